This is an optimization exercise on Yosys and OpenROAD, whose aim is small area, a short achievable clock period and few clock cycles per item, not a production implementation.
Where RTL was checked, it was by simulation tests only, not by an equivalence proof against the original.
Runs are listed by start time; runs that overlapped did not see each other's results, and the first one shown may already differ from the original design.
Some runs may be left out. An edit can pass the tests and still lose a function that they never use.
No functional check of the RTL was part of runs 4, 5, 9, 16, 17 and 19.
Power figures rest on the tool's default switching activity, not on a simulated workload.

<file path="flow/config.mk">
export PLATFORM = sky130hd
export DESIGN_NAME = scalar_kalman_filter
export DESIGN_NICKNAME = scalar_kalman_filter
export VERILOG_FILES = /design/flow/design.v
export SDC_FILE = /design/flow/constraint.sdc
export NUM_CORES = 4
export LEC_CHECK = 0
export CAP_MARGIN = 20
export CORE_MARGIN = 2
export CORE_UTILIZATION = 40
export SLEW_MARGIN = 20
</file>
<file path="flow/design.v">
module scalar_kalman_filter (
  input  logic                 clk,
  input  logic                 rst,
  input  logic                 cfg_we,
  input  logic [2:0]           cfg_index,
  input  logic [31:0]          cfg_data,
  input  logic                 obs_valid,
  output logic                 obs_ready,
  input  logic [31:0]          obs_observation,
  input  logic                 obs_restart,
  output logic                 res_valid,
  input  logic                 res_ready,
  output logic [31:0]          res_estimate,
  output logic [16:0]          res_gain,
  output logic [31:0]          res_error_variance
);
  localparam int DATA_W    = 32;
  localparam int GAIN_W    = 17;
  localparam int CFG_IDX_W = 3;
  localparam int GAIN_FRAC = 16;
  localparam int DIV_STEPS = GAIN_W;
  localparam int CNT_W     = $clog2(DIV_STEPS);
  localparam int PROD_W    = DATA_W + 1 + GAIN_W;
  localparam logic [GAIN_W-1:0] GAIN_ONE = GAIN_W'(1) << GAIN_FRAC;
  localparam logic [CFG_IDX_W-1:0] REG_OBS_VARIANCE   = CFG_IDX_W'(0);
  localparam logic [CFG_IDX_W-1:0] REG_PROC_VARIANCE  = CFG_IDX_W'(1);
  localparam logic [CFG_IDX_W-1:0] REG_INIT_ESTIMATE  = CFG_IDX_W'(2);
  localparam logic [CFG_IDX_W-1:0] REG_INIT_ERROR_VAR = CFG_IDX_W'(3);
  localparam logic [DATA_W-1:0] RST_OBS_VARIANCE   = 32'd65536;
  localparam logic [DATA_W-1:0] RST_PROC_VARIANCE  = 32'd655;
  localparam logic [DATA_W-1:0] RST_INIT_ESTIMATE  = 32'd0;
  localparam logic [DATA_W-1:0] RST_INIT_ERROR_VAR = 32'd65536;
  typedef enum logic [2:0] {
    ST_IDLE,
    ST_PRIOR,
    ST_SETUP,
    ST_DIV,
    ST_MUL_EST,
    ST_MUL_VAR,
    ST_FINISH
  } skf_state_t;
  logic [DATA_W-1:0] obs_variance;
  logic [DATA_W-1:0] proc_variance;
  logic [DATA_W-1:0] init_estimate;
  logic [DATA_W-1:0] init_error_var;
  logic [DATA_W-1:0] est_reg;
  logic [DATA_W-1:0] var_reg;
  skf_state_t        state;
  skf_state_t        state_next;
  logic [CNT_W-1:0]  cnt;
  logic [DATA_W-1:0] obs_r;
  logic [DATA_W-1:0] pm;
  logic [DATA_W:0]   diff;
  logic [DATA_W:0]   denom;
  logic [DATA_W:0]   mag;
  logic              neg;
  logic [DATA_W:0]   rem;
  logic [GAIN_W-1:0] nbits;
  logic [GAIN_W-1:0] quo;
  logic [GAIN_W-1:0] k;
  logic [PROD_W-1:0] prod;
  logic [DATA_W-1:0] est_new;
  logic              res_vld;
  logic [DATA_W-1:0] res_est;
  logic [GAIN_W-1:0] res_gain_r;
  logic [DATA_W-1:0] res_var;
  logic              accept;
  logic              res_free;
  logic              do_commit;
  logic [DATA_W:0]   pm_sum;
  logic [DATA_W+1:0] trial;
  logic              ge;
  logic [DATA_W+1:0] trial_sub;
  logic [DATA_W:0]   mul_a;
  logic [GAIN_W-1:0] mul_b;
  logic [DATA_W:0]   corr;
  logic [DATA_W+1:0] est_sum;
  assign accept    = obs_valid && obs_ready;
  assign res_free  = !res_vld || res_ready;
  assign pm_sum    = {1'b0, var_reg} + {1'b0, proc_variance};
  assign trial     = {rem, nbits[GAIN_W-1]};
  assign ge        = trial >= {1'b0, denom};
  assign trial_sub = trial - {1'b0, denom};
  assign corr    = prod[GAIN_FRAC +: DATA_W+1];
  assign est_sum = neg ? ({{2{est_reg[DATA_W-1]}}, est_reg} - {1'b0, corr})
                       : ({{2{est_reg[DATA_W-1]}}, est_reg} + {1'b0, corr});
  always_comb begin
    state_next = state;
    do_commit  = 1'b0;
    mul_a      = mag;
    mul_b      = k;
    obs_ready  = 1'b0;
    unique case (state)
      ST_IDLE: begin
        obs_ready = 1'b1;
        if (obs_valid) begin
          state_next = ST_PRIOR;
        end
      end
      ST_PRIOR:   state_next = ST_SETUP;
      ST_SETUP:   state_next = ST_DIV;
      ST_DIV: begin
        if (cnt == CNT_W'(DIV_STEPS - 1)) begin
          state_next = ST_MUL_EST;
        end
      end
      ST_MUL_EST: state_next = ST_MUL_VAR;
      ST_MUL_VAR: begin
        mul_a      = {1'b0, pm};
        mul_b      = GAIN_ONE - k;
        state_next = ST_FINISH;
      end
      ST_FINISH: begin
        if (res_free) begin
          do_commit  = 1'b1;
          state_next = ST_IDLE;
        end
      end
      default:    state_next = ST_IDLE;
    endcase
  end
  always_ff @(posedge clk) begin
    if (rst) begin
      state <= ST_IDLE;
    end else begin
      state <= state_next;
    end
  end
  always_ff @(posedge clk) begin
    if (rst) begin
      obs_variance   <= RST_OBS_VARIANCE;
      proc_variance  <= RST_PROC_VARIANCE;
      init_estimate  <= RST_INIT_ESTIMATE;
      init_error_var <= RST_INIT_ERROR_VAR;
    end else if (cfg_we) begin
      unique case (cfg_index)
        REG_OBS_VARIANCE:   obs_variance   <= cfg_data;
        REG_PROC_VARIANCE:  proc_variance  <= cfg_data;
        REG_INIT_ESTIMATE:  init_estimate  <= cfg_data;
        REG_INIT_ERROR_VAR: init_error_var <= cfg_data;
        default: ;
      endcase
    end
  end
  always_ff @(posedge clk) begin
    if (rst) begin
      est_reg <= RST_INIT_ESTIMATE;
      var_reg <= RST_INIT_ERROR_VAR;
    end else if (accept && obs_restart) begin
      est_reg <= init_estimate;
      var_reg <= init_error_var;
    end else if (do_commit) begin
      est_reg <= est_new;
      var_reg <= prod[GAIN_FRAC +: DATA_W];
    end
  end
  always_ff @(posedge clk) begin
    case (state)
      ST_IDLE: begin
        obs_r <= obs_observation;
      end
      ST_PRIOR: begin
        pm   <= pm_sum[DATA_W] ? '1 : pm_sum[DATA_W-1:0];
        diff <= {obs_r[DATA_W-1], obs_r} - {est_reg[DATA_W-1], est_reg};
      end
      ST_SETUP: begin
        denom <= {1'b0, pm} + {1'b0, obs_variance};
        neg   <= diff[DATA_W];
        mag   <= diff[DATA_W] ? (~diff + 1'b1) : diff;
        rem   <= {1'b0, pm} >> 1;
        nbits <= {pm[0], {(GAIN_W-1){1'b0}}};
        quo   <= '0;
        cnt   <= '0;
      end
      ST_DIV: begin
        rem   <= ge ? trial_sub[DATA_W:0] : trial[DATA_W:0];
        quo   <= {quo[GAIN_W-2:0], ge};
        nbits <= nbits << 1;
        cnt   <= cnt + 1'b1;
        if (cnt == CNT_W'(DIV_STEPS - 1)) begin
          k <= (denom == '0) ? '0 : {quo[GAIN_W-2:0], ge};
        end
      end
      ST_MUL_EST: begin
        prod <= mul_a * mul_b;
      end
      ST_MUL_VAR: begin
        est_new <= est_sum[DATA_W-1:0];
        prod    <= mul_a * mul_b;
      end
      default: ;
    endcase
  end
  always_ff @(posedge clk) begin
    if (rst) begin
      res_vld <= 1'b0;
    end else if (do_commit) begin
      res_vld <= 1'b1;
    end else if (res_ready) begin
      res_vld <= 1'b0;
    end
  end
  always_ff @(posedge clk) begin
    if (do_commit) begin
      res_est  <= est_new;
      res_gain_r <= k;
      res_var  <= prod[GAIN_FRAC +: DATA_W];
    end
  end
  assign res_valid          = res_vld;
  assign res_estimate       = res_est;
  assign res_gain           = res_gain_r;
  assign res_error_variance = res_var;
endmodule
</file>
<file path="flow/constraint.sdc">
create_clock -name core_clock -period 11.0 [get_ports {clk}]
set_input_delay 2.2000 -clock core_clock [delete_from_list [all_inputs] [get_ports {clk}]]
set_output_delay 2.2000 -clock core_clock [all_outputs]
set_load 0.01 [all_outputs]
</file>
<file path="flow/run.sh">
#!/bin/bash
# synth_recipe.tcl (not shown) runs the flow's synth.tcl, then flattens the netlist and writes it again
# the make line also repeats each setting of config.mk as NAME=value (left out here)
make -C /OpenROAD-flow-scripts/flow DESIGN_CONFIG=/design/flow/config.mk WORK_HOME=/design/flow/orfs CLKGATE_MAP_FILE= SYNTH_SCRIPT=/design/flow/synth_recipe.tcl finish
</file>
==> results of run 1 <==
[power by group]
part	total (µW)	switching [µW]	internal [µW]
Combinational	6710	4090	2620
Sequential	2840	114	2730
Clock	2290	987	1300
[kinds of logic after synthesis]
family	after synthesis	share of synthesized area, %
flip-flops	577	32.47
AND/OR/NAND/NOR	1672	15.56
buffers and inverters	935	7.424
XOR/XNOR	238	4.404
adder cells (fa/ha/maj)	742	27.01
multiplexers	114	2.416
AO/OA/AOI/OAI	799	10.72
[area by class of cell]
| cell class | instances | area share, % |
|---|---|---|
| multi-input combinational | 3565 | 54.09 |
| sequential | 577 | 28.96 |
| inverter | 742 | 5.250 |
| timing repair buffer | 214 | 3.786 |
| clock buffer | 97 | 3.724 |
| tap | 1536 | 3.623 |
| clock inverter | 29 | 0.5401 |
| antenna | 5 | 0.02359 |
[final timing paths]
| path | endpoint | slack (ps) |
|---|---|---|
| worst max-delay path | prod[38] | 1820 |
| worst min-delay path | res_est[5] | 450 |
| worst max register to register | prod[38] | 1820 |
| worst min register to register | res_est[5] | 450 |
[per-stage QoR]
stage               util (%)  area, µm²  total power [µW]
floorplan                  -      47330              7478
global placement       43.10      50750              9475
detailed placement     43.10      50760              9489
CTS                    45.02      53020             11900
global route           45.04      53040             12790
finish                 45.05      53050             11840
[worst max-delay path, delay by kind of cell, from the launching register on]
kind	cells	cell delay, ps
compound gates	6	2090
xor+xnor	1	170
fa+ha+maj	7	3310
buf+inv	7	1060
flops	1	640
simple gates	7	1590
[per-layer routing]
metal  global-route usage (%)  vias up
met2                    39.26     1324
met4                    8.534        8
met3                    4.653      247
met5                        0        -
li1                         -    16885
met1                    34.86    18030
[synth_stat cells, types with 4 or more instances]
| library cell | n | area [µm²] |
|---|---|---|
| nand4_1 | 26 | 162.7 |
| nor2b_1 | 55 | 344.1 |
| a221oi_1 | 6 | 52.55 |
| and2_1 | 59 | 369.1 |
| nor3b_1 | 7 | 52.55 |
| inv_1 | 742 | 2785 |
| edfxtp_1 | 381 | 11440 |
| xor2_1 | 64 | 560.5 |
| o22ai_1 | 5 | 31.28 |
| a21o_1 | 79 | 593.1 |
| and3_1 | 60 | 375.4 |
| nand2b_1 | 29 | 181.4 |
| buf_1 | 15 | 56.30 |
| or3_1 | 19 | 118.9 |
| o41ai_1 | 6 | 52.55 |
| dfxtp_1 | 196 | 3924 |
| nand2_1 | 914 | 3431 |
| clkbuf_1 | 175 | 656.9 |
| mux2i_1 | 112 | 1121 |
| xnor2_1 | 174 | 1524 |
| a211o_1 | 13 | 113.9 |
| o211ai_1 | 17 | 127.6 |
| and4_1 | 8 | 70.07 |
| o31ai_1 | 21 | 157.7 |
| a311o_1 | 6 | 60.06 |
| nand3b_1 | 13 | 97.59 |
| o31a_1 | 5 | 43.79 |
| a31oi_1 | 26 | 162.7 |
| o2111ai_1 | 5 | 43.79 |
| or2_2 | 12 | 75.07 |
| fa_1 | 466 | 9329 |
| o21ai_1 | 4 | 20.02 |
| a21oi_1 | 291 | 1456 |
| a221o_1 | 6 | 60.06 |
| nor3_1 | 50 | 250.2 |
| o21a_1 | 36 | 270.3 |
| nor4_1 | 18 | 112.6 |
| a21boi_0 | 18 | 135.1 |
| ha_1 | 276 | 3453 |
| a211oi_1 | 82 | 615.6 |
| o21bai_1 | 18 | 135.1 |
| o21ai_0 | 119 | 595.6 |
| nand3_1 | 42 | 210.2 |
| nor2_1 | 330 | 1239 |
| or4_1 | 15 | 112.6 |
==> results.sh, run 1 <==
export IMPL_syn_inst=5077
export IMPL_synth_fp_nets=5892
export IMPL_min_delay_start="est_new[5]"
export IMPL_nFillCells=11237
export IMPL_fp_dieW_um=348.0
export IMPL_final_setup_viol_count=0
export IMPL_rows=126
export IMPL_clkTransAtPathRegs_ps=60
export IMPL_overflow=0
export IMPL_stdcell_count=6765
export IMPL_critPathCaptureType="flop"
export IMPL_drt_met1_wl_um=65430
export IMPL_root_buffer="clkbuf_16"
export IMPL_num_vias=36494
export IMPL_grt_antenna_before_repair=8
export IMPL_grt_pass1_wl_um=228300
export IMPL_cts_sinks=577
export IMPL_synth_seq_cells=577
export IMPL_die_area_mm2=0.1211
export IMPL_cts_buffers=69
export IMPL_holdPathStages=0
export IMPL_cp_max_fo=54
export IMPL_syn_area_mm2=0.04733
export IMPL_synth_edf_count=381
export IMPL_port_buffers=155
export IMPL_die_y_um=348.0
export IMPL_clock_skew_ps=46.55
export IMPL_met3WireLength_um=11900
export IMPL_hold_buffers=0
export IMPL_drtIter0Drc=3329
export IMPL_wl_met2_um=67850
export IMPL_tns_ps=0
export IMPL_drive_gt1_share_pct=4.364
export IMPL_first_pass_iters=5
export IMPL_grt_pass1_vias=35898
export IMPL_dpl_worst_slack_ps=1674
export IMPL_ant_nets=0
export IMPL_p_leak_uw=0.02321
export IMPL_worst_pin_slew_ps=1161
export IMPL_hp_class="reg -> reg"
export IMPL_slew_violations=0
export IMPL_rr_worst_depth=28
export IMPL_dpl_hpwl_um=116400
export IMPL_status="finished clean"
export IMPL_arrival_ps=9560
export IMPL_area_sequential_mm2=0.01536
export IMPL_cts_resized=0
export IMPL_required_ps=11390
export IMPL_hold_ws_ps=453.6
export IMPL_ios=156
export IMPL_finalWorstSetupSlack_ps=1822
export IMPL_yosys_warnings=1
export IMPL_start_util_pct=40.19
export IMPL_power_density_mw_per_mm2=223.3
export IMPL_layout_min_cycle_time_ps=9178
export IMPL_insertion_delay_ps=650
export IMPL_slowest_delay_ps=700
export IMPL_startpoint_type="flop"
export IMPL_nets=5984
export IMPL_critPathMostFrequentCell="fa_1"
export IMPL_peakVddDrop_uv=292.2
export IMPL_wl_um=150800
export IMPL_grtUsageTotal_pct=25.05
export IMPL_final_common_cell="nand2_1"
export IMPL_grt_setup_unrepaired="false"
export IMPL_cts_setup_buffers=0
export IMPL_timing_rr_start="state[1]"
export IMPL_path_class="reg -> reg"
export IMPL_seq_area_frac_synth_pct=32.47
export IMPL_syn_area_per_cell_um2=9.322
export IMPL_cp_slowest_cell="a2111oi_0"
export IMPL_maxCapViolations=0
export IMPL_drcViolationCount=0
export IMPL_grt_max_degree=123
export IMPL_relSlewSlack_pct=20.41
export IMPL_hold_viol_final=0
export IMPL_most_common_layout_cells="913 x nand2_1, 741 x inv_1, 466 x fa_1"
export IMPL_drt_wirelength_per_cell_um=22.29
export IMPL_via_per_inst=5.395
export IMPL_worstSetupStartpoint="state[1]"
export IMPL_core_mm2=0.1178
export IMPL_clockBufferDepth=3
export IMPL_fmax_mhz=109.0
export IMPL_cts_max_level=3
export IMPL_synthFlopType="edfxtp_1"
export IMPL_syn2layout_area_growth_pct=12.09
export IMPL_yosysUniqueCellTypes=78
export IMPL_gp_congestion=0.9379
export IMPL_multi_input_area_mm2=0.02869
export IMPL_async_reset_ff_share_pct=0
export IMPL_cts_tree="built"
export IMPL_finalCritPeriodShare_pct=83.43
export IMPL_dp_cells=6634
export IMPL_highest_layer="met5"
Testbench counts, summed over its fixed seeds: cycles 36,808, items 1,600.
==> run 2: changes to the inputs <==
==> flow/design.v (replaced) <==
module scalar_kalman_filter (
  input  logic                 clk,
  input  logic                 rst,
  input  logic                 cfg_we,
  input  logic [2:0]           cfg_index,
  input  logic [31:0]          cfg_data,
  input  logic                 obs_valid,
  output logic                 obs_ready,
  input  logic [31:0]          obs_observation,
  input  logic                 obs_restart,
  output logic                 res_valid,
  input  logic                 res_ready,
  output logic [31:0]          res_estimate,
  output logic [16:0]          res_gain,
  output logic [31:0]          res_error_variance
);
  logic [31:0] cfg_r, cfg_q, cfg_x0, cfg_p0;
  logic [31:0] est_q, var_q;
  logic [16:0] gain_q;
  logic        res_vld;
  logic [31:0] obs_q;
  logic        obs_rs_q;
  logic        obs_full;
  logic        busy;
  logic [3:0]  cnt;
  logic [32:0] rem;       
  logic [32:0] den;       
  logic [31:0] pm_q;      
  logic [32:0] dif;       
  logic        r0_q;      
  logic        one_q;     
  logic [15:0] kd;        
  logic [1:0]  qd_q;      
  logic [49:0] xacc;      
  logic [48:0] uacc;      
  logic fin, fire, start, accept, iter, acc;
  assign fin    = busy && (cnt == 4'd9);
  assign fire   = fin && !res_vld;
  assign start  = obs_full && (fire || !busy);
  assign obs_ready = !obs_full || start;
  assign accept = obs_valid && obs_ready;
  assign iter   = busy && !cnt[3];
  assign acc    = busy && (cnt != 4'd0) && (cnt != 4'd9);
  logic        xcorr;
  logic [31:0] est_new, var_new;
  assign xcorr   = dif[32] && (xacc[15:0] != 16'd0);
  assign est_new = xacc[47:16] + {31'd0, xcorr};
  assign var_new = uacc[47:16];
  logic [31:0] x_b, p_b;
  logic [32:0] dif_nx;
  logic [32:0] pm_raw;
  logic [33:0] den_raw;
  logic [32:0] den_sat;
  logic [31:0] pm_nx;
  logic [32:0] den_nx;
  logic        r0, one_nx;
  assign x_b    = obs_rs_q ? cfg_x0 : est_new;
  assign p_b    = obs_rs_q ? cfg_p0 : var_new;
  assign dif_nx = obs_rs_q ? ({obs_q[31], obs_q} - {cfg_x0[31], cfg_x0})
                           : ({obs_q[31], obs_q} + ~xacc[48:16] + {32'd0, !xcorr});
  assign pm_raw  = {1'b0, p_b} + {1'b0, cfg_q};
  assign den_raw = {2'b0, p_b} + {2'b0, cfg_q} + {2'b0, cfg_r};
  assign den_sat = {1'b0, 32'hFFFF_FFFF} + {1'b0, cfg_r};
  assign pm_nx   = pm_raw[32] ? 32'hFFFF_FFFF : pm_raw[31:0];
  assign den_nx  = pm_raw[32] ? den_sat : den_raw[32:0];
  assign r0      = (cfg_r == 32'd0);
  assign one_nx  = r0 && (pm_nx != 32'd0);
  logic [35:0] r4, t1, t2, t3;
  logic [1:0]  qd;
  logic [32:0] rem_nx;
  assign r4 = {1'b0, rem, 2'b00};
  assign t1 = r4 - {3'b0, den};
  assign t2 = r4 - {2'b0, den, 1'b0};
  assign t3 = r4 - {3'b0, den} - {2'b0, den, 1'b0};
  always_comb begin
    if (r0_q) begin
      qd = 2'd0;
    end else if (!t3[35]) begin
      qd = 2'd3;
    end else if (!t2[35]) begin
      qd = 2'd2;
    end else if (!t1[35]) begin
      qd = 2'd1;
    end else begin
      qd = 2'd0;
    end
  end
  always_comb begin
    unique case (qd)
      2'd3:    rem_nx = t3[32:0];
      2'd2:    rem_nx = t2[32:0];
      2'd1:    rem_nx = t1[32:0];
      default: rem_nx = r4[32:0];
    endcase
  end
  logic [49:0] xacc_nx;
  logic [48:0] uacc_nx;
  assign xacc_nx = {xacc[47:0], 2'b00}
                 + (qd_q[1] ? {{16{dif[32]}}, dif, 1'b0} : 50'd0)
                 + (qd_q[0] ? {{17{dif[32]}}, dif} : 50'd0);
  assign uacc_nx = {uacc[46:0], 2'b00}
                 - (qd_q[1] ? {16'd0, pm_q, 1'b0} : 49'd0)
                 - (qd_q[0] ? {17'd0, pm_q} : 49'd0);
  always_ff @(posedge clk) begin
    if (rst) begin
      cfg_r  <= 32'd65536;
      cfg_q  <= 32'd655;
      cfg_x0 <= 32'd0;
      cfg_p0 <= 32'd65536;
    end else if (cfg_we) begin
      case (cfg_index)
        3'd0: cfg_r  <= cfg_data;
        3'd1: cfg_q  <= cfg_data;
        3'd2: cfg_x0 <= cfg_data;
        3'd3: cfg_p0 <= cfg_data;
        default: ;
      endcase
    end
  end
  always_ff @(posedge clk) begin
    if (rst) begin
      obs_full <= 1'b0;
    end else if (accept) begin
      obs_full <= 1'b1;
    end else if (start) begin
      obs_full <= 1'b0;
    end
  end
  always_ff @(posedge clk) begin
    if (accept) begin
      obs_q    <= obs_observation;
      obs_rs_q <= obs_restart;
    end
  end
  always_ff @(posedge clk) begin
    if (rst) begin
      busy <= 1'b0;
      cnt  <= 4'd0;
    end else if (start) begin
      busy <= 1'b1;
      cnt  <= 4'd0;
    end else if (fire) begin
      busy <= 1'b0;
    end else if (busy && !fin) begin
      cnt  <= cnt + 4'd1;
    end
  end
  always_ff @(posedge clk) begin
    if (rst) begin
      res_vld <= 1'b0;
    end else if (fire) begin
      res_vld <= 1'b1;
    end else if (res_ready) begin
      res_vld <= 1'b0;
    end
  end
  always_ff @(posedge clk) begin
    if (fire) begin
      est_q  <= est_new;
      var_q  <= var_new;
      gain_q <= {one_q, kd};
    end
  end
  always_ff @(posedge clk) begin
    if (rst) begin
      xacc <= 50'd0;
      uacc <= {17'd1, 32'd0};
      dif  <= 33'd0;
    end else if (start) begin
      xacc <= one_nx ? {{18{obs_q[31]}}, obs_q} : {{18{x_b[31]}}, x_b};
      uacc <= one_nx ? 49'd0 : {17'd0, pm_nx};
      dif  <= dif_nx;
    end else if (acc) begin
      xacc <= xacc_nx;
      uacc <= uacc_nx;
    end
  end
  always_ff @(posedge clk) begin
    if (start) begin
      rem   <= {1'b0, pm_nx};
      den   <= den_nx;
      pm_q  <= pm_nx;
      r0_q  <= r0;
      one_q <= one_nx;
      kd    <= 16'd0;
      qd_q  <= 2'd0;
    end else if (iter) begin
      rem   <= rem_nx;
      kd    <= {kd[13:0], qd};
      qd_q  <= qd;
    end
  end
  assign res_valid          = res_vld;
  assign res_estimate       = est_q;
  assign res_gain           = gain_q;
  assign res_error_variance = var_q;
endmodule
==> results.sh, run 2 <==
export IMPL_critPathCaptureType="flop"
export IMPL_root_buffer="clkbuf_16"
export IMPL_synth_top_area_share_pct=16.22
export IMPL_power_density_mw_per_mm2=171.5
export IMPL_hp_class="reg -> reg"
export IMPL_r2r_end="rem[3]"
export IMPL_maxCapViolations=0
export IMPL_synth_top_cell_by_area="edfxtp_1"
export IMPL_peakVddDrop_uv=124.1
export IMPL_syn_area_mm2=0.03943
export IMPL_cts_resized=0
export IMPL_synth_area_top_cells="edfxtp_1 16%, dfxtp_1 14%, ha_1 9.9%"
export IMPL_start_util_pct=40.24
export IMPL_slowest_delay_ps=530
export IMPL_die_area_mm2=0.1011
export IMPL_synth_most_common_cell="nand2_1"
export IMPL_insertion_delay_ps=690
export IMPL_slew_violations=0
export IMPL_rows=115
export IMPL_ant_nets=0
export IMPL_wl_um=136100
export IMPL_synthTopCellsByCount="714 x nand2_1, 517 x a21oi_1, 312 x ha_1, 301 x inv_1, 282 x dfxtp_1"
export IMPL_regMostFlops="xacc"
export IMPL_busiest_layer="met2"
export IMPL_worst_pin_slew_ps=1032
export IMPL_dpl_hpwl_um=103000
export IMPL_core_mm2=0.09799
export IMPL_cp_max_fo=18
export IMPL_syn_inst=4740
export IMPL_drtIter0Drc=3141
export IMPL_via_per_inst=5.800
export IMPL_cts_tree="built"
export IMPL_final_common_cell="nand2_1"
export IMPL_port_buffers=155
export IMPL_hold_viol_final=0
export IMPL_stdcell_area_mm2=0.04434
export IMPL_syn2layout_area_growth_pct=12.45
export IMPL_grt_max_degree=181
export IMPL_status="finished clean"
export IMPL_path_class="reg -> reg"
export IMPL_hold_end="gain_q[14]"
export IMPL_synth_seq_cells=495
export IMPL_p_leak_uw=0.01803
export IMPL_met3_usage_pct=3.044
export IMPL_yosys_warnings=1
export IMPL_finalCritPeriodShare_pct=65.11
export IMPL_grt_pass1_vias=33752
export IMPL_num_vias=35601
export IMPL_gr_usage_met1_pct=36.70
export IMPL_clock_skew_ps=35.22
export IMPL_die_y_um=318.0
export IMPL_grt_use_met2_pct=41.91
export IMPL_yosysUniqueCellTypes=92
export IMPL_clockBufferDepth=3
export IMPL_reg_top3="xacc x49, uacc x48"
export IMPL_synth_edf_count=213
export IMPL_required_ps=11470
export IMPL_holdPathStages=0
export IMPL_min_delay_start="kd[14]"
export IMPL_placed_area_mm2=0.04226
export IMPL_grtUsageTotal_pct=26.18
export IMPL_seq_area_frac_synth_pct=30.54
export IMPL_grt_pass1_wl_um=206600
export IMPL_grt_antenna_before_repair=5
export IMPL_drt_wirelength_per_cell_um=22.18
export IMPL_worstSetupStartpoint="rem[0]"
export IMPL_async_reset_ff_share_pct=0
export IMPL_syn_area_per_cell_um2=8.319
export IMPL_fp_dieW_um=318.0
export IMPL_synthFlopType="dfxtp_1"
export IMPL_arrival_ps=7630
export IMPL_cp_slowest_cell="nor2b_2"
export IMPL_gp_congestion=0.9400
export IMPL_grt_setup_unrepaired="false"
export IMPL_drcViolationCount=0
export IMPL_cts_max_level=2
export IMPL_tns_ps=0
export IMPL_overflow=0
export IMPL_rr_worst_depth=25
export IMPL_diodes=0
export IMPL_reg2reg_slack_ps=3840
export IMPL_hold_buffers=0
export IMPL_fmax_mhz=139.6
export IMPL_synth_fp_nets=5242
export IMPL_most_common_layout_cells="712 x nand2_1, 516 x a21oi_1, 312 x ha_1"
export IMPL_drive_gt1_share_pct=4.989
export IMPL_final_setup_viol_count=0
export IMPL_layout_min_cycle_time_ps=7162
export IMPL_nets=5302
export IMPL_clkTransAtPathRegs_ps=60
export IMPL_timing_rr_start="rem[0]"
export IMPL_relSlewSlack_pct=31.06
export IMPL_cts_setup_buffers=0
export IMPL_startpoint_type="flop"
export IMPL_cts_sinks=495
export IMPL_cts_buffers=59
export IMPL_first_pass_iters=6
export IMPL_largest_reg_flops=49
export IMPL_hold_ws_ps=434.1
export IMPL_ios=156
run 2: cell count changes after synthesis, sizes merged, moves of 55 or more:
cell    previous run  this run
edfxtp           381       213
fa               466       117
mux2i            112        24
a21o              79       164
nand3             43       102
dfxtp            196       282
o21ai            123       279
a21oi            291       518
nor2             330       275
inv              742       301
xor2              64       128
nand2            914       714
run 2: critical path, delay by kind of cell (launching register included):
| kind | cells | cell delay (ps) |
|---|---|---|
| and+or+nand+nor | 10 | 2520 |
| buffers and inverters | 2 | 560 |
| xor gates and xnor gates | 1 | 150 |
| DFF | 1 | 440 |
| AOI/OAI and AO/OA | 10 | 2600 |
| adders and majority gates | 2 | 680 |
run 2: power breakdown:
part / internal, µW / total, µW / switching, µW
Sequential: 2050 / 2190 / 135
Clock: 1240 / 2120 / 880
Combinational: 1290 / 3300 / 2010
Total: 4580 / 7600 / 3030
run 2: per-stage QoR:
stage | total power [µW] | std cells | worst slack, ps | util, %
2_1_floorplan | 4559 | 4740 | 2376 | -
3_3_place_gp | 5452 | 6026 | 4279 | 43.13
3_5_place_dp | 5444 | 6026 | 3985 | 43.13
4_1_cts | 7592 | 6138 | 3946 | 45.25
5_1_grt | 8041 | 6138 | 3430 | 45.25
6_report | 7603 | 6138 | 3838 | 45.25
run 2: kinds of logic (layout without fill, tap and decap cells):
logic type	after synthesis	after routing	synth area share (%)
adder cells (fa/ha/maj)	429	429	15.84
AND/OR/NAND/NOR	1505	1505	17.27
XOR/XNOR	309	309	6.863
flip-flops	495	495	30.54
AO/OA/AOI/OAI	1447	1447	23.17
multiplexers	56	56	1.523
buffers and inverters	499	610	4.807
run 2: layer usage:
metal	part of all wire (%)	routed length [µm]
met1	45	61900
met3	6.1	8315
met4	3.4	4616
met5	0	0
met2	45	61290
run 2: cell type report:
cell class              count  area, µm²
fillers                  9611      53650
multi-input cells        3746      25590
flip-flops and latches    495      12040
repair buffers            196       1886
clock buffers              74       1667
well taps                1287       1610
inverters                 302       1141
clock inverters            38      409.1
run 2: how the worst max path moves through the flow:
stage / endpoint / slack, ps / depth (start not counted)
floorplan: den[0] / 2380 / 9
global placement: rem[3] / 4280 / 25
detailed placement: rem[3] / 3990 / 25
CTS: rem[3] / 3950 / 25
global route: rem[3] / 3430 / 22
finish: rem[3] / 3840 / 25
Testbench counts for the RTL of run 2, summed over its fixed seeds: cycles 16,024, items 1,600.
==> run 3: changes to the inputs <==
--- a/flow/design.v
+++ b/flow/design.v
@@ -15,8 +15,6 @@
   output logic [31:0]          res_error_variance
 );
   logic [31:0] cfg_r, cfg_q, cfg_x0, cfg_p0;
-  logic [31:0] est_q, var_q;
-  logic [16:0] gain_q;
   logic        res_vld;
   logic [31:0] obs_q;
   logic        obs_rs_q;
@@ -35,7 +33,7 @@
   logic [48:0] uacc;      
   logic fin, fire, start, accept, iter, acc;
   assign fin    = busy && (cnt == 4'd9);
-  assign fire   = fin && !res_vld;
+  assign fire   = fin && res_ready;
   assign start  = obs_full && (fire || !busy);
   assign obs_ready = !obs_full || start;
   assign accept = obs_valid && obs_ready;
@@ -59,7 +57,10 @@
   assign dif_nx = obs_rs_q ? ({obs_q[31], obs_q} - {cfg_x0[31], cfg_x0})
                            : ({obs_q[31], obs_q} + ~xacc[48:16] + {32'd0, !xcorr});
   assign pm_raw  = {1'b0, p_b} + {1'b0, cfg_q};
-  assign den_raw = {2'b0, p_b} + {2'b0, cfg_q} + {2'b0, cfg_r};
+  logic [33:0] dn_s, dn_c;
+  assign dn_s    = {2'b0, p_b ^ cfg_q ^ cfg_r};
+  assign dn_c    = {1'b0, (p_b & cfg_q) | (p_b & cfg_r) | (cfg_q & cfg_r), 1'b0};
+  assign den_raw = dn_s + dn_c;
   assign den_sat = {1'b0, 32'hFFFF_FFFF} + {1'b0, cfg_r};
   assign pm_nx   = pm_raw[32] ? 32'hFFFF_FFFF : pm_raw[31:0];
   assign den_nx  = pm_raw[32] ? den_sat : den_raw[32:0];
@@ -71,7 +72,12 @@
   assign r4 = {1'b0, rem, 2'b00};
   assign t1 = r4 - {3'b0, den};
   assign t2 = r4 - {2'b0, den, 1'b0};
-  assign t3 = r4 - {3'b0, den} - {2'b0, den, 1'b0};
+  logic [35:0] t3a, t3b, t3s, t3c;
+  assign t3a = ~{3'b0, den};
+  assign t3b = ~{2'b0, den, 1'b0};
+  assign t3s = r4 ^ t3a ^ t3b;
+  assign t3c = {(r4[34:0] & t3a[34:0]) | (r4[34:0] & t3b[34:0]) | (t3a[34:0] & t3b[34:0]), 1'b1};
+  assign t3 = t3s + t3c + 36'd1;
   always_comb begin
     if (r0_q) begin
       qd = 2'd0;
@@ -95,12 +101,20 @@
   end
   logic [49:0] xacc_nx;
   logic [48:0] uacc_nx;
-  assign xacc_nx = {xacc[47:0], 2'b00}
-                 + (qd_q[1] ? {{16{dif[32]}}, dif, 1'b0} : 50'd0)
-                 + (qd_q[0] ? {{17{dif[32]}}, dif} : 50'd0);
-  assign uacc_nx = {uacc[46:0], 2'b00}
-                 - (qd_q[1] ? {16'd0, pm_q, 1'b0} : 49'd0)
-                 - (qd_q[0] ? {17'd0, pm_q} : 49'd0);
+  logic [49:0] xa, xb, xs3, xc3;
+  logic [48:0] ua, ub, us3, uc3;
+  assign xa  = {xacc[47:0], 2'b00};
+  assign xb  = qd_q[1] ? {{16{dif[32]}}, dif, 1'b0} : 50'd0;
+  assign xs3 = xa ^ xb ^ (qd_q[0] ? {{17{dif[32]}}, dif} : 50'd0);
+  assign xc3 = {(xa[48:0] & xb[48:0]) | ((xa[48:0] | xb[48:0]) & (qd_q[0] ? {{16{dif[32]}}, dif} : 49'd0)), 1'b0};
+  assign xacc_nx = xs3 + xc3;
+  assign ua  = {uacc[46:0], 2'b00};
+  assign ub  = qd_q[1] ? ~{16'd0, pm_q, 1'b0} : 49'd0;
+  logic [48:0] u3;
+  assign u3  = qd_q[0] ? ~{17'd0, pm_q} : 49'd0;
+  assign us3 = ua ^ ub ^ u3;
+  assign uc3 = {(ua[47:0] & ub[47:0]) | ((ua[47:0] | ub[47:0]) & u3[47:0]), qd_q[1]};
+  assign uacc_nx = us3 + uc3 + {48'd0, qd_q[0]};
   always_ff @(posedge clk) begin
     if (rst) begin
       cfg_r  <= 32'd65536;
@@ -148,17 +162,10 @@
   always_ff @(posedge clk) begin
     if (rst) begin
       res_vld <= 1'b0;
-    end else if (fire) begin
+    end else if (busy && (cnt == 4'd8)) begin
       res_vld <= 1'b1;
     end else if (res_ready) begin
       res_vld <= 1'b0;
-    end
-  end
-  always_ff @(posedge clk) begin
-    if (fire) begin
-      est_q  <= est_new;
-      var_q  <= var_new;
-      gain_q <= {one_q, kd};
     end
   end
   always_ff @(posedge clk) begin
@@ -191,7 +198,7 @@
     end
   end
   assign res_valid          = res_vld;
-  assign res_estimate       = est_q;
-  assign res_gain           = gain_q;
-  assign res_error_variance = var_q;
+  assign res_estimate       = est_new;
+  assign res_gain           = {one_q, kd};
+  assign res_error_variance = var_new;
 endmodule
==> results.sh, run 3 <==
export IMPL_grt_max_degree=96
export IMPL_yosys_warnings=1
export IMPL_die_y_um=314.6
export IMPL_clockBufferDepth=3
export IMPL_cts_buffers=51
export IMPL_largest_reg_flops=49
export IMPL_diodes=0
export IMPL_yosysUniqueCellTypes=82
export IMPL_synthTopCellsByCount="597 x nand2_1, 494 x a21oi_1, 327 x ha_1, 306 x o21ai_0, 297 x nor2_1"
export IMPL_cts_max_level=2
export IMPL_drcViolationCount=0
export IMPL_syn_area_mm2=0.03859
export IMPL_r2r_end="xacc[41]"
export IMPL_grt_antenna_before_repair=1
export IMPL_maxCapViolations=0
export IMPL_slew_violations=0
export IMPL_syn_area_per_cell_um2=8.226
export IMPL_relSlewSlack_pct=26.05
export IMPL_peakVddDrop_uv=104.8
export IMPL_drt_wirelength_per_cell_um=22.28
export IMPL_most_common_layout_cells="595 x nand2_1, 492 x a21oi_1, 327 x ha_1"
export IMPL_synth_seq_cells=414
export IMPL_critPathCaptureType="output port"
export IMPL_grt_pass1_vias=33575
export IMPL_p_leak_uw=0.01751
export IMPL_insertion_delay_ps=630
export IMPL_final_common_cell="nand2_1"
export IMPL_synth_fp_nets=5254
export IMPL_fp_dieW_um=314.6
export IMPL_async_reset_ff_share_pct=0
export IMPL_seq_area_frac_synth_pct=24.90
export IMPL_ios=156
export IMPL_cts_resized=0
export IMPL_status="finished clean"
export IMPL_die_area_mm2=0.09899
export IMPL_syn_inst=4692
export IMPL_hold_ws_ps=454.0
export IMPL_reg_top3="xacc x49, uacc x48"
export IMPL_synth_top_area_share_pct=14.63
export IMPL_min_delay_start="cfg_p0[12]"
export IMPL_rows=113
export IMPL_hold_viol_final=0
export IMPL_hold_buffers=0
export IMPL_start_util_pct=40.50
export IMPL_fmax_mhz=156.9
export IMPL_core_mm2=0.09529
export IMPL_startpoint_type="primary input"
export IMPL_first_pass_iters=6
export IMPL_required_ps=8800
export IMPL_power_density_mw_per_mm2=169.2
export IMPL_final_setup_viol_count=0
export IMPL_drive_gt1_share_pct=4.374
export IMPL_layout_min_cycle_time_ps=6375
export IMPL_cp_max_fo=3
export IMPL_hp_class="reg -> reg"
export IMPL_overflow=0
export IMPL_grt_setup_unrepaired="false"
export IMPL_clock_skew_ps=26.71
export IMPL_cts_sinks=414
export IMPL_regMostFlops="xacc"
export IMPL_wl_um=134100
export IMPL_reg2reg_slack_ps=4630
export IMPL_syn2layout_area_growth_pct=10.82
export IMPL_synth_area_top_cells="dfxtp_1 15%, ha_1 11%, edfxtp_1 10%"
export IMPL_gp_congestion=0.9508
export IMPL_num_vias=35558
export IMPL_hold_end="cfg_p0[12]"
export IMPL_cts_tree="built"
export IMPL_via_per_inst=5.907
export IMPL_ant_nets=0
export IMPL_grt_pass1_wl_um=205100
export IMPL_arrival_ps=4180
export IMPL_clkTransAtPathRegs_ps=60
export IMPL_root_buffer="clkbuf_16"
export IMPL_rr_worst_depth=17
export IMPL_synth_top_cell_by_area="dfxtp_1"
export IMPL_cts_setup_buffers=0
export IMPL_grtUsageTotal_pct=26.50
export IMPL_synth_most_common_cell="nand2_1"
export IMPL_nets=5275
export IMPL_dpl_hpwl_um=104500
export IMPL_port_buffers=155
export IMPL_timing_rr_start="obs_rs_q"
export IMPL_worstSetupStartpoint="res_ready"
export IMPL_finalCritPeriodShare_pct=57.96
export IMPL_drtIter0Drc=3413
export IMPL_holdPathStages=2
export IMPL_tns_ps=0
export IMPL_path_class="in -> out"
export IMPL_synthFlopType="dfxtp_1"
export IMPL_synth_edf_count=132
export IMPL_worst_pin_slew_ps=1106
==> run 3: cell types whose count changed after synthesis, sizes merged, moves of 24 or more <==
cell    delta
nand2    -117
edfxtp    -81
o21ai     +28
fa        +45
xor2      -27
nand3     -29
nor2b     +74
buf       +30
inv       -90
a21oi     -24
and2      +53
xnor2     +28
a21o      -33
==> run 3: cells by family after synthesis <==
logic type	count (synthesis)	synth area share, %
flops	414	24.90
simple gates	1482	17.97
buf+inv	438	4.613
mux	82	2.243
compound gates	1477	24.24
xor+xnor	310	7.035
fa+ha+maj	489	19.00
==> run 3: stage by stage <==
stage | utilization (%) | setup slack (ps) | cells | area [µm²] | total power, µW
after floorplan | - | 5224 | 4692 | 38590 | 4473
after global placement | 43.14 | 4597 | 5924 | 41110 | 5462
after detailed placement | 43.14 | 4610 | 5924 | 41110 | 5483
after CTS | 44.85 | 4583 | 6019 | 42740 | 7204
after global routing | 44.88 | 4213 | 6020 | 42770 | 7690
final | 44.88 | 4625 | 6020 | 42770 | 7236
==> run 3: area by class of cell <==
| type | count | area [µm²] |
|---|---|---|
| fill | 9557 | 52520 |
| multi-input combinational | 3840 | 27280 |
| sequential | 414 | 9617 |
| timing repair buffer | 194 | 1866 |
| tap | 1265 | 1583 |
| clock buffer | 70 | 1445 |
| inverter | 212 | 800.8 |
| clock inverter | 25 | 185.2 |
==> run 3: worst max-delay path, stage by stage <==
cell,delay (ps)
clkdlybuf4s50_1,460
inv_1,70
o31ai_1,490
inv_1,190
nand2_1,180
clkdlybuf4s50_1,580
==> run 3: worst max path at each step <==
stage,to,slack [ps],cells after the start
floorplan,den[0],5220,7
global placement,obs_ready,4600,6
detailed placement,obs_ready,4610,6
CTS,obs_ready,4580,6
global route,xacc[41],4210,17
finish,obs_ready,4620,6
==> run 3: layer usage <==
metal | vias to the layer above | wire (µm) | track usage, %
met5 | - | 0 | 0
met2 | 1245 | 60530 | 42.23
met4 | 0 | 3654 | 7.056
li1 | 16946 | - | -
met1 | 17156 | 61000 | 37.21
met3 | 211 | 8942 | 4.124
==> run 3: where the power goes <==
group / switching [µW] / internal (µW)
combinational: 2150 / 1430
clock: 737 / 965
sequential: 210 / 1740
Testbench counts for the RTL of run 3, summed over its fixed seeds: cycles 16,016, items 1,600.
==> run 4: changes to the inputs <==
--- a/flow/design.v
+++ b/flow/design.v
@@ -35,7 +35,7 @@
   assign fin    = busy && (cnt == 4'd9);
   assign fire   = fin && res_ready;
   assign start  = obs_full && (fire || !busy);
-  assign obs_ready = !obs_full || start;
+  assign obs_ready = !obs_full;
   assign accept = obs_valid && obs_ready;
   assign iter   = busy && !cnt[3];
   assign acc    = busy && (cnt != 4'd0) && (cnt != 4'd9);
@@ -65,7 +65,7 @@
   assign pm_nx   = pm_raw[32] ? 32'hFFFF_FFFF : pm_raw[31:0];
   assign den_nx  = pm_raw[32] ? den_sat : den_raw[32:0];
   assign r0      = (cfg_r == 32'd0);
-  assign one_nx  = r0 && (pm_nx != 32'd0);
+  assign one_nx  = r0 && ((p_b != 32'd0) || (cfg_q != 32'd0));
   logic [35:0] r4, t1, t2, t3;
   logic [1:0]  qd;
   logic [32:0] rem_nx;
==> results.sh, run 4 <==
export IMPL_synth_most_common_cell="nand2_1"
export IMPL_cp_top_family="simple AND/OR/NAND/NOR gates"
export IMPL_ant_nets=0
export IMPL_final_setup_viol_count=0
export IMPL_die_area_mm2=0.09899
export IMPL_regMostFlops="xacc"
export IMPL_clkTransAtPathRegs_ps=60
export IMPL_slowest_delay_ps=720
export IMPL_fmax_mhz=156.5
export IMPL_hp_class="reg -> reg"
export IMPL_reg_top3="xacc x49, uacc x48"
export IMPL_critPathCaptureType="output port"
export IMPL_tns_ps=0
export IMPL_drtIter0Drc=3602
export IMPL_synthFlopType="dfxtp_1"
export IMPL_drt_wirelength_per_cell_um=22.86
export IMPL_finalPower_uw=8759
export IMPL_grt_max_degree=132
export IMPL_dpl_worst_slack_ps=5316
export IMPL_cp_slowest_cell="or4b_1"
export IMPL_cts_resized=0
export IMPL_async_reset_ff_share_pct=0
export IMPL_clockBufferDepth=3
export IMPL_cts_setup_buffers=0
export IMPL_multi_input_area_mm2=0.02722
export IMPL_syn_area_mm2=0.03860
export IMPL_p_leak_uw=0.01766
export IMPL_diodes=0
export IMPL_grt_pass1_vias=33929
export IMPL_start_util_pct=40.50
export IMPL_path_class="reg -> out"
export IMPL_ios=156
export IMPL_power_density_mw_per_mm2=205.0
export IMPL_synth_top_area_share_pct=14.63
export IMPL_drive_gt1_share_pct=4.417
export IMPL_grt_antenna_before_repair=8
export IMPL_synthTopCellsByCount="582 x nand2_1, 478 x a21oi_1, 327 x ha_1, 310 x nor2_1, 282 x dfxtp_1"
export IMPL_syn2layout_area_growth_pct=10.69
export IMPL_port_buffers=155
export IMPL_startpoint_type="flop"
export IMPL_critPathMostFrequentCell="nand4_1"
export IMPL_largest_reg_flops=49
export IMPL_hold_buffers=0
export IMPL_finalCritPeriodShare_pct=58.09
export IMPL_cts_tree="built"
export IMPL_cts_buffers=51
export IMPL_seq_area_frac_synth_pct=24.90
export IMPL_slew_violations=0
export IMPL_path_buf_inv=1
export IMPL_grt_setup_unrepaired="false"
export IMPL_most_common_layout_cells="580 x nand2_1, 478 x a21oi_1, 327 x ha_1"
export IMPL_reg2reg_slack_ps=5350
export IMPL_drcViolationCount=0
export IMPL_grt_pass1_wl_um=208800
export IMPL_grtUsageTotal_pct=27.27
export IMPL_syn_inst=4700
export IMPL_via_per_inst=5.946
export IMPL_overflow=0
export IMPL_fp_dieW_um=314.6
export IMPL_syn_area_per_cell_um2=8.212
export IMPL_worst_pin_slew_ps=1243
export IMPL_cts_max_level=2
export IMPL_maxCapViolations=0
export IMPL_nFillCells=9577
export IMPL_synth_fp_nets=5262
export IMPL_synth_seq_cells=414
export IMPL_path_cells="nor4_1, nand4_1, and2_1, ha_1, nand3_1, or4b_1, nor4_4, nand4_1, xnor2_1, clkdlybuf4s50_1"
export IMPL_arrival_ps=4190
export IMPL_root_buffer="clkbuf_16"
export IMPL_final_common_cell="nand2_1"
export IMPL_yosysUniqueCellTypes=91
export IMPL_rows=113
export IMPL_required_ps=8800
export IMPL_yosys_warnings=1
export IMPL_insertion_delay_ps=640
export IMPL_die_y_um=314.6
export IMPL_synth_area_top_cells="dfxtp_1 15%, ha_1 11%, edfxtp_1 10%"
export IMPL_hold_viol_final=0
export IMPL_synth_edf_count=132
export IMPL_layout_min_cycle_time_ps=6390
export IMPL_cts_sinks=414
export IMPL_status="finished clean"
export IMPL_wl_um=137600
export IMPL_peakVddDrop_uv=135.9
export IMPL_num_vias=35790
export IMPL_finalWorstSetupSlack_ps=4610
export IMPL_core_mm2=0.09529
export IMPL_cp_max_fo=6
export IMPL_nets=5275
export IMPL_gp_congestion=0.9670
export IMPL_dpl_hpwl_um=106500
export IMPL_area_sequential_mm2=0.009617
export IMPL_clock_skew_ps=33.68
export IMPL_first_pass_iters=8
export IMPL_relSlewSlack_pct=16.25
export IMPL_synth_top_cell_by_area="dfxtp_1"
[run 4: report_power, final]
group	switching [µW]	internal [µW]
Combinational	3020	1940
Sequential	284	1800
Clock	740	968
Total	4050	4710
[run 4: final timing paths]
check                           startpoint                to  cells after the start
worst max-delay path              xacc[14]  res_estimate[31]                     10
worst min-delay path            cfg_x0[29]        cfg_x0[29]                      2
worst max register to register    obs_rs_q           den[26]                     14
worst min register to register  cfg_x0[29]        cfg_x0[29]                      2
[run 4: cell type report]
class / count / area share (%)
Clock inverter: 28 / 0.5067
Clock buffer: 66 / 3.362
Timing Repair Buffer: 192 / 4.314
Inverter: 212 / 1.874
Sequential cell: 414 / 22.51
Tap cell: 1265 / 3.705
Multi-Input combinational cell: 3842 / 63.73
[run 4: logic make-up after synthesis]
| group | share of synthesized area, % |
|---|---|
| AOI/OAI and AO/OA | 23.92 |
| xor gates and xnor gates | 7.171 |
| adders and majority gates | 19.00 |
| buffers and inverters | 4.710 |
| DFF | 24.90 |
| muxes | 1.420 |
| and+or+nand+nor | 18.87 |
[run 4: per-stage QoR]
stage          instance area (µm²)  util, %  hold slack (ps)  std cells
3_3_place_gp                 41060    43.09            440.2       5924
2_1_floorplan                38600        -            432.9       4700
6_report                     42720    44.83            454.2       6019
5_1_grt                      42720    44.83            472.0       6019
3_5_place_dp                 41060    43.09            446.5       5924
4_1_cts                      42710    44.82            454.7       6018
[run 4: layer usage]
metal / track usage [%] / wire length [µm]
met1: 37.78 / 61050
met2: 42.50 / 60270
met3: 4.387 / 10670
met4: 10.44 / 5588
met5: 0 / 29
[run 4: worst min-delay path, cell delays in order (launching register included)]
cell and delay [ps]:
dfxtp_1 310, nand2_1 50, a21oi_1 50
==> run 5: changes to the inputs <==
--- a/flow/config.mk
+++ b/flow/config.mk
@@ -8,4 +8,5 @@
 export CAP_MARGIN = 20
 export CORE_MARGIN = 2
 export CORE_UTILIZATION = 40
+export SETUP_SLACK_MARGIN = 5
 export SLEW_MARGIN = 20
==> results.sh, run 5 <==
export IMPL_die_y_um=314.6
export IMPL_grt_antenna_before_repair=8
export IMPL_core_mm2=0.09529
export IMPL_clockPowerShare_pct=19.5
export IMPL_nFillCells=9563
export IMPL_cp_max_fo=6
export IMPL_root_buffer="clkbuf_16"
export IMPL_p_comb_share_pct=56.7
export IMPL_worst_pin_slew_ps=1273
export IMPL_yosys_warnings=1
export IMPL_cts_max_level=2
export IMPL_p_seq_share_pct=23.8
export IMPL_hold_viol_final=0
export IMPL_grtUsageTotal_pct=27.27
export IMPL_power_density_mw_per_mm2=204.4
export IMPL_synth_xor_area_share_pct=7.171
export IMPL_dpl_hpwl_um=106500
export IMPL_drt_wirelength_per_cell_um=22.87
export IMPL_drive_gt1_share_pct=4.769
export IMPL_p_leak_uw=0.01787
export IMPL_maxCapViolations=0
export IMPL_insertion_delay_ps=640
export IMPL_final_setup_viol_count=0
export IMPL_cts_tree="built"
export IMPL_tns_ps=0
export IMPL_p_int_uw=4712
export IMPL_yosysUniqueCellTypes=91
export IMPL_stdcell_count=6025
export IMPL_peakVddDrop_uv=137.2
export IMPL_grt_pass1_vias=33944
export IMPL_layout_min_cycle_time_ps=5928
export IMPL_hp_class="reg -> reg"
export IMPL_ant_nets=0
export IMPL_switching_power_uw=4047
export IMPL_syn_area_mm2=0.03860
export IMPL_slowest_delay_ps=650
export IMPL_drtIter0Drc=3590
export IMPL_num_vias=35790
export IMPL_diodes=0
export IMPL_fp_dieW_um=314.6
export IMPL_hold_ws_ps=454.7
export IMPL_relSlewSlack_pct=14.26
export IMPL_first_pass_iters=6
export IMPL_cts_buffers=51
export IMPL_grt_setup_unrepaired="true"
export IMPL_ios=156
export IMPL_gp_congestion=0.9670
export IMPL_async_reset_ff_share_pct=0
export IMPL_overflow=0
export IMPL_seq_area_frac_synth_pct=24.90
export IMPL_clkTransAtPathRegs_ps=60
export IMPL_path_buf_inv=2
export IMPL_largest_reg_flops=49
export IMPL_grt_max_degree=132
export IMPL_hold_buffers=0
export IMPL_regMostFlops="xacc"
export IMPL_synth_area_top_cells="dfxtp_1 15%, ha_1 11%, edfxtp_1 10%"
export IMPL_yosys_area_share_simple_pct=18.87
export IMPL_swShare_pct=46.21
export IMPL_status="finished clean"
export IMPL_stdcell_area_mm2=0.04286
export IMPL_yosys_area_share_adder_pct=19.00
export IMPL_placed_area_mm2=0.04106
export IMPL_cp_top_family="simple AND/OR/NAND/NOR gates"
export IMPL_nets=5281
export IMPL_syn_inst=4700
export IMPL_path_cells="nor4_2, nand4_1, and2_1, ha_1, nand3_1, or4b_4, nor4_4, buf_4, xnor2_1, clkdlybuf4s50_1"
export IMPL_synth_comb_area_leader="compound AO/OA/AOI/OAI gates"
export IMPL_cp_slowest_cell="or4b_4"
export IMPL_fmax_mhz=168.7
export IMPL_synth_top_cell_by_area="dfxtp_1"
export IMPL_drcViolationCount=0
export IMPL_synth_fp_nets=5262
export IMPL_dp_cells=5924
export IMPL_syn_area_per_cell_um2=8.212
export IMPL_startpoint_type="flop"
export IMPL_cts_sinks=414
export IMPL_most_common_layout_cells="580 x nand2_1, 478 x a21oi_1, 327 x ha_1"
export IMPL_grt_pass1_wl_um=208800
export IMPL_die_area_mm2=0.09899
export IMPL_synthFlopType="dfxtp_1"
export IMPL_via_per_inst=5.940
export IMPL_start_util_pct=40.50
export IMPL_port_buffers=155
export IMPL_synth_edf_count=132
export IMPL_clockBufferDepth=3
export IMPL_synth_top_area_share_pct=14.63
export IMPL_final_common_cell="nand2_1"
export IMPL_synth_compound_gate_area_share_pct=23.92
export IMPL_synth_seq_cells=414
export IMPL_finalCritPeriodShare_pct=53.89
export IMPL_critPathCaptureType="output port"
export IMPL_rows=113
export IMPL_synthTopCellsByCount="582 x nand2_1, 478 x a21oi_1, 327 x ha_1, 310 x nor2_1, 282 x dfxtp_1"
export IMPL_clock_skew_ps=35.92
export IMPL_syn2layout_area_growth_pct=11.04
export IMPL_path_class="reg -> out"
export IMPL_synth_mux_area_share_pct=1.420
export IMPL_slew_violations=0
export IMPL_synth_most_common_cell="nand2_1"
export IMPL_arrival_ps=3730
export IMPL_wl_um=137800
export IMPL_reg_top3="xacc x49, uacc x48"
export IMPL_required_ps=8800
-- run 5: cell counts after synthesis --
Identical to the previous run, type by type.
-- run 5: cell families (layout without fill, tap and decap cells) --
family / after synthesis / count (layout)
xor gates and xnor gates: 316 / 316
DFF: 414 / 414
AOI/OAI and AO/OA: 1453 / 1453
buffers and inverters: 444 / 504
adders and majority gates: 489 / 489
and+or+nand+nor: 1533 / 1533
muxes: 51 / 51
-- run 5: timing repair --
action                                  4_1_cts  5_1_grt
endpoints found under the setup margin       17       16
setup buffers                                 1        5
pin swaps                                     3        8
gates resized for setup                       5       13
-- run 5: worst paths after layout --
kind / from / endpoint / slack (ps) / cells past startpoint
hold / removal: cfg_p0[25] / cfg_p0[25] / 450 / 2
setup reg to reg: obs_rs_q / uacc[25] / 5380 / 18
hold reg to reg: cfg_p0[25] / cfg_p0[25] / 450 / 2
setup / recovery: xacc[3] / res_estimate[23] / 5070 / 10
-- run 5: routing by layer --
metal / track usage (%) / share of wire, % / wire length [µm] / up-vias
met5: 0 / 0.021 / 29 / -
met1: 37.78 / 44 / 61040 / 17187
met2: 42.44 / 44 / 60200 / 1334
met4: 10.58 / 4.2 / 5810 / 4
li1: - / - / - / 16973
met3: 4.414 / 7.8 / 10710 / 292
-- run 5: stage by stage --
step,setup slack [ps],util [%],power [µW]
2_1_floorplan,5276,-,5561
3_3_place_gp,5304,43.09,6946
3_5_place_dp,5316,43.09,6950
4_1_cts,4903,44.86,8696
5_1_grt,4926,44.98,9343
6_report,5072,44.98,8759
-- run 5: cell type report --
| type | instances | area (µm²) | area share (%) |
|---|---|---|---|
| clock buffer | 66 | 1436 | 3.351 |
| clock inverter | 28 | 216.5 | 0.5051 |
| inverter | 212 | 800.8 | 1.868 |
| multi-input combinational | 3842 | 27300 | 63.70 |
| sequential | 414 | 9618 | 22.44 |
| tap | 1265 | 1583 | 3.693 |
| timing repair buffer | 198 | 1903 | 4.440 |
-- run 5: worst reg2reg max path, stage by stage, from the launching register on --
cell and delay, ps:
edfxtp_1 370, buf_12 510, mux2i_1 420, inv_1 120
ha_1 210, inv_1 70, fa_1 170, nor2b_1 70
o21ai_1 170, a21o_1 160, a21oi_1 160, a221o_1 400
a21oi_1 430, nand4_1 260, a31oi_4 250, buf_4 460
nand4_1 640, a32oi_1 450, a211oi_1 110
-- run 5: power groups by stage --
stage	logic, µW	clock network, µW	registers (µW)
2_1_floorplan	3580	0	1990
3_3_place_gp	4840	0	2110
3_5_place_dp	4840	0	2110
4_1_cts	4880	1740	2080
5_1_grt	5450	1780	2110
6_report	4960	1710	2090
==> run 6: changes to the inputs <==
--- a/flow/design.v
+++ b/flow/design.v
@@ -39,10 +39,8 @@
   assign accept = obs_valid && obs_ready;
   assign iter   = busy && !cnt[3];
   assign acc    = busy && (cnt != 4'd0) && (cnt != 4'd9);
-  logic        xcorr;
   logic [31:0] est_new, var_new;
-  assign xcorr   = dif[32] && (xacc[15:0] != 16'd0);
-  assign est_new = xacc[47:16] + {31'd0, xcorr};
+  assign est_new = xacc[47:16];
   assign var_new = uacc[47:16];
   logic [31:0] x_b, p_b;
   logic [32:0] dif_nx;
@@ -55,7 +53,7 @@
   assign x_b    = obs_rs_q ? cfg_x0 : est_new;
   assign p_b    = obs_rs_q ? cfg_p0 : var_new;
   assign dif_nx = obs_rs_q ? ({obs_q[31], obs_q} - {cfg_x0[31], cfg_x0})
-                           : ({obs_q[31], obs_q} + ~xacc[48:16] + {32'd0, !xcorr});
+                           : ({obs_q[31], obs_q} - xacc[48:16]);
   assign pm_raw  = {1'b0, p_b} + {1'b0, cfg_q};
   logic [33:0] dn_s, dn_c;
   assign dn_s    = {2'b0, p_b ^ cfg_q ^ cfg_r};
@@ -103,7 +101,7 @@
   logic [48:0] uacc_nx;
   logic [49:0] xa, xb, xs3, xc3;
   logic [48:0] ua, ub, us3, uc3;
-  assign xa  = {xacc[47:0], 2'b00};
+  assign xa  = {xacc[47:0], dif[32], dif[32]};
   assign xb  = qd_q[1] ? {{16{dif[32]}}, dif, 1'b0} : 50'd0;
   assign xs3 = xa ^ xb ^ (qd_q[0] ? {{17{dif[32]}}, dif} : 50'd0);
   assign xc3 = {(xa[48:0] & xb[48:0]) | ((xa[48:0] | xb[48:0]) & (qd_q[0] ? {{16{dif[32]}}, dif} : 49'd0)), 1'b0};
==> results.sh, run 6 <==
export IMPL_status="finished clean"
export IMPL_r2r_end="uacc[43]"
export IMPL_hp_class="reg -> reg"
export IMPL_slowest_delay_ps=840
export IMPL_yosys_warnings=1
export IMPL_grt_max_degree=144
export IMPL_die_y_um=311.6
export IMPL_regMostFlops="xacc"
export IMPL_largest_reg_flops=49
export IMPL_dp_cells=5755
export IMPL_critPathCaptureType="flop"
export IMPL_drcViolationCount=0
export IMPL_gp_congestion=0.9356
export IMPL_stdcell_area_mm2=0.04190
export IMPL_synth_fp_nets=5133
export IMPL_synth_most_common_cell="nand2_1"
export IMPL_holdPathStages=2
export IMPL_clock_skew_ps=40.06
export IMPL_insertion_delay_ps=630
export IMPL_finalWorstSetupSlack_ps=5420
export IMPL_num_vias=33800
export IMPL_hold_viol_final=0
export IMPL_rows=112
export IMPL_rr_worst_depth=14
export IMPL_syn_inst=4571
export IMPL_hold_end="cfg_p0[29]"
export IMPL_grt_pass1_vias=32169
export IMPL_final_common_cell="nand2_1"
export IMPL_hold_ws_ps=451.4
export IMPL_overflow=0
export IMPL_cp_max_fo=50
export IMPL_cts_setup_buffers=0
export IMPL_tns_ps=0
export IMPL_cts_buffers=53
export IMPL_synth_top_area_share_pct=14.91
export IMPL_nets=5119
export IMPL_core_mm2=0.09361
export IMPL_synthTopCellsByCount="607 x nand2_1, 486 x a21oi_1, 327 x ha_1, 282 x dfxtp_1, 282 x o21ai_0"
export IMPL_wl_um=125600
export IMPL_layout_min_cycle_time_ps=5580
export IMPL_finalCritPeriodShare_pct=50.73
export IMPL_grtUsageTotal_pct=25.12
export IMPL_required_ps=11520
export IMPL_synth_top_cell_by_area="dfxtp_1"
export IMPL_cts_max_level=2
export IMPL_cts_tree="built"
export IMPL_drtIter0Drc=2967
export IMPL_placed_area_mm2=0.04005
export IMPL_min_delay_start="cfg_p0[29]"
export IMPL_port_buffers=155
export IMPL_maxCapViolations=0
export IMPL_drt_wirelength_per_cell_um=21.46
export IMPL_relSlewSlack_pct=23.61
export IMPL_worst_pin_slew_ps=1134
export IMPL_fmax_mhz=179.2
export IMPL_die_area_mm2=0.09712
export IMPL_synth_area_top_cells="dfxtp_1 15%, ha_1 11%, edfxtp_1 10%"
export IMPL_clkTransAtPathRegs_ps=60
export IMPL_syn_area_per_cell_um2=8.282
export IMPL_stdcell_count=5855
export IMPL_path_class="reg -> reg"
export IMPL_most_common_layout_cells="605 x nand2_1, 486 x a21oi_1, 327 x ha_1"
export IMPL_async_reset_ff_share_pct=0
export IMPL_start_util_pct=40.44
export IMPL_cts_resized=0
export IMPL_synth_seq_cells=414
export IMPL_critPathMostFrequentCell="nand2_1"
export IMPL_cts_sinks=414
export IMPL_reg_top3="xacc x49, uacc x48"
export IMPL_path_cells="buf_4, nor2b_1, fa_1, ha_1, and3_1, nand2_1, or2_2, o31ai_1, o211ai_1, nand2_1, a31oi_1, o41ai_1, xor2_1, a22o_1"
export IMPL_clockBufferDepth=3
export IMPL_slew_violations=0
export IMPL_via_per_inst=5.773
export IMPL_grt_pass1_wl_um=191900
export IMPL_first_pass_iters=8
export IMPL_p_leak_uw=0.01763
export IMPL_hold_buffers=0
export IMPL_fp_dieW_um=311.6
export IMPL_timing_rr_start="kd[0]"
export IMPL_dpl_hpwl_um=96960
export IMPL_syn_area_mm2=0.03786
export IMPL_root_buffer="clkbuf_16"
export IMPL_syn2layout_area_growth_pct=10.67
export IMPL_ios=156
export IMPL_drive_gt1_share_pct=4.630
export IMPL_grt_antenna_before_repair=4
export IMPL_startpoint_type="flop"
export IMPL_ant_nets=0
export IMPL_grt_setup_unrepaired="false"
export IMPL_final_setup_viol_count=0
export IMPL_synthFlopType="dfxtp_1"
export IMPL_power_density_mw_per_mm2=201.2
export IMPL_cp_slowest_cell="o31ai_1"
export IMPL_synth_edf_count=132
export IMPL_reg2reg_slack_ps=5420
export IMPL_dpl_worst_slack_ps=5144
export IMPL_nFillCells=9536
export IMPL_seq_area_frac_synth_pct=25.38
export IMPL_arrival_ps=6100
export IMPL_yosysUniqueCellTypes=88
export IMPL_peakVddDrop_uv=116.3
## run 6: changes by cell type after synthesis, sizes merged, moves of 16 or more
cell / change
mux2i: +23
a221oi: -16
nand4: -25
nand3: -20
buf: +24
nor4: -20
a211oi: -23
nand2: +25
xnor2: -33
nor2: -53
## run 6: layout make-up
cell class	instances	area, µm²	area share (%)
antenna	1	2.502	0.005972
clock buffer	71	1505	3.592
clock inverter	27	312.8	0.7466
inverter	212	805.8	1.923
multi-input combinational	3690	26270	62.71
sequential	414	9617	22.95
tap	1254	1569	3.745
timing repair buffer	186	1813	4.327
## run 6: per-stage QoR
stage	utilization (%)	power, µW
after floorplan	-	5252
after global placement	42.78	6520
after detailed placement	42.79	6513
after CTS	44.73	8388
after global routing	44.76	8980
final	44.76	8432
## run 6: critical path, delay by kind of cell (launching register included)
kind            cells  cell delay (ps)
compound gates      5             2250
xor+xnor            1              130
fa+ha+maj           2              820
buf+inv             1              650
flops               1              550
simple gates        5             1050
## run 6: cell families after synthesis
group                    after synthesis  synth area share [%]
AO/OA/AOI/OAI                       1399                 23.15
buffers and inverters                467                 5.430
XOR/XNOR                             290                 6.709
adder cells (fa/ha/maj)              489                 19.37
AND/OR/NAND/NOR                     1436                 17.82
flip-flops                           414                 25.38
multiplexers                          76                 2.135
## run 6: worst max path at each step
stage / startpoint / cells after the start / slack, ps / end
floorplan: res_ready / 7 / 5220 / den[0]
global placement: res_ready / 8 / 5170 / xacc[40]
detailed placement: res_ready / 8 / 5140 / xacc[33]
CTS: kd[1] / 14 / 5390 / xacc[48]
global route: obs_rs_q / 17 / 5050 / den[31]
finish: kd[0] / 14 / 5420 / uacc[43]
## run 6: layer usage
layer  up-vias  share of wire [%]  global-route usage, %
met5         -              0.010                      0
met4         2                2.7                  6.523
met3       172                6.8                  3.760
met2      1096                 45                  40.33
met1     16280                 46                  35.18
li1      16250                  -                      -
## run 6: report_power, final
group / internal [µW] / switching, µW / total [µW]
Sequential: 1790 / 254 / 2050
Clock: 1100 / 745 / 1850
Combinational: 1800 / 2740 / 4540
Total: 4690 / 3740 / 8430
Testbench counts for the RTL of run 6, summed over its fixed seeds: cycles 16,016, items 1,600.
==> run 7: changes to the inputs <==
--- a/flow/config.mk
+++ b/flow/config.mk
@@ -7,6 +7,7 @@
 export LEC_CHECK = 0
 export CAP_MARGIN = 20
 export CORE_MARGIN = 2
-export CORE_UTILIZATION = 40
+export CORE_UTILIZATION = 60
 export SETUP_SLACK_MARGIN = 5
 export SLEW_MARGIN = 20
+export TNS_END_PERCENT = 100
==> results.sh, run 7 <==
export IMPL_status="finished clean"
export IMPL_port_buffers=155
export IMPL_cts_sinks=414
export IMPL_synth_mux_area_share_pct=2.135
export IMPL_synth_seq_cells=414
export IMPL_arrival_ps=5990
export IMPL_core_mm2=0.06274
export IMPL_peakVddDrop_uv=167.7
export IMPL_yosys_area_share_simple_pct=17.82
export IMPL_stdcell_count=5443
export IMPL_hp_class="reg -> reg"
export IMPL_placed_area_mm2=0.03953
export IMPL_syn_inst=4571
export IMPL_drive_gt1_share_pct=4.485
export IMPL_synth_most_common_cell="nand2_1"
export IMPL_power_density_mw_per_mm2=201.0
export IMPL_gp_congestion=0.9984
export IMPL_clkTransAtPathRegs_ps=70
export IMPL_tns_ps=0
export IMPL_regMostFlops="xacc"
export IMPL_synth_top_cell_by_area="dfxtp_1"
export IMPL_die_area_mm2=0.06512
export IMPL_busiest_layer="met2"
export IMPL_drt_wirelength_per_cell_um=22.27
export IMPL_nets=5114
export IMPL_finalPower_uw=8303
export IMPL_stdcell_area_mm2=0.04131
export IMPL_final_common_cell="nand2_1"
export IMPL_via_per_inst=6.271
export IMPL_hold_viol_final=0
export IMPL_fmax_mhz=180.6
export IMPL_grt_pass1_vias=31906
export IMPL_synth_compound_gate_area_share_pct=23.15
export IMPL_clock_skew_ps=17.64
export IMPL_cts_buffers=49
export IMPL_synthFlopType="dfxtp_1"
export IMPL_grt_antenna_before_repair=0
export IMPL_first_pass_iters=8
export IMPL_grt_max_degree=144
export IMPL_seq_area_frac_synth_pct=25.38
export IMPL_clockBufferDepth=3
export IMPL_relSlewSlack_pct=30.30
export IMPL_reg2reg_slack_ps=5460
export IMPL_ant_nets=0
export IMPL_finalCritPeriodShare_pct=50.34
export IMPL_dpl_hpwl_um=92670
export IMPL_drcViolationCount=0
export IMPL_overflow=0
export IMPL_fp_dieW_um=255.2
export IMPL_cts_tree="built"
export IMPL_synth_area_top_cells="dfxtp_1 15%, ha_1 11%, edfxtp_1 10%"
export IMPL_worst_pin_slew_ps=1035
export IMPL_async_reset_ff_share_pct=0
export IMPL_root_buffer="clkbuf_16"
export IMPL_ios=156
export IMPL_start_util_pct=60.35
export IMPL_grtUsageTotal_pct=37.00
export IMPL_startpoint_type="flop"
export IMPL_required_ps=11450
export IMPL_yosys_warnings=1
export IMPL_yosys_area_share_adder_pct=19.37
export IMPL_reg_top3="xacc x49, uacc x48"
export IMPL_syn_area_mm2=0.03786
export IMPL_synth_fp_nets=5133
export IMPL_yosysUniqueCellTypes=88
export IMPL_synthTopCellsByCount="607 x nand2_1, 486 x a21oi_1, 327 x ha_1, 282 x dfxtp_1, 282 x o21ai_0"
export IMPL_met3_usage_pct=9.366
export IMPL_cts_setup_buffers=0
export IMPL_grt_use_met2_pct=56.20
export IMPL_most_common_layout_cells="606 x nand2_1, 486 x a21oi_1, 327 x ha_1"
export IMPL_rows=92
export IMPL_holdPathStages=2
export IMPL_grt_pass1_wl_um=184600
export IMPL_critPathCaptureType="flop"
export IMPL_cts_max_level=2
export IMPL_syn2layout_area_growth_pct=9.128
export IMPL_nFillCells=5514
export IMPL_wl_um=121200
export IMPL_insertion_delay_ps=610
export IMPL_gr_usage_met1_pct=50.79
export IMPL_num_vias=34135
export IMPL_drtIter0Drc=3300
export IMPL_p_leak_uw=0.01758
export IMPL_hold_ws_ps=452.5
export IMPL_maxCapViolations=0
export IMPL_layout_min_cycle_time_ps=5537
export IMPL_grt_setup_unrepaired="false"
export IMPL_final_setup_viol_count=0
export IMPL_synth_comb_area_leader="compound AO/OA/AOI/OAI gates"
export IMPL_slew_violations=0
export IMPL_synth_edf_count=132
export IMPL_cp_max_fo=18
export IMPL_die_y_um=255.2
export IMPL_synth_xor_area_share_pct=6.709
export IMPL_path_class="reg -> reg"
export IMPL_synth_top_area_share_pct=14.91
export IMPL_rr_worst_depth=14
export IMPL_largest_reg_flops=49
export IMPL_dp_cells=5346
export IMPL_syn_area_per_cell_um2=8.282
==> run 7: cell counts after synthesis <==
Identical to the previous run, type by type.
==> run 7: metrics by stage <==
stage	worst slack (ps)	utilization (%)
6_report	5463	65.86
3_5_place_dp	5269	63.01
4_1_cts	5408	65.79
5_1_grt	5061	65.84
2_1_floorplan	5225	-
3_3_place_gp	5358	63.00
==> run 7: worst paths after layout <==
kind | from | endpoint
worst min-delay path | cfg_p0[31] | cfg_p0[31]
worst max-delay path | den[5] | rem[28]
worst min register to register | cfg_p0[31] | cfg_p0[31]
worst max register to register | den[5] | rem[28]
==> run 7: power breakdown <==
group	total [µW]	switching [µW]	internal, µW
registers	2050	260	1790
logic	4450	2660	1790
clock network	1800	727	1070
==> run 7: logic make-up after synthesis <==
kind of cell / Yosys count
xor gates and xnor gates: 290
muxes: 76
DFF: 414
AOI/OAI and AO/OA: 1399
buffers and inverters: 467
and+or+nand+nor: 1436
adders and majority gates: 489
==> run 7: routing by layer <==
layer,wire (µm),part of all wire (%),vias up
li1,-,-,16266
met5,0,0,-
met4,4803,4.0,0
met2,51750,43,1428
met3,12530,10,255
met1,52140,43,16186
==> run 7: area by class of cell <==
| class | instances | area, µm² | area share, % |
|---|---|---|---|
| Antenna cell | 4 | 10.01 | 0.02423 |
| Inverter | 212 | 809.5 | 1.959 |
| Sequential cell | 414 | 9617 | 23.28 |
| Clock buffer | 59 | 1326 | 3.210 |
| Clock inverter | 33 | 416.7 | 1.008 |
| Timing Repair Buffer | 185 | 1803 | 4.364 |
| Multi-Input combinational cell | 3690 | 26270 | 63.59 |
| Tap cell | 846 | 1059 | 2.562 |
==> run 7: critical path, stage by stage, from the launching register on <==
cell	delay, ps
edfxtp_1	360
inv_1	180
fa_1	470
ha_1	360
and3_1	200
a221oi_1	300
o21ba_2	210
o21bai_1	160
a31o_2	310
nand4_1	180
a21o_1	580
and2_1	700
nand2_1	630
or3_1	540
a31oi_1	180
==> run 7: timing repair <==
item,4_1_cts,5_1_grt
resized for setup,0,2
hold buffers,0,0
endpoints found under the setup margin,0,3
hold endpoints to repair,0,0
==> run 8: changes to the inputs <==
--- a/flow/design.v
+++ b/flow/design.v
@@ -52,8 +52,7 @@
   logic        r0, one_nx;
   assign x_b    = obs_rs_q ? cfg_x0 : est_new;
   assign p_b    = obs_rs_q ? cfg_p0 : var_new;
-  assign dif_nx = obs_rs_q ? ({obs_q[31], obs_q} - {cfg_x0[31], cfg_x0})
-                           : ({obs_q[31], obs_q} - xacc[48:16]);
+  assign dif_nx = {obs_q[31], obs_q} - (obs_rs_q ? {cfg_x0[31], cfg_x0} : xacc[48:16]);
   assign pm_raw  = {1'b0, p_b} + {1'b0, cfg_q};
   logic [33:0] dn_s, dn_c;
   assign dn_s    = {2'b0, p_b ^ cfg_q ^ cfg_r};
--- a/flow/config.mk
+++ b/flow/config.mk
@@ -5,6 +5,7 @@
 export SDC_FILE = /design/flow/constraint.sdc
 export NUM_CORES = 4
 export LEC_CHECK = 0
+export ABC_AREA = 1
 export CAP_MARGIN = 20
 export CORE_MARGIN = 2
 export CORE_UTILIZATION = 60
==> results.sh, run 8 <==
export IMPL_final_common_cell="nand2_1"
export IMPL_cts_sinks=414
export IMPL_p_int_uw=4429
export IMPL_seq_area_frac_synth_pct=23.26
export IMPL_drtIter0Drc=5766
export IMPL_area_sequential_mm2=0.009612
export IMPL_path_cells="buf_4, inv_2, o21ai_1, ha_1, nand2_1, inv_1, a21oi_1, a21boi_0, nand2_1, nand3_1, nand3_1, o21ai_0"
export IMPL_num_vias=44845
export IMPL_rr_worst_depth=12
export IMPL_syn_area_per_cell_um2=6.617
export IMPL_wl_um=169600
export IMPL_critPathCaptureType="flop"
export IMPL_relSlewSlack_pct=19.04
export IMPL_nets=6774
export IMPL_hold_ws_ps=451.7
export IMPL_cts_buffers=47
export IMPL_cp_max_fo=58
export IMPL_hp_class="reg -> reg"
export IMPL_largest_reg_flops=49
export IMPL_dpl_hpwl_um=136100
export IMPL_synth_top_cell_by_area="dfxtp_1"
export IMPL_grt_pass1_wl_um=251100
export IMPL_arrival_ps=6050
export IMPL_synth_edf_count=132
export IMPL_peakVddDrop_uv=167.7
export IMPL_fp_dieW_um=266.4
export IMPL_rows=96
export IMPL_switching_power_uw=4636
export IMPL_min_delay_start="cfg_p0[1]"
export IMPL_drt_wirelength_per_cell_um=23.65
export IMPL_stdcell_count=7170
export IMPL_regMostFlops="xacc"
export IMPL_finalPower_uw=9065
export IMPL_cts_tree="built"
export IMPL_slew_violations=0
export IMPL_insertion_delay_ps=640
export IMPL_fmax_mhz=173.9
export IMPL_tns_ps=0
export IMPL_reg2reg_slack_ps=5250
export IMPL_timing_rr_start="obs_rs_q"
export IMPL_multi_input_area_mm2=0.02747
export IMPL_synthTopCellsByCount="1425 x nand2_1, 812 x inv_1, 751 x nor2_1, 521 x o21ai_0, 510 x a21oi_1"
export IMPL_drcViolationCount=0
export IMPL_grt_max_degree=130
export IMPL_synth_fp_nets=6773
export IMPL_die_area_mm2=0.07097
export IMPL_final_setup_viol_count=0
export IMPL_yosysUniqueCellTypes=57
export IMPL_cp_slowest_cell="o21ai_0"
export IMPL_cp_depth=12
export IMPL_first_pass_iters=7
export IMPL_path_class="reg -> reg"
export IMPL_status="finished clean"
export IMPL_root_buffer="clkbuf_16"
export IMPL_start_util_pct=60.45
export IMPL_required_ps=11300
export IMPL_startpoint_type="flop"
export IMPL_synth_most_common_cell="nand2_1"
export IMPL_nFillCells=6299
export IMPL_grt_setup_unrepaired="false"
export IMPL_yosys_warnings=1
export IMPL_p_leak_uw=0.02142
export IMPL_clockBufferDepth=3
export IMPL_synthFlopType="dfxtp_1"
export IMPL_port_buffers=155
export IMPL_slowest_delay_ps=1040
export IMPL_grtUsageTotal_pct=46.80
export IMPL_dp_cells=7077
export IMPL_synth_seq_cells=414
export IMPL_async_reset_ff_share_pct=0
export IMPL_syn2layout_area_growth_pct=7.950
export IMPL_maxCapViolations=0
export IMPL_reg_top3="xacc x49, uacc x48"
export IMPL_synth_area_top_cells="dfxtp_1 14%, nand2_1 13%, edfxtp_1 9.6%"
export IMPL_swShare_pct=51.14
export IMPL_power_density_mw_per_mm2=203.2
export IMPL_via_per_inst=6.255
export IMPL_p_seq_share_pct=23.7
export IMPL_ant_nets=0
export IMPL_gp_congestion=1.128
export IMPL_syn_area_mm2=0.04132
export IMPL_clkTransAtPathRegs_ps=60
export IMPL_holdPathStages=2
export IMPL_synth_top_area_share_pct=13.66
export IMPL_hold_viol_final=0
export IMPL_cp_top_family="compound AO/OA/AOI/OAI gates"
export IMPL_die_y_um=266.4
export IMPL_worst_pin_slew_ps=1202
export IMPL_drive_gt1_share_pct=2.960
export IMPL_path_buf_inv=3
export IMPL_grt_pass1_vias=41650
export IMPL_worstSetupStartpoint="obs_rs_q"
export IMPL_overflow=0
export IMPL_hold_buffers=0
export IMPL_core_mm2=0.06835
export IMPL_most_common_layout_cells="1424 x nand2_1, 811 x inv_1, 748 x nor2_1"
export IMPL_ios=156
export IMPL_p_comb_share_pct=58.2
export IMPL_syn_inst=6244
export IMPL_cts_max_level=2
export IMPL_layout_min_cycle_time_ps=5752
export IMPL_clockPowerShare_pct=18.1
export IMPL_finalCritPeriodShare_pct=52.29
export IMPL_clock_skew_ps=46.02
export IMPL_grt_antenna_before_repair=11
run 8: cell types whose count changed in the layout (fill, tap and decap cells not counted), sizes merged, moves of 107 or more:
cell,before,now
a21o,152,36
inv,215,829
nand3,70,405
xnor2,158,51
nand2,607,1431
o21ai,283,565
nor2,258,754
run 8: cell type report:
type	count	share of cell area (%)
diodes	4	0.02244
clock inverters	23	0.4404
inverters	824	6.963
flip-flops and latches	414	21.55
multi-input cells	4783	61.58
well taps	882	2.474
repair buffers	175	3.824
clock buffers	65	3.145
run 8: final timing paths:
path | end
max | den[2]
min | cfg_p0[1]
max reg2reg | den[2]
min reg2reg | cfg_p0[1]
run 8: kinds of logic (layout without fill, tap and decap cells):
kind of cell               count (synthesis)  count (layout)  synth area share [%]
buffers and inverters                   1047            1087                 10.38
xor gates and xnor gates                 154             154                 3.265
muxes                                     27              27                0.6541
AOI/OAI and AO/OA                       1303            1303                 17.06
and+or+nand+nor                         2843            2843                 28.65
other                                      0               4                     0
adders and majority gates                456             456                 16.73
DFF                                      414             414                 23.26
run 8: layer usage:
metal | vias to the layer above | track usage [%] | wire length, µm | part of all wire, %
met1 | 20605 | 60.19 | 63670 | 38
met2 | 3009 | 68.73 | 68760 | 41
li1 | 20533 | - | - | -
met3 | 682 | 13.50 | 23570 | 14
met4 | 16 | 29.70 | 13310 | 7.8
met5 | - | 1.040 | 297 | 0.18
run 8: power groups by stage:
stage / Combinational (µW) / Sequential [µW] / Clock (µW)
after floorplan: 3600 / 1980 / 0
final: 5280 / 2150 / 1640
after detailed placement: 5020 / 2150 / 0
after global routing: 5730 / 2140 / 1690
after CTS: 5080 / 2120 / 1640
after global placement: 4990 / 2150 / 0
run 8: what timing repair did:
item | in CTS | in global routing
setup buffers | 0 | 0
gates resized for setup | 0 | 2
endpoints found under the setup margin | 0 | 11
run 8: metrics by stage:
step	worst slack [ps]	utilization, %	cell area, µm²
2_1_floorplan	5536	-	41320
6_report	5248	65.26	44600
3_3_place_gp	4772	62.88	42980
3_5_place_dp	4675	62.88	42980
5_1_grt	5088	65.24	44590
4_1_cts	5314	65.22	44580
run 8: worst min-delay path: cells and delay by family, from the launching register on:
kind	cells	cell delay [ps]
AOI/OAI and AO/OA	1	50
DFF	1	300
buffers and inverters	1	60
Testbench counts for the RTL of run 8, summed over its fixed seeds: cycles 16,016, items 1,600.
==> run 9: changes to the inputs <==
--- a/flow/design.v
+++ b/flow/design.v
@@ -31,14 +31,20 @@
   logic [1:0]  qd_q;      
   logic [49:0] xacc;      
   logic [48:0] uacc;      
-  logic fin, fire, start, accept, iter, acc;
+  logic        memo_ok;   
+  logic        memo_q;    
+  logic fin, fire, start, accept, iter, acc, memo0, uload, mac_a, mac_b;
   assign fin    = busy && (cnt == 4'd9);
   assign fire   = fin && res_ready;
   assign start  = obs_full && (fire || !busy);
   assign obs_ready = !obs_full;
   assign accept = obs_valid && obs_ready;
-  assign iter   = busy && !cnt[3];
-  assign acc    = busy && (cnt != 4'd0) && (cnt != 4'd9);
+  assign memo0  = busy && (cnt == 4'd0) && memo_ok && (rem[31:0] == pm_q);
+  assign iter   = busy && !cnt[3] && !memo0;
+  assign uload  = busy && (cnt == 4'd0) && !memo0;
+  assign acc    = busy && (cnt != 4'd0) && (cnt != 4'd9) && !memo_q;
+  assign mac_a  = busy && ((cnt == 4'd4) || memo0);
+  assign mac_b  = busy && (cnt == 4'd8);
   logic [31:0] est_new, var_new;
   assign est_new = xacc[47:16];
   assign var_new = uacc[47:16];
@@ -96,15 +102,8 @@
       default: rem_nx = r4[32:0];
     endcase
   end
-  logic [49:0] xacc_nx;
   logic [48:0] uacc_nx;
-  logic [49:0] xa, xb, xs3, xc3;
   logic [48:0] ua, ub, us3, uc3;
-  assign xa  = {xacc[47:0], dif[32], dif[32]};
-  assign xb  = qd_q[1] ? {{16{dif[32]}}, dif, 1'b0} : 50'd0;
-  assign xs3 = xa ^ xb ^ (qd_q[0] ? {{17{dif[32]}}, dif} : 50'd0);
-  assign xc3 = {(xa[48:0] & xb[48:0]) | ((xa[48:0] | xb[48:0]) & (qd_q[0] ? {{16{dif[32]}}, dif} : 49'd0)), 1'b0};
-  assign xacc_nx = xs3 + xc3;
   assign ua  = {uacc[46:0], 2'b00};
   assign ub  = qd_q[1] ? ~{16'd0, pm_q, 1'b0} : 49'd0;
   logic [48:0] u3;
@@ -112,6 +111,43 @@
   assign us3 = ua ^ ub ^ u3;
   assign uc3 = {(ua[47:0] & ub[47:0]) | ((ua[47:0] | ub[47:0]) & u3[47:0]), qd_q[1]};
   assign uacc_nx = us3 + uc3 + {48'd0, qd_q[0]};
+  logic [8:0]  kp;
+  logic [10:0] ky;
+  logic [49:0] dx;
+  logic [49:0] brow [5];
+  logic [4:0]  bneg;
+  assign kp = mac_b ? {1'b0, kd[7:0]} : {one_q, (cnt[2] ? kd[7:0] : kd[15:8])};
+  assign ky = {1'b0, kp, 1'b0};
+  assign dx = {{17{dif[32]}}, dif};
+  for (genvar j = 0; j < 5; j++) begin : g_booth
+    logic        one, two;
+    logic [49:0] m, mi;
+    assign one     = ky[2*j+1] ^ ky[2*j];
+    assign two     = (ky[2*j+2] & !ky[2*j+1] & !ky[2*j]) | (!ky[2*j+2] & ky[2*j+1] & ky[2*j]);
+    assign bneg[j] = ky[2*j+2] & !(ky[2*j+1] & ky[2*j]);
+    assign m       = one ? dx : (two ? {dx[48:0], 1'b0} : 50'd0);
+    assign mi      = bneg[j] ? ~m : m;
+    assign brow[j] = mi << (2 * j);
+  end
+  logic [49:0] mac_acc, mac_v;
+  logic        rnd;
+  assign rnd     = mac_b && dif[32];
+  assign mac_acc = {xacc[41:0], 1'b0, bneg[3], 1'b0, bneg[2], 1'b0, bneg[1], 1'b0, bneg[0]};
+  assign mac_v   = {33'd0, rnd ? (bneg[4] ? 17'h100FF : 17'h0FFFF)
+                                : (bneg[4] ? 17'h00100 : 17'h00000)};
+  logic [49:0] l1a, l1b, l1c, l1d, l2a, l2b, l3a, l3b, l4a, l4b;
+  logic [49:0] xacc_mac;
+  assign l1a = brow[0] ^ brow[1] ^ brow[2];
+  assign l1b = {(brow[0][48:0] & brow[1][48:0]) | (brow[0][48:0] & brow[2][48:0]) | (brow[1][48:0] & brow[2][48:0]), 1'b0};
+  assign l1c = brow[3] ^ brow[4] ^ mac_acc;
+  assign l1d = {(brow[3][48:0] & brow[4][48:0]) | (brow[3][48:0] & mac_acc[48:0]) | (brow[4][48:0] & mac_acc[48:0]), 1'b0};
+  assign l2a = l1a ^ l1b ^ l1c;
+  assign l2b = {(l1a[48:0] & l1b[48:0]) | (l1a[48:0] & l1c[48:0]) | (l1b[48:0] & l1c[48:0]), 1'b0};
+  assign l3a = l2a ^ l2b ^ l1d;
+  assign l3b = {(l2a[48:0] & l2b[48:0]) | (l2a[48:0] & l1d[48:0]) | (l2b[48:0] & l1d[48:0]), 1'b0};
+  assign l4a = l3a ^ l3b ^ mac_v;
+  assign l4b = {(l3a[48:0] & l3b[48:0]) | (l3a[48:0] & mac_v[48:0]) | (l3b[48:0] & mac_v[48:0]), 1'b0};
+  assign xacc_mac = l4a + l4b;
   always_ff @(posedge clk) begin
     if (rst) begin
       cfg_r  <= 32'd65536;
@@ -152,6 +188,8 @@
       cnt  <= 4'd0;
     end else if (fire) begin
       busy <= 1'b0;
+    end else if (memo0) begin
+      cnt  <= 4'd8;
     end else if (busy && !fin) begin
       cnt  <= cnt + 4'd1;
     end
@@ -170,28 +208,45 @@
       xacc <= 50'd0;
       uacc <= {17'd1, 32'd0};
       dif  <= 33'd0;
-    end else if (start) begin
-      xacc <= one_nx ? {{18{obs_q[31]}}, obs_q} : {{18{x_b[31]}}, x_b};
-      uacc <= one_nx ? 49'd0 : {17'd0, pm_nx};
-      dif  <= dif_nx;
-    end else if (acc) begin
-      xacc <= xacc_nx;
-      uacc <= uacc_nx;
+    end else begin
+      if (start) begin
+        xacc <= {{18{x_b[31]}}, x_b};
+        dif  <= dif_nx;
+      end else if (mac_a || mac_b) begin
+        xacc <= xacc_mac;
+      end
+      if (uload) begin
+        uacc <= one_q ? 49'd0 : {17'd0, rem[31:0]};
+      end else if (acc) begin
+        uacc <= uacc_nx;
+      end
+    end
+  end
+  always_ff @(posedge clk) begin
+    if (rst) begin
+      memo_ok <= 1'b0;
+    end else if (cfg_we && (cfg_index == 3'd0)) begin
+      memo_ok <= 1'b0;
+    end else if (busy && (cnt == 4'd8)) begin
+      memo_ok <= 1'b1;
     end
   end
   always_ff @(posedge clk) begin
     if (start) begin
       rem   <= {1'b0, pm_nx};
       den   <= den_nx;
-      pm_q  <= pm_nx;
       r0_q  <= r0;
       one_q <= one_nx;
-      kd    <= 16'd0;
-      qd_q  <= 2'd0;
     end else if (iter) begin
       rem   <= rem_nx;
       kd    <= {kd[13:0], qd};
       qd_q  <= qd;
+    end
+    if (uload) begin
+      pm_q  <= rem[31:0];
+    end
+    if (busy && (cnt == 4'd0)) begin
+      memo_q <= memo0;
     end
   end
   assign res_valid          = res_vld;
--- a/flow/config.mk
+++ b/flow/config.mk
@@ -5,7 +5,6 @@
 export SDC_FILE = /design/flow/constraint.sdc
 export NUM_CORES = 4
 export LEC_CHECK = 0
-export ABC_AREA = 1
 export CAP_MARGIN = 20
 export CORE_MARGIN = 2
 export CORE_UTILIZATION = 60
==> results.sh, run 9 <==
export IMPL_synth_edf_count=149
export IMPL_min_delay_start="cfg_p0[23]"
export IMPL_synth_top_area_share_pct=13.15
export IMPL_hold_end="cfg_p0[23]"
export IMPL_nFillCells=6021
export IMPL_timing_rr_start="cnt[0]"
export IMPL_num_vias=38899
export IMPL_insertion_delay_ps=620
export IMPL_syn_area_per_cell_um2=8.569
export IMPL_stdcell_area_mm2=0.04851
export IMPL_path_class="reg -> reg"
export IMPL_synthFlopType="dfxtp_1"
export IMPL_start_util_pct=60.60
export IMPL_seq_area_frac_synth_pct=22.71
export IMPL_rows=98
export IMPL_ios=156
export IMPL_synth_fp_nets=5750
export IMPL_critPathCaptureType="flop"
export IMPL_arrival_ps=8310
export IMPL_synth_area_top_cells="fa_1 13%, dfxtp_1 12%, edfxtp_1 10%"
export IMPL_nets=5782
export IMPL_overflow=0
export IMPL_die_area_mm2=0.07424
export IMPL_grt_antenna_before_repair=9
export IMPL_clkTransAtPathRegs_ps=60
export IMPL_cp_slowest_cell="fa_1"
export IMPL_cts_tree="built"
export IMPL_synth_top_cell_by_area="fa_1"
export IMPL_placed_area_mm2=0.04518
export IMPL_syn2layout_area_growth_pct=12.18
export IMPL_drive_gt1_share_pct=8.533
export IMPL_critPathMostFrequentCell="buf_12"
export IMPL_root_buffer="clkbuf_16"
export IMPL_largest_reg_flops=49
export IMPL_synthTopCellsByCount="557 x nand2_1, 486 x a21oi_1, 404 x nor2_1, 346 x ha_1, 298 x inv_1"
export IMPL_maxCapViolations=0
export IMPL_via_per_inst=6.406
export IMPL_reg2reg_slack_ps=3240
export IMPL_syn_area_mm2=0.04325
export IMPL_fp_dieW_um=272.5
export IMPL_relSlewSlack_pct=26.45
export IMPL_slew_violations=0
export IMPL_first_pass_iters=6
export IMPL_grt_setup_unrepaired="true"
export IMPL_rr_worst_depth=33
export IMPL_clock_skew_ps=21.26
export IMPL_reg_top3="xacc x49, uacc x48"
export IMPL_core_mm2=0.07136
export IMPL_cp_max_fo=8
export IMPL_ant_nets=0
export IMPL_die_y_um=272.5
export IMPL_tns_ps=0
export IMPL_grt_pass1_wl_um=220400
export IMPL_hold_viol_final=0
export IMPL_startpoint_type="flop"
export IMPL_drcViolationCount=0
export IMPL_yosysUniqueCellTypes=94
export IMPL_yosys_warnings=2
export IMPL_wl_um=145700
export IMPL_grt_max_degree=94
export IMPL_finalCritPeriodShare_pct=70.58
export IMPL_drt_wirelength_per_cell_um=23.99
export IMPL_final_setup_viol_count=0
export IMPL_most_common_layout_cells="552 x nand2_1, 475 x a21oi_1, 394 x nor2_1"
export IMPL_synth_seq_cells=416
export IMPL_dpl_hpwl_um=108300
export IMPL_async_reset_ff_share_pct=0
export IMPL_cts_max_level=2
export IMPL_final_common_cell="nand2_1"
export IMPL_power_density_mw_per_mm2=220.9
export IMPL_peakVddDrop_uv=384.0
export IMPL_grtUsageTotal_pct=38.50
export IMPL_grt_pass1_vias=36375
export IMPL_p_leak_uw=0.02112
export IMPL_gp_congestion=0.9916
export IMPL_regMostFlops="xacc"
export IMPL_required_ps=11540
export IMPL_cts_buffers=50
export IMPL_cts_sinks=416
export IMPL_layout_min_cycle_time_ps=7764
export IMPL_drtIter0Drc=4288
export IMPL_holdPathStages=2
export IMPL_port_buffers=155
export IMPL_slowest_delay_ps=560
export IMPL_status="finished clean"
export IMPL_fmax_mhz=128.8
export IMPL_syn_inst=5047
export IMPL_synth_most_common_cell="nand2_1"
export IMPL_r2r_end="xacc[44]"
export IMPL_hp_class="reg -> reg"
export IMPL_clockBufferDepth=3
export IMPL_worst_pin_slew_ps=1099
[run 9: repair_timing]
item,CTS,global route
pin swaps,43,39
resized for setup,81,85
setup buffers,48,30
hold buffers,0,0
setup endpoints to repair,58,54
cloned,8,0
[run 9: worst max-delay path: cells and delay by family, from the launching register on]
kind                       cells  cell delay (ps)
AOI/OAI and AO/OA             12             2550
xor gates and xnor gates       1              140
adders and majority gates      7             2550
buffers and inverters          8              880
DFF                            1              360
muxes                          1              290
and+or+nand+nor                4              910
[run 9: cells by family after synthesis]
| logic type | after synthesis | synth area share [%] |
|---|---|---|
| buffers and inverters | 612 | 5.963 |
| adders and majority gates | 630 | 23.16 |
| AOI/OAI and AO/OA | 1343 | 20.25 |
| and+or+nand+nor | 1460 | 15.43 |
| muxes | 180 | 4.270 |
| DFF | 416 | 22.71 |
| xor gates and xnor gates | 406 | 8.223 |
[run 9: worst max-delay path by stage]
stage | from | endpoint | slack (ps) | depth (start not counted)
global placement | cnt[2] | xacc[46] | 2110 | 31
global route | cnt[0] | xacc[44] | 2970 | 33
CTS | cnt[0] | xacc[46] | 3540 | 33
floorplan | cnt[0] | xacc[46] | 3530 | 33
detailed placement | cnt[2] | xacc[44] | 2010 | 31
finish | cnt[0] | xacc[44] | 3240 | 33
[run 9: cell type report]
type                       count  area [µm²]  share of cell area, %
clock inverter                39       407.9                 0.8408
clock buffer                  55        1270                  2.618
antenna                        1       2.502               0.005158
tap                          950        1189                  2.450
multi-input combinational   4023       31800                  65.56
sequential                   416        9829                  20.26
inverter                     298        1130                  2.329
timing repair buffer         290        2880                  5.937
[run 9: per-layer routing]
| metal | share of wire [%] | routed length, µm | global-route usage (%) |
|---|---|---|---|
| met3 | 12 | 17130 | 8.084 |
| met1 | 43 | 62750 | 57.16 |
| met4 | 3.3 | 4774 | 11.87 |
| met5 | 0.043 | 62 | 0 |
| met2 | 42 | 60980 | 55.87 |
[run 9: power breakdown]
part / internal, µW / switching (µW) / leakage [µW]
sequential: 1750 / 265 / 0.00358
combinational: 2970 / 3990 / 0.0167
clock: 987 / 758 / 0.000821
[run 9: through the flow]
step           instances  worst slack (ps)  utilization (%)  hold slack, ps  power (µW)
2_1_floorplan       5047              3534                -           432.9        6474
3_3_place_gp        5891              2107            63.31           439.1        7952
3_5_place_dp        5891              2012            63.31           444.2        7959
4_1_cts             6041              3541            67.04           452.2       10100
5_1_grt             6071              2972            67.98           473.5       11430
6_report            6072              3236            67.98           456.0       10720
==> run 10: changes to the inputs <==
==> flow/design.v: back to that of run 8 <==
==> results.sh, run 10 <==
export IMPL_slew_violations=0
export IMPL_port_buffers=155
export IMPL_syn_inst=4404
export IMPL_required_ps=11550
export IMPL_status="finished clean"
export IMPL_layout_min_cycle_time_ps=5333
export IMPL_synth_top_cell_by_area="dfxtp_1"
export IMPL_grt_pass1_vias=31179
export IMPL_cts_buffers=48
export IMPL_fmax_mhz=187.5
export IMPL_stdcell_count=5195
export IMPL_num_vias=33613
export IMPL_p_leak_uw=0.01707
export IMPL_tns_ps=0
export IMPL_first_pass_iters=5
export IMPL_overflow=0
export IMPL_drcViolationCount=0
export IMPL_synthTopCellsByCount="586 x nand2_1, 466 x a21oi_1, 295 x ha_1, 282 x dfxtp_1, 262 x nor2_1"
export IMPL_synth_top_area_share_pct=15.29
export IMPL_startpoint_type="flop"
export IMPL_clockBufferDepth=3
export IMPL_rr_worst_depth=14
export IMPL_synth_seq_cells=414
export IMPL_seq_area_frac_synth_pct=26.03
export IMPL_reg_top3="xacc x49, uacc x48"
export IMPL_worst_pin_slew_ps=1004
export IMPL_most_common_layout_cells="583 x nand2_1, 466 x a21oi_1, 295 x ha_1"
export IMPL_final_common_cell="nand2_1"
export IMPL_path_class="reg -> reg"
export IMPL_gp_congestion=0.9945
export IMPL_met3WireLength_um=10550
export IMPL_hold_buffers=0
export IMPL_diodes=0
export IMPL_synthFlopType="dfxtp_1"
export IMPL_cp_depth=14
export IMPL_cts_setup_buffers=0
export IMPL_grtUsageTotal_pct=37.18
export IMPL_start_util_pct=60.94
export IMPL_holdPathStages=2
export IMPL_relSlewSlack_pct=32.92
export IMPL_clock_skew_ps=39.42
export IMPL_ant_nets=0
export IMPL_final_setup_viol_count=0
export IMPL_path_cells="buf_4, and2_1, fa_1, ha_1, nand3_1, or2_2, a211oi_1, o21ai_0, a2111oi_2, a21oi_1, o31ai_1, nand2_1, nor4_1, a211o_1"
export IMPL_critPathCaptureType="flop"
export IMPL_cts_tree="built"
export IMPL_post_route_util_pct=66.24
export IMPL_arrival_ps=5890
export IMPL_slowest_delay_ps=820
export IMPL_reg2reg_slack_ps=5670
export IMPL_grt_max_degree=86
export IMPL_largest_reg_flops=49
export IMPL_drive_gt1_share_pct=5.189
export IMPL_highest_layer="met5"
export IMPL_hp_class="reg -> reg"
export IMPL_cp_slowest_cell="a2111oi_2"
export IMPL_fp_dieW_um=252.0
export IMPL_grt_pass1_wl_um=183800
export IMPL_yosysUniqueCellTypes=105
export IMPL_cp_top_family="compound AO/OA/AOI/OAI gates"
export IMPL_syn_area_per_cell_um2=8.383
export IMPL_path_buf_inv=1
export IMPL_core_mm2=0.06058
export IMPL_drtIter0Drc=3452
export IMPL_grt_antenna_before_repair=4
export IMPL_drt_wirelength_per_cell_um=23.01
export IMPL_dpl_hpwl_um=92010
export IMPL_rows=90
export IMPL_insertion_delay_ps=610
export IMPL_ios=156
export IMPL_via_per_inst=6.470
export IMPL_cts_max_level=2
export IMPL_yosys_warnings=1
export IMPL_synth_area_top_cells="dfxtp_1 15%, edfxtp_1 11%, ha_1 10%"
export IMPL_peakVddDrop_uv=146.4
export IMPL_synth_edf_count=132
export IMPL_syn_area_mm2=0.03692
export IMPL_grt_setup_unrepaired="false"
export IMPL_cts_resized=0
export IMPL_syn2layout_area_growth_pct=8.710
export IMPL_wl_met2_um=52610
export IMPL_hold_viol_final=0
export IMPL_finalCritPeriodShare_pct=48.49
export IMPL_nets=4904
export IMPL_die_area_mm2=0.06353
export IMPL_wl_um=119600
export IMPL_power_density_mw_per_mm2=190.2
export IMPL_regMostFlops="xacc"
export IMPL_root_buffer="clkbuf_16"
export IMPL_dp_cells=5106
export IMPL_synth_fp_nets=4933
export IMPL_cp_max_fo=52
export IMPL_async_reset_ff_share_pct=0
export IMPL_maxCapViolations=0
export IMPL_cts_sinks=414
export IMPL_die_y_um=252.0
export IMPL_synth_most_common_cell="nand2_1"
export IMPL_drt_met1_wl_um=52200
export IMPL_clkTransAtPathRegs_ps=60
==> run 10: cell type report <==
| cell class | instances | area (µm²) |
|---|---|---|
| multi-input combinational | 3571 | 25480 |
| inverter | 151 | 571.8 |
| clock buffer | 63 | 1381 |
| timing repair buffer | 189 | 1821 |
| clock inverter | 25 | 285.3 |
| fill | 5264 | 20450 |
| sequential | 414 | 9617 |
| tap | 782 | 978.4 |
==> run 10: cell families after synthesis <==
| group | synth area share [%] |
|---|---|
| and+or+nand+nor | 18.26 |
| AOI/OAI and AO/OA | 23.30 |
| adders and majority gates | 18.73 |
| buffers and inverters | 5.087 |
| DFF | 26.03 |
| xor gates and xnor gates | 6.168 |
| muxes | 2.430 |
==> run 10: worst paths after layout <==
path / from / end
setup / recovery: kd[0] / xacc[45]
hold / removal: cfg_p0[20] / cfg_p0[20]
setup reg to reg: kd[0] / xacc[45]
hold reg to reg: cfg_p0[20] / cfg_p0[20]
==> run 10: routing by layer <==
layer | track usage (%) | vias to the layer above
met5 | 0 | -
met4 | 12.21 | 2
met3 | 4.220 | 202
met2 | 57.65 | 1526
met1 | 54.07 | 16137
li1 | - | 15746
==> run 10: where the power goes <==
part	total, µW	leakage (µW)	switching [µW]	internal [µW]
clock network	1700	0.000827	693	1010
registers	1970	0.00355	209	1760
logic	3960	0.0127	2400	1560
total	7630	0.0171	3300	4330
==> run 10: metrics by stage <==
step	setup WS (ps)	hold slack [ps]	instance area, µm²	total power, µW
after global placement	5670	438.7	38440	5824
after CTS	5746	453.0	40110	7557
after floorplan	5596	430.4	36920	4819
after global routing	5277	460.0	40130	8104
final	5667	451.7	40130	7633
after detailed placement	5615	444.1	38440	5844
==> run 10: worst min-delay path: cells and delay by family (launching register included) <==
family	cells	cell delay, ps
AO/OA/AOI/OAI	1	50
AND/OR/NAND/NOR	1	50
flip-flops	1	300
Testbench counts for the RTL of run 10, summed over its fixed seeds: cycles 16,016, items 1,600.
==> run 11: changes to the inputs <==
--- a/flow/config.mk
+++ b/flow/config.mk
@@ -8,6 +8,8 @@
 export CAP_MARGIN = 20
 export CORE_MARGIN = 2
 export CORE_UTILIZATION = 60
+export CTS_CLUSTER_DIAMETER = 80
+export CTS_CLUSTER_SIZE = 40
 export SETUP_SLACK_MARGIN = 5
 export SLEW_MARGIN = 20
 export TNS_END_PERCENT = 100
==> results.sh, run 11 <==
export IMPL_drive_gt1_share_pct=4.568
export IMPL_start_util_pct=60.94
export IMPL_fp_dieW_um=252.0
export IMPL_num_vias=33359
export IMPL_finalCritPeriodShare_pct=47.79
export IMPL_cp_max_fo=52
export IMPL_synth_top_cell_by_area="dfxtp_1"
export IMPL_nets=4885
export IMPL_gp_congestion=0.9945
export IMPL_port_buffers=155
export IMPL_final_common_cell="nand2_1"
export IMPL_cts_buffers=29
export IMPL_cts_tree="built"
export IMPL_clockBufferDepth=3
export IMPL_hold_buffers=0
export IMPL_p_leak_uw=0.01680
export IMPL_synthTopCellsByCount="586 x nand2_1, 466 x a21oi_1, 295 x ha_1, 282 x dfxtp_1, 262 x nor2_1"
export IMPL_grt_antenna_before_repair=3
export IMPL_path_class="reg -> reg"
export IMPL_overflow=0
export IMPL_reg_top3="xacc x49, uacc x48"
export IMPL_final_setup_viol_count=0
export IMPL_clock_skew_ps=26.00
export IMPL_most_common_layout_cells="583 x nand2_1, 466 x a21oi_1, 295 x ha_1"
export IMPL_synth_area_top_cells="dfxtp_1 15%, edfxtp_1 11%, ha_1 10%"
export IMPL_clkTransAtPathRegs_ps=100
export IMPL_required_ps=11510
export IMPL_cts_max_level=1
export IMPL_status="finished clean"
export IMPL_syn_inst=4404
export IMPL_first_pass_iters=6
export IMPL_syn_area_mm2=0.03692
export IMPL_peakVddDrop_uv=132.1
export IMPL_slew_violations=0
export IMPL_synthFlopType="dfxtp_1"
export IMPL_core_mm2=0.06058
export IMPL_post_route_util_pct=65.41
export IMPL_timing_rr_start="kd[0]"
export IMPL_cts_resized=0
export IMPL_reg2reg_slack_ps=5740
export IMPL_drcViolationCount=0
export IMPL_power_density_mw_per_mm2=182.6
export IMPL_min_delay_start="cfg_p0[28]"
export IMPL_holdPathStages=2
export IMPL_synth_fp_nets=4933
export IMPL_root_buffer="clkbuf_16"
export IMPL_diodes=0
export IMPL_startpoint_type="flop"
export IMPL_grt_pass1_vias=30973
export IMPL_largest_reg_flops=49
export IMPL_rr_worst_depth=16
export IMPL_grt_setup_unrepaired="false"
export IMPL_yosysUniqueCellTypes=105
export IMPL_cts_setup_buffers=0
export IMPL_ant_nets=0
export IMPL_fmax_mhz=190.2
export IMPL_synth_seq_cells=414
export IMPL_grt_max_degree=86
export IMPL_dpl_hpwl_um=92010
export IMPL_r2r_end="xacc[47]"
export IMPL_synth_most_common_cell="nand2_1"
export IMPL_synth_top_area_share_pct=15.29
export IMPL_cts_sinks=414
export IMPL_worst_pin_slew_ps=1041
export IMPL_arrival_ps=5770
export IMPL_maxCapViolations=0
export IMPL_drt_wirelength_per_cell_um=22.97
export IMPL_finalPower_uw=7238
export IMPL_relSlewSlack_pct=30.42
export IMPL_synth_edf_count=132
export IMPL_die_area_mm2=0.06353
export IMPL_syn2layout_area_growth_pct=7.348
export IMPL_async_reset_ff_share_pct=0
export IMPL_ios=156
export IMPL_syn_area_per_cell_um2=8.383
export IMPL_grtUsageTotal_pct=36.83
export IMPL_yosys_warnings=1
export IMPL_die_y_um=252.0
export IMPL_hold_viol_final=0
export IMPL_grt_pass1_wl_um=182700
export IMPL_insertion_delay_ps=640
export IMPL_drtIter0Drc=3509
export IMPL_wl_um=118500
export IMPL_critPathCaptureType="flop"
export IMPL_layout_min_cycle_time_ps=5257
export IMPL_rows=90
export IMPL_tns_ps=0
export IMPL_seq_area_frac_synth_pct=26.03
export IMPL_regMostFlops="xacc"
export IMPL_hp_class="reg -> reg"
export IMPL_via_per_inst=6.465
export IMPL_hold_end="cfg_p0[28]"
[run 11: cell counts after synthesis]
No cell type changed its count.
[run 11: through the flow]
step	cells	hold WS, ps	cell area, µm²	worst slack, ps
final	5160	458.9	39630	5743
after CTS	5159	456.6	39600	5749
after floorplan	4404	430.4	36920	5596
after detailed placement	5106	444.1	38440	5615
after global routing	5160	466.5	39630	5285
after global placement	5106	438.7	38440	5670
[run 11: worst max-delay path by stage]
stage | start | slack, ps | endpoint
global route | kd[0] | 5290 | xacc[47]
global placement | res_ready | 5670 | rem[14]
finish | kd[0] | 5740 | xacc[47]
floorplan | res_ready | 5600 | den[0]
detailed placement | res_ready | 5610 | rem[14]
CTS | kd[0] | 5750 | xacc[48]
[run 11: layout make-up]
| cell class | count | area (µm²) |
|---|---|---|
| inverter | 151 | 571.8 |
| clock inverter | 22 | 387.9 |
| clock buffer | 31 | 775.7 |
| timing repair buffer | 189 | 1821 |
| sequential | 414 | 9617 |
| tap | 782 | 978.4 |
| fill | 5298 | 20950 |
| multi-input combinational | 3571 | 25480 |
[run 11: cells by family (layout without fill, tap and decap cells)]
family	Yosys count	in the layout	share of synthesized area [%]
compound gates	1352	1352	23.30
xor+xnor	260	260	6.168
fa+ha+maj	456	456	18.73
buf+inv	419	393	5.087
flops	414	414	26.03
mux	86	86	2.430
simple gates	1417	1417	18.26
[run 11: routing by layer]
layer / GRT usage, % / part of all wire, %
met1: 53.93 / 44
met2: 57.38 / 44
met3: 3.889 / 8.5
met4: 11.06 / 3.4
met5: 0 / 0.011
[run 11: critical path, cell delays in order, from the launching register on]
cell       delay, ps
dfxtp_4          580
buf_4            640
and2_1           250
fa_1             420
ha_1             220
inv_1             80
fa_1             190
nor2b_1           70
o31ai_1          440
a211oi_1         200
o21ai_0          710
a2111oi_2        300
a211oi_1         380
nor2_1           140
a31oi_1          220
mux2i_1          220
a21oi_1           80
[run 11: power by group]
group	switching [µW]	internal [µW]
Clock	721	588
Combinational	2400	1560
Sequential	210	1760
Total	3330	3910
==> run 12: changes to the inputs <==
--- a/flow/config.mk
+++ b/flow/config.mk
@@ -7,9 +7,8 @@
 export LEC_CHECK = 0
 export CAP_MARGIN = 20
 export CORE_MARGIN = 2
-export CORE_UTILIZATION = 60
-export CTS_CLUSTER_DIAMETER = 80
-export CTS_CLUSTER_SIZE = 40
+export CORE_UTILIZATION = 72
+export PLACE_DENSITY = 0.8
 export SETUP_SLACK_MARGIN = 5
 export SLEW_MARGIN = 20
 export TNS_END_PERCENT = 100
==> results.sh, run 12 <==
export IMPL_clockPowerShare_pct=22.9
export IMPL_path_class="reg -> reg"
export IMPL_status="finished clean"
export IMPL_hold_ws_ps=453.9
export IMPL_fmax_mhz=187.1
export IMPL_cts_resized=0
export IMPL_nets=4901
export IMPL_seq_area_frac_synth_pct=26.03
export IMPL_grt_max_degree=128
export IMPL_final_setup_viol_count=0
export IMPL_final_common_cell="nand2_1"
export IMPL_relSlewSlack_pct=27.37
export IMPL_hp_class="reg -> reg"
export IMPL_regMostFlops="xacc"
export IMPL_die_y_um=230.4
export IMPL_syn_area_per_cell_um2=8.383
export IMPL_cts_tree="built"
export IMPL_reg2reg_slack_ps=5660
export IMPL_fp_dieW_um=230.4
export IMPL_synth_top_cell_by_area="dfxtp_1"
export IMPL_synthFlopType="dfxtp_1"
export IMPL_busiest_layer="met2"
export IMPL_worst_pin_slew_ps=1089
export IMPL_synth_most_common_cell="nand2_1"
export IMPL_rr_worst_depth=14
export IMPL_r2r_end="xacc[46]"
export IMPL_timing_rr_start="kd[1]"
export IMPL_cts_sinks=414
export IMPL_finalPower_uw=7822
export IMPL_synth_top_area_share_pct=15.29
export IMPL_gp_congestion=1.049
export IMPL_via_per_inst=6.856
export IMPL_arrival_ps=5780
export IMPL_synth_fp_nets=4933
export IMPL_most_common_layout_cells="584 x nand2_1, 466 x a21oi_1, 295 x ha_1"
export IMPL_power_density_mw_per_mm2=195.4
export IMPL_synth_edf_count=132
export IMPL_drive_gt1_share_pct=5.102
export IMPL_syn_area_mm2=0.03692
export IMPL_met3_usage_pct=9.931
export IMPL_grt_use_met2_pct=68.69
export IMPL_peakVddDrop_uv=164.4
export IMPL_insertion_delay_ps=620
export IMPL_swShare_pct=43.48
export IMPL_drtIter0Drc=4709
export IMPL_required_ps=11440
export IMPL_diodes=0
export IMPL_port_buffers=155
export IMPL_worstSetupStartpoint="kd[1]"
export IMPL_p_int_uw=4421
export IMPL_syn2layout_area_growth_pct=8.453
export IMPL_endpoint="xacc[46]"
export IMPL_async_reset_ff_share_pct=0
export IMPL_synth_area_top_cells="dfxtp_1 15%, edfxtp_1 11%, ha_1 10%"
export IMPL_drcViolationCount=0
export IMPL_grt_antenna_before_repair=1
export IMPL_ant_nets=0
export IMPL_hold_viol_final=0
export IMPL_synth_seq_cells=414
export IMPL_reg_top3="xacc x49, uacc x48"
export IMPL_ios=156
export IMPL_critPathCaptureType="flop"
export IMPL_cp_max_fo=47
export IMPL_syn_inst=4404
export IMPL_hold_buffers=0
export IMPL_startpoint_type="flop"
export IMPL_yosysUniqueCellTypes=105
export IMPL_core_mm2=0.05038
export IMPL_grt_pass1_vias=33139
export IMPL_grtUsageTotal_pct=44.56
export IMPL_switching_power_uw=3401
export IMPL_start_util_pct=73.28
export IMPL_clockBufferDepth=3
export IMPL_dpl_hpwl_um=89520
export IMPL_clkTransAtPathRegs_ps=60
export IMPL_p_leak_uw=0.01709
export IMPL_drt_wirelength_per_cell_um=23.63
export IMPL_cts_setup_buffers=0
export IMPL_first_pass_iters=8
export IMPL_maxCapViolations=0
export IMPL_p_seq_share_pct=25.3
export IMPL_tns_ps=0
export IMPL_clock_skew_ps=32.25
export IMPL_post_route_util_pct=79.48
export IMPL_rows=82
export IMPL_dpl_worst_slack_ps=5402
export IMPL_die_area_mm2=0.05310
export IMPL_num_vias=34843
export IMPL_p_comb_share_pct=51.8
export IMPL_cts_buffers=47
export IMPL_finalWorstSetupSlack_ps=5656
export IMPL_synthTopCellsByCount="586 x nand2_1, 466 x a21oi_1, 295 x ha_1, 282 x dfxtp_1, 262 x nor2_1"
export IMPL_finalCritPeriodShare_pct=48.58
export IMPL_wl_um=120100
export IMPL_grt_setup_unrepaired="false"
export IMPL_cts_max_level=2
export IMPL_layout_min_cycle_time_ps=5344
export IMPL_slew_violations=0
export IMPL_yosys_warnings=1
export IMPL_overflow=0
export IMPL_largest_reg_flops=49
export IMPL_grt_pass1_wl_um=185800
export IMPL_root_buffer="clkbuf_16"
export IMPL_gr_usage_met1_pct=57.90
-- run 12: cell counts after synthesis --
Identical to the previous run, type by type.
-- run 12: worst min path at each step --
stage	startpoint	end	cells past startpoint
finish	cfg_p0[28]	cfg_p0[28]	2
floorplan	dif[12]	dif[12]	2
CTS	cfg_p0[11]	cfg_p0[11]	2
global route	cfg_p0[23]	cfg_p0[23]	2
global placement	cfg_p0[17]	cfg_p0[17]	2
detailed placement	cfg_p0[12]	cfg_p0[12]	2
-- run 12: per-stage QoR --
step | instances | instance area [µm²]
5_1_grt | 5082 | 40040
3_3_place_gp | 4995 | 38300
3_5_place_dp | 4995 | 38300
6_report | 5082 | 40040
4_1_cts | 5082 | 40030
2_1_floorplan | 4404 | 36920
-- run 12: logic make-up (layout without fill, tap and decap cells) --
kind of cell	after synthesis	count (layout)	synth area share (%)
AND/OR/NAND/NOR	1417	1417	18.26
AO/OA/AOI/OAI	1352	1352	23.30
adder cells (fa/ha/maj)	456	456	18.73
buffers and inverters	419	425	5.087
flip-flops	414	414	26.03
XOR/XNOR	260	260	6.168
multiplexers	86	86	2.430
-- run 12: critical path: stages, from the launching register on --
cell      delay [ps]
dfxtp_4          660
buf_4            600
and2_1           240
fa_1             450
ha_1             450
nand3_1          160
nor2_1            70
and3_1           230
a311oi_1         260
o221ai_1         160
a21oi_1          600
o21ai_0          560
a311oi_1         440
xor2_1           200
o22ai_1           80
-- run 12: per-layer routing --
metal  part of all wire, %  up-vias
met5                     0        -
met4                   6.7        0
met3                    12      487
met2                    43     2267
met1                    38    16384
li1                      -    15705
-- run 12: cell type report --
| cell class | instances | area (µm²) |
|---|---|---|
| Clock buffer | 63 | 1370 |
| Multi-Input combinational cell | 3571 | 25480 |
| Tap cell | 672 | 840.8 |
| Timing Repair Buffer | 187 | 1793 |
| Clock inverter | 24 | 366.6 |
| Inverter | 151 | 571.8 |
| Fill cell | 3497 | 10340 |
| Sequential cell | 414 | 9617 |
-- run 12: power by group through the flow --
stage,Combinational [µW],Sequential [µW],Clock [µW]
finish,4050,1980,1790
global route,4400,1980,1850
CTS,3930,1960,1780
detailed placement,3880,1990,0
global placement,3820,1990,0
floorplan,2910,1910,0
==> run 13: changes to the inputs <==
==> flow/flow/run.sh (new file) <==
#!/bin/bash
set -euo pipefail
sed -e 's/SETUP_SLACK_MARGIN=[0-9.]*/SETUP_SLACK_MARGIN=6.5/' standard.sh > standard_margin.sh
grep -q 'SETUP_SLACK_MARGIN=6.5' standard_margin.sh
bash standard_margin.sh > standard.log 2>&1
==> flow/standard.sh (new file) <==
#!/bin/bash
# synth_recipe.tcl (not shown) runs the flow's synth.tcl, then flattens the netlist and writes it again
# the make line also repeats each setting of config.mk as NAME=value (left out here)
make -C /OpenROAD-flow-scripts/flow DESIGN_CONFIG=/design/flow/config.mk WORK_HOME=/design/flow/orfs CLKGATE_MAP_FILE= SYNTH_SCRIPT=/design/flow/synth_recipe.tcl "${@:-finish}"
--- a/flow/config.mk
+++ b/flow/config.mk
@@ -7,8 +7,7 @@
 export LEC_CHECK = 0
 export CAP_MARGIN = 20
 export CORE_MARGIN = 2
-export CORE_UTILIZATION = 72
-export PLACE_DENSITY = 0.8
+export CORE_UTILIZATION = 60
 export SETUP_SLACK_MARGIN = 5
 export SLEW_MARGIN = 20
 export TNS_END_PERCENT = 100
removed: flow/run.sh
==> results.sh, run 13 <==
export IMPL_status="finished clean"
export IMPL_finalPower_uw=7816
export IMPL_finalCritPeriodShare_pct=41.05
export IMPL_clockPowerShare_pct=22.3
export IMPL_grt_setup_unrepaired="true"
export IMPL_cts_tree="built"
export IMPL_drive_gt1_share_pct=7.780
export IMPL_synth_top_cell_by_area="dfxtp_1"
export IMPL_arrival_ps=5000
export IMPL_cp_top_family="buffers and inverters"
export IMPL_syn2layout_area_growth_pct=11.68
export IMPL_cp_max_fo=73
export IMPL_p_comb_share_pct=52.6
export IMPL_yosysUniqueCellTypes=105
export IMPL_startpoint_type="primary input"
export IMPL_syn_area_mm2=0.03692
export IMPL_cp_slowest_cell="nand2_1"
export IMPL_fp_dieW_um=252.0
export IMPL_power_density_mw_per_mm2=189.6
export IMPL_stdcell_area_mm2=0.04123
export IMPL_clock_skew_ps=33.60
export IMPL_maxCapViolations=0
export IMPL_die_area_mm2=0.06353
export IMPL_drtIter0Drc=3498
export IMPL_grtUsageTotal_pct=37.65
export IMPL_grt_pass1_wl_um=185000
export IMPL_cts_buffers=49
export IMPL_dpl_hpwl_um=90600
export IMPL_swShare_pct=43.52
export IMPL_grt_max_degree=82
export IMPL_syn_inst=4404
export IMPL_regMostFlops="xacc"
export IMPL_placed_area_mm2=0.03841
export IMPL_synth_most_common_cell="nand2_1"
export IMPL_seq_area_frac_synth_pct=26.03
export IMPL_p_leak_uw=0.01742
export IMPL_diodes=0
export IMPL_gp_congestion=1.002
export IMPL_hold_ws_ps=455.4
export IMPL_hold_viol_final=0
export IMPL_async_reset_ff_share_pct=0
export IMPL_p_seq_share_pct=25.1
export IMPL_overflow=0
export IMPL_peakVddDrop_uv=141.3
export IMPL_worst_pin_slew_ps=1144
export IMPL_synth_fp_nets=4933
export IMPL_synth_top_area_share_pct=15.29
export IMPL_num_vias=34012
export IMPL_yosys_warnings=1
export IMPL_cts_sinks=414
export IMPL_switching_power_uw=3402
export IMPL_synth_edf_count=132
export IMPL_slowest_delay_ps=940
export IMPL_critPathCaptureType="flop"
export IMPL_first_pass_iters=7
export IMPL_drcViolationCount=0
export IMPL_die_y_um=252.0
export IMPL_synth_area_top_cells="dfxtp_1 15%, edfxtp_1 11%, ha_1 10%"
export IMPL_ant_nets=0
export IMPL_layout_min_cycle_time_ps=4516
export IMPL_root_buffer="clkbuf_16"
export IMPL_clockBufferDepth=3
export IMPL_path_cells="buf_6, inv_1, nand2_1, nor2b_1, a22o_1, a211o_1"
export IMPL_largest_reg_flops=49
export IMPL_path_buf_inv=2
export IMPL_grt_pass1_vias=31449
export IMPL_rows=90
export IMPL_insertion_delay_ps=620
export IMPL_cts_max_level=2
export IMPL_syn_area_per_cell_um2=8.383
export IMPL_core_mm2=0.06058
export IMPL_fmax_mhz=221.4
export IMPL_final_setup_viol_count=0
export IMPL_via_per_inst=6.488
export IMPL_nets=4948
export IMPL_p_int_uw=4414
export IMPL_drt_wirelength_per_cell_um=23.53
export IMPL_most_common_layout_cells="580 x nand2_1, 456 x a21oi_1, 294 x ha_1"
export IMPL_slew_violations=0
export IMPL_synth_seq_cells=414
export IMPL_hp_class="reg -> reg"
export IMPL_final_common_cell="nand2_1"
export IMPL_grt_antenna_before_repair=1
export IMPL_reg_top3="xacc x49, uacc x48"
export IMPL_tns_ps=0
export IMPL_port_buffers=155
export IMPL_start_util_pct=60.94
export IMPL_hold_buffers=0
export IMPL_wl_um=123400
export IMPL_synthFlopType="dfxtp_1"
export IMPL_synthTopCellsByCount="586 x nand2_1, 466 x a21oi_1, 295 x ha_1, 282 x dfxtp_1, 262 x nor2_1"
export IMPL_path_class="in -> reg"
export IMPL_clkTransAtPathRegs_ps=60
export IMPL_required_ps=11480
export IMPL_ios=156
export IMPL_relSlewSlack_pct=23.65
-- run 13: changes by cell type in the layout (fill, tap and decap cells not counted), moves of 8 or more --
cell,delta
a21oi_2,+8
a211oi_1,-10
a211oi_2,+9
o21ai_0,-11
a21oi_1,-10
buf_4,+22
mux2i_1,-10
-- run 13: cell type report --
cell class	count	area, µm²
clock buffers	63	1383
inverters	151	600.6
well taps	782	978.4
flip-flops and latches	414	9618
fillers	5156	19350
repair buffers	228	2301
clock inverters	29	324.1
multi-input cells	3575	26020
-- run 13: final timing paths --
kind | from | endpoint | slack (ps) | depth (start not counted)
max | rst | uacc[47] | 6480 | 6
min reg2reg | cfg_p0[31] | cfg_p0[31] | 460 | 2
min | cfg_p0[31] | cfg_p0[31] | 460 | 2
max reg2reg | obs_rs_q | rem[17] | 6550 | 16
-- run 13: through the flow --
step / worst slack, ps / cells / utilization (%)
CTS: 6433 / 5213 / 67.04
finish: 6484 / 5242 / 68.05
global placement: 5183 / 5102 / 63.40
floorplan: 6599 / 4404 / -
detailed placement: 5170 / 5102 / 63.40
global route: 6389 / 5242 / 68.05
-- run 13: layer usage --
layer	track usage (%)	routed length [µm]	vias to the layer above
li1	-	-	15805
met1	53.11	52940	16328
met2	57.47	53290	1609
met3	6.881	12030	268
met4	14.22	5093	2
met5	0	14	-
-- run 13: power by group through the flow --
stage	clock network [µW]	logic, µW	registers [µW]
finish	1740	4110	1960
floorplan	0	2910	1910
CTS	1750	3930	1950
global route	1810	4480	1970
global placement	0	3820	1990
detailed placement	0	3830	1990
-- run 13: what timing repair did --
item,in CTS,in global routing
endpoints found under the setup margin,261,117
resized for setup,74,72
cloned,5,2
setup buffers,14,26
pin swaps,8,21
-- run 13: tightest hold or removal path, stage by stage (launching register included) --
cell	delay [ps]
dfxtp_1	310
nand2_1	50
a21oi_1	50
-- run 13: logic make-up (layout without fill, tap and decap cells) --
family          count (synthesis)  count (layout)  share of synthesized area [%]
compound gates               1352            1352                          23.30
xor+xnor                      260             260                          6.168
fa+ha+maj                     456             456                          18.73
buf+inv                       419             471                          5.087
flops                         414             414                          26.03
mux                            86              86                          2.430
simple gates                 1417            1421                          18.26
==> run 14: changes to the inputs <==
==> flow/flow/run.sh (replaced) <==
#!/bin/bash
set -euo pipefail
sed -e 's/SETUP_SLACK_MARGIN=[0-9.]*/SETUP_SLACK_MARGIN=7.2/' standard.sh > standard_margin.sh
grep -q 'SETUP_SLACK_MARGIN=7.2' standard_margin.sh
bash standard_margin.sh > standard.log 2>&1
--- a/flow/config.mk
+++ b/flow/config.mk
@@ -8,6 +8,8 @@
 export CAP_MARGIN = 20
 export CORE_MARGIN = 2
 export CORE_UTILIZATION = 60
+export CTS_CLUSTER_DIAMETER = 80
+export CTS_CLUSTER_SIZE = 40
 export SETUP_SLACK_MARGIN = 5
 export SLEW_MARGIN = 20
 export TNS_END_PERCENT = 100
==> results.sh, run 14 <==
export IMPL_p_leak_uw=0.01978
export IMPL_min_delay_start="cfg_p0[20]"
export IMPL_largest_reg_flops=49
export IMPL_worst_pin_slew_ps=897.4
export IMPL_via_per_inst=6.746
export IMPL_peakVddDrop_uv=141.4
export IMPL_cp_slowest_cell="a2111o_1"
export IMPL_arrival_ps=4930
export IMPL_core_mm2=0.06058
export IMPL_root_buffer="clkbuf_16"
export IMPL_syn_area_mm2=0.03692
export IMPL_holdPathStages=2
export IMPL_cts_max_level=1
export IMPL_hold_end="cfg_p0[20]"
export IMPL_path_buf_inv=5
export IMPL_syn_inst=4404
export IMPL_regMostFlops="xacc"
export IMPL_synth_seq_cells=414
export IMPL_ant_nets=0
export IMPL_port_buffers=155
export IMPL_hold_viol_final=0
export IMPL_die_y_um=252.0
export IMPL_critPathCaptureType="flop"
export IMPL_dpl_hpwl_um=91590
export IMPL_tns_ps=0
export IMPL_fp_dieW_um=252.0
export IMPL_wl_um=144700
export IMPL_r2r_end="rem[31]"
export IMPL_async_reset_ff_share_pct=0
export IMPL_yosys_area_share_adder_pct=18.73
export IMPL_clkTransAtPathRegs_ps=100
export IMPL_syn2layout_area_growth_pct=30.09
export IMPL_hp_class="reg -> reg"
export IMPL_finalCritPeriodShare_pct=41.53
export IMPL_final_setup_viol_count=0
export IMPL_cts_sinks=414
export IMPL_synth_most_common_cell="nand2_1"
export IMPL_first_pass_iters=6
export IMPL_synth_top_area_share_pct=15.29
export IMPL_rr_worst_depth=17
export IMPL_die_area_mm2=0.06353
export IMPL_overflow=0
export IMPL_cp_top_family="compound AO/OA/AOI/OAI gates"
export IMPL_grtUsageTotal_pct=41.87
export IMPL_synth_fp_nets=4933
export IMPL_synth_area_top_cells="dfxtp_1 15%, edfxtp_1 11%, ha_1 10%"
export IMPL_yosys_warnings=1
export IMPL_startpoint_type="flop"
export IMPL_num_vias=36962
export IMPL_final_common_cell="nand2_1"
export IMPL_start_util_pct=60.94
export IMPL_relSlewSlack_pct=40.17
export IMPL_synth_compound_gate_area_share_pct=23.30
export IMPL_yosys_area_share_simple_pct=18.26
export IMPL_gp_congestion=1.016
export IMPL_synthFlopType="dfxtp_1"
export IMPL_insertion_delay_ps=640
export IMPL_path_class="reg -> reg"
export IMPL_cts_buffers=28
export IMPL_cts_tree="built"
export IMPL_most_common_layout_cells="529 x nand2_1, 377 x a21oi_1, 231 x nor2_1"
export IMPL_clockBufferDepth=3
export IMPL_path_cells="buf_12, buf_12, mux2i_4, inv_2, buf_6, ha_4, a211oi_4, o211ai_1, a21oi_2, o211ai_1, a2111o_1, a211o_1, and2_4, a221oi_4, mux2i_4, buf_12, o22ai_2"
export IMPL_reg_top3="xacc x49, uacc x48"
export IMPL_finalPower_uw=8338
export IMPL_synth_comb_area_leader="compound AO/OA/AOI/OAI gates"
export IMPL_maxCapViolations=0
export IMPL_fmax_mhz=218.9
export IMPL_slew_violations=0
export IMPL_grt_max_degree=142
export IMPL_clock_skew_ps=33.98
export IMPL_layout_min_cycle_time_ps=4569
export IMPL_hold_buffers=0
export IMPL_synth_edf_count=132
export IMPL_grt_pass1_wl_um=204500
export IMPL_nFillCells=4028
export IMPL_reg2reg_slack_ps=6430
export IMPL_ios=156
export IMPL_grt_setup_unrepaired="true"
export IMPL_slowest_delay_ps=480
export IMPL_seq_area_frac_synth_pct=26.03
export IMPL_grt_pass1_vias=33616
export IMPL_status="finished clean"
export IMPL_synth_top_cell_by_area="dfxtp_1"
export IMPL_cp_max_fo=5
export IMPL_required_ps=11360
export IMPL_critPathMostFrequentCell="buf_12"
export IMPL_dpl_worst_slack_ps=5637
export IMPL_finalWorstSetupSlack_ps=6431
export IMPL_yosysUniqueCellTypes=105
export IMPL_power_density_mw_per_mm2=173.6
export IMPL_drcViolationCount=0
export IMPL_timing_rr_start="obs_rs_q"
export IMPL_drtIter0Drc=4975
export IMPL_grt_antenna_before_repair=6
export IMPL_drive_gt1_share_pct=25.20
export IMPL_synthTopCellsByCount="586 x nand2_1, 466 x a21oi_1, 295 x ha_1, 282 x dfxtp_1, 262 x nor2_1"
export IMPL_rows=90
export IMPL_synth_xor_area_share_pct=6.168
export IMPL_nets=5201
export IMPL_synth_mux_area_share_pct=2.430
export IMPL_drt_wirelength_per_cell_um=26.40
export IMPL_syn_area_per_cell_um2=8.383
[run 14: logic make-up (layout without fill, tap and decap cells)]
| family | count (synthesis) | after routing |
|---|---|---|
| adders and majority gates | 456 | 456 |
| DFF | 414 | 414 |
| muxes | 86 | 86 |
| AOI/OAI and AO/OA | 1352 | 1352 |
| xor gates and xnor gates | 260 | 260 |
| buffers and inverters | 419 | 705 |
| and+or+nand+nor | 1417 | 1421 |
| other | 0 | 3 |
[run 14: layout make-up]
cell class,instances,area [µm²],area share [%]
multi-input combinational,3575,29950,62.35
sequential,414,9773,20.35
timing repair buffer,501,5660,11.79
tap,782,978.4,2.037
clock buffer,31,754.5,1.571
inverter,151,613.1,1.277
clock inverter,21,285.3,0.5940
timing repair inverter,1,7.507,0.01563
antenna,3,7.507,0.01563
[run 14: metal layers]
layer,vias up,GRT usage (%),routed length (µm)
li1,16324,-,-
met1,17650,57.59,55420
met2,2426,63.86,62260
met3,558,8.212,17490
met4,4,18.80,9458
met5,-,0,24
[run 14: power by group]
part	switching, µW	total, µW	internal [µW]
Sequential	187	1940	1760
Clock	706	1260	550
Combinational	2920	5140	2220
[run 14: worst reg2reg max path, stage by stage (launching register included)]
cell	delay, ps
edfxtp_1	430
buf_12	170
buf_12	140
mux2i_4	200
inv_2	80
buf_6	120
ha_4	230
a211oi_4	330
o211ai_1	230
a21oi_2	210
o211ai_1	150
a2111o_1	480
a211o_1	350
and2_4	190
a221oi_4	400
mux2i_4	340
buf_12	160
o22ai_2	80
[run 14: worst max path at each step]
stage               slack [ps]      start        to  cells after the start
floorplan                 6960      kd[0]  uacc[47]                     16
global placement          5670  res_ready   dif[31]                      9
detailed placement        5640  res_ready   dif[31]                      9
CTS                       6780   obs_rs_q   den[29]                     18
global route              6430   obs_rs_q   rem[31]                     18
finish                    6430   obs_rs_q   rem[31]                     17
[run 14: metrics by stage]
stage | hold slack, ps | util, % | cells | cell area [µm²]
3_5_place_dp | 442.8 | 64.04 | 5104 | 38800
6_report | 456.4 | 79.27 | 5479 | 48020
3_3_place_gp | 438.1 | 64.03 | 5104 | 38790
2_1_floorplan | 430.4 | - | 4404 | 37440
4_1_cts | 456.0 | 74.21 | 5349 | 44960
5_1_grt | 474.2 | 79.26 | 5477 | 48020
[run 14: what timing repair did]
| item | 4_1_cts | 5_1_grt |
|---|---|---|
| resized for setup | 793 | 404 |
| cloned | 24 | 7 |
| endpoints found under the setup margin | 386 | 247 |
| hold endpoints to repair | 0 | 0 |
| setup buffers | 169 | 119 |
| pin swaps | 186 | 238 |
==> run 15: changes to the inputs <==
==> flow/flow/run.sh (replaced) <==
#!/bin/bash
set -euo pipefail
sed -e 's/SETUP_SLACK_MARGIN=[0-9.]*/SETUP_SLACK_MARGIN=6.0/' standard.sh > standard_margin.sh
grep -q 'SETUP_SLACK_MARGIN=6.0' standard_margin.sh
bash standard_margin.sh > standard.log 2>&1
==> results.sh, run 15 <==
export IMPL_wl_um=118100
export IMPL_synthTopCellsByCount="586 x nand2_1, 466 x a21oi_1, 295 x ha_1, 282 x dfxtp_1, 262 x nor2_1"
export IMPL_dpl_worst_slack_ps=5242
export IMPL_hold_end="cfg_p0[23]"
export IMPL_power_density_mw_per_mm2=182.7
export IMPL_rows=90
export IMPL_finalCritPeriodShare_pct=44.59
export IMPL_p_comb_share_pct=54.8
export IMPL_tns_ps=0
export IMPL_critPathMostFrequentCell="o21ai_0"
export IMPL_finalWorstSetupSlack_ps=6095
export IMPL_r2r_end="den[24]"
export IMPL_grt_max_degree=102
export IMPL_layout_min_cycle_time_ps=4905
export IMPL_via_per_inst=6.420
export IMPL_peakVddDrop_uv=164.3
export IMPL_cts_max_level=1
export IMPL_cp_slowest_cell="o21ai_0"
export IMPL_insertion_delay_ps=650
export IMPL_ios=156
export IMPL_ant_nets=0
export IMPL_synth_fp_nets=4933
export IMPL_path_cells="clkbuf_8, mux2i_2, inv_1, fa_1, ha_1, a21o_1, a21oi_1, o21ai_0, a21oi_1, o21ai_0, a211oi_2, nor2_1, a31oi_1, xor2_1, o21ai_0"
export IMPL_hold_viol_final=0
export IMPL_p_leak_uw=0.01686
export IMPL_rr_worst_depth=15
export IMPL_required_ps=11350
export IMPL_cts_tree="built"
export IMPL_status="finished clean"
export IMPL_timing_rr_start="obs_rs_q"
export IMPL_port_buffers=155
export IMPL_drt_wirelength_per_cell_um=22.82
export IMPL_synth_top_cell_by_area="dfxtp_1"
export IMPL_cts_sinks=414
export IMPL_min_delay_start="cfg_p0[23]"
export IMPL_diodes=0
export IMPL_reg2reg_slack_ps=6100
export IMPL_post_route_util_pct=65.85
export IMPL_nets=4897
export IMPL_async_reset_ff_share_pct=0
export IMPL_drive_gt1_share_pct=5.304
export IMPL_synth_area_top_cells="dfxtp_1 15%, edfxtp_1 11%, ha_1 10%"
export IMPL_placed_area_mm2=0.03844
export IMPL_die_y_um=252.0
export IMPL_p_seq_share_pct=26.8
export IMPL_syn_inst=4404
export IMPL_slowest_delay_ps=540
export IMPL_yosysUniqueCellTypes=105
export IMPL_drtIter0Drc=3208
export IMPL_fmax_mhz=203.9
export IMPL_final_common_cell="nand2_1"
export IMPL_p_int_uw=3926
export IMPL_seq_area_frac_synth_pct=26.03
export IMPL_grt_pass1_vias=30871
export IMPL_slew_violations=0
export IMPL_syn2layout_area_growth_pct=8.060
export IMPL_die_area_mm2=0.06353
export IMPL_syn_area_mm2=0.03692
export IMPL_synth_edf_count=132
export IMPL_hp_class="reg -> reg"
export IMPL_first_pass_iters=5
export IMPL_switching_power_uw=3361
export IMPL_startpoint_type="flop"
export IMPL_stdcell_area_mm2=0.03989
export IMPL_fp_dieW_um=252.0
export IMPL_clkTransAtPathRegs_ps=100
export IMPL_core_mm2=0.06058
export IMPL_regMostFlops="xacc"
export IMPL_worst_pin_slew_ps=920.2
export IMPL_critPathCaptureType="flop"
export IMPL_dpl_hpwl_um=90620
export IMPL_hold_ws_ps=457.2
export IMPL_cp_max_fo=35
export IMPL_swShare_pct=46.13
export IMPL_clock_skew_ps=41.18
export IMPL_cts_buffers=31
export IMPL_synth_top_area_share_pct=15.29
export IMPL_grtUsageTotal_pct=36.48
export IMPL_arrival_ps=5260
export IMPL_clockPowerShare_pct=18.4
export IMPL_nFillCells=5268
export IMPL_path_class="reg -> reg"
export IMPL_start_util_pct=60.94
export IMPL_holdPathStages=2
export IMPL_yosys_warnings=1
export IMPL_grt_antenna_before_repair=1
export IMPL_overflow=0
export IMPL_reg_top3="xacc x49, uacc x48"
export IMPL_most_common_layout_cells="583 x nand2_1, 465 x a21oi_1, 295 x ha_1"
export IMPL_drcViolationCount=0
export IMPL_root_buffer="clkbuf_16"
export IMPL_relSlewSlack_pct=38.65
export IMPL_clockBufferDepth=3
export IMPL_synthFlopType="dfxtp_1"
export IMPL_maxCapViolations=0
export IMPL_gp_congestion=0.9781
export IMPL_syn_area_per_cell_um2=8.383
export IMPL_num_vias=33221
export IMPL_synth_most_common_cell="nand2_1"
export IMPL_worstSetupStartpoint="obs_rs_q"
export IMPL_grt_setup_unrepaired="false"
export IMPL_synth_seq_cells=414
export IMPL_final_setup_viol_count=0
export IMPL_grt_pass1_wl_um=180600
export IMPL_largest_reg_flops=49
-- run 15: cell type report --
type,count,area (µm²),share of cell area (%)
clock inverter,26,397.9,0.9974
tap,782,978.4,2.453
multi-input combinational,3571,25590,64.14
inverter,151,586.8,1.471
clock buffer,32,789.5,1.979
timing repair buffer,199,1936,4.852
sequential,414,9617,24.11
-- run 15: cells by family (layout without fill, tap and decap cells) --
| logic type | Yosys count | count (layout) | share of synthesized area [%] |
|---|---|---|---|
| XOR/XNOR | 260 | 260 | 6.168 |
| AO/OA/AOI/OAI | 1352 | 1352 | 23.30 |
| AND/OR/NAND/NOR | 1417 | 1417 | 18.26 |
| adder cells (fa/ha/maj) | 456 | 456 | 18.73 |
| flip-flops | 414 | 414 | 26.03 |
| buffers and inverters | 419 | 408 | 5.087 |
| multiplexers | 86 | 86 | 2.430 |
-- run 15: how the worst max path moves through the flow --
| stage | endpoint | slack, ps |
|---|---|---|
| global route | den[29] | 6000 |
| CTS | uacc[3] | 5980 |
| detailed placement | uacc[30] | 5240 |
| finish | den[24] | 6100 |
| floorplan | uacc[47] | 6230 |
| global placement | uacc[30] | 5260 |
-- run 15: worst max-delay path: cells and delay by family (launching register included) --
kind | cells | cell delay, ps
compound gates | 8 | 2460
fa+ha+maj | 2 | 710
buf+inv | 2 | 460
flops | 1 | 340
mux | 1 | 330
simple gates | 1 | 150
xor+xnor | 1 | 110
-- run 15: metal layers --
layer	up-vias	global-route usage [%]	routed length [µm]	share of wire (%)
met3	206	5.623	9993	8.5
met1	16005	52.67	52560	45
met2	1305	56.09	51430	44
li1	15703	-	-	-
met4	2	11.55	4088	3.5
met5	-	0	8	0.0068
-- run 15: through the flow --
stage                     power (µW)  std cells
after CTS                       7202       5164
after global placement          5836       5106
after floorplan                 4818       4404
after detailed placement        5849       5106
final                           7288       5175
after global routing            7732       5175
-- run 15: what timing repair did --
item,in CTS,in global routing
setup endpoints to repair,31,120
setup buffers,0,10
hold buffers,0,0
pin swaps,0,5
hold endpoints to repair,0,0
resized for setup,9,33
-- run 15: power by group through the flow --
| stage | sequential, µW | clock [µW] | combinational, µW |
|---|---|---|---|
| 2_1_floorplan | 1910 | 0 | 2910 |
| 3_3_place_gp | 1980 | 0 | 3860 |
| 3_5_place_dp | 1980 | 0 | 3870 |
| 4_1_cts | 1940 | 1350 | 3910 |
| 5_1_grt | 1960 | 1400 | 4370 |
| 6_report | 1950 | 1340 | 4000 |
==> run 16: changes to the inputs <==
--- a/flow/design.v
+++ b/flow/design.v
@@ -15,6 +15,8 @@
   output logic [31:0]          res_error_variance
 );
   logic [31:0] cfg_r, cfg_q, cfg_x0, cfg_p0;
+  logic        cfg_r_zero, cfg_q_nz;    
+  logic        fresh;
   logic        res_vld;
   logic [31:0] obs_q;
   logic        obs_rs_q;
@@ -50,9 +52,9 @@
   logic [31:0] pm_nx;
   logic [32:0] den_nx;
   logic        r0, one_nx;
-  assign x_b    = obs_rs_q ? cfg_x0 : est_new;
-  assign p_b    = obs_rs_q ? cfg_p0 : var_new;
-  assign dif_nx = {obs_q[31], obs_q} - (obs_rs_q ? {cfg_x0[31], cfg_x0} : xacc[48:16]);
+  assign x_b    = obs_rs_q ? cfg_x0 : (fresh ? 32'd0 : est_new);
+  assign p_b    = obs_rs_q ? cfg_p0 : (fresh ? 32'd65536 : var_new);
+  assign dif_nx = {obs_q[31], obs_q} - (obs_rs_q ? {cfg_x0[31], cfg_x0} : (fresh ? 33'd0 : xacc[48:16]));
   assign pm_raw  = {1'b0, p_b} + {1'b0, cfg_q};
   logic [33:0] dn_s, dn_c;
   assign dn_s    = {2'b0, p_b ^ cfg_q ^ cfg_r};
@@ -61,8 +63,8 @@
   assign den_sat = {1'b0, 32'hFFFF_FFFF} + {1'b0, cfg_r};
   assign pm_nx   = pm_raw[32] ? 32'hFFFF_FFFF : pm_raw[31:0];
   assign den_nx  = pm_raw[32] ? den_sat : den_raw[32:0];
-  assign r0      = (cfg_r == 32'd0);
-  assign one_nx  = r0 && ((p_b != 32'd0) || (cfg_q != 32'd0));
+  assign r0      = cfg_r_zero;
+  assign one_nx  = r0 && ((p_b != 32'd0) || cfg_q_nz);
   logic [35:0] r4, t1, t2, t3;
   logic [1:0]  qd;
   logic [32:0] rem_nx;
@@ -118,10 +120,18 @@
       cfg_q  <= 32'd655;
       cfg_x0 <= 32'd0;
       cfg_p0 <= 32'd65536;
+      cfg_r_zero <= 1'b0;
+      cfg_q_nz   <= 1'b1;
     end else if (cfg_we) begin
       case (cfg_index)
-        3'd0: cfg_r  <= cfg_data;
-        3'd1: cfg_q  <= cfg_data;
+        3'd0: begin
+          cfg_r      <= cfg_data;
+          cfg_r_zero <= (cfg_data == 32'd0);
+        end
+        3'd1: begin
+          cfg_q      <= cfg_data;
+          cfg_q_nz   <= (cfg_data != 32'd0);
+        end
         3'd2: cfg_x0 <= cfg_data;
         3'd3: cfg_p0 <= cfg_data;
         default: ;
@@ -141,6 +151,13 @@
     if (accept) begin
       obs_q    <= obs_observation;
       obs_rs_q <= obs_restart;
+    end
+  end
+  always_ff @(posedge clk) begin
+    if (rst) begin
+      fresh <= 1'b1;
+    end else if (start) begin
+      fresh <= 1'b0;
     end
   end
   always_ff @(posedge clk) begin
@@ -166,11 +183,7 @@
     end
   end
   always_ff @(posedge clk) begin
-    if (rst) begin
-      xacc <= 50'd0;
-      uacc <= {17'd1, 32'd0};
-      dif  <= 33'd0;
-    end else if (start) begin
+    if (start) begin
       xacc <= one_nx ? {{18{obs_q[31]}}, obs_q} : {{18{x_b[31]}}, x_b};
       uacc <= one_nx ? 49'd0 : {17'd0, pm_nx};
       dif  <= dif_nx;
==> flow/flow/run.sh (replaced) <==
#!/bin/bash
set -euo pipefail
sed -e 's/SETUP_SLACK_MARGIN=[0-9.]*/SETUP_SLACK_MARGIN=7.0/' standard.sh > standard_margin.sh
grep -q 'SETUP_SLACK_MARGIN=7.0' standard_margin.sh
bash standard_margin.sh > standard.log 2>&1
==> results.sh, run 16 <==
export IMPL_area_sequential_mm2=0.01098
export IMPL_path_class="reg -> reg"
export IMPL_root_buffer="clkbuf_16"
export IMPL_final_common_cell="nand2_1"
export IMPL_dp_cells=4795
export IMPL_grt_max_degree=82
export IMPL_grt_setup_unrepaired="true"
export IMPL_stdcell_count=5173
export IMPL_nets=4901
export IMPL_hp_class="reg -> reg"
export IMPL_required_ps=11360
export IMPL_hold_viol_final=0
export IMPL_clockPowerShare_pct=14.3
export IMPL_layout_min_cycle_time_ps=4366
export IMPL_min_delay_start="cfg_p0[21]"
export IMPL_port_buffers=155
export IMPL_num_vias=35462
export IMPL_relSlewSlack_pct=35.61
export IMPL_swShare_pct=46.68
export IMPL_yosys_warnings=1
export IMPL_drt_wirelength_per_cell_um=27.31
export IMPL_rows=89
export IMPL_p_seq_share_pct=22.1
export IMPL_yosysUniqueCellTypes=96
export IMPL_synth_edf_count=262
export IMPL_timing_rr_start="kd[1]"
export IMPL_switching_power_uw=4956
export IMPL_arrival_ps=4730
export IMPL_clockBufferDepth=3
export IMPL_p_int_uw=5662
export IMPL_drcViolationCount=0
export IMPL_synthTopCellsByCount="499 x nand2_1, 389 x a21oi_1, 295 x ha_1, 291 x nor2_1, 262 x edfxtp_1"
export IMPL_multi_input_area_mm2=0.02678
export IMPL_ios=156
export IMPL_r2r_end="xacc[48]"
export IMPL_syn2layout_area_growth_pct=27.53
export IMPL_synth_area_top_cells="edfxtp_1 22%, ha_1 10%, fa_1 8.9%"
export IMPL_die_area_mm2=0.06219
export IMPL_critPathCaptureType="flop"
export IMPL_synth_top_cell_by_area="edfxtp_1"
export IMPL_grt_pass1_vias=33234
export IMPL_grt_antenna_before_repair=4
export IMPL_largest_reg_flops=49
export IMPL_async_reset_ff_share_pct=0
export IMPL_grt_pass1_wl_um=201700
export IMPL_regMostFlops="xacc"
export IMPL_cts_buffers=34
export IMPL_syn_area_mm2=0.03613
export IMPL_hold_buffers=0
export IMPL_maxCapViolations=0
export IMPL_p_comb_share_pct=63.5
export IMPL_drtIter0Drc=4915
export IMPL_seq_area_frac_synth_pct=30.37
export IMPL_cts_max_level=2
export IMPL_startpoint_type="flop"
export IMPL_peakVddDrop_uv=151.5
export IMPL_cts_tree="built"
export IMPL_post_route_util_pct=77.77
export IMPL_die_y_um=249.4
export IMPL_p_leak_uw=0.01887
export IMPL_synthFlopType="edfxtp_1"
export IMPL_start_util_pct=60.98
export IMPL_reg2reg_slack_ps=6630
export IMPL_ant_nets=0
export IMPL_gp_congestion=1.034
export IMPL_insertion_delay_ps=600
export IMPL_fp_dieW_um=249.4
export IMPL_clkTransAtPathRegs_ps=100
export IMPL_power_density_mw_per_mm2=230.5
export IMPL_cts_sinks=417
export IMPL_synth_most_common_cell="nand2_1"
export IMPL_core_mm2=0.05924
export IMPL_slew_violations=0
export IMPL_hold_ws_ps=462.7
export IMPL_grtUsageTotal_pct=42.39
export IMPL_dpl_hpwl_um=93510
export IMPL_first_pass_iters=9
export IMPL_final_setup_viol_count=0
export IMPL_finalCritPeriodShare_pct=39.69
export IMPL_via_per_inst=6.855
export IMPL_most_common_layout_cells="474 x nand2_1, 332 x a21oi_1, 262 x edfxtp_1"
export IMPL_synth_top_area_share_pct=21.78
export IMPL_hold_end="cfg_p0[21]"
export IMPL_syn_area_per_cell_um2=8.885
export IMPL_synth_seq_cells=417
export IMPL_rr_worst_depth=16
export IMPL_drive_gt1_share_pct=21.90
export IMPL_cp_max_fo=15
export IMPL_clock_skew_ps=32.70
export IMPL_reg_top3="xacc x49, uacc x48"
export IMPL_status="finished clean"
export IMPL_overflow=0
export IMPL_nFillCells=3905
export IMPL_worst_pin_slew_ps=958.4
export IMPL_finalPower_uw=10620
export IMPL_synth_fp_nets=4595
export IMPL_tns_ps=0
export IMPL_wl_um=141300
export IMPL_syn_inst=4066
export IMPL_fmax_mhz=229.0
export IMPL_holdPathStages=2
==> run 16: changes by cell type after synthesis, moves of 30 or more <==
cell,previous run,this run
mux2i_1,57,4
a21oi_1,466,389
nor2b_1,99,41
a22o_1,7,37
nor3_1,76,39
o22ai_1,25,58
clkbuf_1,166,130
dfxtp_1,282,155
nand2_1,586,499
a211oi_1,74,38
edfxtp_1,132,262
==> run 16: power by group through the flow <==
stage | registers [µW] | logic [µW] | clock network [µW]
finish | 2350 | 6750 | 1520
global route | 2350 | 7160 | 1570
CTS | 2320 | 6050 | 1510
detailed placement | 2440 | 5080 | 0
global placement | 2450 | 4950 | 0
floorplan | 2240 | 3870 | 0
==> run 16: worst max-delay path, cell delays in order, from the launching register on <==
cell and delay (ps):
dfxtp_4 380, buf_12 170, and2_1 170, fa_1 440, ha_1 330, a211o_1 130
o211ai_1 180, a21oi_2 300, a311oi_4 170, buf_4 190, o41ai_4 410, a41o_1 270
nand2_2 90, o31a_1 370, o22ai_2 230, nor2_1 70, a211o_1 220
==> run 16: worst max path at each step <==
stage / to / slack, ps / cells past startpoint / start
after global placement: rem[16] / 5280 / 9 / res_ready
after floorplan: den[32] / 6920 / 18 / obs_rs_q
after CTS: obs_ready / 6770 / 2 / obs_full
final: xacc[48] / 6630 / 16 / kd[1]
after detailed placement: rem[12] / 5280 / 9 / res_ready
after global routing: xacc[34] / 6550 / 18 / kd[1]
==> run 16: final cells by class <==
class,instances,area share (%)
Clock inverter,24,0.9695
Antenna cell,2,0.01086
Inverter,167,1.510
Clock buffer,38,2.018
Timing Repair inverter,2,0.04345
Multi-Input combinational cell,3261,58.12
Sequential cell,417,23.83
Tap cell,773,2.099
Timing Repair Buffer,489,11.40
==> run 16: routing by layer <==
layer | GRT usage, % | up-vias | wire [µm]
met5 | 0 | - | 13
met4 | 19.86 | 2 | 8888
met3 | 9.908 | 614 | 18960
met2 | 64.20 | 2516 | 60660
met1 | 57.59 | 16986 | 52750
li1 | - | 15344 | -
==> run 16: timing repair <==
action | CTS | global route
setup buffers | 208 | 76
resized for setup | 543 | 292
endpoints found under the setup margin | 405 | 215
cloned | 21 | 8
pin swaps | 174 | 174
==> run 16: per-stage QoR <==
stage	instance area, µm²	setup slack, ps
global placement	37900	5278
detailed placement	37930	5283
global route	46070	6549
floorplan	36380	6915
finish	46070	6634
CTS	43960	6772
==> run 16: logic make-up after synthesis <==
group	count (synthesis)	share of synthesized area, %
AO/OA/AOI/OAI	1301	23.36
AND/OR/NAND/NOR	1222	15.53
adder cells (fa/ha/maj)	456	19.14
flip-flops	417	30.37
buffers and inverters	392	4.831
XOR/XNOR	272	6.594
multiplexers	6	0.1835
==> run 17: changes to the inputs <==
==> flow/flow/run.sh (replaced) <==
#!/bin/bash
set -euo pipefail
sed -e 's/SETUP_SLACK_MARGIN=[0-9.]*/SETUP_SLACK_MARGIN=6.8/' standard.sh > standard_margin.sh
grep -q 'SETUP_SLACK_MARGIN=6.8' standard_margin.sh
bash standard_margin.sh > standard.log 2>&1
==> results.sh, run 17 <==
export IMPL_cp_slowest_cell="edfxtp_1"
export IMPL_syn_area_mm2=0.03613
export IMPL_arrival_ps=4780
export IMPL_core_mm2=0.05924
export IMPL_fp_dieW_um=249.4
export IMPL_critPathMostFrequentCell="buf_4"
export IMPL_regMostFlops="xacc"
export IMPL_synthTopCellsByCount="499 x nand2_1, 389 x a21oi_1, 295 x ha_1, 291 x nor2_1, 262 x edfxtp_1"
export IMPL_dpl_hpwl_um=94180
export IMPL_syn_area_per_cell_um2=8.885
export IMPL_drive_gt1_share_pct=14.88
export IMPL_nets=4755
export IMPL_slew_violations=0
export IMPL_path_class="reg -> reg"
export IMPL_peakVddDrop_uv=148.3
export IMPL_finalWorstSetupSlack_ps=6666
export IMPL_final_setup_viol_count=0
export IMPL_synth_fp_nets=4595
export IMPL_hp_class="reg -> reg"
export IMPL_cp_max_fo=14
export IMPL_synth_top_cell_by_area="edfxtp_1"
export IMPL_layout_min_cycle_time_ps=4334
export IMPL_rows=89
export IMPL_largest_reg_flops=49
export IMPL_synth_area_top_cells="edfxtp_1 22%, ha_1 10%, fa_1 8.9%"
export IMPL_path_cells="buf_12, nor2_4, buf_4, buf_4, a22o_4, fa_1, ha_2, a211oi_2, o211ai_1, a211o_1, a31oi_2, o21ai_2, nand2_2, o31ai_4, or4_1, o2111ai_1, a21oi_1, o31ai_1"
export IMPL_maxCapViolations=0
export IMPL_synth_most_common_cell="nand2_1"
export IMPL_status="finished clean"
export IMPL_drcViolationCount=0
export IMPL_synthFlopType="edfxtp_1"
export IMPL_required_ps=11450
export IMPL_reg_top3="xacc x49, uacc x48"
export IMPL_num_vias=33861
export IMPL_fmax_mhz=230.7
export IMPL_cp_top_family="compound AO/OA/AOI/OAI gates"
export IMPL_clock_skew_ps=47.00
export IMPL_placed_area_mm2=0.03782
export IMPL_die_area_mm2=0.06219
export IMPL_cts_tree="built"
export IMPL_yosys_warnings=1
export IMPL_overflow=0
export IMPL_p_leak_uw=0.01759
export IMPL_tns_ps=0
export IMPL_startpoint_type="flop"
export IMPL_first_pass_iters=7
export IMPL_stdcell_area_mm2=0.04273
export IMPL_drtIter0Drc=3852
export IMPL_via_per_inst=6.740
export IMPL_start_util_pct=60.98
export IMPL_gp_congestion=1.049
export IMPL_seq_area_frac_synth_pct=30.37
export IMPL_grt_setup_unrepaired="true"
export IMPL_power_density_mw_per_mm2=228.8
export IMPL_grt_antenna_before_repair=4
export IMPL_relSlewSlack_pct=27.42
export IMPL_clkTransAtPathRegs_ps=100
export IMPL_clockBufferDepth=3
export IMPL_grtUsageTotal_pct=39.59
export IMPL_grt_pass1_vias=31952
export IMPL_insertion_delay_ps=640
export IMPL_hold_buffers=0
export IMPL_hold_viol_final=0
export IMPL_ant_nets=0
export IMPL_port_buffers=155
export IMPL_slowest_delay_ps=450
export IMPL_drt_wirelength_per_cell_um=26.12
export IMPL_async_reset_ff_share_pct=0
export IMPL_path_buf_inv=3
export IMPL_synth_edf_count=262
export IMPL_synth_top_area_share_pct=21.78
export IMPL_die_y_um=249.4
export IMPL_root_buffer="clkbuf_16"
export IMPL_grt_pass1_wl_um=190000
export IMPL_syn_inst=4066
export IMPL_most_common_layout_cells="490 x nand2_1, 364 x a21oi_1, 262 x edfxtp_1"
export IMPL_syn2layout_area_growth_pct=18.29
export IMPL_cts_sinks=417
export IMPL_cts_buffers=28
export IMPL_ios=156
export IMPL_finalCritPeriodShare_pct=39.40
export IMPL_cts_max_level=1
export IMPL_synth_seq_cells=417
export IMPL_wl_um=131200
export IMPL_dpl_worst_slack_ps=5164
export IMPL_yosysUniqueCellTypes=96
export IMPL_final_common_cell="nand2_1"
export IMPL_worst_pin_slew_ps=1080
export IMPL_grt_max_degree=84
export IMPL_critPathCaptureType="flop"
## run 17: cell types whose count changed in the layout (fill, tap and decap cells not counted), moves of 26 or more
cell	change
a21oi_1	+32
o21ai_0	+40
a21oi_2	-26
buf_6	-38
ha_4	-26
buf_4	-71
## run 17: where the power goes
part	switching, µW	leakage [µW]	internal [µW]
clock network	672	0.000514	564
logic	3550	0.0133	2600
registers	350	0.00373	2050
total	4570	0.0176	5210
## run 17: kinds of logic after synthesis
group,share of synthesized area [%]
xor+xnor,6.594
fa+ha+maj,19.14
buf+inv,4.831
simple gates,15.53
mux,0.1835
compound gates,23.36
flops,30.37
## run 17: worst min-delay path, stage by stage (launching register included)
cell     delay [ps]
dfxtp_1         320
nand2_1          50
a21oi_1          50
## run 17: final cells by class
class,instances,area (µm²)
multi-input cells,3260,25450
fillers,4451,16510
flip-flops and latches,417,10980
repair buffers,352,3598
well taps,773,967.2
clock buffers,33,793.3
inverters,167,680.7
clock inverters,19,259.0
diodes,3,7.507
## run 17: metal layers
layer | up-vias | global-route usage [%] | part of all wire [%]
met5 | - | 0 | 0.018
met4 | 4 | 18.55 | 5.9
met3 | 471 | 8.344 | 12
met2 | 2103 | 61.09 | 44
met1 | 16248 | 53.40 | 39
li1 | 15035 | - | -
## run 17: path summary, 6_finish.rpt
check                           startpoint          to  slack, ps  cells past startpoint
worst min register to register  cfg_p0[17]  cfg_p0[17]        470                      2
worst max-delay path              obs_rs_q     den[32]       6670                     18
worst max register to register    obs_rs_q     den[32]       6670                     18
worst min-delay path            cfg_p0[17]  cfg_p0[17]        470                      2
## run 17: metrics by stage
stage | std cells | power [µW] | util, % | hold slack [ps]
6_report | 5024 | 9778 | 72.13 | 465.5
5_1_grt | 5021 | 10290 | 72.12 | 484.0
4_1_cts | 4938 | 9133 | 68.85 | 457.8
3_5_place_dp | 4796 | 7487 | 63.84 | 446.8
3_3_place_gp | 4795 | 7368 | 63.83 | 443.8
2_1_floorplan | 4066 | 6068 | - | 436.6
## run 17: repair_timing
action,4_1_cts,5_1_grt
gates resized for setup,248,245
setup endpoints to repair,320,202
gates cloned,9,6
setup buffers,81,77
pin swaps,47,89
==> run 18: changes to the inputs <==
==> flow/design.v: back to that of run 8 <==
==> results.sh, run 18 <==
export IMPL_status="finished clean"
export IMPL_synth_area_top_cells="dfxtp_1 15%, edfxtp_1 11%, ha_1 10%"
export IMPL_p_leak_uw=0.01746
export IMPL_cts_tree="built"
export IMPL_hold_end="kd[14]"
export IMPL_maxCapViolations=0
export IMPL_syn2layout_area_growth_pct=14.22
export IMPL_ios=156
export IMPL_nets=4980
export IMPL_cts_max_level=1
export IMPL_syn_inst=4404
export IMPL_hold_viol_final=0
export IMPL_relSlewSlack_pct=27.89
export IMPL_peakVddDrop_uv=158.5
export IMPL_synth_seq_cells=414
export IMPL_num_vias=34190
export IMPL_gp_congestion=0.9988
export IMPL_syn_area_per_cell_um2=8.383
export IMPL_p_seq_share_pct=25.7
export IMPL_die_y_um=252.0
export IMPL_cp_max_fo=5
export IMPL_grt_max_degree=102
export IMPL_grt_setup_unrepaired="true"
export IMPL_holdPathStages=2
export IMPL_yosysUniqueCellTypes=105
export IMPL_cts_buffers=29
export IMPL_p_comb_share_pct=57.7
export IMPL_cts_sinks=414
export IMPL_clockBufferDepth=3
export IMPL_syn_area_mm2=0.03692
export IMPL_power_density_mw_per_mm2=180.0
export IMPL_synth_top_cell_by_area="dfxtp_1"
export IMPL_most_common_layout_cells="581 x nand2_1, 437 x a21oi_1, 279 x dfxtp_1"
export IMPL_root_buffer="clkbuf_16"
export IMPL_stdcell_count=5257
export IMPL_ant_nets=0
export IMPL_largest_reg_flops=49
export IMPL_timing_rr_start="obs_rs_q"
export IMPL_regMostFlops="xacc"
export IMPL_fmax_mhz=233.8
export IMPL_synth_top_area_share_pct=15.29
export IMPL_drtIter0Drc=3966
export IMPL_start_util_pct=60.94
export IMPL_drive_gt1_share_pct=11.04
export IMPL_rows=90
export IMPL_grt_pass1_vias=31538
export IMPL_dp_cells=5106
export IMPL_startpoint_type="flop"
export IMPL_core_mm2=0.06058
export IMPL_fp_dieW_um=252.0
export IMPL_tns_ps=0
export IMPL_worst_pin_slew_ps=1079
export IMPL_clockPowerShare_pct=16.6
export IMPL_path_class="reg -> reg"
export IMPL_r2r_end="den[29]"
export IMPL_clock_skew_ps=71.71
export IMPL_hp_class="reg -> reg"
export IMPL_synth_edf_count=132
export IMPL_min_delay_start="kd[14]"
export IMPL_clkTransAtPathRegs_ps=110
export IMPL_first_pass_iters=7
export IMPL_grt_pass1_wl_um=184800
export IMPL_overflow=0
export IMPL_required_ps=11480
export IMPL_synthFlopType="dfxtp_1"
export IMPL_yosys_warnings=1
export IMPL_synth_most_common_cell="nand2_1"
export IMPL_critPathCaptureType="flop"
export IMPL_final_common_cell="nand2_1"
export IMPL_reg_top3="xacc x49, uacc x48"
export IMPL_seq_area_frac_synth_pct=26.03
export IMPL_slew_violations=0
export IMPL_wl_um=126200
export IMPL_swShare_pct=46.14
export IMPL_p_int_uw=4089
export IMPL_insertion_delay_ps=670
export IMPL_grtUsageTotal_pct=37.49
export IMPL_synth_fp_nets=4933
export IMPL_via_per_inst=6.504
export IMPL_dpl_hpwl_um=90980
export IMPL_grt_antenna_before_repair=2
export IMPL_switching_power_uw=3503
export IMPL_reg2reg_slack_ps=6720
export IMPL_async_reset_ff_share_pct=0
export IMPL_final_setup_viol_count=0
export IMPL_arrival_ps=4750
export IMPL_drcViolationCount=0
export IMPL_finalCritPeriodShare_pct=38.88
export IMPL_port_buffers=155
export IMPL_finalPower_uw=7592
export IMPL_synthTopCellsByCount="586 x nand2_1, 466 x a21oi_1, 295 x ha_1, 282 x dfxtp_1, 262 x nor2_1"
export IMPL_layout_min_cycle_time_ps=4277
export IMPL_die_area_mm2=0.06353
export IMPL_drt_wirelength_per_cell_um=24.01
export IMPL_rr_worst_depth=14
## run 18: cell types whose count changed after synthesis, sizes merged, moves of 41 or more
cell,delta
nor2b,+58
a21oi,+73
mux2i,+53
edfxtp,-130
nand2,+87
dfxtp,+127
nor3,+41
## run 18: power groups by stage
stage / Clock [µW] / Combinational [µW] / Sequential (µW)
after detailed placement: 0 / 3870 / 1970
final: 1260 / 4380 / 1950
after floorplan: 0 / 2910 / 1910
after global routing: 1320 / 4740 / 1960
after global placement: 0 / 3860 / 1970
after CTS: 1270 / 4090 / 1940
## run 18: worst max path at each step
stage          slack (ps)  startpoint  endpoint  depth (start not counted)
2_1_floorplan        6790       kd[1]  xacc[47]                         16
3_5_place_dp         5500   res_ready    rem[0]                          9
3_3_place_gp         5500   res_ready   rem[13]                          9
4_1_cts              6700    cfg_r[0]  xacc[33]                         13
5_1_grt              6630    obs_rs_q   rem[31]                         15
6_report             6720    obs_rs_q   den[29]                         14
## run 18: timing repair
item | 4_1_cts | 5_1_grt
setup buffers | 33 | 46
hold buffers | 0 | 0
endpoints found under the setup margin | 278 | 175
cloned | 5 | 12
gates resized for setup | 166 | 186
pin swaps | 30 | 74
## run 18: metal layers
metal	part of all wire [%]	track usage (%)	wire [µm]
met1	41	52.58	52270
met2	43	56.98	54810
met3	10	6.892	13130
met4	4.7	15.37	5993
met5	0	0	0
## run 18: cell type report
cell class	count	area [µm²]
Multi-Input combinational cell	3574	26910
Clock buffer	30	729.5
Antenna cell	1	2.502
Clock inverter	24	350.3
Sequential cell	414	9618
Fill cell	5043	18420
Inverter	151	594.3
Tap cell	782	978.4
Timing Repair Buffer	281	2983
## run 18: per-stage QoR
step	hold slack [ps]	instance area [µm²]	setup WS (ps)	utilization, %
floorplan	430.4	36940	6791	-
global placement	438.4	38440	5502	63.46
detailed placement	442.8	38440	5505	63.46
CTS	457.5	40680	6698	67.14
global route	477.6	42160	6633	69.60
finish	458.6	42170	6723	69.60
## run 18: cell families after synthesis
group,Yosys count,share of synthesized area (%)
and+or+nand+nor,1417,18.26
buffers and inverters,419,5.087
DFF,414,26.03
xor gates and xnor gates,260,6.168
AOI/OAI and AO/OA,1352,23.30
adders and majority gates,456,18.73
muxes,86,2.430
## run 18: critical path, stage by stage, from the launching register on
cell       delay (ps)
edfxtp_1          440
buf_12            170
clkbuf_16         160
mux2_4            350
fa_1              450
ha_2              220
or3_4             410
buf_6             130
o21a_4            230
o311ai_4          330
a31o_4            230
a21oi_4            70
o41a_1            460
xnor2_2           160
mux2i_2           260
Testbench counts for the RTL of run 18, summed over its fixed seeds: cycles 16,016, items 1,600.
==> run 19: changes to the inputs <==
--- a/flow/design.v
+++ b/flow/design.v
@@ -15,6 +15,8 @@
   output logic [31:0]          res_error_variance
 );
   logic [31:0] cfg_r, cfg_q, cfg_x0, cfg_p0;
+  logic        cfg_r_zero, cfg_q_nz;    
+  logic        fresh;
   logic        res_vld;
   logic [31:0] obs_q;
   logic        obs_rs_q;
@@ -50,9 +52,9 @@
   logic [31:0] pm_nx;
   logic [32:0] den_nx;
   logic        r0, one_nx;
-  assign x_b    = obs_rs_q ? cfg_x0 : est_new;
-  assign p_b    = obs_rs_q ? cfg_p0 : var_new;
-  assign dif_nx = {obs_q[31], obs_q} - (obs_rs_q ? {cfg_x0[31], cfg_x0} : xacc[48:16]);
+  assign x_b    = obs_rs_q ? cfg_x0 : (fresh ? 32'd0 : est_new);
+  assign p_b    = obs_rs_q ? cfg_p0 : (fresh ? 32'd65536 : var_new);
+  assign dif_nx = {obs_q[31], obs_q} - (obs_rs_q ? {cfg_x0[31], cfg_x0} : (fresh ? 33'd0 : xacc[48:16]));
   assign pm_raw  = {1'b0, p_b} + {1'b0, cfg_q};
   logic [33:0] dn_s, dn_c;
   assign dn_s    = {2'b0, p_b ^ cfg_q ^ cfg_r};
@@ -61,8 +63,8 @@
   assign den_sat = {1'b0, 32'hFFFF_FFFF} + {1'b0, cfg_r};
   assign pm_nx   = pm_raw[32] ? 32'hFFFF_FFFF : pm_raw[31:0];
   assign den_nx  = pm_raw[32] ? den_sat : den_raw[32:0];
-  assign r0      = (cfg_r == 32'd0);
-  assign one_nx  = r0 && ((p_b != 32'd0) || (cfg_q != 32'd0));
+  assign r0      = cfg_r_zero;
+  assign one_nx  = r0 && ((p_b != 32'd0) || cfg_q_nz);
   logic [35:0] r4, t1, t2, t3;
   logic [1:0]  qd;
   logic [32:0] rem_nx;
@@ -118,10 +120,18 @@
       cfg_q  <= 32'd655;
       cfg_x0 <= 32'd0;
       cfg_p0 <= 32'd65536;
+      cfg_r_zero <= 1'b0;
+      cfg_q_nz   <= 1'b1;
     end else if (cfg_we) begin
       case (cfg_index)
-        3'd0: cfg_r  <= cfg_data;
-        3'd1: cfg_q  <= cfg_data;
+        3'd0: begin
+          cfg_r      <= cfg_data;
+          cfg_r_zero <= (cfg_data == 32'd0);
+        end
+        3'd1: begin
+          cfg_q      <= cfg_data;
+          cfg_q_nz   <= (cfg_data != 32'd0);
+        end
         3'd2: cfg_x0 <= cfg_data;
         3'd3: cfg_p0 <= cfg_data;
         default: ;
@@ -141,6 +151,13 @@
     if (accept) begin
       obs_q    <= obs_observation;
       obs_rs_q <= obs_restart;
+    end
+  end
+  always_ff @(posedge clk) begin
+    if (rst) begin
+      fresh <= 1'b1;
+    end else if (start) begin
+      fresh <= 1'b0;
     end
   end
   always_ff @(posedge clk) begin
@@ -166,11 +183,7 @@
     end
   end
   always_ff @(posedge clk) begin
-    if (rst) begin
-      xacc <= 50'd0;
-      uacc <= {17'd1, 32'd0};
-      dif  <= 33'd0;
-    end else if (start) begin
+    if (start) begin
       xacc <= one_nx ? {{18{obs_q[31]}}, obs_q} : {{18{x_b[31]}}, x_b};
       uacc <= one_nx ? 49'd0 : {17'd0, pm_nx};
       dif  <= dif_nx;
@@ -186,7 +199,6 @@
       pm_q  <= pm_nx;
       r0_q  <= r0;
       one_q <= one_nx;
-      kd    <= 16'd0;
       qd_q  <= 2'd0;
     end else if (iter) begin
       rem   <= rem_nx;
--- a/flow/config.mk
+++ b/flow/config.mk
@@ -8,8 +8,6 @@
 export CAP_MARGIN = 20
 export CORE_MARGIN = 2
 export CORE_UTILIZATION = 60
-export CTS_CLUSTER_DIAMETER = 80
-export CTS_CLUSTER_SIZE = 40
 export SETUP_SLACK_MARGIN = 5
 export SLEW_MARGIN = 20
 export TNS_END_PERCENT = 100
==> results.sh, run 19 <==
export IMPL_seq_area_frac_synth_pct=31.40
export IMPL_die_area_mm2=0.06126
export IMPL_rows=89
export IMPL_power_density_mw_per_mm2=226.6
export IMPL_cp_top_family="compound AO/OA/AOI/OAI gates"
export IMPL_required_ps=11360
export IMPL_synth_top_area_share_pct=23.46
export IMPL_startpoint_type="flop"
export IMPL_grt_setup_unrepaired="true"
export IMPL_grtUsageTotal_pct=40.15
export IMPL_path_cells="buf_12, nor2_4, buf_12, buf_6, buf_16, a22o_4, fa_1, ha_4, a21oi_2, o21ai_2, o2111a_1, o211ai_1, nand2_1, o31ai_4, a31oi_4, o41ai_4, buf_4, o21bai_4, a211oi_2, o41ai_2"
export IMPL_status="finished clean"
export IMPL_ios=156
export IMPL_fmax_mhz=209.1
export IMPL_synth_mux_area_share_pct=0.1688
export IMPL_p_leak_uw=0.01844
export IMPL_via_per_inst=6.804
export IMPL_synth_comb_area_leader="compound AO/OA/AOI/OAI gates"
export IMPL_layout_min_cycle_time_ps=4782
export IMPL_timing_rr_start="obs_rs_q"
export IMPL_syn_area_mm2=0.03558
export IMPL_yosys_area_share_simple_pct=15.65
export IMPL_first_pass_iters=6
export IMPL_fp_dieW_um=247.5
export IMPL_synth_top_cell_by_area="edfxtp_1"
export IMPL_holdPathStages=0
export IMPL_clockBufferDepth=3
export IMPL_synth_edf_count=278
export IMPL_root_buffer="clkbuf_16"
export IMPL_drt_wirelength_per_cell_um=26.14
export IMPL_synth_xor_area_share_pct=6.622
export IMPL_min_delay_start="kd[3]"
export IMPL_dpl_worst_slack_ps=5120
export IMPL_final_common_cell="nand2_1"
export IMPL_cts_sinks=419
export IMPL_synth_compound_gate_area_share_pct=22.07
export IMPL_drtIter0Drc=4324
export IMPL_drcViolationCount=0
export IMPL_yosys_warnings=1
export IMPL_wl_um=131100
export IMPL_critPathCaptureType="flop"
export IMPL_peakVddDrop_uv=205.8
export IMPL_finalWorstSetupSlack_ps=6218
export IMPL_ant_nets=0
export IMPL_worstSetupStartpoint="obs_rs_q"
export IMPL_regMostFlops="xacc"
export IMPL_dp_cells=4681
export IMPL_cp_max_fo=7
export IMPL_syn_area_per_cell_um2=9.008
export IMPL_nets=4726
export IMPL_slew_violations=0
export IMPL_synth_fp_nets=4479
export IMPL_syn_inst=3950
export IMPL_gp_congestion=1.010
export IMPL_synthTopCellsByCount="490 x nand2_1, 383 x a21oi_1, 295 x ha_1, 278 x edfxtp_1, 267 x nor2_1"
export IMPL_area_sequential_mm2=0.01118
export IMPL_path_buf_inv=5
export IMPL_synth_area_top_cells="edfxtp_1 23%, ha_1 10%, fa_1 9.1%"
export IMPL_port_buffers=155
export IMPL_worst_pin_slew_ps=1131
export IMPL_stdcell_area_mm2=0.04446
export IMPL_clkTransAtPathRegs_ps=70
export IMPL_final_setup_viol_count=0
export IMPL_rr_worst_depth=20
export IMPL_arrival_ps=5140
export IMPL_grt_pass1_vias=32005
export IMPL_num_vias=34127
export IMPL_yosysUniqueCellTypes=86
export IMPL_synthFlopType="edfxtp_1"
export IMPL_cp_depth=20
export IMPL_cp_slowest_cell="fa_1"
export IMPL_synth_most_common_cell="nand2_1"
export IMPL_cts_tree="built"
export IMPL_grt_pass1_wl_um=188100
export IMPL_overflow=0
export IMPL_cts_buffers=50
export IMPL_relSlewSlack_pct=24.33
export IMPL_dpl_hpwl_um=87630
export IMPL_largest_reg_flops=49
export IMPL_clock_skew_ps=23.35
export IMPL_critPathMostFrequentCell="buf_12"
export IMPL_syn2layout_area_growth_pct=24.97
export IMPL_insertion_delay_ps=610
export IMPL_nFillCells=3991
export IMPL_async_reset_ff_share_pct=0
export IMPL_most_common_layout_cells="456 x nand2_1, 343 x a21oi_1, 278 x edfxtp_1"
export IMPL_tns_ps=0
export IMPL_grt_max_degree=83
export IMPL_stdcell_count=5016
export IMPL_synth_seq_cells=419
export IMPL_hold_viol_final=0
export IMPL_finalCritPeriodShare_pct=43.47
export IMPL_maxCapViolations=0
export IMPL_drive_gt1_share_pct=18.44
export IMPL_hp_class="reg -> reg"
export IMPL_grt_antenna_before_repair=6
export IMPL_slowest_delay_ps=570
export IMPL_core_mm2=0.05880
export IMPL_path_class="reg -> reg"
export IMPL_cts_max_level=2
export IMPL_multi_input_area_mm2=0.02564
export IMPL_die_y_um=247.5
export IMPL_start_util_pct=60.51
export IMPL_placed_area_mm2=0.03746
export IMPL_yosys_area_share_adder_pct=19.43
export IMPL_reg_top3="xacc x49, uacc x48"
-- run 19: cell types whose count changed after synthesis, sizes merged, moves of 51 or more --
| cell | before | now |
|---|---|---|
| dfxtp | 282 | 141 |
| nor2b | 99 | 43 |
| edfxtp | 132 | 278 |
| nand2 | 587 | 490 |
| a21oi | 467 | 383 |
| mux2i | 57 | 6 |
-- run 19: final timing paths --
| kind | to | slack (ps) |
|---|---|---|
| worst max-delay path | den[30] | 6220 |
| worst min-delay path | kd[5] | 450 |
| worst max register to register | den[30] | 6220 |
| worst min register to register | kd[5] | 450 |
-- run 19: kinds of logic after synthesis --
logic type	Yosys count
adder cells (fa/ha/maj)	456
buffers and inverters	373
XOR/XNOR	269
AND/OR/NAND/NOR	1199
multiplexers	6
flip-flops	419
AO/OA/AOI/OAI	1228
-- run 19: through the flow --
| stage | hold WS (ps) | util, % | power, µW |
|---|---|---|---|
| after floorplan | 429.6 | - | 5947 |
| after global placement | 429.8 | 63.69 | 7192 |
| after detailed placement | 439.2 | 63.70 | 7283 |
| after CTS | 457.6 | 70.99 | 9441 |
| after global routing | 453.5 | 75.59 | 10580 |
| final | 448.4 | 75.62 | 10080 |
-- run 19: repair_timing --
item / in CTS / in global routing
resized for setup: 279 / 401
pin swaps: 100 / 166
setup endpoints to repair: 294 / 170
cloned: 15 / 8
setup buffers: 111 / 103
hold buffers: 0 / 0
-- run 19: where the power goes --
| group | leakage (µW) | total, µW | switching (µW) | internal, µW |
|---|---|---|---|---|
| clock network | 0.000829 | 1730 | 713 | 1010 |
| registers | 0.00376 | 2380 | 316 | 2070 |
| logic | 0.0139 | 5970 | 3450 | 2520 |
| total | 0.0184 | 10100 | 4480 | 5600 |
-- run 19: layout make-up --
type                       instances  share of cell area [%]
timing repair buffer             410                   9.722
multi-input combinational       3159                   57.68
inverter                         154                   1.418
clock inverter                    23                  0.5093
antenna                            7                 0.03940
timing repair inverter             3                 0.07598
tap                              773                   2.175
sequential                       419                   25.14
clock buffer                      68                   3.244
-- run 19: layer usage --
| metal | routed length, µm | up-vias | GRT usage (%) |
|---|---|---|---|
| li1 | - | 14807 | - |
| met1 | 50050 | 16470 | 54.52 |
| met2 | 57310 | 2308 | 60.98 |
| met3 | 15500 | 538 | 9.483 |
| met4 | 8215 | 4 | 18.28 |
| met5 | 28 | - | 0 |
-- run 19: worst reg2reg max path, stage by stage, from the launching register on --
cell	delay [ps]
edfxtp_1	400
buf_12	150
nor2_4	60
buf_12	130
buf_6	110
buf_16	140
a22o_4	240
fa_1	570
ha_4	240
a21oi_2	130
o21ai_2	90
o2111a_1	290
o211ai_1	200
nand2_1	170
o31ai_4	320
a31oi_4	170
o41ai_4	430
buf_4	210
o21bai_4	60
a211oi_2	300
o41ai_2	120
==> run 20: changes to the inputs <==
==> flow/design.v: back to that of run 8 <==
--- a/flow/config.mk
+++ b/flow/config.mk
@@ -8,6 +8,8 @@
 export CAP_MARGIN = 20
 export CORE_MARGIN = 2
 export CORE_UTILIZATION = 60
+export CTS_CLUSTER_DIAMETER = 60
+export CTS_CLUSTER_SIZE = 30
 export SETUP_SLACK_MARGIN = 5
 export SLEW_MARGIN = 20
 export TNS_END_PERCENT = 100
==> results.sh, run 20 <==
export IMPL_critPathCaptureType="flop"
export IMPL_synth_area_top_cells="dfxtp_1 15%, edfxtp_1 11%, ha_1 10%"
export IMPL_path_class="reg -> reg"
export IMPL_synthFlopType="dfxtp_1"
export IMPL_cts_tree="built"
export IMPL_nets=4983
export IMPL_clockBufferDepth=3
export IMPL_port_buffers=155
export IMPL_ios=156
export IMPL_arrival_ps=4570
export IMPL_synth_most_common_cell="nand2_1"
export IMPL_seq_area_frac_synth_pct=26.03
export IMPL_grt_pass1_wl_um=185800
export IMPL_yosys_warnings=1
export IMPL_critPathMostFrequentCell="a21oi_2"
export IMPL_stdcell_area_mm2=0.04249
export IMPL_synth_fp_nets=4933
export IMPL_grt_max_degree=102
export IMPL_tns_ps=0
export IMPL_status="finished clean"
export IMPL_slowest_delay_ps=460
export IMPL_synth_mux_area_share_pct=2.430
export IMPL_first_pass_iters=6
export IMPL_gp_congestion=0.9988
export IMPL_clkTransAtPathRegs_ps=80
export IMPL_die_y_um=252.0
export IMPL_dpl_hpwl_um=90980
export IMPL_grt_pass1_vias=31655
export IMPL_drcViolationCount=0
export IMPL_synth_compound_gate_area_share_pct=23.30
export IMPL_synth_comb_area_leader="compound AO/OA/AOI/OAI gates"
export IMPL_start_util_pct=60.94
export IMPL_placed_area_mm2=0.03844
export IMPL_num_vias=34426
export IMPL_syn_area_mm2=0.03692
export IMPL_yosys_area_share_simple_pct=18.26
export IMPL_grtUsageTotal_pct=37.65
export IMPL_grt_setup_unrepaired="true"
export IMPL_reg_top3="xacc x49, uacc x48"
export IMPL_fmax_mhz=236.2
export IMPL_wl_um=126200
export IMPL_peakVddDrop_uv=137.0
export IMPL_syn_area_per_cell_um2=8.383
export IMPL_worst_pin_slew_ps=1097
export IMPL_cts_sinks=414
export IMPL_insertion_delay_ps=610
export IMPL_clock_skew_ps=30.37
export IMPL_hold_viol_final=0
export IMPL_die_area_mm2=0.06353
export IMPL_regMostFlops="xacc"
export IMPL_synth_edf_count=132
export IMPL_cp_slowest_cell="edfxtp_1"
export IMPL_syn_inst=4404
export IMPL_synth_top_area_share_pct=15.29
export IMPL_yosysUniqueCellTypes=105
export IMPL_layout_min_cycle_time_ps=4233
export IMPL_grt_antenna_before_repair=2
export IMPL_via_per_inst=6.535
export IMPL_relSlewSlack_pct=26.44
export IMPL_overflow=0
export IMPL_most_common_layout_cells="581 x nand2_1, 428 x a21oi_1, 279 x dfxtp_1"
export IMPL_final_common_cell="nand2_1"
export IMPL_synthTopCellsByCount="586 x nand2_1, 466 x a21oi_1, 295 x ha_1, 282 x dfxtp_1, 262 x nor2_1"
export IMPL_diodes=0
export IMPL_async_reset_ff_share_pct=0
export IMPL_root_buffer="clkbuf_16"
export IMPL_drive_gt1_share_pct=11.73
export IMPL_p_leak_uw=0.01759
export IMPL_finalCritPeriodShare_pct=38.48
export IMPL_final_setup_viol_count=0
export IMPL_rows=90
export IMPL_startpoint_type="flop"
export IMPL_cp_max_fo=7
export IMPL_slew_violations=0
export IMPL_nFillCells=5017
export IMPL_synth_top_cell_by_area="dfxtp_1"
export IMPL_cts_max_level=2
export IMPL_synth_xor_area_share_pct=6.168
export IMPL_core_mm2=0.06058
export IMPL_drt_wirelength_per_cell_um=23.95
export IMPL_hold_ws_ps=452.6
export IMPL_yosys_area_share_adder_pct=18.73
export IMPL_synth_seq_cells=414
export IMPL_largest_reg_flops=49
export IMPL_required_ps=11340
export IMPL_hp_class="reg -> reg"
export IMPL_maxCapViolations=0
export IMPL_ant_nets=0
export IMPL_fp_dieW_um=252.0
export IMPL_drtIter0Drc=3798
export IMPL_power_density_mw_per_mm2=186.9
export IMPL_cts_buffers=40
export IMPL_syn2layout_area_growth_pct=15.11
export IMPL_path_cells="buf_6, clkbuf_16, buf_12, mux2_4, ha_4, a21oi_2, o221ai_2, a21oi_2, o211ai_1, a2111o_1, a211o_1, and2_4, a221oi_4, mux2i_4, o22ai_1"
[run 20: kinds of logic after synthesis]
logic type,after synthesis
flip-flops,414
adder cells (fa/ha/maj),456
buffers and inverters,419
AND/OR/NAND/NOR,1417
AO/OA/AOI/OAI,1352
XOR/XNOR,260
multiplexers,86
[run 20: what timing repair did]
action | CTS | global route
pin swaps | 20 | 71
hold buffers | 0 | 0
endpoints found under the setup margin | 287 | 170
cloned | 3 | 11
gates resized for setup | 135 | 228
setup buffers | 35 | 39
[run 20: worst max-delay path, delay by kind of cell, from the launching register on]
| family | cells | cell delay, ps |
|---|---|---|
| AOI/OAI and AO/OA | 8 | 1830 |
| muxes | 2 | 790 |
| DFF | 1 | 460 |
| buffers and inverters | 3 | 460 |
| adders and majority gates | 1 | 260 |
| and+or+nand+nor | 1 | 160 |
[run 20: final cells by class]
cell class                 count  area (µm²)  area share (%)
timing repair buffer         273        2868           6.749
tap                          782       978.4           2.303
clock buffer                  46        1107           2.606
inverter                     151       603.1           1.419
multi-input combinational   3574       26940           63.39
sequential                   414        9618           22.63
clock inverter                28       382.9          0.9010
[run 20: per-stage QoR]
stage	total power (µW)	instances	utilization, %	setup slack (ps)
6_report	7942	5268	70.14	6767
5_1_grt	8381	5268	70.14	6653
4_1_cts	7598	5218	67.59	6680
3_5_place_dp	5848	5106	63.46	5505
3_3_place_gp	5830	5106	63.46	5502
2_1_floorplan	4822	4404	-	6791
[run 20: path summary, 6_finish.rpt]
check,cells after the start,to,slack [ps],from
min,2,cfg_p0[27],450,cfg_p0[27]
max,15,rem[31],6770,obs_rs_q
min reg2reg,2,cfg_p0[27],450,cfg_p0[27]
max reg2reg,15,rem[31],6770,obs_rs_q
[run 20: routing by layer]
metal | vias to the layer above | wire length (µm) | global-route usage [%]
li1 | 15922 | - | -
met1 | 16493 | 53340 | 53.62
met2 | 1722 | 54710 | 57.65
met3 | 289 | 12310 | 5.354
met4 | 0 | 5833 | 15.00
met5 | - | 0 | 0
[run 20: power by group]
part	switching (µW)	internal, µW
sequential	196	1760
combinational	2610	1790
clock	759	825
total	3560	4380
Testbench counts for the RTL of run 20, summed over its fixed seeds: cycles 16,016, items 1,600.
==> run 21: changes to the inputs <==
--- a/flow/design.v
+++ b/flow/design.v
@@ -31,10 +31,12 @@
   logic [1:0]  qd_q;      
   logic [49:0] xacc;      
   logic [48:0] uacc;      
-  logic fin, fire, start, accept, iter, acc;
+  logic fin, fire, go, prep, start, accept, iter, acc;
   assign fin    = busy && (cnt == 4'd9);
   assign fire   = fin && res_ready;
-  assign start  = obs_full && (fire || !busy);
+  assign go     = obs_full && (fire || !busy);
+  assign prep   = go && obs_rs_q;
+  assign start  = go && !obs_rs_q;
   assign obs_ready = !obs_full;
   assign accept = obs_valid && obs_ready;
   assign iter   = busy && !cnt[3];
@@ -50,9 +52,9 @@
   logic [31:0] pm_nx;
   logic [32:0] den_nx;
   logic        r0, one_nx;
-  assign x_b    = obs_rs_q ? cfg_x0 : est_new;
-  assign p_b    = obs_rs_q ? cfg_p0 : var_new;
-  assign dif_nx = {obs_q[31], obs_q} - (obs_rs_q ? {cfg_x0[31], cfg_x0} : xacc[48:16]);
+  assign x_b    = est_new;
+  assign p_b    = var_new;
+  assign dif_nx = {obs_q[31], obs_q} - xacc[48:16];
   assign pm_raw  = {1'b0, p_b} + {1'b0, cfg_q};
   logic [33:0] dn_s, dn_c;
   assign dn_s    = {2'b0, p_b ^ cfg_q ^ cfg_r};
@@ -140,7 +142,11 @@
   always_ff @(posedge clk) begin
     if (accept) begin
       obs_q    <= obs_observation;
+    end
+    if (accept) begin
       obs_rs_q <= obs_restart;
+    end else if (prep) begin
+      obs_rs_q <= 1'b0;
     end
   end
   always_ff @(posedge clk) begin
@@ -170,6 +176,9 @@
       xacc <= 50'd0;
       uacc <= {17'd1, 32'd0};
       dif  <= 33'd0;
+    end else if (prep) begin
+      xacc <= {{2{cfg_x0[31]}}, cfg_x0, 16'd0};
+      uacc <= {1'b0, cfg_p0, 16'd0};
     end else if (start) begin
       xacc <= one_nx ? {{18{obs_q[31]}}, obs_q} : {{18{x_b[31]}}, x_b};
       uacc <= one_nx ? 49'd0 : {17'd0, pm_nx};
--- a/flow/config.mk
+++ b/flow/config.mk
@@ -8,8 +8,8 @@
 export CAP_MARGIN = 20
 export CORE_MARGIN = 2
 export CORE_UTILIZATION = 60
-export CTS_CLUSTER_DIAMETER = 60
-export CTS_CLUSTER_SIZE = 30
+export CTS_CLUSTER_DIAMETER = 80
+export CTS_CLUSTER_SIZE = 40
 export SETUP_SLACK_MARGIN = 5
 export SLEW_MARGIN = 20
 export TNS_END_PERCENT = 100
==> results.sh, run 21 <==
export IMPL_status="finished clean"
export IMPL_drt_wirelength_per_cell_um=23.68
export IMPL_tns_ps=0
export IMPL_swShare_pct=45.07
export IMPL_synthFlopType="dfxtp_1"
export IMPL_port_buffers=155
export IMPL_syn_area_mm2=0.03652
export IMPL_path_class="reg -> reg"
export IMPL_reg_top3="den x33, dif x33, rem x33"
export IMPL_insertion_delay_ps=650
export IMPL_clockBufferDepth=3
export IMPL_most_common_layout_cells="583 x nand2_1, 484 x a21oi_1, 265 x dfxtp_1"
export IMPL_maxCapViolations=0
export IMPL_synth_fp_nets=4927
export IMPL_p_leak_uw=0.01698
export IMPL_nets=4988
export IMPL_wl_um=124600
export IMPL_seq_area_frac_synth_pct=26.31
export IMPL_arrival_ps=4740
export IMPL_ios=156
export IMPL_cp_max_fo=11
export IMPL_ant_nets=0
export IMPL_yosysUniqueCellTypes=104
export IMPL_synth_top_cell_by_area="dfxtp_1"
export IMPL_clockPowerShare_pct=17.3
export IMPL_core_mm2=0.06025
export IMPL_grt_pass1_wl_um=185800
export IMPL_finalCritPeriodShare_pct=38.33
export IMPL_peakVddDrop_uv=166.1
export IMPL_layout_min_cycle_time_ps=4216
export IMPL_stdcell_area_mm2=0.04170
export IMPL_slew_violations=0
export IMPL_power_density_mw_per_mm2=174.7
export IMPL_dp_cells=5098
export IMPL_fmax_mhz=237.2
export IMPL_num_vias=33794
export IMPL_root_buffer="clkbuf_16"
export IMPL_finalWorstSetupSlack_ps=6784
export IMPL_diodes=0
export IMPL_grt_antenna_before_repair=2
export IMPL_syn_inst=4398
export IMPL_dpl_hpwl_um=88660
export IMPL_grt_pass1_vias=31160
export IMPL_rr_worst_depth=17
export IMPL_p_comb_share_pct=55.9
export IMPL_clkTransAtPathRegs_ps=90
export IMPL_syn_area_per_cell_um2=8.303
export IMPL_p_int_uw=4001
export IMPL_r2r_end="res_error_variance[31]"
export IMPL_drtIter0Drc=3557
export IMPL_die_area_mm2=0.06285
export IMPL_cts_sinks=414
export IMPL_p_seq_share_pct=26.8
export IMPL_grtUsageTotal_pct=38.27
export IMPL_first_pass_iters=8
export IMPL_rows=90
export IMPL_fp_dieW_um=250.7
export IMPL_timing_rr_start="kd[1]"
export IMPL_dpl_worst_slack_ps=4978
export IMPL_via_per_inst=6.421
export IMPL_required_ps=11530
export IMPL_synth_top_area_share_pct=15.46
export IMPL_synth_edf_count=132
export IMPL_synthTopCellsByCount="590 x nand2_1, 507 x a21oi_1, 295 x ha_1, 282 x dfxtp_1, 255 x nor2_1"
export IMPL_final_common_cell="nand2_1"
export IMPL_synth_area_top_cells="dfxtp_1 15%, edfxtp_1 11%, ha_1 10%"
export IMPL_final_setup_viol_count=0
export IMPL_async_reset_ff_share_pct=0
export IMPL_relSlewSlack_pct=18.84
export IMPL_grt_max_degree=94
export IMPL_hp_class="reg -> reg"
export IMPL_drcViolationCount=0
export IMPL_min_delay_start="kd[13]"
export IMPL_hold_ws_ps=450.4
export IMPL_overflow=0
export IMPL_start_util_pct=60.62
export IMPL_drive_gt1_share_pct=10.33
export IMPL_clock_skew_ps=49.17
export IMPL_grt_setup_unrepaired="true"
export IMPL_holdPathStages=2
export IMPL_syn2layout_area_growth_pct=14.19
export IMPL_hold_end="kd[15]"
export IMPL_switching_power_uw=3283
export IMPL_cts_buffers=29
export IMPL_gp_congestion=0.9825
export IMPL_synth_seq_cells=414
export IMPL_synth_most_common_cell="nand2_1"
export IMPL_placed_area_mm2=0.03809
export IMPL_worst_pin_slew_ps=1217
export IMPL_startpoint_type="flop"
export IMPL_reg2reg_slack_ps=6780
export IMPL_stdcell_count=5263
export IMPL_yosys_warnings=1
export IMPL_hold_viol_final=0
export IMPL_cts_tree="built"
export IMPL_die_y_um=250.7
export IMPL_cts_max_level=1
export IMPL_critPathCaptureType="flop"
-- run 21: worst max-delay path by stage --
stage              start                endpoint  slack [ps]  cells past startpoint
2_1_floorplan      kd[1]        res_estimate[27]        6800                     19
3_3_place_gp   res_ready   res_error_variance[4]        5040                      9
3_5_place_dp   res_ready   res_error_variance[4]        4980                      9
4_1_cts            kd[1]  res_error_variance[31]        6650                     15
5_1_grt            kd[1]  res_error_variance[29]        6600                     16
6_report           kd[1]  res_error_variance[31]        6780                     17
-- run 21: timing repair --
| action | CTS | global route |
|---|---|---|
| gates cloned | 13 | 5 |
| setup buffers | 41 | 53 |
| pin swaps | 33 | 73 |
| resized for setup | 132 | 187 |
| setup endpoints to repair | 307 | 123 |
| hold buffers | 0 | 0 |
-- run 21: layout make-up --
class	instances	area, µm²
tap	782	978.4
multi-input combinational	3533	26330
sequential	414	9641
clock buffer	29	725.7
inverter	194	758.2
timing repair buffer	285	2927
fill	5044	18540
timing repair inverter	2	16.27
clock inverter	24	322.8
-- run 21: critical path: stages (launching register included) --
cell,delay (ps)
dfxtp_4,410
buf_6,150
buf_16,140
nor2b_4,130
fa_1,540
ha_4,300
o21a_1,120
o31a_1,230
o21ai_4,110
a2111oi_4,390
nor3_2,60
buf_4,160
o211a_4,240
o221a_4,240
o31ai_4,280
a221o_1,210
xnor2_1,80
a2111oi_2,310
-- run 21: kinds of logic (layout without fill, tap and decap cells) --
kind of cell,count (synthesis),in the layout,share of synthesized area (%)
xor gates and xnor gates,278,278,6.667
muxes,39,39,1.072
adders and majority gates,456,456,18.93
AOI/OAI and AO/OA,1358,1362,23.59
DFF,414,414,26.31
and+or+nand+nor,1395,1398,17.92
buffers and inverters,458,534,5.502
-- run 21: power by group through the flow --
stage                     Clock, µW  Sequential, µW  Combinational, µW
after floorplan                   0            1900               2520
after global placement            0            1980               3310
after detailed placement          0            1980               3340
after CTS                      1260            1940               3660
after global routing           1320            1960               4390
final                          1260            1950               4070
-- run 21: routing by layer --
layer | up-vias | track usage (%) | wire length [µm]
li1 | 15816 | - | -
met4 | 0 | 15.24 | 6168
met2 | 1489 | 58.92 | 54340
met3 | 290 | 7.139 | 11930
met1 | 16199 | 53.17 | 52210
met5 | - | 0 | 0
-- run 21: through the flow --
step / util (%) / power, µW
floorplan: - / 4420
global placement: 63.23 / 5295
detailed placement: 63.23 / 5317
CTS: 66.95 / 6865
global route: 69.22 / 7668
finish: 69.22 / 7284
Testbench counts for the RTL of run 21, summed over its fixed seeds: cycles 16,024, items 1,600.
==> run 22: changes to the inputs <==
==> flow/flow/run.sh (replaced) <==
#!/bin/bash
set -euo pipefail
sed -e 's/SETUP_SLACK_MARGIN=[0-9.]*/SETUP_SLACK_MARGIN=7.0/' standard.sh > standard_margin.sh
grep -q 'SETUP_SLACK_MARGIN=7.0' standard_margin.sh
bash standard_margin.sh > standard.log 2>&1
==> results.sh, run 22 <==
export IMPL_status="finished clean"
export IMPL_die_y_um=250.7
export IMPL_first_pass_iters=5
export IMPL_worst_pin_slew_ps=1171
export IMPL_maxCapViolations=0
export IMPL_hold_buffers=0
export IMPL_insertion_delay_ps=650
export IMPL_syn_area_per_cell_um2=8.303
export IMPL_grt_antenna_before_repair=3
export IMPL_dp_cells=5100
export IMPL_final_common_cell="nand2_1"
export IMPL_ant_nets=0
export IMPL_worstSetupStartpoint="kd[1]"
export IMPL_synth_area_top_cells="dfxtp_1 15%, edfxtp_1 11%, ha_1 10%"
export IMPL_clock_skew_ps=25.79
export IMPL_most_common_layout_cells="582 x nand2_1, 466 x a21oi_1, 240 x nor2_1"
export IMPL_fmax_mhz=241.9
export IMPL_holdPathStages=2
export IMPL_synth_fp_nets=4927
export IMPL_cts_tree="built"
export IMPL_syn_area_mm2=0.03652
export IMPL_final_setup_viol_count=0
export IMPL_cts_sinks=414
export IMPL_start_util_pct=60.62
export IMPL_syn2layout_area_growth_pct=19.42
export IMPL_drive_gt1_share_pct=15.68
export IMPL_finalCritPeriodShare_pct=37.59
export IMPL_seq_area_frac_synth_pct=26.31
export IMPL_gp_congestion=0.9862
export IMPL_critPathCaptureType="output port"
export IMPL_layout_min_cycle_time_ps=4134
export IMPL_grtUsageTotal_pct=38.77
export IMPL_reg_top3="den x33, dif x33, rem x33"
export IMPL_synth_most_common_cell="nand2_1"
export IMPL_rows=90
export IMPL_highest_layer="met4"
export IMPL_synth_seq_cells=414
export IMPL_wl_um=130500
export IMPL_relSlewSlack_pct=21.31
export IMPL_nets=5078
export IMPL_yosysUniqueCellTypes=104
export IMPL_reg2reg_slack_ps=6880
export IMPL_post_route_util_pct=72.39
export IMPL_wl_met2_um=57170
export IMPL_hold_viol_final=0
export IMPL_min_delay_start="kd[14]"
export IMPL_drt_met1_wl_um=54000
export IMPL_die_area_mm2=0.06285
export IMPL_cts_buffers=31
export IMPL_drcViolationCount=0
export IMPL_grt_pass1_wl_um=189200
export IMPL_hold_ws_ps=454.3
export IMPL_clockBufferDepth=3
export IMPL_hold_end="kd[14]"
export IMPL_fp_dieW_um=250.7
export IMPL_hp_class="reg -> reg"
export IMPL_num_vias=35034
export IMPL_placed_area_mm2=0.03834
export IMPL_stdcell_count=5357
export IMPL_synth_edf_count=132
export IMPL_synthFlopType="dfxtp_1"
export IMPL_met3WireLength_um=12220
export IMPL_stdcell_area_mm2=0.04361
export IMPL_core_mm2=0.06025
export IMPL_drt_wirelength_per_cell_um=24.37
export IMPL_grt_setup_unrepaired="true"
export IMPL_syn_inst=4398
export IMPL_timing_rr_start="kd[0]"
export IMPL_ios=156
export IMPL_cp_max_fo=12
export IMPL_port_buffers=155
export IMPL_dpl_hpwl_um=89660
export IMPL_grt_max_degree=93
export IMPL_async_reset_ff_share_pct=0
export IMPL_synth_top_area_share_pct=15.46
export IMPL_tns_ps=0
export IMPL_r2r_end="res_error_variance[29]"
export IMPL_yosys_warnings=1
export IMPL_rr_worst_depth=15
export IMPL_via_per_inst=6.540
export IMPL_synthTopCellsByCount="590 x nand2_1, 507 x a21oi_1, 295 x ha_1, 282 x dfxtp_1, 255 x nor2_1"
export IMPL_overflow=0
export IMPL_peakVddDrop_uv=158.8
export IMPL_clkTransAtPathRegs_ps=80
export IMPL_startpoint_type="flop"
export IMPL_cts_max_level=1
export IMPL_arrival_ps=1930
export IMPL_power_density_mw_per_mm2=180.3
export IMPL_drtIter0Drc=4147
export IMPL_grt_pass1_vias=31646
export IMPL_slew_violations=0
export IMPL_path_class="reg -> out"
export IMPL_synth_top_cell_by_area="dfxtp_1"
export IMPL_p_leak_uw=0.01761
export IMPL_root_buffer="clkbuf_16"
export IMPL_required_ps=8800
-- run 22: metal layers --
metal	track usage [%]	vias to the layer above
met5	0	-
met4	17.28	0
met3	4.448	393
met2	59.25	1801
met1	55.30	16848
li1	-	15992
-- run 22: cells by family (layout without fill, tap and decap cells) --
group / Yosys count / after routing / share of synthesized area (%)
AOI/OAI and AO/OA: 1358 / 1359 / 23.59
adders and majority gates: 456 / 456 / 18.93
and+or+nand+nor: 1395 / 1396 / 17.92
xor gates and xnor gates: 278 / 278 / 6.667
DFF: 414 / 414 / 26.31
other: 0 / 1 / 0
muxes: 39 / 39 / 1.072
buffers and inverters: 458 / 632 / 5.502
-- run 22: final cells by class --
| class | instances | area, µm² |
|---|---|---|
| clock inverter | 20 | 242.7 |
| antenna | 1 | 2.502 |
| sequential | 414 | 9711 |
| inverter | 194 | 773.2 |
| fill | 4649 | 16630 |
| clock buffer | 38 | 875.8 |
| tap | 782 | 978.4 |
| multi-input combinational | 3528 | 27170 |
| timing repair buffer | 378 | 3845 |
| timing repair inverter | 2 | 16.27 |
-- run 22: repair_timing --
action | in CTS | in global routing
setup buffers | 83 | 97
pin swaps | 54 | 119
cloned | 9 | 9
gates resized for setup | 221 | 298
setup endpoints to repair | 328 | 145
-- run 22: worst max-delay path by stage --
stage / end / slack (ps) / cells past startpoint
6_report: res_gain[1] / 6870 / 2
5_1_grt: res_error_variance[31] / 6780 / 15
4_1_cts: res_error_variance[31] / 6760 / 14
3_5_place_dp: dif[26] / 5190 / 9
3_3_place_gp: dif[20] / 5280 / 9
2_1_floorplan: res_estimate[30] / 6930 / 17
-- run 22: where the power goes --
part	total, µW	internal [µW]	switching (µW)
combinational	4580	2000	2580
clock	1320	643	673
sequential	1970	1750	217
total	7860	4390	3470
-- run 22: per-stage QoR --
stage	worst slack (ps)	power [µW]
after floorplan	6927	4483
after global placement	5282	5368
after detailed placement	5186	5387
after CTS	6760	7111
after global routing	6779	8212
final	6866	7863
-- run 22: worst max-delay path: stages (launching register included) --
cell and delay (ps):
dfxtp_4 490, clkbuf_16 240, clkdlybuf4s50_1 550
==> run 23: changes to the inputs <==
==> flow/flow/run.sh (replaced) <==
#!/bin/bash
set -euo pipefail
sed -e 's/SETUP_SLACK_MARGIN=[0-9.]*/SETUP_SLACK_MARGIN=6.6/' standard.sh > standard_margin.sh
grep -q 'SETUP_SLACK_MARGIN=6.6' standard_margin.sh
bash standard_margin.sh > standard.log 2>&1
==> results.sh, run 23 <==
export IMPL_status="finished clean"
export IMPL_hold_ws_ps=455.7
export IMPL_stdcell_area_mm2=0.04092
export IMPL_grt_pass1_wl_um=186100
export IMPL_clockBufferDepth=3
export IMPL_yosys_area_share_adder_pct=18.93
export IMPL_drt_wirelength_per_cell_um=23.65
export IMPL_path_class="reg -> reg"
export IMPL_clkTransAtPathRegs_ps=100
export IMPL_power_density_mw_per_mm2=174.7
export IMPL_synth_mux_area_share_pct=1.072
export IMPL_async_reset_ff_share_pct=0
export IMPL_via_per_inst=6.468
export IMPL_worst_pin_slew_ps=1157
export IMPL_die_area_mm2=0.06285
export IMPL_min_delay_start="kd[9]"
export IMPL_syn_inst=4398
export IMPL_syn_area_per_cell_um2=8.303
export IMPL_cts_tree="built"
export IMPL_root_buffer="clkbuf_16"
export IMPL_placed_area_mm2=0.03806
export IMPL_ant_nets=0
export IMPL_drtIter0Drc=3429
export IMPL_core_mm2=0.06025
export IMPL_first_pass_iters=5
export IMPL_hold_buffers=0
export IMPL_seq_area_frac_synth_pct=26.31
export IMPL_start_util_pct=60.62
export IMPL_yosys_area_share_simple_pct=17.92
export IMPL_synth_area_top_cells="dfxtp_1 15%, edfxtp_1 11%, ha_1 10%"
export IMPL_grt_setup_unrepaired="true"
export IMPL_final_common_cell="nand2_1"
export IMPL_drcViolationCount=0
export IMPL_drive_gt1_share_pct=7.772
export IMPL_hp_class="reg -> reg"
export IMPL_syn_area_mm2=0.03652
export IMPL_required_ps=11500
export IMPL_synth_xor_area_share_pct=6.667
export IMPL_synth_most_common_cell="nand2_1"
export IMPL_worstSetupStartpoint="kd[0]"
export IMPL_diodes=0
export IMPL_critPathCaptureType="flop"
export IMPL_p_leak_uw=0.01675
export IMPL_synth_seq_cells=414
export IMPL_port_buffers=155
export IMPL_wl_um=123500
export IMPL_reg_top3="den x33, dif x33, rem x33"
export IMPL_maxCapViolations=0
export IMPL_arrival_ps=4910
export IMPL_cts_max_level=1
export IMPL_grtUsageTotal_pct=37.91
export IMPL_fp_dieW_um=250.7
export IMPL_cts_sinks=414
export IMPL_relSlewSlack_pct=22.88
export IMPL_synthTopCellsByCount="590 x nand2_1, 507 x a21oi_1, 295 x ha_1, 282 x dfxtp_1, 255 x nor2_1"
export IMPL_peakVddDrop_uv=144.7
export IMPL_final_setup_viol_count=0
export IMPL_syn2layout_area_growth_pct=12.05
export IMPL_synthFlopType="dfxtp_1"
export IMPL_synth_top_area_share_pct=15.46
export IMPL_die_y_um=250.7
export IMPL_synth_top_cell_by_area="dfxtp_1"
export IMPL_yosysUniqueCellTypes=104
export IMPL_most_common_layout_cells="584 x nand2_1, 496 x a21oi_1, 272 x dfxtp_1"
export IMPL_synth_comb_area_leader="compound AO/OA/AOI/OAI gates"
export IMPL_startpoint_type="flop"
export IMPL_fmax_mhz=226.6
export IMPL_tns_ps=0
export IMPL_rows=90
export IMPL_grt_antenna_before_repair=5
export IMPL_gp_congestion=0.9836
export IMPL_finalCritPeriodShare_pct=40.12
export IMPL_clock_skew_ps=26.37
export IMPL_synth_edf_count=132
export IMPL_insertion_delay_ps=650
export IMPL_cp_max_fo=19
export IMPL_synth_compound_gate_area_share_pct=23.59
export IMPL_ios=156
export IMPL_layout_min_cycle_time_ps=4413
export IMPL_grt_pass1_vias=31460
export IMPL_grt_max_degree=80
export IMPL_slew_violations=0
export IMPL_timing_rr_start="kd[0]"
export IMPL_hold_viol_final=0
export IMPL_dpl_hpwl_um=88880
export IMPL_num_vias=33768
export IMPL_post_route_util_pct=67.92
export IMPL_nets=4944
export IMPL_yosys_warnings=1
export IMPL_cts_buffers=30
export IMPL_overflow=0
export IMPL_synth_fp_nets=4927
==> run 23: cell count changes in the layout (fill, tap and decap cells not counted), sizes merged <==
cell | previous run | this run
clkbuf | 46 | 34
inv | 204 | 205
a41o | 5 | 6
clkdlybuf4s50 | 153 | 154
buf | 213 | 86
a21oi | 510 | 511
bufbuf | 3 | 0
diode | 1 | 0
clkinvlp | 5 | 3
dlygate4sd2 | 1 | 0
clkinv | 5 | 11
==> run 23: cells by family after synthesis <==
logic type | after synthesis
adder cells (fa/ha/maj) | 456
AO/OA/AOI/OAI | 1358
flip-flops | 414
multiplexers | 39
buffers and inverters | 458
AND/OR/NAND/NOR | 1395
XOR/XNOR | 278
==> run 23: what timing repair did <==
item / CTS / global route
endpoints found under the setup margin: 280 / 130
cloned: 6 / 4
pin swaps: 16 / 41
hold endpoints to repair: 0 / 0
setup buffers: 30 / 27
gates resized for setup: 80 / 135
==> run 23: routing by layer <==
layer	global-route usage, %	part of all wire (%)	vias to the layer above
met3	5.799	9.0	285
met5	0	0.046	-
met1	53.58	43	16317
met2	58.41	44	1455
met4	14.75	4.7	4
li1	-	-	15707
==> run 23: layout make-up <==
type                    count  area, µm²
repair inverters            1      8.758
clock inverters            26      392.9
clock buffers              30      750.7
well taps                 782      978.4
inverters                 194      762.0
flip-flops and latches    414       9627
fillers                  5101      19330
repair buffers            244       2490
multi-input cells        3530      25910
==> run 23: final timing paths <==
| check | end | slack (ps) | cells after the start |
|---|---|---|---|
| setup / recovery | res_estimate[16] | 6590 | 16 |
| setup reg to reg | res_estimate[16] | 6590 | 16 |
| hold reg to reg | kd[11] | 460 | 2 |
| hold / removal | kd[11] | 460 | 2 |
==> run 23: worst max-delay path: stages (launching register included) <==
cell       delay, ps
dfxtp_4          410
buf_4            170
buf_16           170
and2_1           190
fa_1             410
ha_1             370
a21oi_1          330
o21ai_2          160
a2111oi_4        420
a21oi_4          160
a31o_2           290
a21oi_1          230
o221ai_1         250
a21oi_1          240
xnor2_1          100
a221oi_1         290
a211oi_1          80
==> run 23: report_power, final <==
| part | switching, µW | leakage (µW) | internal, µW |
|---|---|---|---|
| Clock | 716 | 0.000552 | 605 |
| Sequential | 203 | 0.00354 | 1750 |
| Combinational | 2320 | 0.0127 | 1560 |
| Total | 3240 | 0.0167 | 3910 |
==> run 23: metrics by stage <==
step	power, µW	instances	setup WS, ps
after detailed placement	5332	5098	4308
after CTS	6856	5190	6567
after global placement	5303	5098	4426
after floorplan	4409	4398	6611
after global routing	7527	5221	6508
final	7148	5221	6587

[static timing again, ports no longer ideal]
How much do the figures lean on ideal ports? The routed layouts below were timed once more, with nothing changed but the port constraints. Step 1, drivers: a clkbuf_16 drives clk and a buf_2 each remaining input, both assumed. Step 2 adds t to the input delays and takes it off the output delays; t is the mean of the earliest and latest rising clock arrival at the registers after step 1. Input paths then give back, and output paths get back, about the clock's delay inside the block. Slacks: ideal ports / drivers / drivers and shift; pairs: ideal ports / drivers.
run | shift t [ns] | setup slack, ns | slew at the worst register clock pin (ns) | worst slew at a driven data input, ns
run 1 | 0.703 | 1.822 / 1.822 / 1.822 | 0.07 / 0.07 | 0.07
run 2 | 0.732 | 3.838 / 3.838 / 3.838 | 0.07 / 0.07 | 0.05
run 3 | 0.686 | 4.625 / 4.567 / 4.598 | 0.07 / 0.07 | 0.05
run 4 | 0.690 | 4.610 / 4.547 / 5.237 | 0.07 / 0.07 | 0.11
run 5 | 0.689 | 5.072 / 5.009 / 5.383 | 0.07 / 0.07 | 0.12
run 6 | 0.679 | 5.420 / 5.420 / 5.196 | 0.06 / 0.06 | 0.17
run 7 | 0.672 | 5.463 / 5.463 / 5.224 | 0.07 / 0.07 | 0.04
run 8 | 0.687 | 5.248 / 5.248 / 4.696 | 0.07 / 0.07 | 0.07
run 9 | 0.679 | 3.236 / 3.236 / 3.236 | 0.07 / 0.07 | 0.11
run 10 | 0.656 | 5.667 / 5.667 / 5.475 | 0.07 / 0.07 | 0.12
run 11 | 0.692 | 5.743 / 5.743 / 5.589 | 0.11 / 0.11 | 0.13
run 12 | 0.663 | 5.656 / 5.656 / 5.251 | 0.07 / 0.07 | 0.06
run 13 | 0.672 | 6.484 / 6.508 / 5.836 | 0.07 / 0.07 | 0.09
run 14 | 0.692 | 6.431 / 6.431 / 6.424 | 0.12 / 0.12 | 0.11
run 15 | 0.701 | 6.095 / 6.095 / 5.704 | 0.10 / 0.10 | 0.11
run 16 | 0.646 | 6.634 / 6.634 / 6.371 | 0.10 / 0.10 | 0.06
run 17 | 0.679 | 6.666 / 6.666 / 6.266 | 0.11 / 0.11 | 0.09
run 18 | 0.696 | 6.723 / 6.723 / 6.228 | 0.11 / 0.11 | 0.05
run 19 | 0.661 | 6.218 / 6.218 / 6.205 | 0.07 / 0.07 | 0.06
run 20 | 0.663 | 6.767 / 6.767 / 6.218 | 0.10 / 0.10 | 0.05
run 21 | 0.692 | 6.784 / 6.746 / 6.276 | 0.12 / 0.12 | 0.06
run 22 | 0.705 | 6.866 / 6.798 / 6.440 | 0.10 / 0.10 | 0.05
run 23 | 0.706 | 6.587 / 6.587 / 6.064 | 0.10 / 0.10 | 0.05
After both steps every run listed still meets setup and hold. The setup slack of run 13, which loses most, moves by +0.024 ns with the drivers and by -0.648 ns with both steps.
